Source: an optimization exercise on an open RTL-to-GDS flow (aim: small area). Production flows keep margins and buffers that such runs may drop.
In this exercise RTL edits were held to simulation tests only and were not proved equivalent to the original.
Runs are listed by start time; runs that overlapped did not see each other's results, and the first one shown may already differ from the original design.
Some runs may be left out. An edit can pass the tests and still lose a function that they never use. No driver is modelled on the clock port, so clocking that relies on it looks cheaper here than on a real chip.

==> flow/constraint.sdc <==
create_clock -name core_clock -period 6.0 [get_ports {i_clk}]
set_input_delay 1.2000 -clock core_clock [delete_from_list [all_inputs] [get_ports {i_clk}]]
set_output_delay 1.2000 -clock core_clock [all_outputs]
set_load 0.01 [all_outputs]
==> flow/run.sh <==
#!/bin/bash
# synth_recipe.tcl (not shown) runs the flow's synth.tcl, then flattens the netlist and writes it again
# the make line also repeats each setting of config.mk as NAME=value (left out here)
make -C /OpenROAD-flow-scripts/flow DESIGN_CONFIG=/design/flow/config.mk WORK_HOME=/design/flow/orfs CLKGATE_MAP_FILE= SYNTH_SCRIPT=/design/flow/synth_recipe.tcl finish
==> flow/config.mk <==
export PLATFORM = sky130hd
export DESIGN_NAME = sliding_window_maximum_core
export DESIGN_NICKNAME = sliding_window_maximum_core
export VERILOG_FILES = /design/flow/design.v
export SDC_FILE = /design/flow/constraint.sdc
export NUM_CORES = 4
export LEC_CHECK = 0
export CAP_MARGIN = 20
export CORE_MARGIN = 2
export CORE_UTILIZATION = 40
export SLEW_MARGIN = 20
==> flow/design.v <==
package swm_pkg;
    localparam int WINDOW_MAX_DEF   = 64;
    localparam int SAMPLE_WIDTH_DEF = 16;
    localparam int CFG_W            = 7;
    localparam logic [CFG_W-1:0] WINDOW_RESET = CFG_W'(1);
endpackage
module swm_cell #(
    parameter int SAMPLE_WIDTH = swm_pkg::SAMPLE_WIDTH_DEF,
    parameter int AGE_W        = 7
) (
    input  logic                           i_clk,
    input  logic                           i_rst_n,
    input  logic                           i_head,
    input  logic                           i_ctl_advance,  
    input  logic                           i_ctl_drop,     
    input  logic                           i_ctl_flush,    
    input  logic                           i_ctl_clear,    
    input  logic signed [SAMPLE_WIDTH-1:0] i_sample,
    input  logic                           i_prev_keep,    
    input  logic                           i_up_keep,      
    input  logic signed [SAMPLE_WIDTH-1:0] i_up_value,
    input  logic        [AGE_W-1:0]        i_up_age,
    output logic                           o_valid,        
    output logic                           o_keep,         
    output logic signed [SAMPLE_WIDTH-1:0] o_value,
    output logic        [AGE_W-1:0]        o_age,
    output logic signed [SAMPLE_WIDTH-1:0] o_next_value
);
    logic                           r_valid;
    logic                           n_valid;
    logic signed [SAMPLE_WIDTH-1:0] r_value;
    logic signed [SAMPLE_WIDTH-1:0] n_value;
    logic        [AGE_W-1:0]        r_age;
    logic        [AGE_W-1:0]        n_age;
    logic                           kill;
    logic                           keep_raw;
    logic                           src_keep;
    logic signed [SAMPLE_WIDTH-1:0] src_value;
    logic        [AGE_W-1:0]        src_age;
    logic                           prev_ok;
    always_comb begin
        kill      = (r_value <= i_sample);
        keep_raw  = r_valid && !kill && !i_ctl_flush;
        src_keep  = i_ctl_drop ? i_up_keep  : keep_raw;
        src_value = i_ctl_drop ? i_up_value : r_value;
        src_age   = i_ctl_drop ? i_up_age   : r_age;
        prev_ok   = i_head || (i_ctl_drop ? keep_raw : i_prev_keep);
        n_valid = r_valid;
        n_value = r_value;
        n_age   = r_age;
        if (i_ctl_clear) begin
            n_valid = 1'b0;
        end else if (i_ctl_advance) begin
            n_valid = src_keep || prev_ok;
            if (src_keep) begin
                n_value = src_value;
                n_age   = (src_age == '1) ? src_age : src_age + 1'b1;
            end else begin
                n_value = i_sample;
                n_age   = AGE_W'(1);
            end
        end
    end
    always_ff @(posedge i_clk) begin
        if (!i_rst_n) begin
            r_valid <= 1'b0;
        end else begin
            r_valid <= n_valid;
        end
    end
    always_ff @(posedge i_clk) begin
        r_value <= n_value;
        r_age   <= n_age;
    end
    assign o_valid      = r_valid;
    assign o_keep       = keep_raw;
    assign o_value      = r_value;
    assign o_age        = r_age;
    assign o_next_value = n_value;
endmodule
module sliding_window_maximum_core #(
    parameter int WINDOW_MAX   = swm_pkg::WINDOW_MAX_DEF,
    parameter int SAMPLE_WIDTH = swm_pkg::SAMPLE_WIDTH_DEF,
    parameter int TDATA_W      = ((SAMPLE_WIDTH + 7) / 8) * 8
) (
    input  logic                      i_clk,
    input  logic                      i_rst_n,
    input  logic                      i_s_tvalid,
    output logic                      o_s_tready,
    input  logic [TDATA_W-1:0]        i_s_tdata,    
    input  logic                      i_s_tuser,    
    output logic                      o_m_tvalid,
    input  logic                      i_m_tready,
    output logic [TDATA_W-1:0]        o_m_tdata,    
    input  logic                      i_cfg_we,
    input  logic [swm_pkg::CFG_W-1:0] i_cfg_wdata
);
    localparam int AGE_W = $clog2(WINDOW_MAX + 1);
    logic [swm_pkg::CFG_W-1:0]      r_window;
    logic [AGE_W-1:0]               r_fill;
    logic [AGE_W-1:0]               n_fill;
    logic                           r_out_valid;
    logic signed [SAMPLE_WIDTH-1:0] r_out;
    logic                           accept;
    logic [AGE_W-1:0]               win_k;
    logic [AGE_W-1:0]               fill_base;
    logic                           emit;
    logic signed [SAMPLE_WIDTH-1:0] sample;
    logic                           ctl_advance;
    logic                           ctl_drop;
    logic                           ctl_flush;
    logic                           ctl_clear;
    logic [WINDOW_MAX-1:0]                  link_valid;
    logic [WINDOW_MAX-1:0]                  link_keep;
    logic [WINDOW_MAX-1:0][SAMPLE_WIDTH-1:0] value;
    logic [WINDOW_MAX-1:0][AGE_W-1:0]        age;
    logic [WINDOW_MAX-1:0][SAMPLE_WIDTH-1:0] next_value;
    assign o_s_tready = !r_out_valid || i_m_tready;
    assign accept     = i_s_tvalid && o_s_tready;
    assign sample     = $signed(i_s_tdata[SAMPLE_WIDTH-1:0]);
    always_comb begin
        if (r_window == '0) begin
            win_k = AGE_W'(1);
        end else if (32'(r_window) > 32'(WINDOW_MAX)) begin
            win_k = AGE_W'(WINDOW_MAX);
        end else begin
            win_k = AGE_W'(r_window);
        end
    end
    always_comb begin
        ctl_clear   = i_cfg_we;
        ctl_advance = accept && !i_cfg_we;
        ctl_flush   = i_s_tuser;
        ctl_drop    = accept && !i_cfg_we && !i_s_tuser && link_valid[0] && (age[0] >= win_k);
        fill_base = i_s_tuser ? '0 : r_fill;
        n_fill    = (32'(fill_base) < 32'(WINDOW_MAX)) ? fill_base + 1'b1 : fill_base;
        emit      = (n_fill >= win_k);
    end
    genvar gi;
    generate
        for (gi = 0; gi < WINDOW_MAX; gi++) begin : g_cell
            logic                           prev_keep;
            logic                           up_keep;
            logic signed [SAMPLE_WIDTH-1:0] up_value;
            logic        [AGE_W-1:0]        up_age;
            if (gi == 0) begin : g_head
                assign prev_keep = 1'b0;
            end else begin : g_body
                assign prev_keep = link_keep[gi-1];
            end
            if (gi == WINDOW_MAX - 1) begin : g_tail
                assign up_keep  = 1'b0;
                assign up_value = '0;
                assign up_age   = '0;
            end else begin : g_inner
                assign up_keep  = link_keep[gi+1];
                assign up_value = value[gi+1];
                assign up_age   = age[gi+1];
            end
            swm_cell #(
                .SAMPLE_WIDTH (SAMPLE_WIDTH),
                .AGE_W        (AGE_W)
            ) u_cell (
                .i_clk        (i_clk),
                .i_rst_n      (i_rst_n),
                .i_head       (gi == 0),
                .i_ctl_advance(ctl_advance),
                .i_ctl_drop   (ctl_drop),
                .i_ctl_flush  (ctl_flush),
                .i_ctl_clear  (ctl_clear),
                .i_sample     (sample),
                .i_prev_keep  (prev_keep),
                .i_up_keep    (up_keep),
                .i_up_value   (up_value),
                .i_up_age     (up_age),
                .o_valid      (link_valid[gi]),
                .o_keep       (link_keep[gi]),
                .o_value      (value[gi]),
                .o_age        (age[gi]),
                .o_next_value (next_value[gi])
            );
        end
    endgenerate
    always_ff @(posedge i_clk) begin
        if (!i_rst_n) begin
            r_window    <= swm_pkg::WINDOW_RESET;
            r_fill      <= '0;
            r_out_valid <= 1'b0;
        end else begin
            if (i_cfg_we) begin
                r_window <= i_cfg_wdata;
                r_fill   <= '0;
            end else if (accept) begin
                r_fill <= n_fill;
            end
            if (ctl_advance && emit) begin
                r_out_valid <= 1'b1;
            end else if (i_m_tready) begin
                r_out_valid <= 1'b0;
            end
        end
    end
    always_ff @(posedge i_clk) begin
        if (ctl_advance && emit) begin
            r_out <= next_value[0];
        end
    end
    assign o_m_tvalid = r_out_valid;
    assign o_m_tdata  = TDATA_W'($unsigned(r_out));
endmodule
==> summary.txt, run 1 <==
minimum clock period approximately 4.8 ns; Crit. End Element register; arrival time worst endpoint 5.37 ns; post-synthesis simple-gate area fraction 0.132; syn nets between 10000 and 15000; maximum root-to-sink buffer count 3; starting density of the core 0.401; total negative slack 0 ns; Final Net Count ~11000; post-synthesis mux area share 0.135; H-tree Lvls 4; register area share after synthesis 0.444; Fmax achieved 0.210 GHz; grt total ovfl 0; pin count of the biggest net entering global routing 119; I/O Buffers 46; part of the cycle the worst path needs 0.794; CTS tree built; Layout fillers 23300; worst-path maximum fanout between 60 and 70; max_cap viols 0; share of layout cells above drive strength 1 0.186; CTS Hold Buffers Added 0; via density per instance 6.11; WP data required around 6.6 ns; global placement routability congestion approximately 0.9; drt wl/cell roughly 25 um; Least-Margin Pin Slew between 1 and 1.5 ns; Primary FF master, synth edfxtp_1; Hold Path Class reg -> reg; status timing/DRC/antenna clean; Final Slew Violations 0; die width slightly above 500 um; most frequent cells after synthesis edfxtp_1, ha_1, mux2_2, nand2_1, nor2_1; first-pass GRT wire length slightly below 500 mm; most frequent cell after synthesis edfxtp_1; worst skew pair latency ~0.86 ns; post-CTS setup buffer count 0; Post-Syn Area ~100000 um2; Place WS approximately 0.62 ns; Syn. warnings 2; setup ws final between 1 and 1.5 ns; Detail Route Antenna Nets 0; area fraction in compound gates after synthesis 0.106; total track usage 0.240; Slew HR 0.203; post-synth top area share 0.425; number of enable flip-flop cells after synthesis around 1500; I/O pin count 47; DIE AREA between 200000 and 300000 um2; Yosys top cell by area edfxtp_1; xor/xnor share of the synthesized area 0.0228; Area Growth Syn to Fin 11.8%; antenna violations before repair 27; Adder-Cell Fraction of Synth Area 0.133; Syn Area/Cell between 10 and 15 um2; total CTS buffers 182; DRT Pass-1 Iters 8; clock skew approximately 0.035 ns; Root Driver clkbuf_16; largest cells by area after synthesis edfxtp_1, ha_1, mux2_2, nand2_1, mux2i_1; vias in the first global route 79500; final WL about 320 mm; RSZ-0062 raised after global routing false; Hold Fails Final Rpt 0; CP Launch Type register; chip height roughly 500 um; Clock transition at path regs approximately 0.060 ns; final setup fails 0; largest family of logic cells by synthesized area multiplexers; Cell variety after synth 107; initial DRC count 7689; ys async rst share 0; residual DRC count 0; Post-CTS Resized 0; #FFs+latches synth between 1500 and 2000; CTS sink cnt between 1500 and 2000; critical setup path kind reg -> reg; core area 259000 um2; dpl hpwl 220 mm; Core Rows 187; Vias roughly 80000; Syn Inst Count between 9000 and 10000
-- final cells by class --
type | instances | area, um2 | share of cell area
clock buffers | 251 | 5150 | 0.0444
well taps | 3402 | 4260 | 0.0367
inverters | 169 | 682 | 0.00587
diodes | 7 | 17.5 | 0.000151
repair buffers | 396 | 3690 | 0.0318
clock inverters | 91 | 1200 | 0.0103
multi-input cells | 7147 | 55000 | 0.474
flip-flops and latches | 1567 | 46100 | 0.397
-- cell usage in the layout (no fill, tap or decap), types with 38 or more instances in the layout --
cell type  instances
xor2_1           104
edfxtp_1        1472
buf_12            51
nor3_1           275
o21ai_0          379
mux2_2           977
a21oi_1          494
or2_2             39
o21a_1            39
a21o_1            71
a211oi_1          96
buf_4            313
a311oi_1          98
inv_1            150
mux2i_1          285
xnor2_1          167
and2_1            50
nand2b_1          41
nor2_1           567
a31oi_1          121
ha_1            1103
nand3_1          263
nand4_1          309
nor2b_1           84
and3_1           149
clkbuf_1          42
nand2_1          810
nor4_1            38
o211ai_1          78
clkbuf_16        188
dfxtp_1           95
-- state kept, by name, summed over array words and instances, names as in the netlist --
signal                 count
g_cell.u_cell.r_age      448
r_out_valid                1
r_fill                     7
r_out                     16
g_cell.u_cell.r_value   1024
g_cell.u_cell.r_valid     64
r_window                   7
-- worst paths after layout --
check,cells after the start,startpoint,end,slack [ns]
worst max-delay path,15,r_window[6],g_cell[47].u_cell.r_age[0],1.23
worst max register to register,15,r_window[6],g_cell[47].u_cell.r_age[0],1.23
worst min-delay path,2,g_cell[0].u_cell.r_valid,g_cell[0].u_cell.r_valid,0.49
worst min register to register,2,g_cell[0].u_cell.r_valid,g_cell[0].u_cell.r_valid,0.49
-- through the flow --
| step | cell area, um2 | hold WS, ns | cells | utilization |
|---|---|---|---|---|
| 3_3_place_gp | 110000 | 0.446 | 12700 | 0.424 |
| 2_1_floorplan | 104000 | 0.432 | 9349 | - |
| 5_1_grt | 116000 | 0.516 | 13000 | 0.448 |
| 6_report | 116000 | 0.489 | 13000 | 0.448 |
| 4_1_cts | 116000 | 0.488 | 13000 | 0.448 |
| 3_5_place_dp | 110000 | 0.474 | 12700 | 0.424 |
-- routing by layer --
| layer | GRT usage | vias to the layer above | share of wire |
|---|---|---|---|
| met4 | 0.0888 | 24 | 0.036 |
| met5 | 0 | - | 0.00048 |
| met2 | 0.378 | 3139 | 0.45 |
| li1 | - | 36200 | - |
| met3 | 0.0404 | 676 | 0.078 |
| met1 | 0.329 | 39600 | 0.44 |
-- logic make-up (layout without fill, tap and decap cells) --
kind of cell    Yosys count  in the layout
compound gates         1701           1701
xor+xnor                271            271
fa+ha+maj              1103           1103
buf+inv                 635            907
flops                  1567           1567
mux                    1276           1276
other cells               0              7
simple gates           2796           2796
-- critical path, stage by stage, from the launching register on --
cell and delay (ns):
dfxtp_1 0.48, inv_1 0.18, nand2_1 0.12, ha_1 0.27
nand3_1 0.09, and2_1 0.75, o21ai_4 0.20, nand2_8 0.41
buf_12 0.39, nand2_1 0.10, nand2_1 0.11, ha_1 0.26
o21ai_1 0.18, nor3_2 0.46, xnor2_1 0.10, or2_2 0.27
Power of run 1 is not shown: the default activity estimate is doubtful for this run.
==> inputs of run 2 (changes only) <==
==> flow/design.v (replaced) <==
package swm_pkg;
    localparam int WINDOW_MAX_DEF   = 64;
    localparam int SAMPLE_WIDTH_DEF = 16;
    localparam int CFG_W            = 7;
    localparam logic [CFG_W-1:0] WINDOW_RESET = CFG_W'(1);
endpackage
module sliding_window_maximum_core #(
    parameter int WINDOW_MAX   = swm_pkg::WINDOW_MAX_DEF,
    parameter int SAMPLE_WIDTH = swm_pkg::SAMPLE_WIDTH_DEF,
    parameter int TDATA_W      = ((SAMPLE_WIDTH + 7) / 8) * 8
) (
    input  logic                      i_clk,
    input  logic                      i_rst_n,
    input  logic                      i_s_tvalid,
    output logic                      o_s_tready,
    input  logic [TDATA_W-1:0]        i_s_tdata,    
    input  logic                      i_s_tuser,    
    output logic                      o_m_tvalid,
    input  logic                      i_m_tready,
    output logic [TDATA_W-1:0]        o_m_tdata,    
    input  logic                      i_cfg_we,
    input  logic [swm_pkg::CFG_W-1:0] i_cfg_wdata
);
    localparam int AGE_W = $clog2(WINDOW_MAX + 1);
    localparam int NS    = 63;                        
    localparam int GRP   = 4;                         
    localparam int NSEG  = 6;
    function automatic int seg_len(input int g);
        case (g)
            0:       seg_len = 28;
            1:       seg_len = 16;
            2:       seg_len = 8;
            3:       seg_len = 4;
            4:       seg_len = 2;
            default: seg_len = 1;
        endcase
    endfunction
    function automatic int seg_base(input int g);
        seg_base = GRP;
        for (int i = 0; i < g; i++) begin
            seg_base = seg_base + seg_len(i);
        end
    endfunction
    logic [swm_pkg::CFG_W-1:0]      r_window;
    logic [AGE_W-1:0]               r_fill;
    logic [AGE_W-1:0]               n_fill;
    logic [AGE_W-1:0]               fill_base;
    logic [AGE_W-1:0]               win_k;
    logic                           r_out_valid;
    logic [SAMPLE_WIDTH-1:0]        r_out;
    logic                           accept;
    logic                           advance;
    logic                           emit;
    logic [SAMPLE_WIDTH-1:0]        sample;
    logic [SAMPLE_WIDTH-1:0]        r_s  [NS];      
    logic [SAMPLE_WIDTH-1:0]        n_s  [NS];
    logic [SAMPLE_WIDTH-1:0]        r_m;            
    logic [SAMPLE_WIDTH-1:0]        chain [NSEG+1];  
    logic [NSEG-1:0]                seg_on;
    logic [AGE_W-1:0]               span;           
    logic [AGE_W-1:0]               span_lo;
    logic [SAMPLE_WIDTH-1:0]        m01;
    logic [SAMPLE_WIDTH-1:0]        m012;
    logic [SAMPLE_WIDTH-1:0]        m_new;          
    logic [SAMPLE_WIDTH-1:0]        m_old;          
    logic                           has_new;
    logic                           has_old;
    logic                           x_gt_new;
    logic                           x_gt_old;
    logic                           new_gt_old;
    logic [SAMPLE_WIDTH-1:0]        result;
    function automatic logic gt_s(input logic [SAMPLE_WIDTH-1:0] a,
                                  input logic [SAMPLE_WIDTH-1:0] b);
        logic c;
        c = 1'b0;
        for (int i = 0; i < SAMPLE_WIDTH; i++) begin
            if (i == SAMPLE_WIDTH - 1) begin
                c = (!a[i] & b[i]) | (c & (!a[i] | b[i]));
            end else begin
                c = (a[i] & !b[i]) | (c & (a[i] | !b[i]));
            end
        end
        gt_s = c;
    endfunction
    function automatic logic gt_f(input logic [SAMPLE_WIDTH-1:0] a,
                                  input logic [SAMPLE_WIDTH-1:0] b);
        logic [SAMPLE_WIDTH-1:0] ua, ub, g, ne;
        logic [SAMPLE_WIDTH/4-1:0] gg, gp;
        logic r;
        ua = {!a[SAMPLE_WIDTH-1], a[SAMPLE_WIDTH-2:0]};
        ub = {!b[SAMPLE_WIDTH-1], b[SAMPLE_WIDTH-2:0]};
        g  = ua & ~ub;                  
        ne = ua | ~ub;                  
        for (int q = 0; q < SAMPLE_WIDTH / 4; q++) begin
            gg[q] = g[4*q+3] | (ne[4*q+3] & g[4*q+2]) | (ne[4*q+3] & ne[4*q+2] & g[4*q+1]) |
                    (ne[4*q+3] & ne[4*q+2] & ne[4*q+1] & g[4*q]);
            gp[q] = ne[4*q+3] & ne[4*q+2] & ne[4*q+1] & ne[4*q];
        end
        r = 1'b0;
        for (int q = 0; q < SAMPLE_WIDTH / 4; q++) begin
            r = gg[q] | (gp[q] & r);
        end
        gt_f = r;
    endfunction
    assign o_s_tready = !r_out_valid || i_m_tready;
    assign accept     = i_s_tvalid && o_s_tready;
    assign advance    = accept && !i_cfg_we;
    assign sample     = i_s_tdata[SAMPLE_WIDTH-1:0];
    always_comb begin
        if (r_window == '0) begin
            win_k = AGE_W'(1);
        end else if (32'(r_window) > 32'(WINDOW_MAX)) begin
            win_k = AGE_W'(WINDOW_MAX);
        end else begin
            win_k = AGE_W'(r_window);
        end
    end
    always_comb begin
        fill_base = i_s_tuser ? '0 : r_fill;
        n_fill    = (32'(fill_base) < 32'(WINDOW_MAX)) ? fill_base + 1'b1 : fill_base;
        emit      = (n_fill >= win_k);
    end
    always_comb begin
        span      = win_k - AGE_W'(GRP + 1);
        seg_on[0] = (span >= AGE_W'(28));
        span_lo   = seg_on[0] ? span - AGE_W'(28) : span;
        seg_on[1] = span_lo[4];
        seg_on[2] = span_lo[3];
        seg_on[3] = span_lo[2];
        seg_on[4] = span_lo[1];
        seg_on[5] = span_lo[0];
    end
    always_comb begin
        m01  = gt_f(r_s[1], r_s[0]) ? r_s[1] : r_s[0];
        m012 = gt_f(r_s[2], m01) ? r_s[2] : m01;
        case (win_k)
            AGE_W'(2): m_new = r_s[0];
            AGE_W'(3): m_new = m01;
            AGE_W'(4): m_new = m012;
            default:   m_new = r_m;
        endcase
        has_new = (win_k >= AGE_W'(2));
    end
    always_comb begin
        chain[0] = r_s[GRP-1];
        for (int g = 0; g < NSEG; g++) begin
            chain[g+1] = seg_on[g] ? r_s[seg_base(g) + seg_len(g) - 1] : chain[g];
        end
        n_s[0] = sample;
        for (int p = 1; p < GRP; p++) begin
            n_s[p] = r_s[p-1];
        end
        for (int g = 0; g < NSEG; g++) begin
            n_s[seg_base(g)] = chain[g];
            for (int j = 1; j < seg_len(g); j++) begin
                if ((j - 1) % GRP == 0) begin
                    n_s[seg_base(g) + j] = gt_s(r_m, r_s[seg_base(g) + j - 1]) ?
                                           r_m : r_s[seg_base(g) + j - 1];
                end else begin
                    n_s[seg_base(g) + j] = r_s[seg_base(g) + j - 1];
                end
            end
        end
        m_old   = chain[NSEG];
        has_old = (win_k >= AGE_W'(GRP + 1));
    end
    always_comb begin
        x_gt_new   = !has_new || gt_f(sample, m_new);
        x_gt_old   = !has_old || gt_f(sample, m_old);
        new_gt_old = !has_old || gt_f(m_new, m_old);
        if (x_gt_new && x_gt_old) begin
            result = sample;
        end else if (new_gt_old && !x_gt_new) begin
            result = m_new;
        end else begin
            result = m_old;
        end
    end
    always_ff @(posedge i_clk) begin
        if (accept) begin
            for (int p = 0; p < NS; p++) begin
                r_s[p] <= n_s[p];
            end
            r_m <= gt_f(sample, m012) ? sample : m012;
        end
    end
    always_ff @(posedge i_clk) begin
        if (!i_rst_n) begin
            r_window    <= swm_pkg::WINDOW_RESET;
            r_fill      <= '0;
            r_out_valid <= 1'b0;
        end else begin
            if (i_cfg_we) begin
                r_window <= i_cfg_wdata;
                r_fill   <= '0;
            end else if (accept) begin
                r_fill <= n_fill;
            end
            if (advance && emit) begin
                r_out_valid <= 1'b1;
            end else if (i_m_tready) begin
                r_out_valid <= 1'b0;
            end
        end
    end
    always_ff @(posedge i_clk) begin
        if (advance && emit) begin
            r_out <= result;
        end
    end
    assign o_m_tvalid = r_out_valid;
    assign o_m_tdata  = TDATA_W'(r_out);
endmodule
==> run 2 against run 1 <==
  * Now fails the layout checks on negative setup slack
  * Worst hold slack got worse by 0.12 ns
  * Utilization increased by 5.3 points
  * Register-to-register slack got worse by 1.3 ns
  * First-iteration DRC count decreased by 69%
  * Routed wire length decreased by 69%
  * Cell count decreased by 65%
  * Non-clock buffer count increased by 36
  * Die area decreased by 59%
  * Fmax decreased by 21%
  * Synthesized area decreased by 59%
  * Highest routed layer is now met4
==> summary.txt, run 2 <==
maximum root-to-sink buffer count 3 (unchanged); CP Launch Type register; worst-path maximum fanout 8 (-87%); global placement routability congestion 0.961 (+6.2%); antenna violations before repair 7 (-74%); Hold Fails Final Rpt 0 (unchanged); #FFs+latches synth 1055 (-33%); final setup fails 25 (+25); CP most frequent cell maj3_2; most frequent cell after synthesis edfxtp_1; CP max stage delay 0.39 ns (-0.36 ns); syn nets 2714 (-74%); CP Cell Sequence buf_6 > buf_12 > buf_6 > nand2b_4 > maj3_2 > maj3_2 > maj3_2 > maj3_2 > maj3_2 > maj3_2 > maj3_2 > maj3_2 > maj3_2 > maj3_2 > maj3_2 > maj3_2 > maj3_2 > maj3_2 > maj3_4 > mux2_4; Clock transition at path regs 0.06 ns (about the same); WP buf/inv 3 (+1); final WL 102 mm (-69%); register area share after synthesis 0.744 (+0.301); chip height 329 um (-36%); critical setup path kind reg -> reg; Top reg by flops r_s; worst skew pair latency 0.71 ns (-0.15 ns); Area Growth Syn to Fin 24.5%; CTS sink cnt 1055 (-33%); post-synth top area share 0.737 (+0.312); starting density of the core 0.403 (+0.00182); Cell variety after synth 81 (-24%); Syn Area/Cell 15.9 um2 (+43%); commonest non-fill, non-tap cell in the layout edfxtp_1; flop-to-flop setup slack -0.07 ns (-1.30 ns); WP data required 6.43 ns (-0.17 ns); core area 105000 um2 (-59%); pin count of the biggest net entering global routing 137 (+15%); most frequent cells after synthesis edfxtp_1, nand2_1, maj3_2, o21ai_1, o21ai_0; Hold Path Class reg -> reg; Syn. warnings 4 (+2); CTS tree built; I/O Buffers 46 (unchanged); first-pass GRT wire length 150 mm (-69%); die width 329 um (-36%); I/O pin count 47 (unchanged); ys async rst share 0 (unchanged); Syn Inst Count 2671 (-71%); Core Rows 119 (-36%); Vias 24800 (-69%); Final Slew Violations 0 (unchanged); H-tree Lvls 3 (-1); DIE AREA 109000 um2 (-59%); CTS Hold Buffers Added 0 (unchanged); Primary FF master, synth edfxtp_1; Blocking Checks negative setup slack; Fmax achieved 0.165 GHz (-21%); arrival time worst endpoint 6.49 ns (+1.12 ns); DRT Pass-1 Iters 7 (-1); Post-Syn Area 42400 um2 (-59%); share of layout cells above drive strength 1 0.377 (+0.191); Root Driver clkbuf_16; Layout fillers 8689 (-63%); slowest cell on the critical path maj3_4; Regs by FF count r_s x1008, r_m x16, r_out x16; largest cells by area after synthesis edfxtp_1, maj3_2, nand2_1, mux2_2, o21ai_1; Final Core Density 0.502 (+0.0532); number of enable flip-flop cells after synthesis 1040 (-29%); max_cap viols 0 (unchanged); Yosys top cell by area edfxtp_1; status complete, but fails checks; vias in the first global route 24400 (-69%); drt wl/cell 22.3 um (-11%); Place WS -0.557 ns (-1.18 ns); setup ws final -0.0652 ns (-1.30 ns); RSZ-0062 raised after global routing true; Final Net Count 3137 (-70%); dpl hpwl 63.4 mm (-71%); CP delay by family, top adder cells; Detail Route Antenna Nets 0 (unchanged); # diodes 0 (-7); initial DRC count 2417 (-69%); residual DRC count 0 (unchanged); max reg flops 1008 (-1.6%); total track usage 0.182 (-0.0573); Crit. End Element register; minimum clock period 6.07 ns (+1.30 ns); Least-Margin Pin Slew 1.14 ns (-0.0598 ns); total CTS buffers 108 (-41%); grt total ovfl 0 (unchanged); Slew HR 0.242 (+0.0390); via density per instance 5.43 (-11%); most frequent cells in the layout edfxtp_1, buf_4, maj3_2, nand2_1, o21ai_1; part of the cycle the worst path needs 1.01 (+0.216); clock skew 0.0573 ns (+0.0226 ns)
[run 2: cell families (layout without fill, tap and decap cells)]
family                     Yosys count  count (layout)  share of synthesized area
AOI/OAI and AO/OA                  509             509                     0.0753
and+or+nand+nor                    478             478                     0.0499
DFF                               1055            1055                      0.744
muxes                              148             149                     0.0387
adders and majority gates          252             266                     0.0669
buffers and inverters              221             712                     0.0231
xor gates and xnor gates             8               8                    0.00165
[run 2: worst reg2reg max path, stage by stage, from the launching register on]
cell	delay, ns
edfxtp_1	0.34
buf_6	0.16
buf_12	0.17
buf_6	0.12
nand2b_4	0.04
maj3_2	0.30
maj3_2	0.31
maj3_2	0.31
maj3_2	0.30
maj3_2	0.29
maj3_2	0.31
maj3_2	0.32
maj3_2	0.30
maj3_2	0.30
maj3_2	0.29
maj3_2	0.29
maj3_2	0.29
maj3_2	0.30
maj3_2	0.35
maj3_4	0.39
mux2_4	0.31
[run 2: routing by layer]
layer,global-route usage,routed length (um)
met1,0.260,45600
met2,0.286,47400
met3,0.0282,5500
met4,0.0615,3200
met5,0,0
[run 2: timing repair]
item / in CTS / in global routing
cloned: 24 / 4
pin swaps: 193 / 133
gates resized for setup: 129 / 393
setup buffers: 26 / 32
endpoints found under the setup margin: 256 / 239
[run 2: area by class of cell]
| cell class | instances | area (um2) | area share |
|---|---|---|---|
| Clock buffer | 142 | 2880 | 0.0546 |
| Sequential cell | 1055 | 31500 | 0.598 |
| Clock inverter | 51 | 531 | 0.0101 |
| Timing Repair Buffer | 432 | 4150 | 0.0787 |
| Tap cell | 1391 | 1740 | 0.0330 |
| Multi-Input combinational cell | 1410 | 11500 | 0.219 |
| Inverter | 87 | 355 | 0.00674 |
[run 2: path summary, 6_finish.rpt]
check,start,to,cells after the start
worst max register to register,r_m[0],r_s[29][0],20
worst max-delay path,r_m[0],r_s[29][0],20
worst min register to register,r_s[58][8],r_s[59][8],0
worst min-delay path,r_s[58][8],r_s[59][8],0
[run 2: per-stage QoR]
| step | std cells | TNS (ns) | hold WS, ns | area [um2] |
|---|---|---|---|---|
| 6_report | 4568 | -0.455 | 0.366 | 52700 |
| 3_3_place_gp | 4289 | -80.08 | 0.400 | 46600 |
| 3_5_place_dp | 4289 | -80.10 | 0.405 | 46600 |
| 2_1_floorplan | 2671 | 0 | 0.400 | 42400 |
| 5_1_grt | 4568 | -15.87 | 0.378 | 52700 |
| 4_1_cts | 4532 | -0.306 | 0.373 | 51100 |
Power of run 2 is not shown: the default activity estimate is doubtful for this run.
==> inputs of run 3 (changes only) <==
--- a/flow/design.v
+++ b/flow/design.v
@@ -71,16 +71,21 @@
     logic [SAMPLE_WIDTH-1:0]        result;
     function automatic logic gt_s(input logic [SAMPLE_WIDTH-1:0] a,
                                   input logic [SAMPLE_WIDTH-1:0] b);
-        logic c;
-        c = 1'b0;
-        for (int i = 0; i < SAMPLE_WIDTH; i++) begin
-            if (i == SAMPLE_WIDTH - 1) begin
-                c = (!a[i] & b[i]) | (c & (!a[i] | b[i]));
-            end else begin
-                c = (a[i] & !b[i]) | (c & (a[i] | !b[i]));
-            end
-        end
-        gt_s = c;
+        logic [SAMPLE_WIDTH-1:0] ua, ub;
+        logic c_lo, c_hi, p_hi;
+        ua = {!a[SAMPLE_WIDTH-1], a[SAMPLE_WIDTH-2:0]};
+        ub = {!b[SAMPLE_WIDTH-1], b[SAMPLE_WIDTH-2:0]};
+        c_lo = 1'b0;
+        c_hi = 1'b0;
+        p_hi = 1'b1;
+        for (int i = 0; i < SAMPLE_WIDTH / 2; i++) begin
+            c_lo = (ua[i] & !ub[i]) | (c_lo & (ua[i] | !ub[i]));
+        end
+        for (int i = SAMPLE_WIDTH / 2; i < SAMPLE_WIDTH; i++) begin
+            c_hi = (ua[i] & !ub[i]) | (c_hi & (ua[i] | !ub[i]));
+            p_hi = p_hi & (ua[i] | !ub[i]);
+        end
+        gt_s = c_hi | (p_hi & c_lo);
     endfunction
     function automatic logic gt_f(input logic [SAMPLE_WIDTH-1:0] a,
                                   input logic [SAMPLE_WIDTH-1:0] b);
==> run 3 against run 2 <==
  * Now clean on timing, DRC and antenna
  * Sequential share of layout area is 1.6 points higher
  * Flip-flop and latch count stayed put
  * Register-to-register slack better by 0.22 ns
  * First-iteration DRC count is 9.6% lower
  * Synthesized area is 1.6% higher
  * Count of clock-buffer cells in the layout is 14 lower
  * Worst hold slack better by 0.043 ns
  * Final area is 2.6% lower
  * Non-clock buffer count is 101 lower
  * Synthesized cell count is 9.5% higher
  * Setup slack better by 0.22 ns
==> summary.txt, run 3 <==
status timing/DRC/antenna clean; Hold Startpoint r_s[43][3]; clock skew 0.0371 ns (-0.0202 ns); H-tree Lvls 3 (unchanged); DIE AREA 110000 um2 (+1.6%); largest cells by area after synthesis edfxtp_1, maj3_1, o21ai_0, nand2_1, mux2_2; DRT Pass-1 Iters 6 (-1); I/O Buffers 46 (unchanged); Final Net Count 3257 (+3.8%); WP data required 6.51 ns (+0.08 ns); dpl hpwl 64.9 mm (+2.4%); Syn Inst Count 2926 (+9.5%); Cell variety after synth 86 (+6.2%); Area Growth Syn to Fin 19.4%; most frequent cell after synthesis edfxtp_1; post-synth top area share 0.726 (-0.0115); CTS Hold Buffers Added 0 (unchanged); starting density of the core 0.403 (-0.000464); total CTS buffers 110 (+1.9%); most frequent cells in the layout edfxtp_1, nand2_1, o21ai_0, buf_4, maj3_1; total negative slack 0 ns (+0.455 ns); worst hold stages 0 (unchanged); CTS sink cnt 1055 (unchanged); Least-Margin Pin Slew 1.01 ns (-0.122 ns); Hold Fails Final Rpt 0 (unchanged); part of the cycle the worst path needs 0.975 (-0.0362); chip height 332 um (+0.78%); max_cap viols 0 (unchanged); #FFs+latches synth 1055 (unchanged); initial DRC count 2186 (-9.6%); Yosys top cell by area edfxtp_1; WHS Endpoint r_s[44][3]; total track usage 0.176 (-0.00629); residual DRC count 0 (unchanged); Hold Path Class reg -> reg; commonest non-fill, non-tap cell in the layout edfxtp_1; Syn Area/Cell 14.7 um2 (-7.3%); Worst R2R Start r_s[0][9]; Detail Route Antenna Nets 0 (unchanged); antenna violations before repair 2 (-5); CP Launch Type register; ys async rst share 0 (unchanged); final setup fails 0 (-100%); Slew HR 0.323 (+0.0814); I/O pin count 47 (unchanged); minimum clock period 5.85 ns (-0.217 ns); pin count of the biggest net entering global routing 156 (+14%); Top reg by flops r_s; Fmax achieved 0.171 GHz (+3.7%); Final Slew Violations 0 (unchanged); grt total ovfl 0 (unchanged); CTS tree built; Root Driver clkbuf_16; Post-Syn Area 43000 um2 (+1.6%); first-pass GRT wire length 150 mm (+0.24%); global placement routability congestion 0.872 (-9.3%); worst skew pair latency 0.69 ns (-0.02 ns); arrival time worst endpoint 6.36 ns (-0.13 ns); critical setup path kind reg -> reg; worst-path maximum fanout 9 (+1); max reg flops 1008 (unchanged); Clock transition at path regs 0.06 ns (about the same); flop-to-flop setup slack 0.15 ns (+0.22 ns); core area 107000 um2 (+1.7%); Layout fillers 9086 (+4.6%); syn nets 2969 (+9.4%); Core Rows 120 (+0.84%); reg2reg end r_out[14]; Syn. warnings 4 (unchanged); die width 332 um (+0.78%); Crit. End Element register; Vias 25400 (+2.3%); most frequent cells after synthesis edfxtp_1, nand2_1, o21ai_0, maj3_1, clkbuf_1; share of layout cells above drive strength 1 0.198 (-0.178); drt wl/cell 21.2 um (-4.7%); maximum root-to-sink buffer count 3 (unchanged); number of enable flip-flop cells after synthesis 1040 (unchanged); register area share after synthesis 0.733 (-0.0116); Primary FF master, synth edfxtp_1; Reg2Reg Depth 22 (+10%); Regs by FF count r_s x1008, r_m x16, r_out x16; vias in the first global route 25200 (+3.0%); via density per instance 5.40 (-0.67%); final WL 99.8 mm (-1.9%)
==> run 3: cells by family (layout without fill, tap and decap cells) <==
family                   after synthesis  in the layout  synth area share
AO/OA/AOI/OAI                        643            643            0.0978
multiplexers                         110            110            0.0274
AND/OR/NAND/NOR                      633            634            0.0656
adder cells (fa/ha/maj)              215            215            0.0509
XOR/XNOR                               8              8           0.00163
other                                  0              1                 0
buffers and inverters                262            637            0.0239
flip-flops                          1055           1055             0.733
==> run 3: worst max-delay path by stage <==
stage,start,depth (start not counted),end,slack [ns]
after global routing,r_window[6],28,r_out[14],-0.04
after floorplan,r_window[5],32,r_out[7],-0.10
final,r_s[0][9],22,r_out[14],0.15
after global placement,r_s[0][9],24,r_out[2],-0.11
after detailed placement,r_s[0][9],24,r_out[4],-0.19
after CTS,r_s[0][9],21,r_m[8],0.0007
==> run 3: final cells by class <==
cell class,count,area (um2),share of cell area
diodes,1,2.50,0.0000487
clock buffers,128,2860,0.0557
clock inverters,72,656,0.0128
inverters,106,428,0.00833
multi-input cells,1610,11300,0.219
flip-flops and latches,1055,31500,0.614
well taps,1403,1760,0.0342
repair buffers,331,2880,0.0560
==> run 3: critical path, cell delays in order (launching register included) <==
cell,delay (ns)
edfxtp_1,0.39
nand2b_4,0.15
maj3_2,0.30
maj3_2,0.32
a221o_1,0.38
buf_6,0.16
or4_1,0.52
o311ai_2,0.10
nor4bb_1,0.09
buf_4,0.15
o21a_4,0.22
buf_4,0.16
or3_4,0.37
o221a_4,0.25
a22oi_2,0.17
a211oi_2,0.08
o311ai_1,0.28
nand2_1,0.15
maj3_2,0.36
o21a_1,0.21
or3_4,0.41
and2_4,0.21
a221oi_2,0.24
==> run 3: metal layers <==
| metal | global-route usage | routed length [um] |
|---|---|---|
| met2 | 0.284 | 47300 |
| met4 | 0.0577 | 2480 |
| met3 | 0.0270 | 5220 |
| met5 | 0 | 0 |
| met1 | 0.245 | 44700 |
==> run 3: through the flow <==
step                setup WS, ns  hold slack, ns  std cells   util  cell area (um2)
floorplan                 -0.101           0.400       2926      -            43300
global placement          -0.106           0.400       4471  0.440            47000
detailed placement        -0.187           0.405       4471  0.440            47000
CTS                     0.000721           0.406       4679  0.474            50700
global route             -0.0397           0.408       4705  0.481            51400
finish                     0.152           0.409       4706  0.481            51400
==> run 3: repair_timing <==
| action | 4_1_cts | 5_1_grt |
|---|---|---|
| pin swaps | 5 | 52 |
| cloned | 3 | 1 |
| endpoints found under the hold margin | 0 | 0 |
| endpoints found under the setup margin | 29 | 30 |
| setup buffers | 5 | 25 |
| gates resized for setup | 21 | 101 |
Power of run 3 is not shown: the default activity estimate is doubtful for this run.
==> inputs of run 4 (changes only) <==
--- a/flow/config.mk
+++ b/flow/config.mk
@@ -7,5 +7,6 @@
 export LEC_CHECK = 0
 export CAP_MARGIN = 20
 export CORE_MARGIN = 2
-export CORE_UTILIZATION = 40
+export CORE_UTILIZATION = 65
+export CTS_BUF_LIST = sky130_fd_sc_hd__clkbuf_4 sky130_fd_sc_hd__clkbuf_8
 export SLEW_MARGIN = 20
==> run 4 against run 3 <==
  * Synthesized cell count is the same
  * Via count grew 3.0%
  * Critical path depth grew 1
  * Die area shrank 38%
  * Flip-flop and latch count is the same
  * Highest routed layer unchanged
  * Routed wire length shrank 1.9%
  * Clock skew grew 0.016 ns
  * Fmax shrank 0.80%
  * Cell count shrank 10%
  * Utilization grew 28 points
==> summary.txt, run 4 <==
max reg flops 1008 (unchanged); most frequent cells after synthesis edfxtp_1, nand2_1, o21ai_0, maj3_1, clkbuf_1; Cell variety after synth 86 (unchanged); worst skew pair latency 0.83 ns (+0.14 ns); DR WL met3 6.87 mm (+32%); met2 WL 47.2 mm (-0.33%); top layer in use met4; I/O Buffers 46 (unchanged); total CTS buffers 163 (+48%); CP Cell Sequence nand2b_4 > maj3_2 > maj3_2 > a221o_1 > o21a_4 > buf_4 > buf_4 > o31ai_4 > nor4bb_1 > buf_4 > o21a_1 > buf_6 > or3_1 > o221a_4 > a22oi_2 > a211oi_2 > o311ai_1 > nand2_1 > maj3_2 > o21a_4 > or3_4 > and2_4 > a221oi_1; clock skew 0.0535 ns (+0.0165 ns); #FFs+latches synth 1055 (unchanged); register area share after synthesis 0.733 (unchanged); starting density of the core 0.656 (+0.253); post-synth top area share 0.726 (unchanged); number of enable flip-flop cells after synthesis 1040 (unchanged); commonest non-fill, non-tap cell in the layout edfxtp_1; arrival time worst endpoint 6.52 ns (+0.16 ns); largest cells by area after synthesis edfxtp_1, maj3_1, o21ai_0, nand2_1, mux2_2; Syn Inst Count 2926 (unchanged); RSZ-0062 raised after global routing true; drt wl/cell 23.1 um (+9.2%); initial DRC count 2957 (+35%); dpl hpwl 63.2 mm (-2.7%); minimum clock period 5.90 ns (+0.0471 ns); Hold Fails Final Rpt 0 (unchanged); WP buf/inv 4 (+1); share of layout cells above drive strength 1 0.209 (+0.0101); Regs by FF count r_s x1008, r_m x16, r_out x16; pin count of the biggest net entering global routing 162 (+3.8%); most frequent cell after synthesis edfxtp_1; syn nets 2969 (unchanged); WL met1 40.6 mm (-9.3%); status timing/DRC/antenna clean; Detail Route Antenna Nets 0 (unchanged); Vias 26200 (+3.0%); total negative slack 0 ns (unchanged); most frequent cells in the layout edfxtp_1, nand2_1, o21ai_0, buf_4, maj3_1; die width 261 um (-21%); Root Driver clkbuf_8; via density per instance 6.19 (+15%); DIE AREA 68300 um2 (-38%); flop-to-flop setup slack 0.10 ns (-0.05 ns); Yosys top cell by area edfxtp_1; worst-path maximum fanout 8 (-1); core area 65600 um2 (-39%); final setup fails 0 (unchanged); Clock transition at path regs 0.06 ns (about the same); part of the cycle the worst path needs 0.983 (+0.00785); Core Rows 94 (-22%); WP data required 6.63 ns (+0.12 ns); DRT Pass-1 Iters 6 (unchanged); Hold Path Class reg -> reg; grt total ovfl 0 (unchanged); ys async rst share 0 (unchanged); Primary FF master, synth edfxtp_1; CTS tree built; Post-Syn Area 43000 um2 (unchanged); slowest cell on the critical path or3_4; Final Slew Violations 0 (unchanged); CTS Hold Buffers Added 0 (unchanged); first-pass GRT wire length 148 mm (-1.8%); CP max stage delay 0.41 ns (-0.11 ns); worst hold slack 0.381 ns (-0.0275 ns); CP Launch Type register; Area Growth Syn to Fin 16.1%; antenna violations before repair 1 (-1); Syn. warnings 4 (unchanged); residual DRC count 0 (unchanged); critical setup path kind reg -> reg; maximum root-to-sink buffer count 3 (unchanged); final WL 97.8 mm (-1.9%); max_cap viols 0 (unchanged); WP depth 23 (+4.5%); CP delay by family, top compound AO/OA/AOI/OAI gates; Final Net Count 3278 (+0.64%); Crit. End Element register; Syn Area/Cell 14.7 um2 (unchanged); Reg2Reg Depth 23 (+4.5%); I/O pin count 47 (unchanged); global placement routability congestion 0.961 (+10%); chip height 261 um (-21%); CTS sink cnt 1055 (unchanged); vias in the first global route 26000 (+3.2%); Slew HR 0.251 (-0.0719); worst hold stages 0 (unchanged); total track usage 0.288 (+0.112); Top reg by flops r_s; Fmax achieved 0.170 GHz (-0.80%); H-tree Lvls 4 (+1); Least-Margin Pin Slew 1.12 ns (+0.109 ns)
-- run 4: cell counts after synthesis --
No cell type changed its count.
-- run 4: layout make-up --
type | count | area [um2]
flip-flops and latches | 1055 | 31500
fillers | 3887 | 15700
multi-input cells | 1610 | 11200
clock buffers | 217 | 2650
repair buffers | 299 | 2580
well taps | 864 | 1080
clock inverters | 75 | 478
inverters | 106 | 424
diodes | 1 | 2.50
-- run 4: metal layers --
layer	vias to the layer above	GRT usage
li1	11800	-
met1	13000	0.395
met2	1065	0.458
met3	236	0.0578
met4	0	0.119
met5	-	0
-- run 4: worst paths after layout --
kind                                 start         end
worst min register to register  r_s[54][6]  r_s[55][6]
worst max-delay path             r_s[0][9]    r_out[1]
worst min-delay path            r_s[54][6]  r_s[55][6]
worst max register to register   r_s[0][9]    r_out[1]
-- run 4: cells by family (layout without fill, tap and decap cells) --
kind of cell,after synthesis,in the layout,synth area share
other,0,1,0
adder cells (fa/ha/maj),215,215,0.0509
XOR/XNOR,8,8,0.00163
multiplexers,110,110,0.0274
AND/OR/NAND/NOR,633,634,0.0656
buffers and inverters,262,697,0.0239
AO/OA/AOI/OAI,643,643,0.0978
flip-flops,1055,1055,0.733
-- run 4: through the flow --
step	util	instance area (um2)	instances	setup WS [ns]
6_report	0.761	50000	4227	0.105
5_1_grt	0.761	50000	4227	-0.120
4_1_cts	0.750	49200	4199	0.00362
3_5_place_dp	0.702	46000	3905	-0.145
3_3_place_gp	0.701	46000	3904	-0.0975
2_1_floorplan	-	43300	2926	-0.101
-- run 4: repair_timing --
item / CTS / global route
resized for setup: 13 / 97
pin swaps: 3 / 56
gates cloned: 1 / 2
endpoints found under the setup margin: 27 / 30
setup buffers: 1 / 27
Power of run 4 is not shown: the default activity estimate is doubtful for this run.
==> inputs of run 5 (changes only) <==
--- a/flow/config.mk
+++ b/flow/config.mk
@@ -5,8 +5,12 @@
 export SDC_FILE = /design/flow/constraint.sdc
 export NUM_CORES = 4
 export LEC_CHECK = 0
+export ABC_AREA = 1
 export CAP_MARGIN = 20
 export CORE_MARGIN = 2
 export CORE_UTILIZATION = 65
-export CTS_BUF_LIST = sky130_fd_sc_hd__clkbuf_4 sky130_fd_sc_hd__clkbuf_8
+export CTS_BUF_LIST = sky130_fd_sc_hd__clkbuf_8
+export CTS_CLUSTER_DIAMETER = 60
+export CTS_CLUSTER_SIZE = 18
+export GPL_TIMING_DRIVEN = 0
 export SLEW_MARGIN = 20
==> run 5 against run 4 <==
  * Still clean
  * Worst hold slack improved by 0.012 ns
  * Register-to-register slack improved by 0.16 ns
  * Sequential share of layout area increased by 4.0 points
  * Synthesized area increased by 0.15%
==> summary.txt, run 5 <==
most frequent cells in the layout edfxtp_1, nand2_1, inv_1, nor2_1, o21ai_0; number of enable flip-flop cells after synthesis 1040 (unchanged); Yosys top cell by area edfxtp_1; grt total ovfl 0 (unchanged); total negative slack 0 ns (unchanged); Cell Count, Final, Fillers Out 4570 (+8.1%); DRT Pass-1 Iters 10 (+4); CP most frequent cell nand2_1; most frequent cell after synthesis edfxtp_1; CTS sink cnt 1055 (unchanged); Hold Fails Final Rpt 0 (unchanged); initial DRC count 5258 (+78%); largest family of logic cells by synthesized area simple AND/OR/NAND/NOR gates; total track usage 0.361 (+0.0733); Vias 29500 (+13%); global placement routability congestion 0.959 (-0.24%); Slew HR 0.150 (-0.101); Core Rows 94 (unchanged); drt wl/cell 27.0 um (+17%); Root Driver clkbuf_8; maximum root-to-sink buffer count 3 (unchanged); Final Slew Violations 0 (unchanged); max reg flops 1008 (unchanged); arrival time worst endpoint 6.19 ns (-0.33 ns); commonest non-fill, non-tap cell in the layout edfxtp_1; CP delay by family, top simple AND/OR/NAND/NOR gates; share of layout cells above drive strength 1 0.0826 (-0.126); Post-Syn Area 43100 um2 (+0.15%); area fraction in compound gates after synthesis 0.0946 (-0.00316); Top reg by flops r_s; #FFs+latches synth 1055 (unchanged); Fmax achieved 0.174 GHz (+2.8%); Least-Margin Pin Slew 1.27 ns (+0.152 ns); Adder-Cell Fraction of Synth Area 0.00406 (-0.0469); I/O Buffers 46 (unchanged); minimum clock period 5.73 ns (-0.162 ns); H-tree Lvls 3 (-1); CP max stage delay 0.36 ns (-0.05 ns); Syn. warnings 4 (unchanged); critical setup path kind reg -> reg; core area 65700 um2 (+0.18%); syn nets 3560 (+20%); Area Growth Syn to Fin 8.94%; residual DRC count 0 (unchanged); Regs by FF count r_s x1008, r_m x16, r_out x16; Inst Count DP 4459 (+14%); final setup fails 0 (unchanged); chip height 261 um (about the same); worst hold slack 0.394 ns (+0.0124 ns); Syn Inst Count 3517 (+20%); post-synthesis mux area share 0.000232 (-0.0272); total CTS buffers 74 (-55%); Final Net Count 3723 (+14%); largest cells by area after synthesis edfxtp_1, nand2_1, inv_1, o21ai_0, nor2_1; post-synth top area share 0.725 (-0.00107); post-placement cell area 45400 um2 (-1.5%); part of the cycle the worst path needs 0.956 (-0.0269); status timing/DRC/antenna clean; Primary FF master, synth edfxtp_1; worst-path maximum fanout 12 (+4); Syn Area/Cell 12.3 um2 (-17%); Hold Path Class reg -> reg; vias in the first global route 27700 (+6.5%); WP data required 6.46 ns (-0.17 ns); xor/xnor share of the synthesized area 0.00160 (-0.0000314); I/O pin count 47 (unchanged); dpl hpwl 88.2 mm (+40%); antenna violations before repair 4 (+3); fin area 46900 um2 (-6.0%); most frequent cells after synthesis edfxtp_1, nand2_1, inv_1, nor2_1, o21ai_0; clock skew 0.0782 ns (+0.0247 ns); ys async rst share 0 (unchanged); CP Launch Type register; slowest cell on the critical path dfxtp_1; WP buf/inv 10 (+6); Detail Route Antenna Nets 0 (unchanged); DIE AREA 68400 um2 (+0.15%); starting density of the core 0.655 (about the same); Clock transition at path regs 0.11 ns (+0.05 ns); max_cap viols 0 (unchanged); Cell variety after synth 57 (-34%); CTS tree built; Crit. End Element register; register area share after synthesis 0.732 (-0.00109); worst skew pair latency 0.75 ns (-0.08 ns); post-synthesis simple-gate area fraction 0.120 (+0.0545); first-pass GRT wire length 175 mm (+19%); final WL 124 mm (+26%); via density per instance 6.45 (+4.2%); pin count of the biggest net entering global routing 41 (-75%); die width 261 um (about the same)
## run 5: stage by stage
stage,setup slack [ns],util
after detailed placement,-0.525,0.690
after CTS,0.0150,0.710
after global routing,-0.0443,0.714
after floorplan,-11.28,-
final,0.267,0.714
after global placement,-17.18,0.680
## run 5: timing repair
item / in CTS / in global routing
endpoints found under the setup margin: 16 / 16
pin swaps: 0 / 6
endpoints found under the hold margin: 0 / 0
hold buffers: 0 / 0
setup buffers: 0 / 7
resized for setup: 10 / 41
## run 5: logic make-up (layout without fill, tap and decap cells)
logic type	Yosys count	after routing
flip-flops	1055	1055
AND/OR/NAND/NOR	1260	1260
XOR/XNOR	7	7
buffers and inverters	513	701
multiplexers	1	1
adder cells (fa/ha/maj)	14	14
AO/OA/AOI/OAI	667	667
other	0	1
## run 5: layer usage
metal / up-vias / global-route usage / wire [um]
met5: - / 0 / 0
met4: 0 / 0.170 / 6980
met3: 486 / 0.0995 / 16500
met2: 2283 / 0.527 / 53500
met1: 14000 / 0.510 / 46700
li1: 12700 / - / -
## run 5: cell type report
cell class / instances / area [um2]
inverter: 362 / 1390
clock inverter: 27 / 254
antenna: 1 / 2.50
clock buffer: 74 / 1020
tap: 864 / 1080
buffer: 151 / 717
multi-input combinational: 1949 / 9750
fill: 4274 / 18800
sequential: 1055 / 31500
timing repair buffer: 87 / 1200
## run 5: path summary, 6_finish.rpt
path               start    endpoint  cells past startpoint  slack (ns)
max reg2reg  r_window[4]   r_out[14]                     40        0.27
min reg2reg   r_s[57][1]  r_s[58][1]                      0        0.39
max          r_window[4]   r_out[14]                     40        0.27
min           r_s[57][1]  r_s[58][1]                      0        0.39
## run 5: worst reg2reg max path, delay by kind of cell (launching register included)
kind | cells | cell delay (ns)
AND/OR/NAND/NOR | 23 | 2.48
buffers and inverters | 10 | 1.30
AO/OA/AOI/OAI | 4 | 0.67
adder cells (fa/ha/maj) | 2 | 0.45
flip-flops | 1 | 0.36
XOR/XNOR | 1 | 0.21
Power of run 5 is not shown: the default activity estimate is doubtful for this run.
==> inputs of run 6 (changes only) <==
--- a/flow/config.mk
+++ b/flow/config.mk
@@ -9,8 +9,8 @@
 export CAP_MARGIN = 20
 export CORE_MARGIN = 2
 export CORE_UTILIZATION = 65
-export CTS_BUF_LIST = sky130_fd_sc_hd__clkbuf_8
-export CTS_CLUSTER_DIAMETER = 60
-export CTS_CLUSTER_SIZE = 18
+export CTS_BUF_LIST = sky130_fd_sc_hd__clkbuf_16
+export CTS_CLUSTER_DIAMETER = 80
+export CTS_CLUSTER_SIZE = 30
 export GPL_TIMING_DRIVEN = 0
 export SLEW_MARGIN = 20
==> run 6 against run 5 <==
  * Still clean
  * Die area unchanged
  * Non-clock buffer count unchanged
  * Worst hold slack improved by 0.021 ns
  * Routed wire length increased by 0.75%
  * Clock skew decreased by 0.026 ns
  * Fmax decreased by 0.78%
  * Cell count decreased by 0.81%
  * Setup slack got worse by 0.045 ns
  * Sequential share of layout area decreased by 0.22 points
  * Global-route usage increased by 0.15 points
  * Flip-flop and latch count unchanged
  * Final area increased by 0.33%
  * Critical path type unchanged
  * Highest routed layer unchanged
==> summary.txt, run 6 <==
Syn Inst Count 3517 (unchanged); fin area 47100 um2 (+0.33%); Post-Syn Area 43100 um2 (unchanged); Slew HR 0.0875 (-0.0626); most frequent cells after synthesis edfxtp_1, nand2_1, inv_1, nor2_1, o21ai_0; Final Net Count 3695 (-0.75%); vias in the first global route 27700 (+0.19%); largest cells by area after synthesis edfxtp_1, nand2_1, inv_1, o21ai_0, nor2_1; dpl hpwl 88.2 mm (unchanged); drt wl/cell 27.5 um (+1.6%); ys async rst share 0 (unchanged); max_cap viols 0 (unchanged); slowest cell on the critical path dfxtp_1; total track usage 0.362 (+0.00149); #FFs+latches synth 1055 (unchanged); die width 261 um (unchanged); Area Growth Syn to Fin 9.29%; syn nets 3560 (unchanged); Detail Route Antenna Nets 0 (unchanged); area fraction in compound gates after synthesis 0.0946 (unchanged); CTS tree built; Fmax achieved 0.173 GHz (-0.78%); Reg2Reg Depth 40 (unchanged); residual DRC count 0 (unchanged); post-synthesis mux area share 0.000232 (unchanged); Clock transition at path regs 0.11 ns (about the same); minimum clock period 5.78 ns (+0.0450 ns); part of the cycle the worst path needs 0.963 (+0.00750); starting density of the core 0.655 (unchanged); grt total ovfl 0 (unchanged); I/O Buffers 46 (unchanged); Yosys top cell by area edfxtp_1; chip height 261 um (unchanged); WP depth 40 (unchanged); commonest non-fill, non-tap cell in the layout edfxtp_1; total CTS buffers 46 (-38%); I/O pin count 47 (unchanged); pin count of the biggest net entering global routing 41 (unchanged); global placement routability congestion 0.959 (unchanged); status timing/DRC/antenna clean; post-synthesis simple-gate area fraction 0.120 (unchanged); most frequent cells in the layout edfxtp_1, nand2_1, inv_1, nor2_1, o21ai_0; Hold Fails Final Rpt 0 (unchanged); number of enable flip-flop cells after synthesis 1040 (unchanged); worst skew pair latency 0.65 ns (-0.10 ns); Adder-Cell Fraction of Synth Area 0.00406 (unchanged); post-synth top area share 0.725 (unchanged); antenna violations before repair 2 (-2); initial DRC count 5342 (+1.6%); total negative slack 0 ns (unchanged); share of layout cells above drive strength 1 0.0739 (-0.00871); worst hold stages 0 (unchanged); WP data required 6.37 ns (-0.09 ns); first-pass GRT wire length 176 mm (+0.53%); Final Slew Violations 0 (unchanged); worst-path maximum fanout 12 (unchanged); largest family of logic cells by synthesized area simple AND/OR/NAND/NOR gates; xor/xnor share of the synthesized area 0.00160 (unchanged); critical setup path kind reg -> reg; Cell variety after synth 57 (unchanged); CP delay by family, top simple AND/OR/NAND/NOR gates; Vias 29500 (+0.12%); Syn. warnings 4 (unchanged); register area share after synthesis 0.732 (unchanged); Primary FF master, synth edfxtp_1; Regs by FF count r_s x1008, r_m x16, r_out x16; Top reg by flops r_s; Crit. End Element register; maximum root-to-sink buffer count 3 (unchanged); via density per instance 6.51 (+0.93%); post-placement cell area 45400 um2 (unchanged); max reg flops 1008 (unchanged); Layout fillers 4215 (-1.4%); Core Rows 94 (unchanged); final WL 124 mm (+0.75%); CP most frequent cell nand2_1; arrival time worst endpoint 6.15 ns (-0.04 ns); WP buf/inv 10 (unchanged); CP Launch Type register; DIE AREA 68400 um2 (unchanged); CP max stage delay 0.35 ns (about the same); Least-Margin Pin Slew 1.37 ns (+0.0939 ns); final setup fails 0 (unchanged); Hold Path Class reg -> reg; H-tree Lvls 2 (-1); clock skew 0.0520 ns (-0.0262 ns); CTS sink cnt 1055 (unchanged); core area 65700 um2 (unchanged); Root Driver clkbuf_16; most frequent cell after synthesis edfxtp_1; DRT Pass-1 Iters 8 (-2); Syn Area/Cell 12.3 um2 (unchanged)
-- run 6: changes by cell type in the layout (fill, tap and decap cells not counted), sizes merged --
cell,change
clkinvlp,-2
inv,-8
clkbuf,-28
clkinv,+1
-- run 6: layout make-up --
| type | count | area (um2) | area share |
|---|---|---|---|
| plain buffers | 151 | 714 | 0.0152 |
| inverters | 362 | 1390 | 0.0295 |
| flip-flops and latches | 1055 | 31500 | 0.669 |
| repair buffers | 87 | 1200 | 0.0256 |
| clock inverters | 18 | 278 | 0.00590 |
| clock buffers | 46 | 1150 | 0.0244 |
| multi-input cells | 1949 | 9750 | 0.207 |
| well taps | 864 | 1080 | 0.0230 |
| diodes | 1 | 2.50 | 0.0000531 |
-- run 6: through the flow --
| step | utilization | std cells | setup slack (ns) | hold slack (ns) |
|---|---|---|---|---|
| 6_report | 0.716 | 4533 | 0.222 | 0.415 |
| 5_1_grt | 0.716 | 4532 | -0.0146 | 0.427 |
| 4_1_cts | 0.712 | 4523 | 0.0149 | 0.423 |
| 3_5_place_dp | 0.690 | 4459 | -0.525 | 0.405 |
| 3_3_place_gp | 0.680 | 4427 | -17.18 | 0.400 |
| 2_1_floorplan | - | 3517 | -11.28 | 0.400 |
-- run 6: repair_timing --
item,CTS,global route
pin swaps,0,5
setup buffers,0,7
hold buffers,0,0
endpoints found under the hold margin,0,0
gates resized for setup,11,37
setup endpoints to repair,16,16
-- run 6: path summary, 6_finish.rpt --
check | slack (ns) | startpoint | end
worst min-delay path | 0.41 | r_s[35][1] | r_s[36][1]
worst max register to register | 0.22 | r_window[4] | r_out[14]
worst max-delay path | 0.22 | r_window[4] | r_out[14]
worst min register to register | 0.41 | r_s[35][1] | r_s[36][1]
-- run 6: logic make-up (layout without fill, tap and decap cells) --
family,Yosys count,count (layout)
XOR/XNOR,7,7
buffers and inverters,513,664
multiplexers,1,1
flip-flops,1055,1055
AND/OR/NAND/NOR,1260,1260
adder cells (fa/ha/maj),14,14
AO/OA/AOI/OAI,667,667
other,0,1
-- run 6: per-layer routing --
| metal | wire length [um] | global-route usage |
|---|---|---|
| met1 | 46200 | 0.510 |
| met2 | 54100 | 0.535 |
| met3 | 16700 | 0.0930 |
| met4 | 7480 | 0.175 |
| met5 | 0 | 0 |
-- run 6: worst register-to-register path, delay by kind of cell, from the launching register on --
kind / cells / cell delay (ns)
DFF: 1 / 0.35
AOI/OAI and AO/OA: 4 / 0.62
adders and majority gates: 2 / 0.45
buffers and inverters: 10 / 1.31
and+or+nand+nor: 23 / 2.57
xor gates and xnor gates: 1 / 0.22
Power of run 6 is not shown: the default activity estimate is doubtful for this run.
==> inputs of run 7 (changes only) <==
==> flow/flow/run.sh (new file) <==
#!/bin/bash
set -euo pipefail
W=$PWD
rm -rf "$W/scripts_own"
cp -r "$FLOW_HOME/scripts" "$W/scripts_own"
cp "$W/flow/abc_area.script" "$W/scripts_own/abc_area.script"
CTS="-sink_clustering_enable -repair_clock_nets -sink_clustering_size 30 -sink_clustering_max_diameter 80 -buf_list sky130_fd_sc_hd__clkbuf_16 -dont_use_dummy_load"
bash "$W/standard.sh" "SCRIPTS_DIR=$W/scripts_own" "CTS_ARGS=$CTS" finish > "$W/standard.log" 2>&1
==> flow/flow/abc_area.script (new file) <==
strash
dc2
dch -f
amap
topo
stime -c
buffer -c
upsize -c
dnsize -c
==> flow/standard.sh (new file) <==
#!/bin/bash
# synth_recipe.tcl (not shown) runs the flow's synth.tcl, then flattens the netlist and writes it again
# the make line also repeats each setting of config.mk as NAME=value (left out here)
make -C /OpenROAD-flow-scripts/flow DESIGN_CONFIG=/design/flow/config.mk WORK_HOME=/design/flow/orfs CLKGATE_MAP_FILE= SYNTH_SCRIPT=/design/flow/synth_recipe.tcl "${@:-finish}"
removed: flow/run.sh
==> run 7 against run 6 <==
  * The layout now fails its checks (negative setup slack)
  * Routed wire length down 20%
  * Count of clock-buffer cells in the layout decreased by 1
  * Register-to-register slack got worse by 2.8 ns
  * Synthesized cell count down 21%
  * Critical endpoint is now r_out[10]
==> summary.txt, run 7 <==
Crit. End Element register; share of layout cells above drive strength 1 0.0895 (+0.0156); pin count of the biggest net entering global routing 42 (+2.4%); Syn. warnings 4 (unchanged); met2 WL 48.9 mm (-9.5%); Yosys top cell by area edfxtp_1; post-synth top area share 0.762 (+0.0377); global placement routability congestion 0.966 (+0.76%); CTS tree built; #FFs+latches synth 1055 (unchanged); worst-path maximum fanout 8 (-4); syn nets 2812 (-21%); most frequent cells in the layout edfxtp_1, inv_1, o22ai_1, nor2_1, clkbuf_1; most frequent cells after synthesis edfxtp_1, o22ai_1, inv_1, nor2_1, clkbuf_1; Hold Path Class reg -> reg; Clock transition at path regs 0.11 ns (about the same); part of the cycle the worst path needs 1.43 (+0.465); final WL 99.7 mm (-20%); Final Net Count 3007 (-19%); CP Launch Type register; Root Driver clkbuf_16; WHS Endpoint r_s[26][11]; Place WS -3.58 ns (-3.06 ns); worst hold stages 0 (unchanged); Blocking Checks negative setup slack; Core Rows 92 (-2.1%); Least-Margin Pin Slew 1.05 ns (-0.321 ns); initial DRC count 3465 (-35%); antenna violations before repair 0 (-2); first-pass GRT wire length 146 mm (-17%); Layout fillers 3922 (-7.0%); ys async rst share 0 (unchanged); most frequent cell after synthesis edfxtp_1; Vias 25200 (-15%); register area 31500 um2 (unchanged); register area share after synthesis 0.770 (+0.0381); WP data required 6.33 ns (-0.04 ns); Detail Route Antenna Nets 0 (unchanged); maximum root-to-sink buffer count 3 (unchanged); RSZ-0062 raised after global routing true; status complete, but fails checks; setup ws final -2.57 ns (-2.79 ns); vias in the first global route 24600 (-11%); CP max stage delay 0.43 ns (+0.08 ns); minimum clock period 8.57 ns (+2.79 ns); # diodes 0 (-1); chip height 255 um (-2.5%); Top reg by flops r_s; die width 255 um (-2.5%); commonest non-fill, non-tap cell in the layout edfxtp_1; DR WL met3 8.48 mm (-49%); max_cap viols 0 (unchanged); max reg flops 1008 (unchanged); Slew HR 0.294 (+0.206); top layer in use met4; Regs by FF count r_s x1008, r_m x16, r_out x16; I/O Buffers 45 (-2.2%); Multi-input gate area 8090 um2 (-17%); Primary FF master, synth edfxtp_1; Syn Inst Count 2769 (-21%); starting density of the core 0.653 (-0.00251); core area 62700 um2 (-4.6%); clock skew 0.0727 ns (+0.0207 ns); Area Growth Syn to Fin 10.8%; drt wl/cell 26.2 um (-4.6%); Fmax achieved 0.117 GHz (-33%); CP most frequent cell o21ai_1; grt total ovfl 0 (unchanged); largest cells by area after synthesis edfxtp_1, o22ai_1, inv_1, a22o_1, nor2_1; Post-Syn Area 41000 um2 (-4.9%); Hold Startpoint r_s[25][11]; total CTS buffers 45 (-2.2%); Syn Area/Cell 14.8 um2 (+21%); Final Slew Violations 0 (unchanged); arrival time worst endpoint 8.90 ns (+2.75 ns); Worst R2R Start r_s[0][1]; via density per instance 6.61 (+1.5%); critical setup path kind reg -> reg; flop-to-flop setup slack -2.57 ns (-2.79 ns); CTS sink cnt 1055 (unchanged); total track usage 0.309 (-0.0531); dpl hpwl 71.8 mm (-19%); worst skew pair latency 0.64 ns (about the same); DIE AREA 65000 um2 (-4.9%); residual DRC count 0 (unchanged); Reg2Reg Depth 60 (+50%); slowest cell on the critical path edfxtp_1; H-tree Lvls 2 (unchanged); reg2reg end r_out[10]; Hold Fails Final Rpt 0 (unchanged); Cell variety after synth 66 (+16%); DRT Pass-1 Iters 9 (+1); WL met1 37.4 mm (-19%); number of enable flip-flop cells after synthesis 1040 (unchanged); final setup fails 32 (+32); I/O pin count 47 (unchanged)
## run 7: how the worst max path moves through the flow
stage | start | to | cells past startpoint
floorplan | i_m_tready | r_m[0] | 4
global placement | i_m_tready | r_s[10][10] | 5
detailed placement | r_window[3] | r_out[5] | 40
CTS | r_s[1][1] | r_out[10] | 58
global route | r_s[0][1] | r_out[10] | 60
finish | r_s[0][1] | r_out[10] | 60
## run 7: layer usage
| metal | global-route usage | up-vias |
|---|---|---|
| li1 | - | 11100 |
| met1 | 0.409 | 12400 |
| met2 | 0.515 | 1395 |
| met3 | 0.0491 | 284 |
| met4 | 0.136 | 0 |
| met5 | 0 | - |
## run 7: logic make-up after synthesis
group | count (synthesis) | synth area share
flops | 1055 | 0.770
simple gates | 354 | 0.0362
compound gates | 888 | 0.147
buf+inv | 458 | 0.0427
fa+ha+maj | 14 | 0.00428
## run 7: metrics by stage
step | area (um2) | util | setup TNS, ns | cells | hold slack (ns)
after detailed placement | 43200 | 0.689 | -111.79 | 3693 | 0.405
after floorplan | 41100 | - | - | 2769 | 0.400
after CTS | 45200 | 0.721 | -75.23 | 3797 | 0.402
after global routing | 45400 | 0.724 | -93.09 | 3808 | 0.413
after global placement | 42600 | 0.678 | - | 3660 | 0.400
final | 45400 | 0.724 | -77.69 | 3808 | 0.401
## run 7: worst max-delay path, delay by kind of cell, from the launching register on
family          cells  cell delay [ns]
compound gates     43             6.26
buf+inv             9             1.01
flops               1             0.43
simple gates        8             0.56
## run 7: final cells by class
class	count	area share
sequential	1055	0.694
multi-input combinational	1256	0.178
timing repair buffer	149	0.0387
inverter	320	0.0273
clock buffer	45	0.0248
tap	846	0.0233
buffer	137	0.0133
## run 7: repair_timing
item,in CTS,in global routing
hold buffers,0,0
resized for setup,90,20
endpoints found under the setup margin,68,32
gates cloned,2,1
pin swaps,26,23
setup buffers,57,11
Power of run 7 is not shown: the default activity estimate is doubtful for this run.
==> inputs of run 8 (changes only) <==
--- a/flow/design.v
+++ b/flow/design.v
@@ -41,7 +41,8 @@
             seg_base = seg_base + seg_len(i);
         end
     endfunction
-    logic [swm_pkg::CFG_W-1:0]      r_window;
+    logic [AGE_W-1:0]               r_k;            
+    logic [AGE_W-1:0]               cfg_k;
     logic [AGE_W-1:0]               r_fill;
     logic [AGE_W-1:0]               n_fill;
     logic [AGE_W-1:0]               fill_base;
@@ -56,11 +57,13 @@
     logic [SAMPLE_WIDTH-1:0]        n_s  [NS];
     logic [SAMPLE_WIDTH-1:0]        r_m;            
     logic [SAMPLE_WIDTH-1:0]        chain [NSEG+1];  
-    logic [NSEG-1:0]                seg_on;
-    logic [AGE_W-1:0]               span;           
-    logic [AGE_W-1:0]               span_lo;
+    logic [NSEG-1:0]                seg_on;         
+    logic [NSEG-1:0]                cfg_seg;
     logic [SAMPLE_WIDTH-1:0]        m01;
     logic [SAMPLE_WIDTH-1:0]        m012;
+    logic                           c10;            
+    logic                           c20;            
+    logic                           c21;            
     logic [SAMPLE_WIDTH-1:0]        m_new;          
     logic [SAMPLE_WIDTH-1:0]        m_old;          
     logic                           has_new;
@@ -111,33 +114,50 @@
     assign accept     = i_s_tvalid && o_s_tready;
     assign advance    = accept && !i_cfg_we;
     assign sample     = i_s_tdata[SAMPLE_WIDTH-1:0];
-    always_comb begin
-        if (r_window == '0) begin
-            win_k = AGE_W'(1);
-        end else if (32'(r_window) > 32'(WINDOW_MAX)) begin
-            win_k = AGE_W'(WINDOW_MAX);
-        end else begin
-            win_k = AGE_W'(r_window);
-        end
-    end
+    function automatic logic [NSEG-1:0] seg_dec(input logic [AGE_W-1:0] k);
+        logic [AGE_W-1:0] span;
+        logic [NSEG-1:0]  on;
+        on = '0;
+        if (k >= AGE_W'(GRP + 1)) begin
+            span  = k - AGE_W'(GRP + 1);
+            on[0] = (span >= AGE_W'(28));
+            if (on[0]) begin
+                span = span - AGE_W'(28);
+            end
+            on[1] = span[4];
+            on[2] = span[3];
+            on[3] = span[2];
+            on[4] = span[1];
+            on[5] = span[0];
+        end
+        seg_dec = on;
+    endfunction
+    always_comb begin
+        if (i_cfg_wdata == '0) begin
+            cfg_k = AGE_W'(1);
+        end else if (32'(i_cfg_wdata) > 32'(WINDOW_MAX)) begin
+            cfg_k = AGE_W'(WINDOW_MAX);
+        end else begin
+            cfg_k = AGE_W'(i_cfg_wdata);
+        end
+        cfg_seg = seg_dec(cfg_k);
+    end
+    assign win_k = r_k;
     always_comb begin
         fill_base = i_s_tuser ? '0 : r_fill;
         n_fill    = (32'(fill_base) < 32'(WINDOW_MAX)) ? fill_base + 1'b1 : fill_base;
         emit      = (n_fill >= win_k);
     end
     always_comb begin
-        span      = win_k - AGE_W'(GRP + 1);
-        seg_on[0] = (span >= AGE_W'(28));
-        span_lo   = seg_on[0] ? span - AGE_W'(28) : span;
-        seg_on[1] = span_lo[4];
-        seg_on[2] = span_lo[3];
-        seg_on[3] = span_lo[2];
-        seg_on[4] = span_lo[1];
-        seg_on[5] = span_lo[0];
-    end
-    always_comb begin
-        m01  = gt_f(r_s[1], r_s[0]) ? r_s[1] : r_s[0];
-        m012 = gt_f(r_s[2], m01) ? r_s[2] : m01;
+        c10  = gt_f(r_s[1], r_s[0]);
+        c20  = gt_f(r_s[2], r_s[0]);
+        c21  = gt_f(r_s[2], r_s[1]);
+        m01  = c10 ? r_s[1] : r_s[0];
+        if (c20 && c21) begin
+            m012 = r_s[2];
+        end else begin
+            m012 = m01;
+        end
         case (win_k)
             AGE_W'(2): m_new = r_s[0];
             AGE_W'(3): m_new = m01;
@@ -191,12 +211,14 @@
     end
     always_ff @(posedge i_clk) begin
         if (!i_rst_n) begin
-            r_window    <= swm_pkg::WINDOW_RESET;
+            r_k         <= AGE_W'(swm_pkg::WINDOW_RESET);
+            seg_on      <= seg_dec(AGE_W'(swm_pkg::WINDOW_RESET));
             r_fill      <= '0;
             r_out_valid <= 1'b0;
         end else begin
             if (i_cfg_we) begin
-                r_window <= i_cfg_wdata;
+                r_k      <= cfg_k;
+                seg_on   <= cfg_seg;
                 r_fill   <= '0;
             end else if (accept) begin
                 r_fill <= n_fill;
==> flow/run.sh (new file) <==
#!/bin/bash
# synth_recipe.tcl (not shown) runs the flow's synth.tcl, then flattens the netlist and writes it again
# the make line also repeats each setting of config.mk as NAME=value (left out here)
make -C /OpenROAD-flow-scripts/flow DESIGN_CONFIG=/design/flow/config.mk WORK_HOME=/design/flow/orfs CLKGATE_MAP_FILE= SYNTH_SCRIPT=/design/flow/synth_recipe.tcl finish
removed: flow/flow/run.sh
removed: flow/flow/abc_area.script
removed: flow/standard.sh
==> run 8 against run 7 <==
  * The run now finishes clean
  * Global-route usage is 4.1 points higher
  * Synthesized cell count is 28% higher
  * Final area rose by 2.8%
  * Die area rose by 4.9%
  * Via count is 17% higher
  * Cell count grew 20%
  * Critical path depth shrank 46
  * First-iteration DRC count is 32% higher
  * Utilization decreased by 1.3 points
  * Highest routed layer is now met5
==> summary.txt, run 8 <==
share of layout cells above drive strength 1 0.0443 (-0.0452); register area 31700 um2 (+0.38%); dpl hpwl 84.8 mm (+18%); H-tree Lvls 2 (unchanged); Final Net Count 3723 (+24%); antenna violations before repair 4 (+4); Post-Syn Area 43000 um2 (+5.0%); arrival time worst endpoint 5.22 ns (-3.68 ns); minimum clock period 4.89 ns (-3.68 ns); Final Slew Violations 0 (unchanged); largest cells by area after synthesis edfxtp_1, nand2_1, inv_1, o21ai_0, nor2_1; Regs by FF count r_s x1008, r_m x16, r_out x16; CTS sink cnt 1061 (+0.57%); Vias 29400 (+17%); total track usage 0.350 (+0.0412); number of enable flip-flop cells after synthesis 1040 (unchanged); pin count of the biggest net entering global routing 42 (unchanged); Cell variety after synth 51 (-23%); register area share after synthesis 0.736 (-0.0341); max_cap viols 0 (unchanged); clock skew 0.0324 ns (-0.0402 ns); Post-CTS Resized 0 (-100%); DIE AREA 68300 um2 (+4.9%); initial DRC count 4577 (+32%); commonest non-fill, non-tap cell in the layout edfxtp_1; residual DRC count 0 (unchanged); Root Driver clkbuf_16; CTS Hold Buffers Added 0 (unchanged); most frequent cells after synthesis edfxtp_1, nand2_1, inv_1, o21ai_0, nor2_1; Syn. warnings 4 (unchanged); I/O Buffers 46 (+2.2%); ys async rst share 0 (unchanged); Top reg by flops r_s; reg2reg end r_s[21][7]; Yosys top cell by area edfxtp_1; WP data required 6.32 ns (about the same); CP delay by family, top buffers and inverters; post-CTS setup buffer count 0 (-100%); #FFs+latches synth 1061 (+0.57%); max reg flops 1008 (unchanged); final setup fails 0 (-100%); total CTS buffers 45 (unchanged); vias in the first global route 27900 (+14%); starting density of the core 0.656 (+0.00260); status timing/DRC/antenna clean; post-synth top area share 0.726 (-0.0365); I/O pin count 47 (unchanged); syn nets 3597 (+28%); CP Cell Sequence clkbuf_1 > buf_1 > o221ai_1 > o221ai_1 > o21ai_0 > a21oi_1 > o22ai_1 > o21ai_0 > nand2_1 > o21ai_0 > nand2_1 > nand2_1 > clkbuf_1 > o21ai_0; Multi-input gate area 9360 um2 (+16%); global placement routability congestion 1.00 (+3.8%); part of the cycle the worst path needs 0.815 (-0.613); Primary FF master, synth edfxtp_1; Slew HR 0.206 (-0.0876); CP Launch Type register; worst-path maximum fanout 10 (+2); critical setup path kind reg -> reg; DRT Pass-1 Iters 6 (-3); drt wl/cell 26.2 um (about the same); total negative slack 0 ns (+77.69 ns); Hold Startpoint r_s[6][11]; Syn Inst Count 3557 (+28%); CP most frequent cell o21ai_0; maximum root-to-sink buffer count 3 (unchanged); most frequent cells in the layout edfxtp_1, nand2_1, inv_1, o21ai_0, nor2_1; Layout fillers 4171 (+6.3%); core area 65600 um2 (+4.6%); die width 261 um (+2.4%); final WL 120 mm (+20%); Reg2Reg Depth 14 (-77%); Core Rows 94 (+2.2%); Crit. End Element register; Syn Area/Cell 12.1 um2 (-18%); Clock transition at path regs 0.11 ns (about the same); Worst R2R Start r_m[2]; Hold Fails Final Rpt 0 (unchanged); flop-to-flop setup slack 1.11 ns (+3.68 ns); CP max stage delay 0.69 ns (+0.26 ns); most frequent cell after synthesis edfxtp_1; WP buf/inv 3 (-6); Fmax achieved 0.204 GHz (+75%); CTS tree built; worst skew pair latency 0.65 ns (about the same); grt total ovfl 0 (unchanged); Hold Path Class reg -> reg; via density per instance 6.44 (-2.5%); Detail Route Antenna Nets 0 (unchanged); Least-Margin Pin Slew 1.19 ns (+0.142 ns); worst hold stages 0 (unchanged); chip height 261 um (+2.4%); RSZ-0062 raised after global routing false; slowest cell on the critical path clkbuf_1; Area Growth Syn to Fin 8.48%; WHS Endpoint r_s[7][11]; first-pass GRT wire length 173 mm (+18%)
-- run 8: kinds of logic (layout without fill, tap and decap cells) --
group / after synthesis / in the layout / share of synthesized area
and+or+nand+nor: 1253 / 1253 / 0.118
DFF: 1061 / 1061 / 0.736
AOI/OAI and AO/OA: 695 / 695 / 0.0941
buffers and inverters: 529 / 674 / 0.0477
adders and majority gates: 11 / 11 / 0.00320
xor gates and xnor gates: 6 / 6 / 0.00122
muxes: 2 / 2 / 0.000465
other: 0 / 1 / 0
-- run 8: worst register-to-register path, cell delays in order, from the launching register on --
cell and delay (ns):
edfxtp_1 0.56, clkbuf_1 0.66, buf_1 0.65, o221ai_1 0.24, o221ai_1 0.16, o21ai_0 0.15, a21oi_1 0.23, o22ai_1 0.09
o21ai_0 0.10, nand2_1 0.09, o21ai_0 0.30, nand2_1 0.16, nand2_1 0.16, clkbuf_1 0.69, o21ai_0 0.33
-- run 8: per-layer routing --
| metal | global-route usage | wire length [um] | vias up |
|---|---|---|---|
| met5 | 0 | 11 | - |
| met4 | 0.188 | 7800 | 2 |
| met3 | 0.0645 | 14000 | 467 |
| met2 | 0.565 | 55700 | 2318 |
| met1 | 0.459 | 42000 | 13800 |
| li1 | - | - | 12800 |
-- run 8: worst max path at each step --
stage	end	cells past startpoint	from	slack, ns
global route	r_s[21][7]	16	r_m[0]	1.07
global placement	r_s[23][15]	5	i_m_tready	-17.10
detailed placement	r_s[23][13]	12	i_m_tready	1.35
CTS	r_s[45][7]	16	r_m[0]	1.34
finish	r_s[21][7]	14	r_m[2]	1.11
floorplan	r_m[0]	4	i_m_tready	-11.28
-- run 8: final cells by class --
type	instances	share of cell area
Clock buffer	47	0.0252
Tap cell	864	0.0232
Sequential cell	1061	0.678
Timing Repair Buffer	79	0.0239
Multi-Input combinational cell	1967	0.201
Clock inverter	19	0.00461
Buffer	156	0.0140
Antenna cell	1	0.0000536
Inverter	373	0.0304
-- run 8: metrics by stage --
stage | utilization | cells | worst slack, ns | hold slack (ns) | instance area, um2
finish | 0.711 | 4567 | 1.11 | 0.405 | 46700
detailed placement | 0.690 | 4500 | 1.35 | 0.405 | 45300
floorplan | - | 3557 | -11.28 | 0.400 | 43100
CTS | 0.711 | 4566 | 1.34 | 0.425 | 46700
global route | 0.711 | 4566 | 1.07 | 0.427 | 46700
global placement | 0.680 | 4467 | -17.10 | 0.400 | 44600
Power of run 8 is not shown: the default activity estimate is doubtful for this run.
==> inputs of run 9 (changes only) <==
--- a/flow/design.v
+++ b/flow/design.v
@@ -90,26 +90,6 @@
         end
         gt_s = c_hi | (p_hi & c_lo);
     endfunction
-    function automatic logic gt_f(input logic [SAMPLE_WIDTH-1:0] a,
-                                  input logic [SAMPLE_WIDTH-1:0] b);
-        logic [SAMPLE_WIDTH-1:0] ua, ub, g, ne;
-        logic [SAMPLE_WIDTH/4-1:0] gg, gp;
-        logic r;
-        ua = {!a[SAMPLE_WIDTH-1], a[SAMPLE_WIDTH-2:0]};
-        ub = {!b[SAMPLE_WIDTH-1], b[SAMPLE_WIDTH-2:0]};
-        g  = ua & ~ub;                  
-        ne = ua | ~ub;                  
-        for (int q = 0; q < SAMPLE_WIDTH / 4; q++) begin
-            gg[q] = g[4*q+3] | (ne[4*q+3] & g[4*q+2]) | (ne[4*q+3] & ne[4*q+2] & g[4*q+1]) |
-                    (ne[4*q+3] & ne[4*q+2] & ne[4*q+1] & g[4*q]);
-            gp[q] = ne[4*q+3] & ne[4*q+2] & ne[4*q+1] & ne[4*q];
-        end
-        r = 1'b0;
-        for (int q = 0; q < SAMPLE_WIDTH / 4; q++) begin
-            r = gg[q] | (gp[q] & r);
-        end
-        gt_f = r;
-    endfunction
     assign o_s_tready = !r_out_valid || i_m_tready;
     assign accept     = i_s_tvalid && o_s_tready;
     assign advance    = accept && !i_cfg_we;
@@ -149,9 +129,9 @@
         emit      = (n_fill >= win_k);
     end
     always_comb begin
-        c10  = gt_f(r_s[1], r_s[0]);
-        c20  = gt_f(r_s[2], r_s[0]);
-        c21  = gt_f(r_s[2], r_s[1]);
+        c10  = gt_s(r_s[1], r_s[0]);
+        c20  = gt_s(r_s[2], r_s[0]);
+        c21  = gt_s(r_s[2], r_s[1]);
         m01  = c10 ? r_s[1] : r_s[0];
         if (c20 && c21) begin
             m012 = r_s[2];
@@ -190,9 +170,9 @@
         has_old = (win_k >= AGE_W'(GRP + 1));
     end
     always_comb begin
-        x_gt_new   = !has_new || gt_f(sample, m_new);
-        x_gt_old   = !has_old || gt_f(sample, m_old);
-        new_gt_old = !has_old || gt_f(m_new, m_old);
+        x_gt_new   = !has_new || gt_s(sample, m_new);
+        x_gt_old   = !has_old || gt_s(sample, m_old);
+        new_gt_old = !has_old || gt_s(m_new, m_old);
         if (x_gt_new && x_gt_old) begin
             result = sample;
         end else if (new_gt_old && !x_gt_new) begin
@@ -206,7 +186,7 @@
             for (int p = 0; p < NS; p++) begin
                 r_s[p] <= n_s[p];
             end
-            r_m <= gt_f(sample, m012) ? sample : m012;
+            r_m <= gt_s(sample, m012) ? sample : m012;
         end
     end
     always_ff @(posedge i_clk) begin
==> flow/flow/run.sh (new file) <==
#!/bin/bash
# Own layout flow: the standard flow (standard.sh) with these changes:
#  - clock tree synthesis runs without dummy loads;
#  - the port buffers are the smallest buffer cell.
# Each tool's output goes to the ORFS logs under orfs/logs; make's own output to
# standard.log in this folder.
set -euo pipefail
W=$PWD
rm -rf "$W/scripts_own"
cp -r "$FLOW_HOME/scripts" "$W/scripts_own"
cp "$W/flow/abc_area.script" "$W/scripts_own/abc_area.script"
CTS="-sink_clustering_enable -repair_clock_nets -sink_clustering_size 30 -sink_clustering_max_diameter 80 -buf_list sky130_fd_sc_hd__clkbuf_16 -dont_use_dummy_load"
bash "$W/standard.sh" "SCRIPTS_DIR=$W/scripts_own" "CTS_ARGS=$CTS" \
    "BUFFER_PORTS_ARGS=-buffer_cell sky130_fd_sc_hd__buf_1" finish > "$W/standard.log" 2>&1
==> flow/flow/abc_area.script (new file) <==
strash
dch
map -a -B 0.9
amap
topo
stime -c
upsize -c
dnsize -c
==> flow/standard.sh (new file) <==
#!/bin/bash
# synth_recipe.tcl (not shown) runs the flow's synth.tcl, then flattens the netlist and writes it again
# the make line also repeats each setting of config.mk as NAME=value (left out here)
make -C /OpenROAD-flow-scripts/flow DESIGN_CONFIG=/design/flow/config.mk WORK_HOME=/design/flow/orfs CLKGATE_MAP_FILE= SYNTH_SCRIPT=/design/flow/synth_recipe.tcl "${@:-finish}"
removed: flow/run.sh
==> run 9 against run 8 <==
  * Still clean on timing, DRC and antenna
  * Die area down 4.7%
  * Synthesized cell count down 23%
  * Final area down 5.4%
  * Fmax down 12%
  * Worst hold slack worse by 0.0057 ns
  * Clock skew up 0.018 ns
  * Utilization down 0.71 points
  * Non-clock buffer count down 146
  * Sequential share of layout area up 3.8 points
  * First-iteration DRC count down 15%
  * Critical endpoint is now r_m[11]
==> summary.txt, run 9 <==
status timing/DRC/antenna clean; DIE AREA 65100 um2 (-4.7%); CP max stage delay 0.54 ns (-0.15 ns); most frequent cell after synthesis edfxtp_1; Final Slew Violations 0 (unchanged); ys async rst share 0 (unchanged); worst skew pair latency 0.62 ns (-0.03 ns); minimum clock period 5.58 ns (+0.690 ns); max_cap viols 0 (unchanged); Final Net Count 2915 (-22%); die width 255 um (-2.4%); total track usage 0.290 (-0.0605); final WL 94.9 mm (-21%); vias in the first global route 23000 (-18%); dpl hpwl 62.0 mm (-27%); Regs by FF count r_s x1008, r_m x16, r_out x16; flop-to-flop setup slack 0.42 ns (-0.69 ns); Adder-Cell Fraction of Synth Area 0.00336 (+0.000159); grt total ovfl 0 (unchanged); Hold Path Class reg -> reg; antenna violations before repair 4 (unchanged); Worst Setup SP r_s[0][1]; Least-Margin Pin Slew 1.11 ns (-0.0800 ns); slowest cell on the critical path or4_1; Yosys top cell by area edfxtp_1; part of the cycle the worst path needs 0.930 (+0.115); CP delay by family, top compound AO/OA/AOI/OAI gates; drt wl/cell 25.5 um (-2.5%); largest family of logic cells by synthesized area compound AO/OA/AOI/OAI gates; CTS Hold Buffers Added 0 (unchanged); Slew HR 0.260 (+0.0534); share of layout cells above drive strength 1 0.0533 (+0.00895); Top reg by flops r_s; DRT Pass-1 Iters 9 (+3); Cell Count, Final, Fillers Out 3720 (-19%); CP most frequent cell o221ai_1; CP Launch Type register; Core Rows 92 (-2.1%); I/O Buffers 46 (unchanged); Cell variety after synth 61 (+20%); critical setup path kind reg -> reg; xor/xnor share of the synthesized area 0.000214 (-0.00101); RSZ-0062 raised after global routing false; number of enable flip-flop cells after synthesis 1040 (unchanged); post-synthesis simple-gate area fraction 0.0473 (-0.0703); core area 62700 um2 (-4.4%); I/O pin count 47 (unchanged); WP data required 6.43 ns (+0.11 ns); Hold Startpoint r_s[57][3]; area fraction in compound gates after synthesis 0.146 (+0.0520); pin count of the biggest net entering global routing 243 (+480%); Syn. warnings 4 (unchanged); most frequent cells in the layout edfxtp_1, clkinv_1, o22ai_1, nor2_1, nand2_1; CTS sink cnt 1061 (unchanged); largest cells by area after synthesis edfxtp_1, o22ai_1, clkinv_1, nor2_1, a22oi_1; Detail Route Antenna Nets 0 (unchanged); Primary FF master, synth edfxtp_1; worst-path maximum fanout 16 (+6); WP buf/inv 4 (+1); CP Cell Sequence inv_2 > nor2_1 > nor3b_1 > a221o_1 > o221ai_1 > o211ai_1 > o221ai_1 > o221ai_1 > o221ai_1 > o21a_2 > nor4_4 > buf_4 > nor2_8 > inv_4 > a22oi_1 > o22ai_1 > nor2_1 > or4_1 > or3_1 > nor3_1 > a21oi_1 > o21ai_2 > clkinvlp_4 > o22ai_1; clock skew 0.0504 ns (+0.0180 ns); via density per instance 6.71 (+4.2%); register area share after synthesis 0.772 (+0.0366); commonest non-fill, non-tap cell in the layout edfxtp_1; Crit. End Element register; total CTS buffers 44 (-2.2%); WHS Endpoint r_s[58][3]; post-synth top area share 0.762 (+0.0361); Inst Count DP 3661 (-19%); H-tree Lvls 2 (unchanged); reg2reg end r_m[11]; syn nets 2779 (-23%); Area Growth Syn to Fin 7.77%; most frequent cells after synthesis edfxtp_1, clkinv_1, o22ai_1, nor2_1, nand2_1; Syn Inst Count 2739 (-23%); Layout fillers 3998 (-4.1%); Worst R2R Start r_s[0][1]; Fmax achieved 0.179 GHz (-12%); Post-Syn Area 41000 um2 (-4.7%); residual DRC count 0 (unchanged); final setup fails 0 (unchanged); maximum root-to-sink buffer count 3 (unchanged); arrival time worst endpoint 6.01 ns (+0.79 ns); chip height 255 um (-2.4%); post-synthesis mux area share 0 (-0.000465); worst hold stages 0 (unchanged); starting density of the core 0.653 (-0.00224); Reg2Reg Depth 24 (+10); Clock transition at path regs 0.10 ns (about the same); Vias 25000 (-15%); initial DRC count 3906 (-15%); max reg flops 1008 (unchanged); CTS tree built; #FFs+latches synth 1061 (unchanged); Syn Area/Cell 15.0 um2 (+24%); first-pass GRT wire length 139 mm (-20%); Root Driver clkbuf_16; global placement routability congestion 0.874 (-13%); Hold Fails Final Rpt 0 (unchanged)
## run 9: logic make-up after synthesis
| family | after synthesis |
|---|---|
| XOR/XNOR | 1 |
| flip-flops | 1061 |
| buffers and inverters | 332 |
| AO/OA/AOI/OAI | 870 |
| AND/OR/NAND/NOR | 464 |
| adder cells (fa/ha/maj) | 11 |
## run 9: area by class of cell
class | instances | area, um2 | area share
sequential | 1061 | 31700 | 0.717
timing repair inverter | 1 | 5.00 | 0.000113
tap | 846 | 1060 | 0.0240
multi-input combinational | 1346 | 8190 | 0.185
timing repair buffer | 89 | 838 | 0.0190
inverter | 332 | 1320 | 0.0299
clock buffer | 44 | 1100 | 0.0249
antenna | 1 | 2.50 | 0.0000567
## run 9: how the worst max path moves through the flow
stage	end	slack [ns]	depth (start not counted)
after global placement	r_s[11][2]	-0.93	5
after floorplan	r_fill[1]	0.25	5
after global routing	r_m[12]	0.02	24
after CTS	r_out[7]	0.04	24
after detailed placement	r_out[0]	0.10	24
final	r_m[11]	0.42	24
## run 9: stage by stage
step | worst slack, ns | util | hold WS (ns) | instance area [um2] | setup TNS (ns)
after floorplan | 0.255 | - | 0.400 | 41000 | 0
after global placement | -0.928 | 0.673 | 0.400 | 42200 | -907.82
after detailed placement | 0.101 | 0.683 | 0.405 | 42900 | 0
after CTS | 0.0434 | 0.701 | 0.400 | 44000 | 0
after global routing | 0.0170 | 0.704 | 0.398 | 44200 | 0
final | 0.420 | 0.704 | 0.399 | 44200 | 0
## run 9: routing by layer
| metal | track usage | up-vias | wire [um] | part of all wire |
|---|---|---|---|---|
| li1 | - | 11100 | - | - |
| met1 | 0.439 | 12200 | 39300 | 0.41 |
| met2 | 0.431 | 1370 | 42200 | 0.44 |
| met3 | 0.0522 | 240 | 9860 | 0.10 |
| met4 | 0.100 | 4 | 3450 | 0.036 |
| met5 | 0 | - | 33 | 0.00035 |
## run 9: timing repair
item / CTS / global route
resized for setup: 0 / 22
setup buffers: 0 / 11
endpoints found under the setup margin: 0 / 31
## run 9: worst reg2reg max path: stages, from the launching register on
cell and delay, ns:
edfxtp_1 0.49, inv_2 0.12, nor2_1 0.05, nor3b_1 0.23, a221o_1 0.17, o221ai_1 0.12, o211ai_1 0.11, o221ai_1 0.14
o221ai_1 0.10, o221ai_1 0.14, o21a_2 0.16, nor4_4 0.20, buf_4 0.18, nor2_8 0.07, inv_4 0.19, a22oi_1 0.15
o22ai_1 0.34, nor2_1 0.10, or4_1 0.54, or3_1 0.32, nor3_1 0.23, a21oi_1 0.09, o21ai_2 0.33, clkinvlp_4 0.55
o22ai_1 0.30
Power of run 9 is not shown: the default activity estimate is doubtful for this run.
==> inputs of run 10 (changes only) <==
--- a/flow/design.v
+++ b/flow/design.v
@@ -56,6 +56,8 @@
     logic [SAMPLE_WIDTH-1:0]        r_s  [NS];      
     logic [SAMPLE_WIDTH-1:0]        n_s  [NS];
     logic [SAMPLE_WIDTH-1:0]        r_m;            
+    logic [SAMPLE_WIDTH-1:0]        m_prev;         
+    logic                           only_x;         
     logic [SAMPLE_WIDTH-1:0]        chain [NSEG+1];  
     logic [NSEG-1:0]                seg_on;         
     logic [NSEG-1:0]                cfg_seg;
@@ -139,11 +141,12 @@
             m012 = m01;
         end
         case (win_k)
-            AGE_W'(2): m_new = r_s[0];
-            AGE_W'(3): m_new = m01;
-            AGE_W'(4): m_new = m012;
-            default:   m_new = r_m;
+            AGE_W'(3): m_prev = r_s[0];
+            AGE_W'(4): m_prev = m01;
+            default:   m_prev = m012;
         endcase
+        only_x = (win_k <= AGE_W'(2));
+        m_new  = r_m;
         has_new = (win_k >= AGE_W'(2));
     end
     always_comb begin
@@ -186,7 +189,7 @@
             for (int p = 0; p < NS; p++) begin
                 r_s[p] <= n_s[p];
             end
-            r_m <= gt_s(sample, m012) ? sample : m012;
+            r_m <= (only_x || gt_s(sample, m_prev)) ? sample : m_prev;
         end
     end
     always_ff @(posedge i_clk) begin
==> flow/flow/abc_area.script (replaced) <==
strash
dc2
dch -f
amap
topo
stime -c
upsize -c
dnsize -c
--- a/flow/config.mk
+++ b/flow/config.mk
@@ -13,4 +13,5 @@
 export CTS_CLUSTER_DIAMETER = 80
 export CTS_CLUSTER_SIZE = 30
 export GPL_TIMING_DRIVEN = 0
+export SETUP_SLACK_MARGIN = 0.1
 export SLEW_MARGIN = 20
==> run 10 against run 9 <==
  * Still clean
  * Count of clock-buffer cells in the layout stayed put
  * Flip-flop and latch count unchanged
  * Via count decreased by 1.8%
  * Final area shrank 1.0%
  * Utilization up 0.57 points
  * Critical path depth up 10
  * Routed wire length shrank 2.1%
  * Global-route usage fell by 0.32 points
  * Sequential share of layout area grew 0.74 points
  * Die area fell by 1.3%
  * Cell count shrank 3.7%
  * First-iteration DRC count down 11%
  * Critical endpoint unchanged
  * Highest routed layer is now met4
==> summary.txt, run 10 <==
status timing/DRC/antenna clean; starting density of the core 0.657 (+0.00359); WP data required 6.31 ns (-0.12 ns); # diodes 0 (-1); most frequent cells in the layout edfxtp_1, o22ai_1, clkinv_1, nor2_1, nand2_1; chip height 254 um (-0.63%); dpl hpwl 58.6 mm (-5.4%); Vias 24500 (-1.8%); Worst R2R Start r_s[0][1]; most frequent cells after synthesis edfxtp_1, clkinv_1, o22ai_1, nor2_1, nand2_1; Inst Count DP 3515 (-4.0%); antenna violations before repair 0 (-4); pin count of the biggest net entering global routing 213 (-12%); CTS sink cnt 1061 (unchanged); Crit. End Element register; Primary FF master, synth edfxtp_1; global placement routability congestion 0.916 (+4.8%); CP most frequent cell a221oi_2; maximum root-to-sink buffer count 3 (unchanged); #FFs+latches synth 1061 (unchanged); most frequent cell after synthesis edfxtp_1; Detail Route Antenna Nets 0 (unchanged); minimum clock period 5.71 ns (+0.129 ns); clock skew 0.0543 ns (+0.00386 ns); Top reg by flops r_s; Fmax achieved 0.175 GHz (-2.3%); Syn. warnings 4 (unchanged); CTS tree built; Area Growth Syn to Fin 8.06%; arrival time worst endpoint 6.02 ns (about the same); final WL 92.9 mm (-2.1%); max_cap viols 0 (unchanged); number of enable flip-flop cells after synthesis 1040 (unchanged); part of the cycle the worst path needs 0.952 (+0.0215); WHS Endpoint r_s[7][9]; DRT Pass-1 Iters 6 (-3); H-tree Lvls 2 (unchanged); critical setup path kind reg -> reg; core area 61600 um2 (-1.8%); total negative slack 0 ns (unchanged); Syn Area/Cell 15.5 um2 (+3.9%); DIE AREA 64300 um2 (-1.3%); ys async rst share 0 (unchanged); residual DRC count 0 (unchanged); Slew HR 0.277 (+0.0176); Core Rows 91 (-1.1%); syn nets 2643 (-4.9%); Least-Margin Pin Slew 1.08 ns (-0.0264 ns); drt wl/cell 25.9 um (+1.7%); post-synth top area share 0.772 (+0.00983); I/O Buffers 46 (unchanged); Hold Fails Final Rpt 0 (unchanged); Syn Inst Count 2603 (-5.0%); slowest cell on the critical path edfxtp_1; max reg flops 1008 (unchanged); largest cells by area after synthesis edfxtp_1, o22ai_1, clkinv_1, a22o_1, a221oi_1; Hold Startpoint r_s[6][9]; grt total ovfl 0 (unchanged); CP max stage delay 0.50 ns (-0.04 ns); first-pass GRT wire length 136 mm (-1.9%); CTS Hold Buffers Added 0 (unchanged); Hold Path Class reg -> reg; die width 254 um (-0.63%); Yosys top cell by area edfxtp_1; worst-path maximum fanout 5 (-11); worst skew pair latency 0.63 ns (about the same); total track usage 0.287 (-0.00322); register area share after synthesis 0.782 (+0.00996); worst hold slack 0.389 ns (-0.0102 ns); CP Launch Type register; Final Slew Violations 0 (unchanged); commonest non-fill, non-tap cell in the layout edfxtp_1; Final Net Count 2786 (-4.4%); Clock transition at path regs 0.11 ns (about the same); Cell variety after synth 60 (-1.6%); flop-to-flop setup slack 0.29 ns (-0.13 ns); share of layout cells above drive strength 1 0.0627 (+0.00943); via density per instance 6.85 (+2.0%); Regs by FF count r_s x1008, r_m x16, r_out x16; Post-Syn Area 40500 um2 (-1.3%); reg2reg end r_m[11]; Root Driver clkbuf_16; I/O pin count 47 (unchanged); final setup fails 0 (unchanged); vias in the first global route 22600 (-1.7%); Cell Count, Final, Fillers Out 3581 (-3.7%); worst hold stages 0 (unchanged); initial DRC count 3480 (-11%); Reg2Reg Depth 34 (+42%); RSZ-0062 raised after global routing true; total CTS buffers 44 (unchanged)
==> run 10: cell types whose count changed in the layout (fill, tap and decap cells not counted), moves of 27 or more <==
cell and delta:
nand2_1 -62, nor2_1 -67, a22o_1 +63, o221ai_1 -58, a22oi_1 -55, o21ai_0 -44
o22ai_1 +57, a221oi_1 +63, a222oi_1 -27
==> run 10: area by class of cell <==
class                      count  area [um2]
clock buffer                  44        1100
multi-input combinational   1224        7750
fill                        3917       17900
timing repair buffer          96         890
sequential                  1061       31700
inverter                     318        1280
timing repair inverter         1        5.00
tap                          837        1050
==> run 10: through the flow <==
stage / util / setup WS, ns / area (um2)
after global placement: 0.677 / -1.22 / 41700
after floorplan: - / 0.285 / 40500
after CTS: 0.705 / 0.129 / 43400
after detailed placement: 0.686 / 0.0246 / 42300
after global routing: 0.710 / 0.0309 / 43700
final: 0.710 / 0.291 / 43700
==> run 10: worst max path at each step <==
stage	slack [ns]	end	cells after the start	start
floorplan	0.28	r_m[0]	4	i_m_tready
global placement	-1.22	r_s[17][10]	5	i_m_tready
CTS	0.13	r_out[1]	22	r_m[0]
finish	0.29	r_m[11]	34	r_s[0][1]
detailed placement	0.02	r_m[4]	35	r_s[0][1]
global route	0.03	r_m[14]	37	r_s[0][1]
==> run 10: what timing repair did <==
item / in CTS / in global routing
pin swaps: 3 / 15
setup endpoints to repair: 14 / 33
resized for setup: 1 / 33
setup buffers: 6 / 15
gates cloned: 0 / 1
==> run 10: layer usage <==
layer  routed length, um  vias up  GRT usage
met2               42800     1423      0.442
met4                3710        0      0.106
met5                   0        -          0
met1               38000    12100      0.421
li1                    -    10700          -
met3                8340      250     0.0457
==> run 10: worst max-delay path, delay by kind of cell, from the launching register on <==
| family | cells | cell delay [ns] |
|---|---|---|
| buffers and inverters | 4 | 0.59 |
| DFF | 1 | 0.50 |
| AOI/OAI and AO/OA | 25 | 3.52 |
| and+or+nand+nor | 5 | 0.82 |
==> run 10: logic make-up after synthesis <==
logic type	after synthesis	share of synthesized area
AOI/OAI and AO/OA	872	0.148
and+or+nand+nor	341	0.0364
adders and majority gates	11	0.00340
buffers and inverters	318	0.0297
DFF	1061	0.782
Power of run 10 is not shown: the default activity estimate is doubtful for this run.
==> inputs of run 11 (changes only) <==
--- a/flow/config.mk
+++ b/flow/config.mk
@@ -8,7 +8,7 @@
 export ABC_AREA = 1
 export CAP_MARGIN = 20
 export CORE_MARGIN = 2
-export CORE_UTILIZATION = 65
+export CORE_UTILIZATION = 75
 export CTS_BUF_LIST = sky130_fd_sc_hd__clkbuf_16
 export CTS_CLUSTER_DIAMETER = 80
 export CTS_CLUSTER_SIZE = 30
==> run 11 against run 10 <==
  * Register-to-register slack worse by 0.099 ns
  * Utilization up 10 points
  * Still clean
  * Clock skew up 0.025 ns
  * Count of clock-buffer cells in the layout shrank 1
  * Routed wire length increased by 6.1%
  * Die area down 13%
  * Worst hold slack improved by 0.010 ns
==> summary.txt, run 11 <==
status timing/DRC/antenna clean; antenna violations before repair 5 (+5); RSZ-0062 raised after global routing true; CP endpoint r_m[13]; critical setup path kind reg -> reg; grt total ovfl 0 (unchanged); via density per instance 7.41 (+8.3%); Area Growth Syn to Fin 7.92%; total CTS buffers 43 (-2.3%); Least-Margin Pin Slew 1.23 ns (+0.144 ns); die width 236 um (-6.8%); ys async rst share 0 (unchanged); starting density of the core 0.755 (+0.0980); I/O pin count 47 (unchanged); Regs by FF count r_s x1008, r_m x16, r_out x16; post-synth top area share 0.772 (unchanged); largest cells by area after synthesis edfxtp_1, o22ai_1, clkinv_1, a22o_1, a221oi_1; number of enable flip-flop cells after synthesis 1040 (unchanged); CP most frequent cell a221oi_2; CTS tree built; CP Launch Type register; DIE AREA 55800 um2 (-13%); Hold Path Class reg -> reg; Reg2Reg Depth 37 (+8.8%); total track usage 0.349 (+0.0626); Top reg by flops r_s; Final Core Density 0.815 (+0.105); minimum clock period 5.81 ns (+0.0991 ns); Clock transition at path regs 0.11 ns (about the same); Final Net Count 2794 (+0.29%); CTS Hold Buffers Added 0 (unchanged); Slew HR 0.181 (-0.0961); share of layout cells above drive strength 1 0.0672 (+0.00454); Vias 25600 (+4.3%); dpl hpwl 61.0 mm (+4.1%); Crit. End Element register; Hold Startpoint r_s[10][2]; part of the cycle the worst path needs 0.968 (+0.0165); maximum root-to-sink buffer count 3 (unchanged); post-placement cell area 42100 um2 (-0.38%); WP data required 6.31 ns (about the same); most frequent cell after synthesis edfxtp_1; final WL 98.5 mm (+6.1%); arrival time worst endpoint 6.12 ns (+0.10 ns); #FFs+latches synth 1061 (unchanged); reg2reg end r_m[13]; H-tree Lvls 2 (unchanged); global placement routability congestion 0.901 (-1.6%); Layout fillers 2617 (-33%); vias in the first global route 23900 (+5.9%); clock skew 0.0793 ns (+0.0250 ns); Cell variety after synth 60 (unchanged); residual DRC count 0 (unchanged); CTS sink cnt 1061 (unchanged); Worst Setup SP r_s[0][1]; Detail Route Antenna Nets 0 (unchanged); pin count of the biggest net entering global routing 203 (-4.7%); DRT Pass-1 Iters 9 (+3); flop-to-flop setup slack 0.19 ns (-0.10 ns); Root Driver clkbuf_16; Syn Area/Cell 15.5 um2 (unchanged); Worst R2R Start r_s[0][1]; Hold Fails Final Rpt 0 (unchanged); register area share after synthesis 0.782 (unchanged); I/O Buffers 46 (unchanged); max_cap viols 0 (unchanged); most frequent cells in the layout edfxtp_1, o22ai_1, clkinv_1, nor2_1, nand2_1; initial DRC count 4175 (+20%); chip height 236 um (-6.8%); CP max stage delay 0.48 ns (-0.02 ns); commonest non-fill, non-tap cell in the layout edfxtp_1; Final Slew Violations 0 (unchanged); final setup fails 0 (unchanged); Yosys top cell by area edfxtp_1; worst-path maximum fanout 7 (+2); drt wl/cell 28.6 um (+10%); max reg flops 1008 (unchanged); total negative slack 0 ns (unchanged); core area 53600 um2 (-13%); Syn. warnings 4 (unchanged); worst skew pair latency 0.65 ns (+0.02 ns); Core Rows 85 (-6.6%); most frequent cells after synthesis edfxtp_1, clkinv_1, o22ai_1, nor2_1, nand2_1; Primary FF master, synth edfxtp_1; first-pass GRT wire length 144 mm (+5.8%); fin area 43700 um2 (-0.13%); slowest cell on the critical path edfxtp_1; Fmax achieved 0.172 GHz (-1.7%); Syn Inst Count 2603 (unchanged); syn nets 2643 (unchanged); Post-Syn Area 40500 um2 (unchanged)
==> run 11: cell counts after synthesis <==
Identical to the previous run, type by type.
==> run 11: area by class of cell <==
type                       count  area [um2]  area share
antenna                        1        2.50   0.0000573
timing repair buffer         105        1010      0.0231
inverter                     318        1270      0.0291
clock buffer                  43        1080      0.0246
sequential                  1061       31700       0.725
timing repair inverter         1        7.51    0.000172
multi-input combinational   1224        7780       0.178
tap                          696         871      0.0199
==> run 11: how the worst min path moves through the flow <==
stage                  end  slack [ns]  cells after the start
2_1_floorplan   r_s[10][0]        0.40                      0
3_3_place_gp   r_s[39][12]        0.40                      0
3_5_place_dp    r_s[12][1]        0.40                      0
4_1_cts        r_s[58][14]        0.40                      0
5_1_grt        r_s[12][12]        0.40                      0
6_report        r_s[11][2]        0.40                      0
==> run 11: logic make-up (layout without fill, tap and decap cells) <==
family / Yosys count / count (layout) / synth area share
buffers and inverters: 318 / 467 / 0.0297
and+or+nand+nor: 341 / 341 / 0.0364
AOI/OAI and AO/OA: 872 / 872 / 0.148
adders and majority gates: 11 / 11 / 0.00340
DFF: 1061 / 1061 / 0.782
other: 0 / 1 / 0
==> run 11: routing by layer <==
layer  vias to the layer above  global-route usage  part of all wire
met1                     12200               0.489              0.35
met4                         4               0.184             0.061
met3                       483              0.0687              0.13
met5                         -                   0           0.00031
met2                      2192               0.535              0.46
li1                      10700                   -                 -
==> run 11: repair_timing <==
item / CTS / global route
pin swaps: 10 / 17
resized for setup: 11 / 33
setup buffers: 10 / 19
cloned: 1 / 1
endpoints found under the setup margin: 25 / 32
==> run 11: critical path: cells and delay by family (launching register included) <==
| kind | cells | cell delay [ns] |
|---|---|---|
| buffers and inverters | 6 | 0.79 |
| AND/OR/NAND/NOR | 7 | 1.12 |
| AO/OA/AOI/OAI | 24 | 3.13 |
| flip-flops | 1 | 0.48 |
==> run 11: metrics by stage <==
| stage | instances | hold slack, ns | worst slack (ns) |
|---|---|---|---|
| after CTS | 3428 | 0.397 | 0.103 |
| after detailed placement | 3374 | 0.405 | -0.288 |
| after global routing | 3448 | 0.402 | -0.182 |
| final | 3449 | 0.400 | 0.192 |
| after floorplan | 2603 | 0.400 | 0.285 |
| after global placement | 3345 | 0.401 | -1.07 |
Power of run 11 is not shown: the default activity estimate is doubtful for this run.
==> inputs of run 12 (changes only) <==
==> flow/flow/abc_area.script (replaced) <==
strash
dc2
dch -f
amap -m -F 20 -A 20
topo
stime -c
upsize -c
dnsize -c
--- a/flow/config.mk
+++ b/flow/config.mk
@@ -8,7 +8,7 @@
 export ABC_AREA = 1
 export CAP_MARGIN = 20
 export CORE_MARGIN = 2
-export CORE_UTILIZATION = 75
+export CORE_UTILIZATION = 70
 export CTS_BUF_LIST = sky130_fd_sc_hd__clkbuf_16
 export CTS_CLUSTER_DIAMETER = 80
 export CTS_CLUSTER_SIZE = 30
==> run 12 against run 11 <==
  * Synthesized area down 0.24%
  * Fmax down 1.2%
  * Critical path depth down 17
  * Global-route usage down 4.3 points
  * Worst hold slack better by 0.0043 ns
==> summary.txt, run 12 <==
RSZ-0062 raised after global routing true; Syn. warnings 4 (unchanged); Root Driver clkbuf_16; pin count of the biggest net entering global routing 231 (+14%); syn nets 2612 (-1.2%); Detail Route Antenna Nets 0 (unchanged); Final Net Count 2748 (-1.6%); clock skew 0.0730 ns (-0.00625 ns); register area share after synthesis 0.784 (+0.00189); DIE AREA 59600 um2 (+6.8%); CTS tree built; CTS Hold Buffers Added 0 (unchanged); Post-Syn Area 40400 um2 (-0.24%); initial DRC count 3984 (-4.6%); post-placement cell area 42200 um2 (+0.19%); Least-Margin Pin Slew 1.29 ns (+0.0570 ns); Area Growth Syn to Fin 7.70%; first-pass GRT wire length 136 mm (-5.7%); residual DRC count 0 (unchanged); # diodes 0 (-1); worst-path maximum fanout 22 (+15); Fmax achieved 0.170 GHz (-1.2%); max_cap viols 0 (unchanged); Yosys top cell by area edfxtp_1; dpl hpwl 59.4 mm (-2.7%); Hold Fails Final Rpt 0 (unchanged); Crit. End Element register; die width 244 um (+3.3%); Top reg by flops r_s; antenna violations before repair 0 (-5); I/O Buffers 46 (unchanged); final setup fails 0 (unchanged); grt total ovfl 0 (unchanged); via density per instance 7.05 (-4.8%); core area 57400 um2 (+7.0%); drt wl/cell 26.5 um (-7.1%); most frequent cells in the layout edfxtp_1, o22ai_1, clkinv_1, nand2_1, o21ai_0; final WL 92.1 mm (-6.5%); critical setup path kind reg -> reg; status timing/DRC/antenna clean; Syn Area/Cell 15.7 um2 (+0.96%); #FFs+latches synth 1061 (unchanged); H-tree Lvls 2 (unchanged); share of layout cells above drive strength 1 0.0528 (-0.0144); commonest non-fill, non-tap cell in the layout edfxtp_1; total CTS buffers 43 (unchanged); ys async rst share 0 (unchanged); Layout fillers 3282 (+25%); max reg flops 1008 (unchanged); Multi-input gate area 7780 um2 (about the same); total track usage 0.306 (-0.0430); Regs by FF count r_s x1008, r_m x16, r_out x16; post-synth top area share 0.774 (+0.00187); fin area 43500 um2 (-0.45%); Vias 24500 (-4.2%); Final Slew Violations 0 (unchanged); Cell variety after synth 51 (-15%); minimum clock period 5.88 ns (+0.0692 ns); most frequent cells after synthesis edfxtp_1, o22ai_1, clkinv_1, nand2_1, o21ai_0; number of enable flip-flop cells after synthesis 1040 (unchanged); CTS sink cnt 1061 (unchanged); Core Rows 88 (+3.5%); Hold Path Class reg -> reg; largest cells by area after synthesis edfxtp_1, o22ai_1, clkinv_1, a22o_1, o21ai_0; global placement routability congestion 0.902 (+0.11%); register area 31700 um2 (about the same); chip height 244 um (+3.3%); WP data required 6.30 ns (about the same); most frequent cell after synthesis edfxtp_1; DRT Pass-1 Iters 7 (-2); maximum root-to-sink buffer count 3 (unchanged); I/O pin count 47 (unchanged); Primary FF master, synth edfxtp_1; part of the cycle the worst path needs 0.980 (+0.0115); vias in the first global route 22700 (-4.9%); CP Launch Type register; Clock transition at path regs 0.11 ns (about the same); arrival time worst endpoint 6.18 ns (+0.06 ns); Syn Inst Count 2572 (-1.2%); starting density of the core 0.704 (-0.0512); Slew HR 0.143 (-0.0380); worst skew pair latency 0.62 ns (-0.03 ns)
==> run 12: changes by cell type in the layout (fill, tap and decap cells not counted), moves of 18 or more <==
cell and delta:
a221oi_1 -64, clkinv_1 -33, a21oi_1 -24, a22oi_1 +18, o221ai_1 +46, a31oi_1 -18, nand2_1 +45, a222oi_1 +30
o21ai_0 +32, nor2_1 -35, o21ai_1 +24
==> run 12: kinds of logic after synthesis <==
logic type	Yosys count	synth area share
flops	1061	0.784
compound gates	855	0.145
simple gates	349	0.0367
buf+inv	279	0.0259
mux	17	0.00474
fa+ha+maj	11	0.00341
==> run 12: cell type report <==
cell class | count | area share
multi-input cells | 1236 | 0.179
flip-flops and latches | 1061 | 0.728
inverters | 279 | 0.0251
well taps | 765 | 0.0220
clock buffers | 43 | 0.0248
repair buffers | 87 | 0.0210
==> run 12: worst paths after layout <==
kind,depth (start not counted),slack (ns),from,endpoint
setup / recovery,20,0.12,r_m[2],r_out[14]
hold / removal,0,0.40,r_s[53][10],r_s[54][10]
setup reg to reg,20,0.12,r_m[2],r_out[14]
hold reg to reg,0,0.40,r_s[53][10],r_s[54][10]
==> run 12: stage by stage <==
stage,hold WS [ns],util,setup WS (ns),cells,TNS (ns)
floorplan,0.400,-,0.309,2572,0
global placement,0.400,0.724,-1.13,3383,-1040.80
detailed placement,0.405,0.736,0.350,3413,0
CTS,0.403,0.754,0.279,3456,0
global route,0.410,0.758,0.0287,3471,0
finish,0.404,0.758,0.122,3471,0
==> run 12: worst max-delay path, stage by stage (launching register included) <==
cell and delay [ns]:
edfxtp_1 1.20, clkinv_2 0.80, o22ai_1 0.36, o22ai_1 0.10, o21ai_0 0.15, o221ai_1 0.16
o221ai_1 0.13, o21ai_1 0.10, a21oi_1 0.18, a221oi_1 0.07, a21oi_1 0.21, nor2_1 0.07
a211oi_1 0.20, a211oi_1 0.07, or3b_1 0.38, o21ai_0 0.08, a21o_1 0.10, o21ai_0 0.09
a21oi_1 0.29, or2_2 0.41, mux2_2 0.39
==> run 12: layer usage <==
metal,share of wire,global-route usage,vias up
met5,0,0,-
met3,0.11,0.0476,301
li1,-,-,10600
met2,0.46,0.470,1698
met4,0.053,0.143,0
met1,0.38,0.443,11900
==> run 12: repair_timing <==
item / 4_1_cts / 5_1_grt
setup buffers: 0 / 9
endpoints found under the setup margin: 0 / 15
resized for setup: 0 / 10
Power of run 12 is not shown: the default activity estimate is doubtful for this run.
==> inputs of run 13 (changes only) <==
==> flow/flow/abc_area.script (replaced) <==
strash
dc2
dch -f
amap
topo
stime -c
upsize -c
dnsize -c
--- a/flow/config.mk
+++ b/flow/config.mk
@@ -13,5 +13,4 @@
 export CTS_CLUSTER_DIAMETER = 80
 export CTS_CLUSTER_SIZE = 30
 export GPL_TIMING_DRIVEN = 0
-export SETUP_SLACK_MARGIN = 0.1
 export SLEW_MARGIN = 20
==> run 13 against run 12 <==
  * Synthesized cell count up 1.2%
  * Cell count rose by 1.1%
  * Flip-flop and latch count unchanged
  * Register-to-register slack improved by 0.16 ns
  * Critical path depth rose by 14
  * Utilization is 0.094 points higher
  * Final area increased by 0.32%
  * Non-clock buffer count increased by 7
  * Via count rose by 0.89%
  * Critical path type unchanged
  * Synthesized area grew 0.24%
  * Global-route usage up 0.66 points
==> summary.txt, run 13 <==
WL met1 35.9 mm (+3.5%); global placement routability congestion 0.923 (+2.3%); I/O pin count 47 (unchanged); ys async rst share 0 (unchanged); first-pass GRT wire length 138 mm (+1.6%); drt wl/cell 26.9 um (+1.2%); vias in the first global route 23000 (+1.1%); Cell variety after synth 60 (+18%); residual DRC count 0 (unchanged); Vias 24700 (+0.89%); post-synth top area share 0.772 (-0.00187); CTS sink cnt 1061 (unchanged); Place WS 0.0419 ns (-0.308 ns); Layout fillers 3302 (+0.61%); CP endpoint r_m[7]; Worst R2R Start r_s[0][1]; Slew HR 0.214 (+0.0707); Reg2Reg Depth 34 (+70%); DR WL met3 10.0 mm (+1.5%); via density per instance 7.04 (-0.20%); arrival time worst endpoint 6.08 ns (-0.10 ns); Final Core Density 0.759 (+0.000943); Post-Syn Area 40500 um2 (+0.24%); maximum root-to-sink buffer count 3 (unchanged); final setup fails 0 (unchanged); clock skew 0.0569 ns (-0.0161 ns); share of layout cells above drive strength 1 0.0591 (+0.00626); Worst Setup SP r_s[0][1]; part of the cycle the worst path needs 0.953 (-0.0263); most frequent cells after synthesis edfxtp_1, clkinv_1, o22ai_1, nor2_1, nand2_1; flop-to-flop setup slack 0.28 ns (+0.16 ns); most frequent cells in the layout edfxtp_1, o22ai_1, clkinv_1, nor2_1, nand2_1; Primary FF master, synth edfxtp_1; register area share after synthesis 0.782 (-0.00189); RSZ-0062 raised after global routing true; initial DRC count 3714 (-6.8%); Hold Fails Final Rpt 0 (unchanged); max reg flops 1008 (unchanged); Clock transition at path regs 0.11 ns (about the same); die width 244 um (+0.12%); H-tree Lvls 2 (unchanged); I/O Buffers 46 (unchanged); number of enable flip-flop cells after synthesis 1040 (unchanged); met2 WL 43.4 mm (+1.8%); dpl hpwl 59.6 mm (+0.43%); critical setup path kind reg -> reg; total CTS buffers 44 (+2.3%); grt total ovfl 0 (unchanged); Root Driver clkbuf_16; DIE AREA 59700 um2 (+0.24%); CTS Hold Buffers Added 0 (unchanged); Area Growth Syn to Fin 7.78% (about the same); largest cells by area after synthesis edfxtp_1, o22ai_1, clkinv_1, a22o_1, a221oi_1; top layer in use met5; worst skew pair latency 0.62 ns (about the same); minimum clock period 5.72 ns (-0.158 ns); register area 31700 um2 (about the same); #FFs+latches synth 1061 (unchanged); Hold Startpoint r_s[49][6]; most frequent cell after synthesis edfxtp_1; worst-path maximum fanout 8 (-64%); status timing/DRC/antenna clean; antenna violations before repair 7 (+7); Core Rows 88 (unchanged); WP data required 6.36 ns (+0.06 ns); setup ws final 0.280 ns (+0.158 ns); CP Launch Type register; CP max stage delay 0.49 ns (-0.71 ns); Top reg by flops r_s; Regs by FF count r_s x1008, r_m x16, r_out x16; Least-Margin Pin Slew 1.18 ns (-0.106 ns); Crit. End Element register; Syn Area/Cell 15.5 um2 (-0.95%); Final Net Count 2783 (+1.3%); max_cap viols 0 (unchanged); Syn Inst Count 2603 (+1.2%); DRT Pass-1 Iters 8 (+1); chip height 244 um (+0.12%); Detail Route Antenna Nets 0 (unchanged); Final Slew Violations 0 (unchanged); core area 57500 um2 (+0.19%); commonest non-fill, non-tap cell in the layout edfxtp_1; reg2reg end r_m[7]; slowest cell on the critical path edfxtp_1; final WL 94.3 mm (+2.4%); syn nets 2643 (+1.2%); starting density of the core 0.704 (about the same); Yosys top cell by area edfxtp_1; Hold Path Class reg -> reg; Syn. warnings 4 (unchanged); CTS tree built; pin count of the biggest net entering global routing 230 (-0.43%); Fmax achieved 0.175 GHz (+2.8%); total track usage 0.313 (+0.00659); CP most frequent cell a221oi_2; Multi-input gate area 7750 um2 (-0.50%)
run 13: cell types whose count changed after synthesis, moves of 19 or more:
cell,delta
nand2_1,-45
o221ai_1,-46
a221oi_1,+68
o21ai_1,-23
a31oi_1,+19
o21ai_0,-33
a222oi_1,-30
clkinv_1,+36
nor2_1,+37
a21oi_1,+24
o22ai_1,+21
run 13: metrics by stage:
| stage | hold WS, ns | setup TNS, ns | area, um2 | std cells |
|---|---|---|---|---|
| 2_1_floorplan | 0.400 | 0 | 40500 | 2603 |
| 3_3_place_gp | 0.400 | -1091.17 | 41600 | 3414 |
| 3_5_place_dp | 0.405 | 0 | 42200 | 3443 |
| 4_1_cts | 0.402 | 0 | 43300 | 3490 |
| 5_1_grt | 0.413 | -0.344 | 43600 | 3508 |
| 6_report | 0.398 | 0 | 43600 | 3509 |
run 13: worst min-delay path by stage:
stage	endpoint	slack (ns)	cells after the start
final	r_s[50][6]	0.40	0
after global routing	r_s[58][7]	0.41	0
after CTS	r_s[58][10]	0.40	0
after detailed placement	r_s[11][1]	0.40	0
after global placement	r_s[24][9]	0.40	0
after floorplan	r_s[10][0]	0.40	0
run 13: layout make-up:
cell class / instances / share of cell area
Sequential cell: 1061 / 0.726
Multi-Input combinational cell: 1224 / 0.178
Inverter: 318 / 0.0289
Clock buffer: 44 / 0.0252
Tap cell: 765 / 0.0219
Timing Repair Buffer: 94 / 0.0203
Antenna cell: 3 / 0.000172
run 13: what timing repair did:
| item | CTS | global route |
|---|---|---|
| cloned | 0 | 1 |
| endpoints found under the setup margin | 6 | 32 |
| endpoints found under the hold margin | 0 | 0 |
| pin swaps | 2 | 15 |
| gates resized for setup | 0 | 28 |
| setup buffers | 3 | 13 |
run 13: logic make-up (layout without fill, tap and decap cells):
group / after synthesis / after routing / synth area share
compound gates: 872 / 872 / 0.148
simple gates: 341 / 341 / 0.0364
fa+ha+maj: 11 / 11 / 0.00340
other cells: 0 / 3 / 0
buf+inv: 318 / 456 / 0.0297
flops: 1061 / 1061 / 0.782
run 13: routing by layer:
layer	GRT usage	up-vias
li1	-	10700
met5	0	-
met3	0.0550	348
met1	0.447	12000
met4	0.147	8
met2	0.480	1680
run 13: worst max-delay path: cells and delay by family (launching register included):
family          cells  cell delay (ns)
compound gates     25             3.64
buf+inv             4             0.55
flops               1             0.49
simple gates        5             0.78
Power of run 13 is not shown: the default activity estimate is doubtful for this run.
==> inputs of run 14 (changes only) <==
--- a/flow/flow/run.sh
+++ b/flow/flow/run.sh
@@ -9,6 +9,6 @@
 rm -rf "$W/scripts_own"
 cp -r "$FLOW_HOME/scripts" "$W/scripts_own"
 cp "$W/flow/abc_area.script" "$W/scripts_own/abc_area.script"
-CTS="-sink_clustering_enable -repair_clock_nets -sink_clustering_size 30 -sink_clustering_max_diameter 80 -buf_list sky130_fd_sc_hd__clkbuf_16 -dont_use_dummy_load"
+CTS="-sink_clustering_enable -repair_clock_nets -sink_clustering_size 34 -sink_clustering_max_diameter 80 -buf_list sky130_fd_sc_hd__clkbuf_16 -dont_use_dummy_load"
 bash "$W/standard.sh" "SCRIPTS_DIR=$W/scripts_own" "CTS_ARGS=$CTS" \
     "BUFFER_PORTS_ARGS=-buffer_cell sky130_fd_sc_hd__buf_1" finish > "$W/standard.log" 2>&1
==> flow/flow/abc_area.script (replaced) <==
strash
dc2
dch -f
amap -m -F 20 -A 20
topo
stime -c
upsize -c
dnsize -c
--- a/flow/config.mk
+++ b/flow/config.mk
@@ -11,6 +11,7 @@
 export CORE_UTILIZATION = 70
 export CTS_BUF_LIST = sky130_fd_sc_hd__clkbuf_16
 export CTS_CLUSTER_DIAMETER = 80
-export CTS_CLUSTER_SIZE = 30
+export CTS_CLUSTER_SIZE = 34
 export GPL_TIMING_DRIVEN = 0
+export SETUP_SLACK_MARGIN = 0.1
 export SLEW_MARGIN = 20
==> run 14 against run 13 <==
  * Non-clock buffer count down 4
  * Largest cell class unchanged
  * Still clean
  * Synthesized area shrank 0.24%
  * Count of clock-buffer cells in the layout fell by 3
  * Worst hold slack worse by 0.0051 ns
==> summary.txt, run 14 <==
die width 244 um (-0.12%); Area Growth Syn to Fin 7.66%; Syn Inst Count 2572 (-1.2%); H-tree Lvls 2 (unchanged); grt total ovfl 0 (unchanged); flop-to-flop setup slack 0.30 ns (+0.02 ns); I/O Buffers 46 (unchanged); number of enable flip-flop cells after synthesis 1040 (unchanged); Hold Startpoint r_s[11][2]; Root Driver clkbuf_16; ys async rst share 0 (unchanged); via density per instance 7.07 (+0.38%); Syn. warnings 4 (unchanged); initial DRC count 3966 (+6.8%); Vias 24500 (-0.68%); maximum root-to-sink buffer count 3 (unchanged); WP data required 6.45 ns (+0.09 ns); share of layout cells above drive strength 1 0.0536 (-0.00554); Fmax achieved 0.175 GHz (+0.29%); most frequent cells after synthesis edfxtp_1, o22ai_1, clkinv_1, nand2_1, o21ai_0; part of the cycle the worst path needs 0.951 (-0.00276); reg2reg end r_m[9]; worst skew pair latency 0.63 ns (about the same); most frequent cell after synthesis edfxtp_1; WP buf/inv 2 (-2); CP delay by family, top compound AO/OA/AOI/OAI gates; vias in the first global route 22800 (-0.89%); Worst R2R Start r_s[0][1]; Final Net Count 2749 (-1.2%); Syn Area/Cell 15.7 um2 (+0.96%); critical setup path kind reg -> reg; fin area 43500 um2 (-0.35%); starting density of the core 0.704 (about the same); minimum clock period 5.70 ns (-0.0166 ns); pin count of the biggest net entering global routing 231 (+0.43%); register area share after synthesis 0.784 (+0.00189); dpl hpwl 59.4 mm (-0.42%); Cell Count, Final, Fillers Out 3472 (-1.1%); global placement routability congestion 0.902 (-2.3%); WHS Endpoint r_s[12][2]; Yosys top cell by area edfxtp_1; max_cap viols 0 (unchanged); post-synth top area share 0.774 (+0.00187); Regs by FF count r_s x1008, r_m x16, r_out x16; Primary FF master, synth edfxtp_1; max reg flops 1008 (unchanged); residual DRC count 0 (unchanged); register area 31700 um2 (about the same); Layout fillers 3279 (-0.70%); worst-path maximum fanout 8 (unchanged); drt wl/cell 26.7 um (-0.59%); total track usage 0.307 (-0.00562); Cell variety after synth 51 (-15%); final setup fails 0 (unchanged); DIE AREA 59600 um2 (-0.24%); Hold Fails Final Rpt 0 (unchanged); Reg2Reg Depth 28 (-18%); Inst Count DP 3413 (-0.87%); first-pass GRT wire length 136 mm (-1.4%); arrival time worst endpoint 6.15 ns (+0.07 ns); Post-Syn Area 40400 um2 (-0.24%); Multi-input gate area 7800 um2 (+0.65%); Top reg by flops r_s; total negative slack 0 ns (unchanged); CP max stage delay 0.50 ns (about the same); CTS Hold Buffers Added 0 (unchanged); Hold Path Class reg -> reg; antenna violations before repair 0 (-7); Clock transition at path regs 0.11 ns (about the same); RSZ-0062 raised after global routing false; largest cells by area after synthesis edfxtp_1, o22ai_1, clkinv_1, a22o_1, o21ai_0; syn nets 2612 (-1.2%); commonest non-fill, non-tap cell in the layout edfxtp_1; clock skew 0.0781 ns (+0.0212 ns); core area 57400 um2 (-0.19%); CP Launch Type register; worst hold slack 0.392 ns (-0.00515 ns); Crit. End Element register; CP most frequent cell a222oi_1; # diodes 0 (-3); final WL 92.7 mm (-1.6%); I/O pin count 47 (unchanged); CTS sink cnt 1061 (unchanged); most frequent cells in the layout edfxtp_1, o22ai_1, clkinv_1, nand2_1, o21ai_0; chip height 244 um (-0.12%); slowest cell on the critical path a222oi_1; Core Rows 88 (unchanged); #FFs+latches synth 1061 (unchanged); Least-Margin Pin Slew 1.31 ns (+0.129 ns); status timing/DRC/antenna clean; CTS tree built; total CTS buffers 41 (-6.8%); DRT Pass-1 Iters 9 (+1); Slew HR 0.128 (-0.0860); Final Slew Violations 0 (unchanged); worst hold stages 0 (unchanged); post-placement cell area 42200 um2 (about the same); Detail Route Antenna Nets 0 (unchanged)
==> run 14: timing repair <==
action | CTS | global route
endpoints found under the setup margin | 0 | 17
resized for setup | 0 | 10
setup buffers | 0 | 11
==> run 14: final cells by class <==
| class | count | area share |
|---|---|---|
| inverters | 279 | 0.0251 |
| repair buffers | 90 | 0.0215 |
| multi-input cells | 1236 | 0.179 |
| well taps | 765 | 0.0220 |
| clock buffers | 41 | 0.0236 |
| flip-flops and latches | 1061 | 0.728 |
==> run 14: worst register-to-register path, delay by kind of cell (launching register included) <==
family	cells	cell delay, ns
compound gates	20	3.35
buf+inv	2	0.24
flops	1	0.45
mux	1	0.34
simple gates	5	1.17
==> run 14: worst max path at each step <==
| stage | slack (ns) | endpoint | startpoint | cells past startpoint |
|---|---|---|---|---|
| floorplan | 0.31 | r_m[0] | i_m_tready | 4 |
| global placement | -1.13 | r_s[21][5] | i_m_tready | 5 |
| detailed placement | 0.35 | r_m[9] | r_s[0][1] | 26 |
| CTS | 0.28 | r_m[9] | r_s[0][1] | 26 |
| global route | 0.02 | r_m[14] | r_s[0][1] | 28 |
| finish | 0.30 | r_m[9] | r_s[0][1] | 28 |
==> run 14: kinds of logic (layout without fill, tap and decap cells) <==
| kind of cell | count (synthesis) | after routing | share of synthesized area |
|---|---|---|---|
| and+or+nand+nor | 349 | 349 | 0.0367 |
| DFF | 1061 | 1061 | 0.784 |
| adders and majority gates | 11 | 11 | 0.00341 |
| buffers and inverters | 279 | 410 | 0.0259 |
| AOI/OAI and AO/OA | 855 | 859 | 0.145 |
| muxes | 17 | 17 | 0.00474 |
==> run 14: per-layer routing <==
| layer | track usage | wire length (um) |
|---|---|---|
| met4 | 0.152 | 4760 |
| met3 | 0.0431 | 9580 |
| met5 | 0 | 0 |
| met1 | 0.443 | 35200 |
| met2 | 0.473 | 43200 |
==> run 14: per-stage QoR <==
stage	setup slack, ns	utilization
global placement	-1.13	0.724
CTS	0.279	0.754
detailed placement	0.350	0.736
finish	0.296	0.758
global route	0.0164	0.758
floorplan	0.309	-
Power of run 14 is not shown: the default activity estimate is doubtful for this run.
==> inputs of run 15 (changes only) <==
--- a/flow/design.v
+++ b/flow/design.v
@@ -74,6 +74,19 @@
     logic                           x_gt_old;
     logic                           new_gt_old;
     logic [SAMPLE_WIDTH-1:0]        result;
+    function automatic logic gt_r(input logic [SAMPLE_WIDTH-1:0] a,
+                                  input logic [SAMPLE_WIDTH-1:0] b);
+        logic c;
+        c = 1'b0;
+        for (int i = 0; i < SAMPLE_WIDTH; i++) begin
+            if (i == SAMPLE_WIDTH - 1) begin
+                c = (!a[i] & b[i]) | (c & (!a[i] | b[i]));
+            end else begin
+                c = (a[i] & !b[i]) | (c & (a[i] | !b[i]));
+            end
+        end
+        gt_r = c;
+    endfunction
     function automatic logic gt_s(input logic [SAMPLE_WIDTH-1:0] a,
                                   input logic [SAMPLE_WIDTH-1:0] b);
         logic [SAMPLE_WIDTH-1:0] ua, ub;
@@ -162,7 +175,7 @@
             n_s[seg_base(g)] = chain[g];
             for (int j = 1; j < seg_len(g); j++) begin
                 if ((j - 1) % GRP == 0) begin
-                    n_s[seg_base(g) + j] = gt_s(r_m, r_s[seg_base(g) + j - 1]) ?
+                    n_s[seg_base(g) + j] = gt_r(r_m, r_s[seg_base(g) + j - 1]) ?
                                            r_m : r_s[seg_base(g) + j - 1];
                 end else begin
                     n_s[seg_base(g) + j] = r_s[seg_base(g) + j - 1];
--- a/flow/flow/run.sh
+++ b/flow/flow/run.sh
@@ -9,6 +9,6 @@
 rm -rf "$W/scripts_own"
 cp -r "$FLOW_HOME/scripts" "$W/scripts_own"
 cp "$W/flow/abc_area.script" "$W/scripts_own/abc_area.script"
-CTS="-sink_clustering_enable -repair_clock_nets -sink_clustering_size 34 -sink_clustering_max_diameter 80 -buf_list sky130_fd_sc_hd__clkbuf_16 -dont_use_dummy_load"
+CTS="-sink_clustering_enable -repair_clock_nets -sink_clustering_size 30 -sink_clustering_max_diameter 80 -buf_list sky130_fd_sc_hd__clkbuf_16 -dont_use_dummy_load"
 bash "$W/standard.sh" "SCRIPTS_DIR=$W/scripts_own" "CTS_ARGS=$CTS" \
     "BUFFER_PORTS_ARGS=-buffer_cell sky130_fd_sc_hd__buf_1" finish > "$W/standard.log" 2>&1
--- a/flow/config.mk
+++ b/flow/config.mk
@@ -11,7 +11,7 @@
 export CORE_UTILIZATION = 70
 export CTS_BUF_LIST = sky130_fd_sc_hd__clkbuf_16
 export CTS_CLUSTER_DIAMETER = 80
-export CTS_CLUSTER_SIZE = 34
+export CTS_CLUSTER_SIZE = 30
 export GPL_TIMING_DRIVEN = 0
 export SETUP_SLACK_MARGIN = 0.1
 export SLEW_MARGIN = 20
==> run 15 against run 14 <==
  * Final area is 1.0% lower
  * Utilization increased by 0.22 points
  * Die area fell by 0.41%
  * Fmax increased by 0.20%
  * Critical path type unchanged
  * Non-clock buffer count is 17 lower
  * Largest cell class unchanged
  * Cell count is 0.75% higher
  * Sequential share of layout area is 0.77 points higher
  * Setup slack better by 0.011 ns
==> summary.txt, run 15 <==
Detail Route Antenna Nets 0 (unchanged); grt total ovfl 0 (unchanged); Final Slew Violations 0 (unchanged); register area share after synthesis 0.787 (+0.00332); CP Cell Sequence clkinv_2 > a22o_1 > a22o_1 > a22o_1 > o22ai_1 > clkinv_1 > o221ai_2 > o221ai_1 > o221ai_1 > a222oi_1 > or4_1 > a22oi_1 > nor2_1 > a21oi_1 > nor2_1 > and2b_4 > inv_4 > a22oi_1 > a21oi_1; core area 56600 um2 (-1.3%); first-pass GRT wire length 118 mm (-13%); residual DRC count 0 (unchanged); initial DRC count 2826 (-29%); worst skew pair latency 0.62 ns (about the same); CTS tree built; Primary FF master, synth edfxtp_1; share of layout cells above drive strength 1 0.0474 (-0.00614); final WL 77.1 mm (-17%); Hold Path Class reg -> reg; Syn Area/Cell 15.3 um2 (-2.4%); setup ws final 0.308 ns (+0.0112 ns); Cell variety after synth 59 (+16%); Final Net Count 2783 (+1.2%); Area Growth Syn to Fin 6.98%; I/O pin count 47 (unchanged); #FFs+latches synth 1061 (unchanged); CTS sink cnt 1061 (unchanged); largest cells by area after synthesis edfxtp_1, a21oi_1, o21ai_0, nor2_1, nand2_1; critical setup path kind reg -> reg; H-tree Lvls 2 (unchanged); minimum clock period 5.69 ns (-0.0112 ns); DIE AREA 59400 um2 (-0.41%); reg2reg end r_out[9]; worst-path maximum fanout 24 (+16); most frequent cell after synthesis edfxtp_1; Vias 23000 (-6.4%); final setup fails 0 (unchanged); Worst R2R Start seg_on[2]; commonest non-fill, non-tap cell in the layout edfxtp_1; max_cap viols 0 (unchanged); Place WS 0.0793 ns (-0.270 ns); I/O Buffers 46 (unchanged); dpl hpwl 48.0 mm (-19%); max reg flops 1008 (unchanged); starting density of the core 0.710 (+0.00645); drt wl/cell 22.0 um (-17%); CTS Hold Buffers Added 0 (unchanged); antenna violations before repair 2 (+2); CP max stage delay 0.94 ns (+0.44 ns); syn nets 2664 (+2.0%); number of enable flip-flop cells after synthesis 1040 (unchanged); Reg2Reg Depth 19 (-32%); maximum root-to-sink buffer count 3 (unchanged); post-synth top area share 0.777 (+0.00328); RSZ-0062 raised after global routing false; part of the cycle the worst path needs 0.949 (-0.00187); global placement routability congestion 0.898 (-0.42%); DRT Pass-1 Iters 8 (-1); total track usage 0.257 (-0.0506); Post-Syn Area 40200 um2 (-0.42%); clock skew 0.0639 ns (-0.0142 ns); Top reg by flops r_s; pin count of the biggest net entering global routing 224 (-3.0%); Least-Margin Pin Slew 1.08 ns (-0.227 ns); Slew HR 0.279 (+0.151); Fmax achieved 0.176 GHz (+0.20%); ys async rst share 0 (unchanged); Syn Inst Count 2624 (+2.0%); most frequent cells after synthesis edfxtp_1, nor2_1, nand2_1, a21oi_1, o21ai_0; Root Driver clkbuf_16; CP most frequent cell a22o_1; via density per instance 6.57 (-7.1%); Regs by FF count r_s x1008, r_m x16, r_out x16; Hold Fails Final Rpt 0 (unchanged); die width 244 um (-0.21%); CP Launch Type register; Crit. End Element register; Yosys top cell by area edfxtp_1; most frequent cells in the layout edfxtp_1, nor2_1, nand2_1, a21oi_1, o21ai_0; slowest cell on the critical path dfxtp_1; Syn. warnings 4 (unchanged); arrival time worst endpoint 5.99 ns (-0.16 ns); Core Rows 87 (-1.1%); CP endpoint r_out[9]; Clock transition at path regs 0.11 ns (about the same); total CTS buffers 43 (+4.9%); Worst Setup SP seg_on[2]; status timing/DRC/antenna clean; WP data required 6.29 ns (-0.16 ns); chip height 244 um (-0.21%); vias in the first global route 21700 (-4.7%); flop-to-flop setup slack 0.31 ns (about the same)
==> run 15: layout make-up <==
class                   instances  area (um2)
diodes                          1        2.50
clock buffers                  43        1080
fillers                      3323       13600
inverters                     143         593
multi-input cells            1421        8160
flip-flops and latches       1061       31700
well taps                     756         946
repair buffers                 73         574
==> run 15: how the worst min path moves through the flow <==
stage | startpoint | endpoint | slack, ns | cells after the start
floorplan | r_s[9][0] | r_s[10][0] | 0.40 | 0
global placement | r_s[35][2] | r_s[36][2] | 0.40 | 0
detailed placement | r_s[10][0] | r_s[11][0] | 0.40 | 0
CTS | r_s[57][9] | r_s[58][9] | 0.38 | 0
global route | r_s[57][9] | r_s[58][9] | 0.38 | 0
finish | r_s[57][9] | r_s[58][9] | 0.39 | 0
==> run 15: metal layers <==
layer  track usage  share of wire
met2         0.418           0.49
met3        0.0262          0.061
met4        0.0757          0.025
met1         0.378           0.43
met5             0              0
==> run 15: what timing repair did <==
action                     4_1_cts  5_1_grt
setup buffers                    0       10
gates resized for setup          1       12
setup endpoints to repair        4       28
pin swaps                        0        5
hold endpoints to repair         0        0
gates cloned                     0        1
==> run 15: per-stage QoR <==
stage                     cells  TNS [ns]  utilization  area (um2)  hold WS (ns)
final                      3498         0        0.760       43000         0.386
after global routing       3497         0        0.760       43000         0.383
after CTS                  3486         0        0.757       42800         0.380
after detailed placement   3443         0        0.738       41800         0.405
after global placement     3426  -1136.11        0.730       41300         0.400
after floorplan            2624         0            -       40200         0.400
==> run 15: kinds of logic after synthesis <==
logic type	share of synthesized area
adders and majority gates	0.00342
buffers and inverters	0.0135
AOI/OAI and AO/OA	0.145
DFF	0.787
and+or+nand+nor	0.0510
==> run 15: worst max-delay path, delay by kind of cell (launching register included) <==
family	cells	cell delay, ns
compound gates	12	2.52
simple gates	4	0.99
buf+inv	3	0.93
flops	1	0.94
Power of run 15 is not shown: the default activity estimate is doubtful for this run.
==> inputs of run 16 (changes only) <==
--- a/flow/config.mk
+++ b/flow/config.mk
@@ -8,7 +8,7 @@
 export ABC_AREA = 1
 export CAP_MARGIN = 20
 export CORE_MARGIN = 2
-export CORE_UTILIZATION = 70
+export CORE_UTILIZATION = 65
 export CTS_BUF_LIST = sky130_fd_sc_hd__clkbuf_16
 export CTS_CLUSTER_DIAMETER = 80
 export CTS_CLUSTER_SIZE = 30
==> run 16 against run 15 <==
  * Worst hold slack better by 0.024 ns
  * Flip-flop and latch count is the same
  * Largest cell class unchanged
  * Synthesized area unchanged
  * First-iteration DRC count fell by 21%
  * Non-clock buffer count up 19
==> summary.txt, run 16 <==
Yosys top cell by area edfxtp_1; worst-path maximum fanout 8 (-67%); status timing/DRC/antenna clean; met1 usage 0.345 (-0.0338); post-synthesis simple-gate area fraction 0.0510 (unchanged); CTS sink cnt 1061 (unchanged); chip height 253 um (+3.7%); xor/xnor share of the synthesized area 0 (unchanged); Inst Count DP 3480 (+1.1%); Hold Startpoint r_s[26][3]; Core Rows 91 (+4.6%); Slew HR 0.249 (-0.0298); WP data required 6.30 ns (about the same); met3 GRT Util 0.0262 (-0.0000586); most frequent cells after synthesis edfxtp_1, nor2_1, nand2_1, a21oi_1, o21ai_0; CTS tree built; syn nets 2664 (unchanged); Detail Route Antenna Nets 0 (unchanged); critical setup path kind reg -> reg; total negative slack 0 ns (unchanged); Syn. warnings 4 (unchanged); minimum clock period 5.79 ns (+0.0955 ns); Area Growth Syn to Fin 7.87%; Syn Inst Count 2624 (unchanged); Worst R2R Start r_s[0][1]; Adder-Cell Fraction of Synth Area 0.00342 (unchanged); antenna violations before repair 1 (-1); maximum root-to-sink buffer count 3 (unchanged); commonest non-fill, non-tap cell in the layout edfxtp_1; Root Driver clkbuf_16; Multi-input gate area 8230 um2 (+0.87%); Clock transition at path regs 0.11 ns (about the same); area fraction in compound gates after synthesis 0.145 (unchanged); Primary FF master, synth edfxtp_1; Crit. End Element register; most frequent cells in the layout edfxtp_1, nor2_1, nand2_1, a21oi_1, o21ai_0; share of layout cells above drive strength 1 0.0575 (+0.0101); Hold Fails Final Rpt 0 (unchanged); Fmax achieved 0.173 GHz (-1.7%); #FFs+latches synth 1061 (unchanged); worst skew pair latency 0.62 ns (about the same); Final Slew Violations 0 (unchanged); post-synth top area share 0.777 (unchanged); post-synthesis mux area share 0 (unchanged); Top reg by flops r_s; Layout fillers 4041 (+22%); CP most frequent cell o21ai_1; register area share after synthesis 0.787 (unchanged); starting density of the core 0.655 (-0.0551); core area 61400 um2 (+8.4%); global placement routability congestion 0.888 (-1.2%); grt met2 use 0.418 (about the same); register area 31700 um2 (about the same); Worst Setup SP r_s[0][1]; CP max stage delay 0.57 ns (-0.37 ns); most frequent cell after synthesis edfxtp_1; Vias 22700 (-1.3%); via density per instance 6.38 (-2.9%); slowest cell on the critical path a222oi_1; Post-Syn Area 40200 um2 (unchanged); DIE AREA 63800 um2 (+7.6%); die width 253 um (+3.7%); H-tree Lvls 2 (unchanged); Final Net Count 2806 (+0.83%); largest cells by area after synthesis edfxtp_1, a21oi_1, o21ai_0, nor2_1, nand2_1; I/O Buffers 46 (unchanged); clock skew 0.0644 ns (+0.000535 ns); Least-Margin Pin Slew 1.13 ns (+0.0446 ns); I/O pin count 47 (unchanged); DRT Pass-1 Iters 9 (+1); Syn Area/Cell 15.3 um2 (unchanged); vias in the first global route 21600 (-0.27%); final setup fails 0 (unchanged); Cell Count, Final, Fillers Out 3555 (+1.6%); gr busiest metal met2; CP Launch Type register; worst hold slack 0.410 ns (+0.0240 ns); total CTS buffers 45 (+4.7%); Cell variety after synth 59 (unchanged); max_cap viols 0 (unchanged); part of the cycle the worst path needs 0.965 (+0.0159); pin count of the biggest net entering global routing 223 (-0.45%); RSZ-0062 raised after global routing true; total track usage 0.244 (-0.0131); final WL 78.8 mm (+2.3%); drt wl/cell 22.2 um (+0.63%); largest family of logic cells by synthesized area compound AO/OA/AOI/OAI gates; residual DRC count 0 (unchanged); grt total ovfl 0 (unchanged); max reg flops 1008 (unchanged); arrival time worst endpoint 6.09 ns (+0.10 ns); Regs by FF count r_s x1008, r_m x16, r_out x16; dpl hpwl 49.9 mm (+3.9%); ys async rst share 0 (unchanged); number of enable flip-flop cells after synthesis 1040 (unchanged); first-pass GRT wire length 120 mm (+1.7%); Hold Path Class reg -> reg; initial DRC count 2224 (-21%)
run 16: changes by cell type in the layout (fill, tap and decap cells not counted), moves of 3 or more:
cell | previous run | this run
clkinv_1 | 115 | 119
buf_4 | 9 | 23
buf_6 | 7 | 10
o21ai_1 | 25 | 28
clkinv_2 | 15 | 11
o21ai_0 | 195 | 190
run 16: timing repair:
action                     in CTS  in global routing
pin swaps                      13                 19
setup buffers                  11                 14
resized for setup              16                 16
gates cloned                    1                  2
setup endpoints to repair      17                 27
hold buffers                    0                  0
run 16: worst paths after layout:
kind,end,slack (ns),depth (start not counted)
worst min register to register,r_s[27][3],0.41,0
worst min-delay path,r_s[27][3],0.41,0
worst max register to register,r_m[8],0.21,31
worst max-delay path,r_m[8],0.21,31
run 16: cell type report:
cell class / instances / area share
clock buffer: 45 / 0.0260
tap: 790 / 0.0228
timing repair buffer: 92 / 0.0177
inverter: 143 / 0.0136
sequential: 1061 / 0.730
antenna: 1 / 0.0000577
multi-input combinational: 1423 / 0.190
run 16: routing by layer:
metal,share of wire,vias up
met3,0.044,107
met5,0,-
met4,0.020,0
li1,-,10600
met1,0.43,11300
met2,0.51,623
run 16: critical path: cells and delay by family (launching register included):
family	cells	cell delay, ns
DFF	1	0.46
AOI/OAI and AO/OA	22	3.82
and+or+nand+nor	8	1.10
buffers and inverters	1	0.14
run 16: cells by family (layout without fill, tap and decap cells):
logic type                 count (synthesis)  after routing
DFF                                     1061           1061
other                                      0              1
and+or+nand+nor                          516            519
adders and majority gates                 11             11
AOI/OAI and AO/OA                        893            893
buffers and inverters                    143            280
run 16: metrics by stage:
step	setup slack [ns]	utilization	area [um2]
after floorplan	0.309	-	40200
after global placement	-1.36	0.674	41400
after detailed placement	-0.288	0.682	41800
after CTS	0.103	0.703	43100
after global routing	-0.0890	0.706	43400
final	0.212	0.707	43400
Power of run 16 is not shown: the default activity estimate is doubtful for this run.
==> inputs of run 17 (changes only) <==
--- a/flow/config.mk
+++ b/flow/config.mk
@@ -8,7 +8,7 @@
 export ABC_AREA = 1
 export CAP_MARGIN = 20
 export CORE_MARGIN = 2
-export CORE_UTILIZATION = 65
+export CORE_UTILIZATION = 75
 export CTS_BUF_LIST = sky130_fd_sc_hd__clkbuf_16
 export CTS_CLUSTER_DIAMETER = 80
 export CTS_CLUSTER_SIZE = 30
==> run 17 against run 16 <==
  * First-iteration DRC count rose by 74%
  * Critical path depth rose by 3
  * Clock skew rose by 0.034 ns
  * Worst hold slack got worse by 0.030 ns
  * Count of clock-buffer cells in the layout fell by 1
  * Synthesized cell count did not move
  * Highest routed layer unchanged
==> summary.txt, run 17 <==
Crit. End Element register; largest cells by area after synthesis edfxtp_1, a21oi_1, o21ai_0, nor2_1, nand2_1; via density per instance 7.03 (+10%); part of the cycle the worst path needs 0.967 (+0.00244); starting density of the core 0.762 (+0.107); Final Net Count 2799 (-0.25%); max_cap viols 0 (unchanged); DR WL met3 7.66 mm (+120%); register area share after synthesis 0.787 (unchanged); RSZ-0062 raised after global routing true; pin count of the biggest net entering global routing 263 (+18%); drt wl/cell 25.2 um (+14%); maximum root-to-sink buffer count 3 (unchanged); H-tree Lvls 2 (unchanged); top layer in use met4; Syn Inst Count 2624 (unchanged); Hold Path Class reg -> reg; most frequent cells after synthesis edfxtp_1, nor2_1, nand2_1, a21oi_1, o21ai_0; ys async rst share 0 (unchanged); CP max stage delay 0.53 ns (-0.04 ns); antenna violations before repair 1 (unchanged); WP data required 6.30 ns (about the same); fin area 43200 um2 (-0.27%); Worst R2R Start r_s[2][1]; status timing/DRC/antenna clean; minimum clock period 5.80 ns (+0.0146 ns); Hold Fails Final Rpt 0 (unchanged); global placement routability congestion 0.891 (+0.37%); final WL 86.9 mm (+10%); Syn. warnings 4 (unchanged); Final Slew Violations 0 (unchanged); Yosys top cell by area edfxtp_1; Reg2Reg Depth 34 (+9.7%); dpl hpwl 51.6 mm (+3.5%); WL met1 33.4 mm (-1.4%); I/O pin count 47 (unchanged); CTS Hold Buffers Added 0 (unchanged); Least-Margin Pin Slew 1.03 ns (-0.0930 ns); grt total ovfl 0 (unchanged); Slew HR 0.310 (+0.0610); clock skew 0.0984 ns (+0.0339 ns); Syn Area/Cell 15.3 um2 (unchanged); max reg flops 1008 (unchanged); chip height 236 um (-6.8%); arrival time worst endpoint 6.10 ns (about the same); most frequent cell after synthesis edfxtp_1; Primary FF master, synth edfxtp_1; syn nets 2664 (unchanged); post-synth top area share 0.777 (unchanged); critical setup path kind reg -> reg; met2 WL 42.8 mm (+7.2%); total track usage 0.306 (+0.0625); Area Growth Syn to Fin 7.58%; core area 52800 um2 (-14%); worst skew pair latency 0.64 ns (+0.02 ns); Root Driver clkbuf_16; most frequent cells in the layout edfxtp_1, nor2_1, nand2_1, a21oi_1, o21ai_0; Core Rows 84 (-7.7%); initial DRC count 3862 (+74%); Fmax achieved 0.172 GHz (-0.25%); Worst Setup SP r_s[2][1]; first-pass GRT wire length 130 mm (+8.3%); CTS sink cnt 1061 (unchanged); Regs by FF count r_s x1008, r_m x16, r_out x16; Detail Route Antenna Nets 0 (unchanged); number of enable flip-flop cells after synthesis 1040 (unchanged); die width 236 um (-6.8%); CP Launch Type register; slowest cell on the critical path a222oi_1; commonest non-fill, non-tap cell in the layout edfxtp_1; Cell variety after synth 59 (unchanged); final setup fails 0 (unchanged); CP endpoint r_m[14]; reg2reg end r_m[14]; #FFs+latches synth 1061 (unchanged); Top reg by flops r_s; share of layout cells above drive strength 1 0.0602 (+0.00269); vias in the first global route 22600 (+4.4%); CTS tree built; worst-path maximum fanout 8 (unchanged); # diodes 0 (-1); flop-to-flop setup slack 0.20 ns (about the same); I/O Buffers 46 (unchanged); DRT Pass-1 Iters 8 (-1); DIE AREA 55500 um2 (-13%); post-placement cell area 41600 um2 (-0.45%); Vias 24200 (+6.9%); Clock transition at path regs 0.11 ns (about the same); residual DRC count 0 (unchanged); total CTS buffers 44 (-2.2%); Post-Syn Area 40200 um2 (unchanged)
-- run 17: cell types whose count changed in the layout (fill, tap and decap cells not counted), moves of 3 or more --
cell and change:
clkinv_1 -4, o21bai_4 +3, o21bai_2 -3, buf_4 -7
o21ai_2 +6, o21ai_1 -7
-- run 17: stage by stage --
stage	utilization	hold slack [ns]	setup slack, ns	instances	TNS [ns]
2_1_floorplan	-	0.400	0.309	2624	0
3_3_place_gp	0.782	0.400	-1.08	3358	-1034.90
4_1_cts	0.810	0.392	0.137	3418	0
6_report	0.820	0.380	0.197	3445	0
3_5_place_dp	0.789	0.405	-0.0621	3374	-0.0621
5_1_grt	0.820	0.395	-0.115	3445	-1.31
-- run 17: final cells by class --
class | instances | area, um2
inverters | 143 | 606
repair buffers | 86 | 737
clock buffers | 44 | 1100
multi-input cells | 1423 | 8290
flip-flops and latches | 1061 | 31700
well taps | 688 | 861
fillers | 2483 | 9520
-- run 17: worst max-delay path, delay by kind of cell, from the launching register on --
family / cells / cell delay (ns)
AOI/OAI and AO/OA: 23 / 3.59
DFF: 1 / 0.48
buffers and inverters: 3 / 0.46
and+or+nand+nor: 8 / 0.96
-- run 17: cells by family after synthesis --
| family | after synthesis | share of synthesized area |
|---|---|---|
| buf+inv | 143 | 0.0135 |
| compound gates | 893 | 0.145 |
| simple gates | 516 | 0.0510 |
| flops | 1061 | 0.787 |
| fa+ha+maj | 11 | 0.00342 |
-- run 17: what timing repair did --
item | CTS | global route
setup buffers | 0 | 21
endpoints found under the hold margin | 0 | 0
pin swaps | 0 | 20
endpoints found under the setup margin | 22 | 31
cloned | 0 | 4
resized for setup | 3 | 43
-- run 17: metal layers --
layer  vias up  track usage
li1      10600            -
met1     11900        0.440
met2      1556        0.504
met3       221       0.0337
met4         0        0.102
met5         -            0
-- run 17: worst min-delay path by stage --
stage,startpoint,endpoint,cells past startpoint
3_5_place_dp,r_s[9][13],r_s[10][13],0
3_3_place_gp,r_s[19][15],r_s[20][15],0
4_1_cts,r_s[18][1],r_s[19][1],0
5_1_grt,r_s[21][0],r_s[22][0],0
2_1_floorplan,r_s[9][0],r_s[10][0],0
6_report,r_s[18][2],r_s[19][2],0
Power of run 17 is not shown: the default activity estimate is doubtful for this run.

## re-timing with driven ports
The flow's constraints put no driver on any port. The routed layouts listed below were extracted and timed again, unchanged, in two steps.
Step 1 assumes that a clkbuf_16 drives the clock port and a buf_2 every other input.
Step 2 adds t to the input delays and takes it off the output delays; t is the mean of the earliest and latest rising clock arrival at the registers after step 1. Input paths then give back, and output paths get back, about the clock's delay inside the block.
a / b / c = ideal / step 1 / step 2; a / b = the first two.
run	t, ns	slack for setup (ns)	clock arrival spread, ns	worst slew at a driven data input, ns	pins driven straight from the clock port
run 1	0.947	1.233 / 1.233 / 0.404	0.038 / 0.038	0.16	1
run 2	0.747	-0.065 / -0.065 / -0.065	0.058 / 0.058	0.05	1
run 3	0.744	0.152 / 0.152 / 0.152	0.037 / 0.038	0.04	1
run 4	0.865	0.105 / 0.105 / 0.105	0.053 / 0.053	0.05	1
run 5	0.778	0.267 / 0.267 / 0.267	0.078 / 0.078	0.03	1
run 6	0.692	0.222 / 0.222 / 0.222	0.058 / 0.058	0.03	1
run 7	0.665	-2.568 / -2.568 / -2.568	0.074 / 0.074	0.07	1
run 8	0.703	1.109 / 1.109 / 1.109	0.035 / 0.035	0.04	1
run 9	0.661	0.420 / 0.420 / 0.420	0.053 / 0.053	0.04	1
run 10	0.668	0.291 / 0.291 / 0.291	0.054 / 0.054	0.07	1
run 11	0.669	0.192 / 0.191 / 0.139	0.084 / 0.084	0.04	1
run 12	0.646	0.122 / 0.122 / 0.122	0.074 / 0.074	0.06	1
run 13	0.657	0.280 / 0.280 / 0.280	0.060 / 0.060	0.07	1
run 14	0.654	0.296 / 0.296 / 0.296	0.083 / 0.084	0.05	1
run 15	0.651	0.308 / 0.308 / 0.308	0.065 / 0.065	0.09	1
run 16	0.650	0.212 / 0.212 / 0.212	0.066 / 0.066	0.06	1
run 17	0.652	0.197 / 0.198 / 0.198	0.098 / 0.099	0.07	1
For run 1, which loses most, drivers alone change the setup slack by 0.000 ns; drivers and shift together by -0.829 ns.
